Context: an optimization exercise on an open-source flow, tuned for small area, a short achievable clock period and few clock cycles per item. The choices shown serve that exercise and are no tape-out recipe.
At most, simulation tests tie the RTL to the original design; equivalence was not proved.
The runs stand in the order in which they began. Some may have run side by side, so a run need not build on the results above it, and the first need not be the original design.
Not every run is shown, and edits may drop behaviour that the tests do not exercise.
No functional check of the RTL was part of run 2.

===== flow/design.v =====
module mem_responder #(
    parameter int DEPTH_WORDS = 64,
    parameter int LATENCY     = 2
) (
    input  logic        clk,
    input  logic        reset,
    input  logic        req_valid,
    output logic        req_ready,
    input  logic        req_write,
    input  logic [1:0]  req_size,
    input  logic [31:0] req_addr,
    input  logic [31:0] req_wdata,
    output logic        resp_valid,
    output logic [31:0] resp_rdata,
    output logic        resp_error
);
    localparam int          AW         = (DEPTH_WORDS > 1) ? $clog2(DEPTH_WORDS) : 1;
    localparam logic [3:0]  CNT_INIT   = 4'(LATENCY - 1);
    localparam logic [31:0] ADDR_LIMIT = 32'(4 * DEPTH_WORDS);
    typedef enum logic [1:0] {IDLE, WAIT, RESP} state_t;
    state_t      state_reg, state_next;
    logic [3:0]  cnt_reg, cnt_next;
    logic        commit;
    logic        write_reg;
    logic [1:0]  size_reg;
    logic [31:0] addr_reg;
    logic [31:0] wdata_reg;
    logic        resp_valid_reg;
    logic        resp_error_reg;
    logic [31:0] resp_rdata_reg;
    assign req_ready = (state_reg == IDLE) && !reset;
    always_ff @(posedge clk) begin
        if (reset) begin
            state_reg <= IDLE;
            cnt_reg   <= 4'd0;
        end else begin
            state_reg <= state_next;
            cnt_reg   <= cnt_next;
        end
    end
    always_comb begin
        state_next = state_reg;
        cnt_next   = cnt_reg;
        commit     = 1'b0;
        case (state_reg)
            IDLE: begin
                if (req_valid) begin
                    cnt_next = CNT_INIT;
                    if (LATENCY > 1) begin
                        state_next = WAIT;
                    end else begin
                        state_next = RESP;
                        commit     = 1'b1;
                    end
                end
            end
            WAIT: begin
                cnt_next = cnt_reg - 4'd1;
                if (cnt_reg == 4'd1) begin
                    state_next = RESP;
                    commit     = 1'b1;
                end
            end
            RESP:    state_next = IDLE;
            default: state_next = IDLE;
        endcase
    end
    always_ff @(posedge clk) begin
        if (state_reg == IDLE && req_valid && !reset) begin
            write_reg <= req_write;
            size_reg  <= req_size;
            addr_reg  <= req_addr;
            wdata_reg <= req_wdata;
        end
    end
    logic        cur_write;
    logic [1:0]  cur_size;
    logic [31:0] cur_addr;
    logic [31:0] cur_wdata;
    assign cur_write = (state_reg == IDLE) ? req_write : write_reg;
    assign cur_size  = (state_reg == IDLE) ? req_size  : size_reg;
    assign cur_addr  = (state_reg == IDLE) ? req_addr  : addr_reg;
    assign cur_wdata = (state_reg == IDLE) ? req_wdata : wdata_reg;
    logic          err;
    logic [AW-1:0] idx;
    logic [1:0]    offset;
    logic [3:0]    be;
    logic [31:0]   wdata_word;
    logic [31:0]   rd_word;
    logic [31:0]   load_data;
    logic          mem_we;
    assign err = (cur_size == 2'b11)
               || (cur_size == 2'b01 && cur_addr[0])
               || (cur_size == 2'b00 && cur_addr[1:0] != 2'b00)
               || (cur_addr >= ADDR_LIMIT);
    assign idx    = cur_addr[AW+1:2];
    assign offset = cur_addr[1:0];
    assign mem_we = commit && !reset && cur_write && !err;
    always_comb begin
        be         = 4'b0000;
        wdata_word = {4{cur_wdata[7:0]}};
        load_data  = 32'd0;
        case (cur_size)
            2'b00: begin
                be         = 4'b1111;
                wdata_word = cur_wdata;
                load_data  = rd_word;
            end
            2'b01: begin
                be         = offset[1] ? 4'b0011 : 4'b1100;
                wdata_word = {2{cur_wdata[15:0]}};
                load_data  = {16'd0, 16'(rd_word >> {~offset[1], 4'b0000})};
            end
            2'b10: begin
                be        = 4'b1000 >> offset;
                load_data = {24'd0, 8'(rd_word >> {~offset, 3'b000})};
            end
            default: ;
        endcase
    end
    genvar gi;
    generate
        for (gi = 0; gi < 4; gi++) begin : g_lane
            logic [7:0] lane_mem [DEPTH_WORDS];
            always_ff @(posedge clk) begin
                if (mem_we && be[gi]) begin
                    lane_mem[idx] <= wdata_word[8*gi +: 8];
                end
            end
            assign rd_word[8*gi +: 8] = lane_mem[idx];
        end
    endgenerate
    always_ff @(posedge clk) begin
        if (reset) begin
            resp_valid_reg <= 1'b0;
            resp_error_reg <= 1'b0;
            resp_rdata_reg <= 32'd0;
        end else begin
            resp_valid_reg <= commit;
            resp_error_reg <= commit && err;
            if (commit) begin
                resp_rdata_reg <= (cur_write || err) ? 32'd0 : load_data;
            end
        end
    end
    assign resp_valid = resp_valid_reg;
    assign resp_error = resp_error_reg;
    assign resp_rdata = resp_rdata_reg;
endmodule

===== flow/run.sh =====
#!/bin/bash
# synth_recipe.tcl (not shown) runs the flow's synth.tcl, then flattens the netlist and writes it again
# the make line also repeats each setting of config.mk as NAME=value (left out here)
make -C /OpenROAD-flow-scripts/flow DESIGN_CONFIG=/design/flow/config.mk WORK_HOME=/design/flow/orfs CLKGATE_MAP_FILE= SYNTH_SCRIPT=/design/flow/synth_recipe.tcl finish

===== flow/config.mk =====
export PLATFORM = sky130hd
export DESIGN_NAME = mem_responder
export DESIGN_NICKNAME = mem_responder
export VERILOG_FILES = /design/flow/design.v
export SDC_FILE = /design/flow/constraint.sdc
export NUM_CORES = 4
export LEC_CHECK = 0
export CAP_MARGIN = 20
export CORE_MARGIN = 2
export CORE_UTILIZATION = 40
export SLEW_MARGIN = 20

===== flow/constraint.sdc =====
create_clock -name core_clock -period 6.0 [get_ports {clk}]
set_input_delay 1.2000 -clock core_clock [delete_from_list [all_inputs] [get_ports {clk}]]
set_output_delay 1.2000 -clock core_clock [all_outputs]
set_load 0.01 [all_outputs]

==> flow_summary_export.csv, run 1 <==
group,metric,value,unit
status,outcome,"finished clean",
placement,post-dp-hpwl,174000,um
setup_path,worstSetupStartpointType,"register",
setup_path,reg2reg_depth,11,
clocking,h-tree-depth,4,
logic_synthesis,yosys.area.top_type,"edfxtp_1",
logic_synthesis,ys_warn_count,1,
floorplanning,ioPinCount,105,
finish,final_cell_mix,"edfxtp_1 (2,115), o22ai_1 (570), nand2_1 (489), buf_4 (466), nor3_1 (265)",
route,vias,55442,
floorplanning,die_area,0.211,mm^2
clocking,ctsResizeCount,0,
clocking,clockBufferDepth,3,
finish,regMostFlops,"g_lane.lane_mem",
setup_path,crit_family,"compound AO/OA/AOI/OAI gates",
route,wl_per_cell,32.1,um
finish,largest_register_ff_count,2048,
finish,final_nets,5966,
logic_synthesis,async_reset_ff_frac,0,
route,drcViolationCount,0,
timing,fin_crit,4.92,ns
setup_path,path_buf_inv,2,
worst_hold_path,hold_path.class,"register to register",
floorplanning,start_util,0.402,
timing,relSlewSlack,0.166,
clocking,clkLatencyLatePin,0.87,ns
setup_path,worst-path-max-fanout,53,
clocking,path_clk_slew,0.06,ns
global_route,grt_start_max_net_pins,106,
finish,layout.cells.most_common,"edfxtp_1",
timing,setup_ws,1.08,ns
timing,hold_viol,0,
logic_synthesis,yosys-top-cells-area,"edfxtp_1 (77%), o22ai_1 (4.3%), nand2_1 (2.3%), nor3_1 (1.6%), a21oi_1 (1.4%)",
global_route,grt_pass1_vias,53092,
global_route,met1_usage,0.358,
finish,final_cells,8781,
placement,dp.cells,8379,
route,ant_nets,0,
clocking,cts_tree,"built",
logic_synthesis,synth_top_area_frac,0.765,
placement,dpl_cell_area,0.0907,mm^2
timing,tightest_slew,1.25,ns
clocking,cts-root-buf,"clkbuf_16",
placement,port_buffers,104,
timing,slew_violations,0,
timing,fin_tns_setup,0,ns
logic_synthesis,syn_inst,5480,
logic_synthesis,synth_seq_cells,2155,
clocking,cts_made_buffers,214,
finish,drive_above_1_share,0.154,
finish,areaGrowthSynthToFinish,17.5,%
timing,fmax,0.203,GHz
global_route,gr-usage-met3,0.0603,
setup_path,worstSetupPathType,"register to register",
placement,pre_cts_ws,0.417,ns
timing,min_period_over_period,0.820,
timing,rsz0062_at_grt,"false",
route,first_pass_iters,7,
setup_path,setup.worst_path.start,"state_reg[0]",
clocking,post-cts-setup-buffers,0,
setup_path,rr_endpoint,"resp_rdata_reg[15]",
logic_synthesis,syn-num-nets,5552,
setup_path,critPathSlowestCell,"or4b_1",
setup_path,reg2reg_from,"state_reg[0]",
floorplanning,die-width,459,um
clocking,hold_buffers,0,
setup_path,path_depth,11,
logic_synthesis,syn_area_per_cell,15.1,um^2
placement,place_congestion,0.911,
setup_path,r2r_slack,1.08,ns
run,drv_cap,0,
timing,setup_viol,0,
global_route,gr-total-overflow,0,
floorplanning,coreArea,0.207,mm^2
finish,fill_cells,17605,
finish,final_cell_area,0.0975,mm^2
setup_path,required,6.78,ns
route,drtIter0Drc,8640,
route,drt_wl_total,282000,um
setup_path,arrival,5.70,ns
floorplanning,rows,167,
setup_path,end_kind,"register",
setup_path,crit_chain,"buf_4 -> or2_2 -> mux2i_4 -> buf_12 -> o22ai_1 -> a21oi_1 -> a21oi_1 -> a2111oi_0 -> or4b_1 -> o22a_1 -> o32ai_2",
global_route,grt-busiest-layer,"met2",
clocking,cts_sinks,2155,
global_route,use_met2,0.405,
setup_path,critPathMaxStageDelay,0.72,ns
global_route,grtUsageTotal,0.262,
logic_synthesis,synth_edf_count,2115,
global_route,grt_pass1_wl,398000,um
logic_synthesis,ys_types,87,
setup_path,path_common_cell,"a21oi_1",
route,avgViaCountPerCell,6.31,
floorplanning,dieHeight,459,um
logic_synthesis,ys.flop_type,"edfxtp_1",
setup_path,worstSetupEndpoint,"resp_rdata_reg[15]",
logic_synthesis,yosysSeqAreaShare,0.775,
logic_synthesis,netlist_area,0.0830,mm^2
timing,skew,0.0375,ns
global_route,antenna_found_initial,10,
[layer usage]
layer,share of wire,wire length [um]
met3,0.12,32500
met5,0.00035,100
met2,0.46,129000
met4,0.045,12800
met1,0.38,108000
[kinds of logic (layout without fill, tap and decap cells)]
kind of cell,count (synthesis),count (layout),synth area share
adders and majority gates,2,2,0.000301
AOI/OAI and AO/OA,1532,1532,0.122
DFF,2155,2155,0.775
and+or+nand+nor,1261,1261,0.0682
other,0,3,0
buffers and inverters,454,1048,0.0250
muxes,76,76,0.00957
[final cells by class]
cell class                 count  area, um^2  area share
clock buffer                 279        5760      0.0590
multi-input combinational   2871       17200       0.176
inverter                      21        78.8    0.000809
sequential                  2155       64300       0.660
clock inverter               117         980      0.0101
antenna                        3        7.51   0.0000770
timing repair buffer         631        5790      0.0594
tap                         2704        3380      0.0347
[cells in the mapped netlist (84+ instances only)]
| cell | instances |
|---|---|
| a21oi_1 | 226 |
| buf_2 | 159 |
| nor3_1 | 267 |
| o22ai_1 | 572 |
| nand2_1 | 500 |
| o21ai_0 | 198 |
| nand3_1 | 85 |
| nor2_1 | 250 |
| edfxtp_1 | 2115 |
| a32oi_1 | 84 |
| clkbuf_1 | 175 |
| o221ai_1 | 127 |
[per-stage QoR]
| stage | hold WS, ns | utilization |
|---|---|---|
| detailed placement | 0.476 | 0.439 |
| finish | 0.476 | 0.472 |
| CTS | 0.487 | 0.471 |
| global route | 0.510 | 0.472 |
| global placement | 0.470 | 0.439 |
| floorplan | 0.470 | - |
[worst min-delay path by stage]
stage / startpoint / slack, ns / cells after the start / end
floorplan: cnt_reg[1] / 0.47 / 2 / cnt_reg[1]
global placement: resp_rdata_reg[23] / 0.47 / 2 / resp_rdata_reg[23]
global route: resp_rdata_reg[23] / 0.51 / 2 / resp_rdata_reg[23]
CTS: resp_rdata_reg[23] / 0.49 / 2 / resp_rdata_reg[23]
detailed placement: resp_rdata_reg[23] / 0.48 / 2 / resp_rdata_reg[23]
finish: resp_rdata_reg[23] / 0.48 / 2 / resp_rdata_reg[23]
[worst min-delay path: cells and delay by family (launching register included)]
family / cells / cell delay (ns)
flops: 1 / 0.32
simple gates: 1 / 0.06
compound gates: 1 / 0.05
Testbench counts, summed over its fixed seeds: cycles 28,800, items 9,600.
Power of run 1 is not shown: the default activity estimate is doubtful for this run.
==> run 2: changes to the inputs <==
==> flow/design.v (replaced) <==
module mem_responder #(
    parameter int DEPTH_WORDS = 64,
    parameter int LATENCY     = 2
) (
    input  logic        clk,
    input  logic        reset,
    input  logic        req_valid,
    output logic        req_ready,
    input  logic        req_write,
    input  logic [1:0]  req_size,
    input  logic [31:0] req_addr,
    input  logic [31:0] req_wdata,
    output logic        resp_valid,
    output logic [31:0] resp_rdata,
    output logic        resp_error
);
    localparam int AW = $clog2(DEPTH_WORDS);
    assign req_ready = !reset;
    logic        in_err;
    logic [3:0]  in_be;
    logic [31:0] in_wword;
    logic [3:0]  in_sel0;    
    logic [1:0]  in_sel1;    
    logic        in_sel2;    
    assign in_err = (req_size == 2'b11)
                  || (req_size == 2'b01 && req_addr[0])
                  || (req_size == 2'b00 && req_addr[1:0] != 2'b00)
                  || (req_addr[31:8] != 24'd0);
    always_comb begin
        in_be    = 4'b0000;
        in_wword = {4{req_wdata[7:0]}};
        in_sel0  = 4'b0000;
        in_sel1  = 2'b00;
        in_sel2  = 1'b0;
        case (req_size)
            2'b00: begin
                in_be    = 4'b1111;
                in_wword = req_wdata;
                in_sel0  = 4'b0001;
                in_sel1  = 2'b01;
                in_sel2  = 1'b1;
            end
            2'b01: begin
                in_be    = req_addr[1] ? 4'b0011 : 4'b1100;
                in_wword = {2{req_wdata[15:0]}};
                in_sel0  = req_addr[1] ? 4'b0001 : 4'b0100;
                in_sel1  = req_addr[1] ? 2'b01 : 2'b10;
            end
            2'b10: begin
                in_be    = 4'b1000 >> req_addr[1:0];
                in_sel0  = 4'b1000 >> req_addr[1:0];
            end
            default: ;
        endcase
        if (req_write || in_err) begin
            in_sel0 = 4'b0000;
            in_sel1 = 2'b00;
            in_sel2 = 1'b0;
        end
        if (!req_write || in_err) in_be = 4'b0000;
    end
    logic          s_valid;
    logic          s_err;
    logic [AW-1:0] s_idx;
    logic [3:0]    s_be;
    logic [31:0]   s_wword;
    logic [3:0]    s_sel0;
    logic [1:0]    s_sel1;
    logic          s_sel2;
    always_ff @(posedge clk) begin
        s_valid <= req_valid && !reset;
        s_err   <= in_err;
        s_idx   <= req_addr[AW+1:2];
        s_be    <= in_be;
        s_sel0  <= in_sel0;
        s_sel1  <= in_sel1;
        s_sel2  <= in_sel2;
        s_wword <= in_wword;
    end
    logic [31:0] rd_word;
    logic        s_we;
    assign s_we = s_valid;    
    logic [DEPTH_WORDS-1:0] s_word;
    assign s_word = DEPTH_WORDS'(1) << s_idx;
    genvar gi, wi;
    generate
        for (gi = 0; gi < 4; gi++) begin : g_lane
            logic [8*DEPTH_WORDS-1:0]    lane_mem;
            logic [8*DEPTH_WORDS-1:0]    rd_and;
            logic [7:0]                  rd_lane;
            for (wi = 0; wi < DEPTH_WORDS; wi++) begin : g_word
                always_ff @(posedge clk) begin
                    if (s_we && s_be[gi] && s_word[wi]) begin
                        lane_mem[8*wi +: 8] <= s_wword[8*gi +: 8];
                    end
                end
                assign rd_and[8*wi +: 8] = {8{s_word[wi]}} & lane_mem[8*wi +: 8];
            end
            always_comb begin
                logic [7:0] acc;
                acc = 8'd0;
                for (int k = 0; k < DEPTH_WORDS; k++) acc = acc | rd_and[8*k +: 8];
                rd_lane = acc;
            end
            assign rd_word[8*gi +: 8] = rd_lane;
        end
    endgenerate
    logic [31:0] load_data;
    always_comb begin
        load_data[7:0]   = ({8{s_sel0[0]}} & rd_word[7:0])
                         | ({8{s_sel0[1]}} & rd_word[15:8])
                         | ({8{s_sel0[2]}} & rd_word[23:16])
                         | ({8{s_sel0[3]}} & rd_word[31:24]);
        load_data[15:8]  = ({8{s_sel1[0]}} & rd_word[15:8])
                         | ({8{s_sel1[1]}} & rd_word[31:24]);
        load_data[31:16] = {16{s_sel2}} & rd_word[31:16];
    end
    logic        resp_valid_reg;
    logic        resp_error_reg;
    logic [31:0] resp_rdata_reg;
    always_ff @(posedge clk) begin
        resp_valid_reg <= s_valid && !reset;
        resp_error_reg <= s_err;
        resp_rdata_reg <= load_data;
    end
    assign resp_valid = resp_valid_reg;
    assign resp_error = resp_error_reg;
    assign resp_rdata = resp_rdata_reg;
endmodule
==> flow_summary_export.csv, run 2 <==
group,metric,value,unit
setup_path,arrival,5.63,ns
timing,setup_ws,1.05,ns
worst_hold_path,hold_path.class,"register to register",
logic_synthesis,yosysSeqAreaShare,0.786,
floorplanning,coreArea,0.200,mm^2
route,wl_per_cell,39.2,um
timing,min_period_over_period,0.826,
floorplanning,die_area,0.205,mm^2
route,drcViolationCount,0,
timing,timing.hold.ws,0.335,ns
setup_path,worstSetupEndpoint,"resp_rdata_reg[6]",
floorplanning,rows,164,
logic_synthesis,yosys-top-cells-area,"edfxtp_1 (76%), a22oi_1 (4.0%), nand3_1 (3.3%), dfxtp_1 (2.1%), nand4_1 (1.7%)",
route,drtIter0Drc,9257,
floorplanning,start_util,0.402,
logic_synthesis,ys_warn_count,1,
clocking,cts-root-buf,"clkbuf_16",
floorplanning,dieHeight,452,um
placement,place_congestion,0.997,
logic_synthesis,syn_inst,4953,
clocking,h-tree-depth,4,
route,avgViaCountPerCell,6.49,
global_route,grt_start_max_net_pins,104,
finish,layout.cells.most_common,"edfxtp_1",
clocking,post-cts-setup-buffers,0,
global_route,gr-total-overflow,0,
timing,fmax,0.202,GHz
clocking,clockBufferDepth,3,
logic_synthesis,synth_top_area_frac,0.765,
run,drv_cap,0,
global_route,grt_pass1_vias,49063,
logic_synthesis,synth_most_common_cell,"edfxtp_1",
floorplanning,ioPinCount,105,
logic_synthesis,synthTopCellsByCount,"edfxtp_1 (2,048), nand3_1 (537), a22oi_1 (427), nor2_1 (321), nand4_1 (223)",
timing,fin_tns_setup,0,ns
clocking,cts_made_buffers,216,
clocking,path_clk_slew,0.06,ns
route,first_pass_iters,6,
setup_path,reg2reg_depth,9,
logic_synthesis,syn-num-nets,5023,
global_route,grt_pass1_wl,422000,um
logic_synthesis,synth_seq_cells,2133,
timing,relSlewSlack,0.171,
timing,skew,0.0578,ns
placement,pre_cts_ws,1.27,ns
floorplanning,die-width,452,um
logic_synthesis,ys_types,68,
timing,tightest_slew,1.23,ns
clocking,hold_buffers,0,
timing,rsz0062_at_grt,"false",
logic_synthesis,netlist_area,0.0804,mm^2
setup_path,required,6.67,ns
finish,largest_register_ff_count,2048,
logic_synthesis,synth_edf_count,2048,
setup_path,end_kind,"register",
timing,hold_viol,0,
logic_synthesis,syn_area_per_cell,16.2,um^2
route,drt_wl_total,315000,um
setup_path,worst-path-max-fanout,45,
setup_path,setup.worst_path.start,"s_idx[3]",
status,outcome,"finished clean",
finish,final_cell_mix,"edfxtp_1 (2,048), nand3_1 (537), a22oi_1 (427), nor2_1 (265), buf_4 (237)",
clocking,clkLatencyLatePin,0.88,ns
logic_synthesis,async_reset_ff_frac,0,
setup_path,worstSetupPathType,"register to register",
timing,setup_viol,0,
logic_synthesis,yosys.area.top_type,"edfxtp_1",
route,vias,52107,
timing,fin_crit,4.95,ns
clocking,cts_sinks,2133,
setup_path,r2r_slack,1.05,ns
finish,drive_above_1_share,0.143,
global_route,antenna_found_initial,30,
setup_path,rr_endpoint,"resp_rdata_reg[6]",
finish,final_nets,5245,
placement,port_buffers,104,
route,ant_nets,0,
global_route,grtUsageTotal,0.302,
timing,slew_violations,0,
logic_synthesis,ys.flop_type,"edfxtp_1",
clocking,cts_tree,"built",
setup_path,worstSetupStartpointType,"register",
clocking,ctsResizeCount,0,
finish,areaGrowthSynthToFinish,15.1,%
setup_path,reg2reg_from,"s_idx[3]",
placement,post-dp-hpwl,208000,um
[run 2: logic make-up (layout without fill, tap and decap cells)]
logic type / after synthesis / in the layout / synth area share
multiplexers: 178 / 178 / 0.0234
flip-flops: 2133 / 2133 / 0.786
AND/OR/NAND/NOR: 1541 / 1541 / 0.101
other: 0 / 20 / 0
AO/OA/AOI/OAI: 741 / 741 / 0.0705
buffers and inverters: 360 / 764 / 0.0194
[run 2: worst min path at each step]
stage / start / end / cells past startpoint
after floorplan: s_err / resp_error_reg / 0
after global placement: s_err / resp_error_reg / 0
after detailed placement: s_err / resp_error_reg / 0
after CTS: s_err / resp_error_reg / 0
after global routing: s_err / resp_error_reg / 0
final: s_err / resp_error_reg / 0
[run 2: worst max-delay path, cell delays in order, from the launching register on]
cell,delay [ns]
dfxtp_4,0.87
nand2b_1,0.89
nor3_4,0.26
buf_4,0.32
buf_4,0.20
a22oi_1,0.19
nand4_1,0.12
or4_1,0.60
o41ai_1,1.00
o2111ai_1,0.24
[run 2: layout make-up]
cell class              count  area, um^2
flip-flops and latches   2133       63300
clock buffers             291        5810
repair buffers            350        2980
inverters                  14        52.6
multi-input cells        2460       16100
well taps                2656        3320
fillers                 17239      107000
clock inverters           109         981
diodes                     20        50.0
[run 2: per-layer routing]
layer	track usage	wire length, um
met1	0.396	116000
met2	0.437	135000
met3	0.0993	42200
met4	0.177	21700
met5	0	125
[run 2: metrics by stage]
| stage | cells | area (um^2) | util |
|---|---|---|---|
| after CTS | 8010 | 92500 | 0.463 |
| after floorplan | 4953 | 80400 | - |
| after global routing | 8016 | 92500 | 0.463 |
| final | 8033 | 92600 | 0.463 |
| after global placement | 7605 | 85500 | 0.428 |
| after detailed placement | 7610 | 85700 | 0.429 |
Power of run 2 is not shown: the default activity estimate is doubtful for this run.
==> run 3: changes to the inputs <==
--- a/flow/design.v
+++ b/flow/design.v
@@ -58,9 +58,9 @@
             in_sel2 = 1'b0;
         end
-        if (!req_write || in_err) in_be = 4'b0000;
+        if (!req_write || in_err || !req_valid || reset) in_be = 4'b0000;
     end
     logic          s_valid;
     logic          s_err;
-    logic [AW-1:0] s_idx;
+    logic [DEPTH_WORDS-1:0] s_word;    
     logic [3:0]    s_be;
     logic [31:0]   s_wword;
@@ -71,5 +71,5 @@
         s_valid <= req_valid && !reset;
         s_err   <= in_err;
-        s_idx   <= req_addr[AW+1:2];
+        s_word  <= DEPTH_WORDS'(1) << req_addr[AW+1:2];
         s_be    <= in_be;
         s_sel0  <= in_sel0;
@@ -79,8 +79,4 @@
     end
     logic [31:0] rd_word;
-    logic        s_we;
-    assign s_we = s_valid;    
-    logic [DEPTH_WORDS-1:0] s_word;
-    assign s_word = DEPTH_WORDS'(1) << s_idx;
     genvar gi, wi;
     generate
@@ -91,5 +87,5 @@
             for (wi = 0; wi < DEPTH_WORDS; wi++) begin : g_word
                 always_ff @(posedge clk) begin
-                    if (s_we && s_be[gi] && s_word[wi]) begin
+                    if (s_be[gi] && s_word[wi]) begin
                         lane_mem[8*wi +: 8] <= s_wword[8*gi +: 8];
                     end
--- a/flow/config.mk
+++ b/flow/config.mk
@@ -9,3 +9,6 @@
 export CORE_MARGIN = 2
 export CORE_UTILIZATION = 40
+export CTS_BUF_LIST = sky130_fd_sc_hd__clkbuf_8
+export CTS_CLUSTER_SIZE = 24
+export SETUP_SLACK_MARGIN = 3.2
 export SLEW_MARGIN = 20
==> flow_summary_export.csv, run 3 <==
group,metric,value,unit
clocking,cts-root-buf,"clkbuf_8",
logic_synthesis,syn_inst,4198,
logic_synthesis,syn_area_per_cell,18.7,um^2
global_route,gr-total-overflow,0,
timing,fin_crit,2.77,ns
placement,dp.cells,6693,
finish,layout.cells.most_common,"edfxtp_1",
clocking,cts_tree,"built",
clocking,post-cts-setup-buffers,0,
timing,tightest_slew,1.23,ns
placement,post-dp-hpwl,127000,um
timing,rsz0062_at_grt,"true",
logic_synthesis,yosys-top-cells-area,"edfxtp_1 (78%), a22o_1 (5.0%), a221oi_1 (4.9%), dfxtp_1 (3.6%), and2_1 (2.2%)",
floorplanning,coreArea,0.195,mm^2
global_route,antenna_found_initial,18,
logic_synthesis,netlist_area,0.0785,mm^2
placement,place_congestion,0.886,
finish,drive_above_1_share,0.151,
placement,port_buffers,104,
floorplanning,start_util,0.403,
setup_path,arrival,3.65,ns
finish,final_nets,4496,
clocking,h-tree-depth,5,
global_route,grt_pass1_wl,297000,um
finish,final_cell_mix,"edfxtp_1 (2,048), a22o_1 (448), a221oi_1 (416), clkbuf_8 (378), and2_1 (274)",
finish,final_cell_area,0.0888,mm^2
timing,slew_violations,0,
timing,skew,0.0944,ns
route,drtIter0Drc,4814,
route,vias,42519,
clocking,cts_sinks,2191,
setup_path,worstSetupPathType,"register to register",
finish,final_cells,7314,
floorplanning,die-width,447,um
floorplanning,die_area,0.200,mm^2
timing,fin_tns_setup,0,ns
run,drv_cap,0,
setup_path,end_kind,"register",
logic_synthesis,syn-num-nets,4268,
global_route,grt_pass1_vias,42091,
timing,hold_viol,0,
clocking,clkLatencyLatePin,1.04,ns
timing,setup_viol,0,
logic_synthesis,async_reset_ff_frac,0,
status,outcome,"finished clean",
route,ant_nets,0,
logic_synthesis,synthTopCellsByCount,"edfxtp_1 (2,048), a22o_1 (448), a221oi_1 (438), and2_1 (274), clkbuf_1 (219)",
clocking,path_clk_slew,0.06,ns
finish,regMostFlops,"g_lane.lane_mem",
logic_synthesis,synth_most_common_cell,"edfxtp_1",
clocking,hold_buffers,0,
timing,relSlewSlack,0.178,
logic_synthesis,synth_edf_count,2048,
global_route,grt_start_max_net_pins,65,
route,drcViolationCount,0,
setup_path,required,6.87,ns
floorplanning,rows,162,
floorplanning,ioPinCount,105,
logic_synthesis,synth_top_area_frac,0.783,
logic_synthesis,yosys.area.top_type,"edfxtp_1",
route,wl_per_cell,28.8,um
logic_synthesis,ys.flop_type,"edfxtp_1",
route,drt_wl_total,211000,um
logic_synthesis,ys_warn_count,1,
timing,min_period_over_period,0.462,
global_route,grtUsageTotal,0.207,
timing,fmax,0.360,GHz
logic_synthesis,yosysSeqAreaShare,0.820,
clocking,clockBufferDepth,4,
finish,areaGrowthSynthToFinish,13.1,%
route,first_pass_iters,6,
floorplanning,dieHeight,447,um
setup_path,worst-path-max-fanout,36,
logic_synthesis,synth_seq_cells,2191,
route,avgViaCountPerCell,5.81,
finish,largest_register_ff_count,2048,
placement,dpl_cell_area,0.0822,mm^2
logic_synthesis,ys_types,37,
clocking,cts_made_buffers,354,
setup_path,worstSetupStartpointType,"register",
worst_hold_path,hold_path.class,"primary input to register",
-- run 3: cell count changes after synthesis, moves of 61 or more --
cell      change
nand2_1     -104
a22o_1      +430
mux2_2       -61
a221oi_1    +409
nor2_1      -260
a22oi_1     -275
mux2i_1      -99
nand3_1     -501
nand4_1      -93
and2_1      +245
and3_1       -90
-- run 3: timing repair --
item	CTS	global route
gates resized for setup	240	36
setup endpoints to repair	67	16
pin swaps	20	11
endpoints found under the hold margin	0	0
-- run 3: metal layers --
| metal | global-route usage | share of wire | vias to the layer above |
|---|---|---|---|
| met5 | 0 | 0.00010 | - |
| met4 | 0.0724 | 0.030 | 4 |
| met1 | 0.284 | 0.41 | 22260 |
| met2 | 0.331 | 0.48 | 1785 |
| met3 | 0.0408 | 0.078 | 324 |
| li1 | - | - | 18146 |
-- run 3: layout make-up --
class	count	area (um^2)
clock buffers	378	5200
well taps	2624	3280
fillers	16703	106000
diodes	9	22.5
multi-input cells	1691	13100
clock inverters	233	943
inverters	12	45.0
repair buffers	176	1570
flip-flops and latches	2191	64600
-- run 3: cells by family after synthesis --
| group | Yosys count | synth area share |
|---|---|---|
| compound gates | 1073 | 0.116 |
| buf+inv | 316 | 0.0166 |
| flops | 2191 | 0.820 |
| mux | 16 | 0.00217 |
| simple gates | 602 | 0.0451 |
-- run 3: critical path, cell delays in order, from the launching register on --
cell and delay, ns:
dfxtp_2 0.68, a221oi_1 0.54, nand4_1 0.39, or4_4 0.71
a22o_1 0.31
-- run 3: metrics by stage --
stage | hold slack [ns] | util | worst slack, ns
final | 0.404 | 0.455 | 3.23
after floorplan | 0.310 | - | 3.53
after detailed placement | 0.417 | 0.422 | 2.52
after global routing | 0.337 | 0.455 | 3.16
after global placement | 0.416 | 0.422 | 2.51
after CTS | 0.412 | 0.454 | 3.17
-- run 3: worst paths after layout --
check,from,endpoint,slack (ns),cells past startpoint
max,s_word[22],resp_rdata_reg[8],3.23,4
min,reset,resp_valid_reg,0.40,2
max reg2reg,s_word[22],resp_rdata_reg[8],3.23,4
min reg2reg,s_err,resp_error_reg,0.41,0
Testbench counts for the RTL of run 3, summed over its fixed seeds: cycles 9,616, items 9,600.
Power of run 3 is not shown: the default activity estimate is doubtful for this run.
==> run 4: changes to the inputs <==
--- a/flow/design.v
+++ b/flow/design.v
@@ -16,11 +16,13 @@
 );
     localparam int AW = $clog2(DEPTH_WORDS);
+    localparam int NG = (DEPTH_WORDS + 2) / 3;    
     assign req_ready = !reset;
     logic        in_err;
-    logic [3:0]  in_be;
+    logic [3:0]  in_lane;    
     logic [31:0] in_wword;
     logic [3:0]  in_sel0;    
     logic [1:0]  in_sel1;    
     logic        in_sel2;    
+    logic [3:0]  in_be_n;    
     assign in_err = (req_size == 2'b11)
                   || (req_size == 2'b01 && req_addr[0])
@@ -28,5 +30,5 @@
                   || (req_addr[31:8] != 24'd0);
     always_comb begin
-        in_be    = 4'b0000;
+        in_lane  = 4'b0000;
         in_wword = {4{req_wdata[7:0]}};
         in_sel0  = 4'b0000;
@@ -35,5 +37,5 @@
         case (req_size)
             2'b00: begin
-                in_be    = 4'b1111;
+                in_lane  = 4'b1111;
                 in_wword = req_wdata;
                 in_sel0  = 4'b0001;
@@ -42,5 +44,5 @@
             end
             2'b01: begin
-                in_be    = req_addr[1] ? 4'b0011 : 4'b1100;
+                in_lane  = req_addr[1] ? 4'b0011 : 4'b1100;
                 in_wword = {2{req_wdata[15:0]}};
                 in_sel0  = req_addr[1] ? 4'b0001 : 4'b0100;
@@ -48,5 +50,5 @@
             end
             2'b10: begin
-                in_be    = 4'b1000 >> req_addr[1:0];
+                in_lane  = 4'b1000 >> req_addr[1:0];
                 in_sel0  = 4'b1000 >> req_addr[1:0];
             end
@@ -58,46 +60,59 @@
             in_sel2 = 1'b0;
         end
-        if (!req_write || in_err || !req_valid || reset) in_be = 4'b0000;
+        in_be_n = ~(in_lane & {4{req_valid && !reset && req_write && !in_err}});
     end
-    logic          s_valid;
-    logic          s_err;
-    logic [DEPTH_WORDS-1:0] s_word;    
-    logic [3:0]    s_be;
-    logic [31:0]   s_wword;
-    logic [3:0]    s_sel0;
-    logic [1:0]    s_sel1;
-    logic          s_sel2;
+    logic                   s_valid;
+    logic                   s_err;
+    logic [DEPTH_WORDS-1:0] s_word;       
+    logic [DEPTH_WORDS-1:0] s_word_n;
+    logic [3:0]             s_be_n;
+    logic [31:0]            s_wword;
+    logic [3:0]             s_sel0;
+    logic [1:0]             s_sel1;
+    logic                   s_sel2;
     always_ff @(posedge clk) begin
         s_valid <= req_valid && !reset;
         s_err   <= in_err;
         s_word  <= DEPTH_WORDS'(1) << req_addr[AW+1:2];
-        s_be    <= in_be;
+        s_be_n  <= in_be_n;
+        s_wword <= in_wword;
         s_sel0  <= in_sel0;
         s_sel1  <= in_sel1;
         s_sel2  <= in_sel2;
-        s_wword <= in_wword;
     end
+    assign s_word_n = ~s_word;
     logic [31:0] rd_word;
     genvar gi, wi;
     generate
         for (gi = 0; gi < 4; gi++) begin : g_lane
-            logic [8*DEPTH_WORDS-1:0]    lane_mem;
-            logic [8*DEPTH_WORDS-1:0]    rd_and;
-            logic [7:0]                  rd_lane;
+            logic [8*DEPTH_WORDS-1:0] lane_mem;
+            logic [DEPTH_WORDS-1:0]   we;
             for (wi = 0; wi < DEPTH_WORDS; wi++) begin : g_word
+                mr_nor2 u_we (.a(s_word_n[wi]), .b(s_be_n[gi]), .y(we[wi]));
                 always_ff @(posedge clk) begin
-                    if (s_be[gi] && s_word[wi]) begin
-                        lane_mem[8*wi +: 8] <= s_wword[8*gi +: 8];
+                    if (we[wi]) lane_mem[8*wi +: 8] <= s_wword[8*gi +: 8];
+                end
+            end
+            for (genvar bi = 0; bi < 8; bi++) begin : g_bit
+                logic [NG-1:0] grp_n;
+                for (genvar ki = 0; ki < NG; ki++) begin : g_grp
+                    if (3 * ki + 2 < DEPTH_WORDS) begin : g_3
+                        mr_aoi222 u_aoi (
+                            .a1(s_word[3*ki]),     .a2(lane_mem[8*(3*ki)     + bi]),
+                            .b1(s_word[3*ki + 1]), .b2(lane_mem[8*(3*ki + 1) + bi]),
+                            .c1(s_word[3*ki + 2]), .c2(lane_mem[8*(3*ki + 2) + bi]),
+                            .y(grp_n[ki]));
+                    end else if (3 * ki + 1 < DEPTH_WORDS) begin : g_2
+                        mr_aoi22 u_aoi (
+                            .a1(s_word[3*ki]),     .a2(lane_mem[8*(3*ki)     + bi]),
+                            .b1(s_word[3*ki + 1]), .b2(lane_mem[8*(3*ki + 1) + bi]),
+                            .y(grp_n[ki]));
+                    end else begin : g_1
+                        mr_nand2 u_nand (
+                            .a(s_word[3*ki]), .b(lane_mem[8*(3*ki) + bi]), .y(grp_n[ki]));
                     end
                 end
-                assign rd_and[8*wi +: 8] = {8{s_word[wi]}} & lane_mem[8*wi +: 8];
+                assign rd_word[8*gi + bi] = ~&grp_n;
             end
-            always_comb begin
-                logic [7:0] acc;
-                acc = 8'd0;
-                for (int k = 0; k < DEPTH_WORDS; k++) acc = acc | rd_and[8*k +: 8];
-                rd_lane = acc;
-            end
-            assign rd_word[8*gi +: 8] = rd_lane;
         end
     endgenerate
@@ -124,2 +139,36 @@
     assign resp_rdata = resp_rdata_reg;
 endmodule
+module mr_nor2 (
+    input  logic a,
+    input  logic b,
+    output logic y
+);
+    assign y = ~(a | b);
+endmodule
+module mr_nand2 (
+    input  logic a,
+    input  logic b,
+    output logic y
+);
+    assign y = ~(a & b);
+endmodule
+module mr_aoi22 (
+    input  logic a1,
+    input  logic a2,
+    input  logic b1,
+    input  logic b2,
+    output logic y
+);
+    assign y = ~((a1 & a2) | (b1 & b2));
+endmodule
+module mr_aoi222 (
+    input  logic a1,
+    input  logic a2,
+    input  logic b1,
+    input  logic b2,
+    input  logic c1,
+    input  logic c2,
+    output logic y
+);
+    assign y = ~((a1 & a2) | (b1 & b2) | (c1 & c2));
+endmodule
--- a/flow/config.mk
+++ b/flow/config.mk
@@ -9,6 +9,8 @@
 export CORE_MARGIN = 2
 export CORE_UTILIZATION = 40
-export CTS_BUF_LIST = sky130_fd_sc_hd__clkbuf_8
-export CTS_CLUSTER_SIZE = 24
-export SETUP_SLACK_MARGIN = 3.2
+export CTS_BUF_LIST = sky130_fd_sc_hd__clkbuf_16
+export CTS_CLUSTER_DIAMETER = 100
+export CTS_CLUSTER_SIZE = 28
+export SETUP_SLACK_MARGIN = 3.35
 export SLEW_MARGIN = 20
+export SYNTH_HIERARCHICAL = 1
==> flow_summary_export.csv, run 4 <==
group,metric,value,unit
clocking,hold_buffers,0,
setup_path,required,6.67,ns
floorplanning,ioPinCount,105,
finish,fill_cells,15947,
logic_synthesis,yosysSeqAreaShare,0.854,
timing,setup_viol,0,
finish,largest_register_ff_count,2048,
timing,fin_tns_setup,0,ns
clocking,cts-root-buf,"clkbuf_16",
placement,place_congestion,0.886,
run,drv_cap,0,
global_route,grt_pass1_wl,307000,um
logic_synthesis,ys_warn_count,7,
route,wl_met2,106000,um
floorplanning,coreArea,0.187,mm^2
route,wl_per_cell,33.7,um
clocking,cts_tree,"built",
floorplanning,die_area,0.192,mm^2
finish,final_nets,4114,
logic_synthesis,synth_edf_count,2048,
setup_path,arrival,4.01,ns
logic_synthesis,synth_seq_cells,2191,
setup_path,worstSetupPathType,"register to register",
timing,hold_viol,0,
logic_synthesis,netlist_area,0.0753,mm^2
logic_synthesis,ys.flop_type,"edfxtp_1",
global_route,grt_start_max_net_pins,65,
route,drt_wl_total,223000,um
timing,fmax,0.299,GHz
setup_path,worst-path-max-fanout,6,
floorplanning,die-width,438,um
worst_hold_path,hold_path.class,"register to register",
floorplanning,rows,159,
logic_synthesis,ys_types,33,
finish,final_cell_mix,"edfxtp_1 (2,048), a222oi_1 (672), nor2_1 (332), nand4_1 (162), inv_1 (134)",
floorplanning,start_util,0.402,
placement,dp.cells,6393,
timing,min_period_over_period,0.557,
logic_synthesis,syn_area_per_cell,20.3,um^2
clocking,path_clk_slew,0.11,ns
global_route,grt_pass1_vias,39427,
setup_path,critPathMaxStageDelay,0.78,ns
route,avgViaCountPerCell,6.33,
route,first_pass_iters,10,
route,drcViolationCount,0,
placement,port_buffers,104,
route,ant_nets,0,
setup_path,worstSetupStartpointType,"register",
timing,relSlewSlack,0.268,
setup_path,end_kind,"register",
setup_path,critPathSlowestCell,"or4_4",
logic_synthesis,syn-num-nets,3777,
timing,rsz0062_at_grt,"true",
logic_synthesis,yosys-top-cells-area,"edfxtp_1 (82%), a222oi_1 (8.9%), dfxtp_1 (3.8%), nor2_1 (1.7%), nand4_1 (1.3%)",
logic_synthesis,yosys.area.top_type,"edfxtp_1",
status,outcome,"finished clean",
route,vias,41874,
clocking,clockBufferDepth,3,
setup_path,crit_chain,"buf_12 -> buf_4 -> buf_8 -> a222oi_1 -> nand4_1 -> or4_4 -> o31a_1 -> a2111o_1",
global_route,antenna_found_initial,18,
logic_synthesis,synth_most_common_cell,"edfxtp_1",
route,wl_met3,23700,um
logic_synthesis,synthTopCellsByCount,"edfxtp_1 (2,048), a222oi_1 (672), nor2_1 (332), nand4_1 (162), dfxtp_1 (143)",
route,highest_layer,"met5",
timing,fin_crit,3.34,ns
finish,final_cells,6618,
global_route,gr-total-overflow,0,
timing,tightest_slew,1.09,ns
logic_synthesis,async_reset_ff_frac,0,
clocking,cts_sinks,2191,
finish,areaGrowthSynthToFinish,11.6,%
finish,regMostFlops,"g_lane.lane_mem",
timing,slew_violations,0,
finish,layout.cells.most_common,"edfxtp_1",
timing,skew,0.0623,ns
clocking,cts_made_buffers,88,
route,drtIter0Drc,9017,
floorplanning,dieHeight,438,um
global_route,grtUsageTotal,0.226,
logic_synthesis,syn_inst,3707,
finish,final_util,0.449,
clocking,h-tree-depth,3,
logic_synthesis,synth_top_area_frac,0.816,
finish,drive_above_1_share,0.101,
clocking,clkLatencyLatePin,0.79,ns
placement,post-dp-hpwl,140000,um
route,met1_length,83300,um
## run 4: final timing paths
check	cells after the start	endpoint	slack, ns	start
max	8	resp_rdata_reg[1]	2.66	s_word[6]
min	0	resp_error_reg	0.34	s_err
max reg2reg	8	resp_rdata_reg[1]	2.66	s_word[6]
min reg2reg	0	resp_error_reg	0.34	s_err
## run 4: metrics by stage
step	hold slack, ns	cell area, um^2	worst slack, ns
floorplan	0.310	75300	3.53
detailed placement	0.316	80300	2.24
finish	0.345	84100	2.66
CTS	0.347	83900	2.71
global route	0.358	84000	2.62
global placement	0.312	80300	2.25
## run 4: cells by family (layout without fill, tap and decap cells)
logic type	after synthesis	after routing	synth area share
flops	2191	2191	0.854
compound gates	744	744	0.0965
simple gates	663	663	0.0424
buf+inv	93	497	0.00465
mux	16	16	0.00226
other cells	0	12	0
## run 4: routing by layer
layer / GRT usage / vias to the layer above
li1: - / 17206
met1: 0.309 / 21687
met2: 0.365 / 2617
met3: 0.0382 / 354
met4: 0.0862 / 10
met5: 0 / -
## run 4: modules after synthesis (local to each module, per instance)
module / cells / flops+latches / copies in the design / cell area (um^2)
mr_nand2: 1 / 0 / 32 / 3.75
mr_aoi222: 1 / 0 / 672 / 10.0
mem_responder: 2747 / 2191 / 1 / 67500
mr_nor2: 1 / 0 / 256 / 3.75
## run 4: final cells by class
class | instances | area, um^2 | share of cell area
inverters | 76 | 285 | 0.00339
clock inverters | 68 | 372 | 0.00442
flip-flops and latches | 2191 | 64600 | 0.768
diodes | 12 | 30.0 | 0.000357
clock buffers | 89 | 2230 | 0.0265
well taps | 2495 | 3120 | 0.0371
multi-input cells | 1423 | 11000 | 0.130
repair buffers | 264 | 2500 | 0.0298
## run 4: timing repair
item / 4_1_cts / 5_1_grt
cloned: 6 / 0
setup endpoints to repair: 67 / 28
setup buffers: 40 / 10
resized for setup: 285 / 22
pin swaps: 118 / 56
## run 4: worst max-delay path, delay by kind of cell, from the launching register on
kind	cells	cell delay, ns
buffers and inverters	3	0.41
AOI/OAI and AO/OA	3	0.99
and+or+nand+nor	2	1.42
DFF	1	0.37
Testbench counts for the RTL of run 4, summed over its fixed seeds: cycles 9,616, items 9,600.
Power of run 4 is not shown: the default activity estimate is doubtful for this run.
==> run 5: changes to the inputs <==
--- a/flow/design.v
+++ b/flow/design.v
@@ -113,5 +113,15 @@
                     end
                 end
-                assign rd_word[8*gi + bi] = ~&grp_n;
+                logic [5:0] part;
+                logic [1:0] part_n;
+                mr_nand4 u_p0 (.a(grp_n[0]),  .b(grp_n[1]),  .c(grp_n[2]),  .d(grp_n[3]),  .y(part[0]));
+                mr_nand4 u_p1 (.a(grp_n[4]),  .b(grp_n[5]),  .c(grp_n[6]),  .d(grp_n[7]),  .y(part[1]));
+                mr_nand4 u_p2 (.a(grp_n[8]),  .b(grp_n[9]),  .c(grp_n[10]), .d(grp_n[11]), .y(part[2]));
+                mr_nand4 u_p3 (.a(grp_n[12]), .b(grp_n[13]), .c(grp_n[14]), .d(grp_n[15]), .y(part[3]));
+                mr_nand3 u_p4 (.a(grp_n[16]), .b(grp_n[17]), .c(grp_n[18]), .y(part[4]));
+                mr_nand3 u_p5 (.a(grp_n[19]), .b(grp_n[20]), .c(grp_n[21]), .y(part[5]));
+                mr_nor3  u_q0 (.a(part[0]), .b(part[1]), .c(part[2]), .y(part_n[0]));
+                mr_nor3  u_q1 (.a(part[3]), .b(part[4]), .c(part[5]), .y(part_n[1]));
+                mr_nand2 u_r  (.a(part_n[0]), .b(part_n[1]), .y(rd_word[8*gi + bi]));
             end
         end
@@ -153,4 +163,29 @@
     assign y = ~(a & b);
 endmodule
+module mr_nand3 (
+    input  logic a,
+    input  logic b,
+    input  logic c,
+    output logic y
+);
+    assign y = ~(a & b & c);
+endmodule
+module mr_nand4 (
+    input  logic a,
+    input  logic b,
+    input  logic c,
+    input  logic d,
+    output logic y
+);
+    assign y = ~(a & b & c & d);
+endmodule
+module mr_nor3 (
+    input  logic a,
+    input  logic b,
+    input  logic c,
+    output logic y
+);
+    assign y = ~(a | b | c);
+endmodule
 module mr_aoi22 (
     input  logic a1,
==> flow_summary_export.csv, run 5 <==
group,metric,value,unit
status,outcome,"finished clean",
logic_synthesis,syn_area_per_cell,20.2,um^2
route,vias,39895,
clocking,cts_tree,"built",
global_route,grt_pass1_wl,274000,um
setup_path,worstSetupStartpointType,"primary input",
logic_synthesis,ys_warn_count,7,
finish,layout.cells.most_common,"edfxtp_1",
finish,drive_above_1_share,0.0847,
floorplanning,start_util,0.403,
logic_synthesis,synth_top_area_frac,0.813,
floorplanning,die_area,0.193,mm^2
floorplanning,die-width,439,um
logic_synthesis,yosysSeqAreaShare,0.850,
timing,setup_viol,0,
route,wl_per_cell,29.0,um
route,met1_length,75900,um
clocking,cts_sinks,2191,
logic_synthesis,yosys.area.top_type,"edfxtp_1",
clocking,post-cts-setup-buffers,0,
setup_path,worst-path-max-fanout,3,
setup_path,path_buf_inv,3,
logic_synthesis,synthTopCellsByCount,"edfxtp_1 (2,048), a222oi_1 (672), nor2_1 (322), dfxtp_1 (143), nand4_1 (129)",
timing,tightest_slew,0.972,ns
timing,min_period_over_period,0.444,
route,drt_wl_total,191000,um
placement,place_congestion,0.834,
setup_path,worstSetupPathType,"primary input to output port",
timing,fin_crit,2.66,ns
logic_synthesis,synth_seq_cells,2191,
route,drtIter0Drc,6638,
run,drv_cap,0,
timing,fin_tns_setup,0,ns
floorplanning,ioPinCount,105,
finish,largest_register_ff_count,2048,
worst_hold_path,hold_path.class,"register to register",
clocking,path_clk_slew,0.10,ns
logic_synthesis,ys_types,36,
route,wl_met3,12400,um
route,highest_layer,"met5",
clocking,clockBufferDepth,3,
floorplanning,rows,159,
clocking,cts-root-buf,"clkbuf_16",
setup_path,crit_family,"buffers and inverters",
finish,final_cell_mix,"edfxtp_1 (2,048), a222oi_1 (672), nor2_1 (321), inv_1 (133), nand4_1 (129)",
route,wl_met2,95900,um
finish,regMostFlops,"g_lane.lane_mem",
setup_path,required,4.80,ns
placement,port_buffers,104,
logic_synthesis,syn_inst,3755,
timing,rsz0062_at_grt,"true",
logic_synthesis,synth_most_common_cell,"edfxtp_1",
floorplanning,coreArea,0.188,mm^2
clocking,clkLatencyLatePin,0.75,ns
clocking,h-tree-depth,3,
global_route,antenna_found_initial,3,
global_route,grtUsageTotal,0.193,
finish,areaGrowthSynthToFinish,10.2,%
global_route,grt_pass1_vias,38486,
finish,fill_cells,16216,
route,first_pass_iters,9,
route,drcViolationCount,0,
timing,slew_violations,0,
setup_path,critPathSlowestCell,"buf_2",
logic_synthesis,netlist_area,0.0757,mm^2
placement,post-dp-hpwl,130000,um
finish,num_antenna_cells,0,
route,avgViaCountPerCell,6.05,
setup_path,end_kind,"output port",
global_route,gr-total-overflow,0,
finish,final_nets,4099,
logic_synthesis,ys.flop_type,"edfxtp_1",
setup_path,crit_chain,"clkbuf_2 -> inv_1 -> buf_2",
timing,skew,0.0447,ns
timing,hold_viol,0,
setup_path,arrival,1.46,ns
route,ant_nets,0,
timing,relSlewSlack,0.349,
logic_synthesis,async_reset_ff_frac,0,
timing,fmax,0.376,GHz
logic_synthesis,syn-num-nets,3825,
global_route,grt_start_max_net_pins,65,
clocking,cts_made_buffers,90,
logic_synthesis,synth_edf_count,2048,
floorplanning,dieHeight,439,um
logic_synthesis,yosys-top-cells-area,"edfxtp_1 (81%), a222oi_1 (8.9%), dfxtp_1 (3.8%), nor2_1 (1.6%), nand4_1 (1.1%)",
clocking,hold_buffers,0,
setup_path,critPathMaxStageDelay,0.12,ns
-- run 5: logic make-up (layout without fill, tap and decap cells) --
family	after synthesis	after routing	synth area share
buffers and inverters	95	438	0.00483
AO/OA/AOI/OAI	721	721	0.0933
multiplexers	16	16	0.00225
flip-flops	2191	2191	0.850
AND/OR/NAND/NOR	732	732	0.0491
-- run 5: Yosys stat by module, one instance, submodules excluded --
| module | times used | area [um^2] | flops+latches |
|---|---|---|---|
| mem_responder | 1 | 66000 | 2191 |
| mr_nand2 | 64 | 3.75 | 0 |
| mr_nor3 | 64 | 10.0 | 0 |
| mr_nor2 | 256 | 3.75 | 0 |
| mr_aoi222 | 672 | 10.0 | 0 |
| mr_nand3 | 64 | 5.00 | 0 |
| mr_nand4 | 128 | 6.26 | 0 |
-- run 5: per-stage QoR --
stage           util  hold WS [ns]  setup slack [ns]  cells  area [um^2]
2_1_floorplan      -         0.310              3.53   3755        75700
3_3_place_gp   0.429         0.356              2.51   6432        80500
3_5_place_dp   0.429         0.357              2.52   6432        80500
4_1_cts        0.444         0.380              3.18   6593        83300
5_1_grt        0.444         0.381              3.31   6593        83400
6_report       0.444         0.366              3.34   6593        83400
-- run 5: worst paths after layout --
path / startpoint / end / slack (ns) / cells after the start
min reg2reg: s_err / resp_error_reg / 0.37 / 0
max reg2reg: s_word[36] / resp_rdata_reg[15] / 3.36 / 6
max: reset / req_ready / 3.34 / 3
min: s_err / resp_error_reg / 0.37 / 0
-- run 5: timing repair --
item                                    CTS  global route
gates resized for setup                  93            21
endpoints found under the setup margin   43            20
pin swaps                                 8            30
cloned                                    0             0
-- run 5: cell type report --
cell class	instances	area, um^2	area share
Clock inverter	68	375	0.00450
Sequential cell	2191	64500	0.773
Clock buffer	93	2330	0.0279
Tap cell	2495	3120	0.0374
Multi-Input combinational cell	1469	11100	0.133
Inverter	75	282	0.00338
Timing Repair Buffer	202	1760	0.0211
-- run 5: metal layers --
layer,track usage,vias up
li1,-,17135
met1,0.261,20797
met2,0.329,1704
met3,0.0213,257
met4,0.0613,2
met5,0,-
Testbench counts for the RTL of run 5, summed over its fixed seeds: cycles 9,616, items 9,600.
Power of run 5 is not shown: the default activity estimate is doubtful for this run.
==> run 6: changes to the inputs <==
--- a/flow/config.mk
+++ b/flow/config.mk
@@ -8,5 +8,5 @@
 export CAP_MARGIN = 20
 export CORE_MARGIN = 2
-export CORE_UTILIZATION = 40
+export CORE_UTILIZATION = 50
 export CTS_BUF_LIST = sky130_fd_sc_hd__clkbuf_16
 export CTS_CLUSTER_DIAMETER = 100
==> flow_summary_export.csv, run 6 <==
group,metric,value,unit
status,outcome,"finished clean",
finish,drive_above_1_share,0.0933,
global_route,grt_pass1_wl,293000,um
timing,min_period_over_period,0.457,
finish,final_cells,6090,
clocking,clockBufferDepth,3,
floorplanning,die_area,0.154,mm^2
finish,final_cell_mix,"edfxtp_1 (2,048), a222oi_1 (672), nor2_1 (321), nand4_1 (129), inv_1 (128)",
timing,fin_crit,2.74,ns
logic_synthesis,syn-num-nets,3825,
logic_synthesis,yosysSeqAreaShare,0.850,
placement,place_congestion,0.895,
setup_path,path_common_cell,"nand2_1",
logic_synthesis,ys.flop_type,"edfxtp_1",
setup_path,reg2reg_from,"s_word[1]",
logic_synthesis,synth_seq_cells,2191,
clocking,path_clk_slew,0.10,ns
timing,slew_violations,0,
floorplanning,start_util,0.504,
timing,hold_viol,0,
logic_synthesis,async_reset_ff_frac,0,
clocking,cts-root-buf,"clkbuf_16",
timing,skew,0.0353,ns
clocking,cts_sinks,2191,
floorplanning,dieHeight,393,um
placement,post-dp-hpwl,129000,um
floorplanning,rows,142,
logic_synthesis,ys_types,36,
route,ant_nets,0,
logic_synthesis,synth_edf_count,2048,
clocking,hold_buffers,0,
logic_synthesis,ys_warn_count,7,
global_route,antenna_found_initial,9,
clocking,cts_tree,"built",
finish,final_util,0.550,
logic_synthesis,yosys-top-cells-area,"edfxtp_1 (81%), a222oi_1 (8.9%), dfxtp_1 (3.8%), nor2_1 (1.6%), nand4_1 (1.1%)",
worst_hold_path,hp-start,"s_err",
setup_path,end_kind,"register",
run,drv_cap,0,
route,wl_per_cell,34.5,um
timing,fin_tns_setup,0,ns
logic_synthesis,synth_most_common_cell,"edfxtp_1",
timing,tightest_slew,1.08,ns
finish,final_nets,4082,
clocking,post-cts-setup-buffers,0,
route,drt_wl_total,210000,um
setup_path,arrival,3.38,ns
timing,rsz0062_at_grt,"true",
setup_path,critPathMaxStageDelay,0.63,ns
finish,largest_register_ff_count,2048,
setup_path,critPathSlowestCell,"dfxtp_1",
setup_path,r2r_slack,3.26,ns
timing,relSlewSlack,0.278,
logic_synthesis,syn_inst,3755,
logic_synthesis,netlist_area,0.0757,mm^2
logic_synthesis,synth_top_area_frac,0.813,
global_route,gr-total-overflow,0,
worst_hold_path,hold_path.class,"register to register",
logic_synthesis,syn_area_per_cell,20.2,um^2
setup_path,crit_family,"simple AND/OR/NAND/NOR gates",
setup_path,worst-path-max-fanout,20,
worst_hold_path,hold-path-endpoint,"resp_error_reg",
placement,dp.cells,5938,
finish,layout.cells.most_common,"edfxtp_1",
timing,setup_viol,0,
setup_path,rr_endpoint,"resp_rdata_reg[3]",
route,avgViaCountPerCell,6.74,
setup_path,required,6.63,ns
logic_synthesis,yosys.area.top_type,"edfxtp_1",
placement,port_buffers,104,
finish,areaGrowthSynthToFinish,9.09,%
setup_path,path_buf_inv,1,
global_route,grt_pass1_vias,38671,
timing,fmax,0.364,GHz
clocking,h-tree-depth,3,
route,drtIter0Drc,8143,
clocking,clkLatencyLatePin,0.74,ns
floorplanning,ioPinCount,105,
route,first_pass_iters,10,
setup_path,worstSetupStartpointType,"register",
global_route,grtUsageTotal,0.271,
timing,setup_ws,3.26,ns
floorplanning,coreArea,0.150,mm^2
clocking,cts_made_buffers,88,
worst_hold_path,hold_depth,0,
setup_path,worstSetupPathType,"register to register",
route,vias,41026,
global_route,grt_start_max_net_pins,65,
logic_synthesis,synthTopCellsByCount,"edfxtp_1 (2,048), a222oi_1 (672), nor2_1 (322), dfxtp_1 (143), nand4_1 (129)",
setup_path,crit_chain,"buf_4 -> a222oi_1 -> nand4_1 -> nor3_2 -> nand2_1 -> a22oi_1 -> nand2_1",
route,drcViolationCount,0,
finish,regMostFlops,"g_lane.lane_mem",
setup_path,reg2reg_depth,7,
floorplanning,die-width,393,um
placement,pre_cts_ws,2.34,ns
run 6: metrics by stage:
stage               hold WS, ns  instance area [um^2]
floorplan                 0.310                 75700
global placement          0.313                 79900
detailed placement        0.323                 79900
CTS                       0.347                 82500
global route              0.363                 82600
finish                    0.348                 82600
run 6: repair_timing:
item / CTS / global route
pin swaps: 0 / 25
endpoints found under the setup margin: 58 / 46
resized for setup: 145 / 45
run 6: Yosys stat by module (local to each module, per instance):
module	copies in the design	cells inside
mem_responder	1	2507
mr_nand4	128	1
mr_aoi222	672	1
mr_nor2	256	1
mr_nor3	64	1
mr_nand2	64	1
mr_nand3	64	1
run 6: area by class of cell:
cell class / count / area [um^2]
well taps: 2016 / 2520
clock buffers: 91 / 2280
repair buffers: 187 / 1590
inverters: 75 / 282
clock inverters: 59 / 254
flip-flops and latches: 2191 / 64600
diodes: 2 / 5.00
fillers: 11507 / 67600
multi-input cells: 1469 / 11100
run 6: how the worst max path moves through the flow:
| stage | startpoint | slack (ns) | to | depth (start not counted) |
|---|---|---|---|---|
| 2_1_floorplan | reset | 3.53 | req_ready | 1 |
| 6_report | s_word[1] | 3.26 | resp_rdata_reg[3] | 7 |
| 4_1_cts | reset | 3.16 | req_ready | 3 |
| 3_3_place_gp | req_size[1] | 2.40 | s_sel1[0] | 6 |
| 5_1_grt | reset | 3.31 | req_ready | 3 |
| 3_5_place_dp | req_size[1] | 2.34 | s_wword[22] | 3 |
run 6: routing by layer:
layer,track usage,wire length (um),up-vias
met5,0,13,-
li1,-,-,17097
met4,0.0542,4540,2
met3,0.0604,24400,194
met1,0.407,85000,21368
met2,0.411,96200,2365
run 6: cells by family (layout without fill, tap and decap cells):
group	Yosys count	in the layout	synth area share
and+or+nand+nor	732	732	0.0491
DFF	2191	2191	0.850
muxes	16	16	0.00225
AOI/OAI and AO/OA	721	721	0.0933
buffers and inverters	95	412	0.00483
other	0	2	0
Power of run 6 is not shown: the default activity estimate is doubtful for this run.
==> run 7: changes to the inputs <==
--- a/flow/design.v
+++ b/flow/design.v
@@ -127,13 +127,27 @@
         end
     endgenerate
+    logic        r_valid;
+    logic        r_err;
+    logic [31:0] r_word;
+    logic [3:0]  r_sel0;
+    logic [1:0]  r_sel1;
+    logic        r_sel2;
+    always_ff @(posedge clk) begin
+        r_valid <= s_valid && !reset;
+        r_err   <= s_err;
+        r_word  <= rd_word;
+        r_sel0  <= s_sel0;
+        r_sel1  <= s_sel1;
+        r_sel2  <= s_sel2;
+    end
     logic [31:0] load_data;
     always_comb begin
-        load_data[7:0]   = ({8{s_sel0[0]}} & rd_word[7:0])
-                         | ({8{s_sel0[1]}} & rd_word[15:8])
-                         | ({8{s_sel0[2]}} & rd_word[23:16])
-                         | ({8{s_sel0[3]}} & rd_word[31:24]);
-        load_data[15:8]  = ({8{s_sel1[0]}} & rd_word[15:8])
-                         | ({8{s_sel1[1]}} & rd_word[31:24]);
-        load_data[31:16] = {16{s_sel2}} & rd_word[31:16];
+        load_data[7:0]   = ({8{r_sel0[0]}} & r_word[7:0])
+                         | ({8{r_sel0[1]}} & r_word[15:8])
+                         | ({8{r_sel0[2]}} & r_word[23:16])
+                         | ({8{r_sel0[3]}} & r_word[31:24]);
+        load_data[15:8]  = ({8{r_sel1[0]}} & r_word[15:8])
+                         | ({8{r_sel1[1]}} & r_word[31:24]);
+        load_data[31:16] = {16{r_sel2}} & r_word[31:16];
     end
     logic        resp_valid_reg;
@@ -141,6 +155,6 @@
     logic [31:0] resp_rdata_reg;
     always_ff @(posedge clk) begin
-        resp_valid_reg <= s_valid && !reset;
-        resp_error_reg <= s_err;
+        resp_valid_reg <= r_valid && !reset;
+        resp_error_reg <= r_err;
         resp_rdata_reg <= load_data;
     end
--- a/flow/config.mk
+++ b/flow/config.mk
@@ -8,5 +8,5 @@
 export CAP_MARGIN = 20
 export CORE_MARGIN = 2
-export CORE_UTILIZATION = 50
+export CORE_UTILIZATION = 40
 export CTS_BUF_LIST = sky130_fd_sc_hd__clkbuf_16
 export CTS_CLUSTER_DIAMETER = 100
==> flow_summary_export.csv, run 7 <==
group,metric,value,unit
status,outcome,"finished clean",
logic_synthesis,yosysSeqAreaShare,0.852,
timing,setup_viol,0,
setup_path,required,4.80,ns
finish,drive_above_1_share,0.0812,
placement,post-dp-hpwl,126000,um
finish,layout.cells.most_common,"edfxtp_1",
timing,skew,0.0454,ns
finish,areaGrowthSynthToFinish,9.64,%
finish,register_area,0.0653,mm^2
logic_synthesis,synth_most_common_cell,"edfxtp_1",
finish,fill_cells,16475,
logic_synthesis,synth_edf_count,2048,
finish,regMostFlops,"g_lane.lane_mem",
clocking,ctsResizeCount,44,
setup_path,r2r_slack,3.40,ns
finish,largest_register_ff_count,2048,
floorplanning,rows,160,
placement,place_congestion,0.837,
finish,final_nets,4124,
route,wl_per_cell,31.1,um
run,drv_cap,0,
route,drt_wl_total,206000,um
timing,rsz0062_at_grt,"true",
setup_path,rr_endpoint,"r_word[2]",
route,drcViolationCount,0,
route,drtIter0Drc,7929,
clocking,path_clk_slew,0.10,ns
logic_synthesis,synth_top_area_frac,0.804,
clocking,cts_sinks,2232,
logic_synthesis,syn_inst,3797,
setup_path,setup.worst_path.start,"reset",
route,first_pass_iters,9,
clocking,cts-root-buf,"clkbuf_16",
floorplanning,dieHeight,441,um
logic_synthesis,yosys-top-cells-area,"edfxtp_1 (80%), a222oi_1 (8.8%), dfxtp_1 (4.8%), nor2_1 (1.5%), nand4_1 (1.1%)",
setup_path,worst-path-max-fanout,4,
logic_synthesis,syn_area_per_cell,20.2,um^2
clocking,cts_tree,"built",
setup_path,arrival,1.48,ns
clocking,clkLatencyLatePin,0.76,ns
timing,relSlewSlack,0.283,
floorplanning,die_area,0.195,mm^2
logic_synthesis,yosys.area.top_type,"edfxtp_1",
timing,fmax,0.373,GHz
timing,hold_viol,0,
logic_synthesis,ys_types,36,
logic_synthesis,netlist_area,0.0765,mm^2
logic_synthesis,ys_warn_count,7,
route,vias,41264,
global_route,grt_pass1_vias,39193,
clocking,clockBufferDepth,3,
timing,fin_tns_setup,0,ns
setup_path,end_kind,"output port",
logic_synthesis,async_reset_ff_frac,0,
global_route,grt_start_max_net_pins,65,
floorplanning,coreArea,0.190,mm^2
clocking,post-cts-setup-buffers,0,
setup_path,reg2reg_from,"s_word[14]",
floorplanning,ioPinCount,105,
route,avgViaCountPerCell,6.22,
global_route,antenna_found_initial,12,
finish,final_cell_mix,"edfxtp_1 (2,048), a222oi_1 (672), nor2_1 (300), nand4_1 (129), inv_1 (126)",
timing,slew_violations,0,
timing,tightest_slew,1.07,ns
finish,multi_input_area,0.0110,mm^2
global_route,grt_pass1_wl,287000,um
clocking,cts_made_buffers,90,
global_route,gr-total-overflow,0,
logic_synthesis,ys.flop_type,"edfxtp_1",
route,ant_nets,0,
timing,fin_crit,2.68,ns
setup_path,worstSetupEndpoint,"req_ready",
logic_synthesis,synth_seq_cells,2232,
setup_path,worstSetupPathType,"primary input to output port",
floorplanning,die-width,441,um
worst_hold_path,hold_path.class,"register to register",
setup_path,reg2reg_depth,4,
global_route,grtUsageTotal,0.206,
timing,timing.hold.ws,0.334,ns
logic_synthesis,syn-num-nets,3867,
timing,min_period_over_period,0.447,
clocking,hold_buffers,0,
setup_path,worstSetupStartpointType,"primary input",
logic_synthesis,synthTopCellsByCount,"edfxtp_1 (2,048), a222oi_1 (672), nor2_1 (307), dfxtp_1 (184), nand4_1 (129)",
floorplanning,start_util,0.402,
placement,port_buffers,104,
clocking,h-tree-depth,3,
run 7: per-stage QoR:
stage | util | cell area [um^2] | cells | setup slack [ns]
4_1_cts | 0.441 | 83900 | 6624 | 3.11
2_1_floorplan | - | 76500 | 3797 | 3.53
3_3_place_gp | 0.428 | 81300 | 6473 | 2.54
5_1_grt | 0.441 | 83900 | 6624 | 3.31
6_report | 0.441 | 83900 | 6629 | 3.32
3_5_place_dp | 0.428 | 81300 | 6473 | 2.53
run 7: kinds of logic after synthesis:
family,share of synthesized area
muxes,0.00222
AOI/OAI and AO/OA,0.0923
and+or+nand+nor,0.0487
buffers and inverters,0.00497
DFF,0.852
run 7: metal layers:
metal,share of wire,global-route usage
met1,0.40,0.290
met2,0.48,0.333
met3,0.093,0.0279
met4,0.032,0.0652
met5,0,0
run 7: layout make-up:
cell class / instances / share of cell area
clock inverter: 60 / 0.00368
tap: 2511 / 0.0374
clock buffer: 91 / 0.0271
inverter: 75 / 0.00336
timing repair buffer: 189 / 0.0194
multi-input combinational: 1466 / 0.131
sequential: 2232 / 0.778
antenna: 5 / 0.000149
run 7: worst min path at each step:
stage | startpoint | depth (start not counted) | end
final | r_err | 0 | resp_error_reg
after global routing | s_sel0[1] | 0 | r_sel0[1]
after CTS | r_err | 0 | resp_error_reg
after detailed placement | r_err | 0 | resp_error_reg
after global placement | r_err | 0 | resp_error_reg
after floorplan | s_err | 0 | r_err
run 7: worst max-delay path, stage by stage:
cell	delay (ns)
buf_2	0.12
inv_1	0.05
buf_2	0.11
run 7: per-module statistics from Yosys (local to each module, per instance):
| module | area, um^2 | times used | cells |
|---|---|---|---|
| mem_responder | 66800 | 1 | 2549 |
| mr_aoi222 | 10.0 | 672 | 1 |
| mr_nor3 | 10.0 | 64 | 1 |
| mr_nand4 | 6.26 | 128 | 1 |
| mr_nand3 | 5.00 | 64 | 1 |
| mr_nand2 | 3.75 | 64 | 1 |
| mr_nor2 | 3.75 | 256 | 1 |
Testbench counts for the RTL of run 7, summed over its fixed seeds: cycles 9,624, items 9,600.
Power of run 7 is not shown: the default activity estimate is doubtful for this run.
==> run 8: changes to the inputs <==
--- a/flow/design.v
+++ b/flow/design.v
@@ -127,27 +127,13 @@
         end
     endgenerate
-    logic        r_valid;
-    logic        r_err;
-    logic [31:0] r_word;
-    logic [3:0]  r_sel0;
-    logic [1:0]  r_sel1;
-    logic        r_sel2;
-    always_ff @(posedge clk) begin
-        r_valid <= s_valid && !reset;
-        r_err   <= s_err;
-        r_word  <= rd_word;
-        r_sel0  <= s_sel0;
-        r_sel1  <= s_sel1;
-        r_sel2  <= s_sel2;
-    end
     logic [31:0] load_data;
     always_comb begin
-        load_data[7:0]   = ({8{r_sel0[0]}} & r_word[7:0])
-                         | ({8{r_sel0[1]}} & r_word[15:8])
-                         | ({8{r_sel0[2]}} & r_word[23:16])
-                         | ({8{r_sel0[3]}} & r_word[31:24]);
-        load_data[15:8]  = ({8{r_sel1[0]}} & r_word[15:8])
-                         | ({8{r_sel1[1]}} & r_word[31:24]);
-        load_data[31:16] = {16{r_sel2}} & r_word[31:16];
+        load_data[7:0]   = ({8{s_sel0[0]}} & rd_word[7:0])
+                         | ({8{s_sel0[1]}} & rd_word[15:8])
+                         | ({8{s_sel0[2]}} & rd_word[23:16])
+                         | ({8{s_sel0[3]}} & rd_word[31:24]);
+        load_data[15:8]  = ({8{s_sel1[0]}} & rd_word[15:8])
+                         | ({8{s_sel1[1]}} & rd_word[31:24]);
+        load_data[31:16] = {16{s_sel2}} & rd_word[31:16];
     end
     logic        resp_valid_reg;
@@ -155,6 +141,6 @@
     logic [31:0] resp_rdata_reg;
     always_ff @(posedge clk) begin
-        resp_valid_reg <= r_valid && !reset;
-        resp_error_reg <= r_err;
+        resp_valid_reg <= s_valid && !reset;
+        resp_error_reg <= s_err;
         resp_rdata_reg <= load_data;
     end
==> flow/flow/run.sh (new file) <==
#!/bin/bash
# The standard layout (standard.sh, the standard flow's own ORFS run) with three changes:
#   - port buffers are sky130_fd_sc_hd__buf_1 (the resizer upsizes them where timing needs it)
#     instead of the clkdlybuf4s50_1 delay cells buffer_ports picks by default;
#   - clock tree synthesis inserts no dummy loads;
#   - the resizer may change a cell's footprint when it resizes it.
# Every tool's output is in orfs/logs/ (one log per step) and the make output in standard.log.
set -euo pipefail
bash standard.sh \
  "BUFFER_PORTS_ARGS=-buffer_cell sky130_fd_sc_hd__buf_1" \
  "CTS_ARGS=-sink_clustering_enable -repair_clock_nets -sink_clustering_size 28 -sink_clustering_max_diameter 100 -buf_list sky130_fd_sc_hd__clkbuf_16 -dont_use_dummy_load" \
  MATCH_CELL_FOOTPRINT=0 \
  finish > standard.log 2>&1
==> flow/standard.sh (new file) <==
#!/bin/bash
# synth_recipe.tcl (not shown) runs the flow's synth.tcl, then flattens the netlist and writes it again
# the make line also repeats each setting of config.mk as NAME=value (left out here)
make -C /OpenROAD-flow-scripts/flow DESIGN_CONFIG=/design/flow/config.mk WORK_HOME=/design/flow/orfs CLKGATE_MAP_FILE= SYNTH_SCRIPT=/design/flow/synth_recipe.tcl "${@:-finish}"
removed: flow/run.sh
==> flow_summary_export.csv, run 8 <==
group,metric,value,unit
global_route,grt_pass1_vias,38670,
floorplanning,start_util,0.403,
timing,rsz0062_at_grt,"true",
logic_synthesis,synth_most_common_cell,"edfxtp_1",
timing,fin_crit,2.62,ns
finish,final_nets,4102,
run,drv_cap,0,
clocking,cts_made_buffers,91,
clocking,cts_sinks,2191,
clocking,clkLatencyLatePin,0.75,ns
floorplanning,rows,159,
route,first_pass_iters,10,
setup_path,worstSetupStartpointType,"primary input",
finish,final_cell_mix,"edfxtp_1 (2,048), a222oi_1 (672), nor2_1 (321), nand4_1 (129), buf_4 (100)",
logic_synthesis,netlist_area,0.0757,mm^2
logic_synthesis,ys_warn_count,7,
route,avgViaCountPerCell,6.11,
timing,fin_tns_setup,0,ns
logic_synthesis,syn-num-nets,3825,
timing,hold_viol,0,
setup_path,worstSetupPathType,"primary input to output port",
timing,slew_violations,0,
setup_path,required,4.80,ns
clocking,cts-root-buf,"clkbuf_16",
floorplanning,die_area,0.193,mm^2
global_route,grt_start_max_net_pins,65,
clocking,post-cts-setup-buffers,0,
clocking,clockBufferDepth,3,
floorplanning,ioPinCount,105,
clocking,cts_tree,"built",
logic_synthesis,syn_inst,3755,
logic_synthesis,syn_area_per_cell,20.2,um^2
route,ant_nets,0,
finish,num_antenna_cells,0,
route,vias,39863,
finish,largest_register_ff_count,2048,
logic_synthesis,ys_types,36,
global_route,antenna_found_initial,3,
global_route,gr-total-overflow,0,
clocking,h-tree-depth,3,
timing,skew,0.0606,ns
finish,areaGrowthSynthToFinish,8.71,%
logic_synthesis,async_reset_ff_frac,0,
placement,place_congestion,0.821,
setup_path,arrival,1.42,ns
global_route,grtUsageTotal,0.194,
placement,post-dp-hpwl,130000,um
floorplanning,die-width,439,um
logic_synthesis,yosys.area.top_type,"edfxtp_1",
timing,setup_viol,0,
setup_path,end_kind,"output port",
finish,layout.cells.most_common,"edfxtp_1",
timing,tightest_slew,0.968,ns
timing,min_period_over_period,0.437,
placement,port_buffers,104,
setup_path,worst-path-max-fanout,3,
route,drtIter0Drc,6926,
finish,regMostFlops,"g_lane.lane_mem",
logic_synthesis,synth_edf_count,2048,
status,outcome,"finished clean",
logic_synthesis,synth_top_area_frac,0.813,
clocking,path_clk_slew,0.04,ns
timing,fmax,0.381,GHz
route,drcViolationCount,0,
finish,drive_above_1_share,0.0821,
logic_synthesis,ys.flop_type,"edfxtp_1",
floorplanning,dieHeight,439,um
route,drt_wl_total,192000,um
global_route,grt_pass1_wl,276000,um
timing,relSlewSlack,0.354,
floorplanning,coreArea,0.188,mm^2
logic_synthesis,synth_seq_cells,2191,
route,wl_per_cell,29.3,um
logic_synthesis,yosysSeqAreaShare,0.850,
logic_synthesis,yosys-top-cells-area,"edfxtp_1 (81%), a222oi_1 (8.9%), dfxtp_1 (3.8%), nor2_1 (1.6%), nand4_1 (1.1%)",
worst_hold_path,hold_path.class,"register to register",
logic_synthesis,synthTopCellsByCount,"edfxtp_1 (2,048), a222oi_1 (672), nor2_1 (322), dfxtp_1 (143), nand4_1 (129)",
[run 8: cell count changes after synthesis, moves of 3 or more]
cell and delta:
dfxtp_1 -41, nor2_1 +15, nor3_1 -12, or3_1 -4, clkbuf_1 -3, nand2_1 +3
[run 8: per-module statistics from Yosys, one instance, submodules excluded]
module | times used | cell area (um^2) | cells inside | flops+latches
mem_responder | 1 | 66000 | 2507 | 2191
mr_nand2 | 64 | 3.75 | 1 | 0
mr_nor2 | 256 | 3.75 | 1 | 0
mr_nand3 | 64 | 5.00 | 1 | 0
mr_aoi222 | 672 | 10.0 | 1 | 0
mr_nand4 | 128 | 6.26 | 1 | 0
mr_nor3 | 64 | 10.0 | 1 | 0
[run 8: cell families after synthesis]
kind of cell	after synthesis	share of synthesized area
DFF	2191	0.850
buffers and inverters	95	0.00483
and+or+nand+nor	732	0.0491
muxes	16	0.00225
AOI/OAI and AO/OA	721	0.0933
[run 8: layout make-up]
cell class | count | area (um^2)
clock buffers | 91 | 2280
fillers | 16235 | 106000
inverters | 75 | 282
multi-input cells | 1469 | 11000
flip-flops and latches | 2191 | 64400
well taps | 2495 | 3120
repair buffers | 204 | 1170
[run 8: path summary, 6_finish.rpt]
check | start | to | slack [ns] | cells after the start
min reg2reg | s_valid | resp_valid_reg | 0.43 | 1
max | reset | req_ready | 3.38 | 3
max reg2reg | s_word[15] | resp_rdata_reg[1] | 3.40 | 7
min | s_valid | resp_valid_reg | 0.43 | 1
[run 8: timing repair]
action	4_1_cts	5_1_grt
setup endpoints to repair	23	15
pin swaps	7	15
hold buffers	0	0
gates resized for setup	23	10
gates cloned	0	0
[run 8: worst max-delay path, stage by stage]
cell,delay (ns)
buf_6,0.10
inv_2,0.04
buf_6,0.09
[run 8: per-stage QoR]
stage / cell area [um^2] / util / setup WS, ns / instances / hold slack (ns)
finish: 82300 / 0.438 / 3.38 / 6525 / 0.434
global route: 82300 / 0.438 / 3.33 / 6525 / 0.470
detailed placement: 79900 / 0.425 / 2.79 / 6434 / 0.376
floorplan: 75700 / - / 3.53 / 3755 / 0.310
global placement: 79900 / 0.425 / 2.85 / 6434 / 0.370
CTS: 82200 / 0.438 / 3.32 / 6525 / 0.437
[run 8: routing by layer]
layer  vias up  global-route usage  share of wire
li1      17078                   -              -
met1     20854               0.267           0.41
met2      1714               0.331           0.50
met3       217              0.0206          0.062
met4         0              0.0466          0.025
met5         -                   0              0
Testbench counts for the RTL of run 8, summed over its fixed seeds: cycles 9,616, items 9,600.
Power of run 8 is not shown: the default activity estimate is doubtful for this run.
==> run 9: changes to the inputs <==
--- a/flow/design.v
+++ b/flow/design.v
@@ -114,5 +114,5 @@
                 end
                 logic [5:0] part;
-                logic [1:0] part_n;
+                logic [2:0] part_n;
                 mr_nand4 u_p0 (.a(grp_n[0]),  .b(grp_n[1]),  .c(grp_n[2]),  .d(grp_n[3]),  .y(part[0]));
                 mr_nand4 u_p1 (.a(grp_n[4]),  .b(grp_n[5]),  .c(grp_n[6]),  .d(grp_n[7]),  .y(part[1]));
@@ -121,7 +121,8 @@
                 mr_nand3 u_p4 (.a(grp_n[16]), .b(grp_n[17]), .c(grp_n[18]), .y(part[4]));
                 mr_nand3 u_p5 (.a(grp_n[19]), .b(grp_n[20]), .c(grp_n[21]), .y(part[5]));
-                mr_nor3  u_q0 (.a(part[0]), .b(part[1]), .c(part[2]), .y(part_n[0]));
-                mr_nor3  u_q1 (.a(part[3]), .b(part[4]), .c(part[5]), .y(part_n[1]));
-                mr_nand2 u_r  (.a(part_n[0]), .b(part_n[1]), .y(rd_word[8*gi + bi]));
+                mr_nor2  u_q0 (.a(part[0]), .b(part[1]), .y(part_n[0]));
+                mr_nor2  u_q1 (.a(part[2]), .b(part[3]), .y(part_n[1]));
+                mr_nor2  u_q2 (.a(part[4]), .b(part[5]), .y(part_n[2]));
+                mr_nand3 u_r  (.a(part_n[0]), .b(part_n[1]), .c(part_n[2]), .y(rd_word[8*gi + bi]));
             end
         end
@@ -180,12 +181,4 @@
     assign y = ~(a & b & c & d);
 endmodule
-module mr_nor3 (
-    input  logic a,
-    input  logic b,
-    input  logic c,
-    output logic y
-);
-    assign y = ~(a | b | c);
-endmodule
 module mr_aoi22 (
     input  logic a1,
==> flow_summary_export.csv, run 9 <==
group,metric,value,unit
status,outcome,"finished clean",
finish,largest_register_ff_count,2048,
timing,min_period_over_period,0.448,
finish,final_cell_area,0.0820,mm^2
logic_synthesis,synth_edf_count,2048,
route,first_pass_iters,7,
floorplanning,start_util,0.402,
route,highest_layer,"met4",
finish,fill_cells,16021,
logic_synthesis,synth_top_area_frac,0.815,
setup_path,worst-path-max-fanout,33,
route,vias,41147,
timing,setup_viol,0,
setup_path,required,6.66,ns
clocking,cts_made_buffers,88,
clocking,h-tree-depth,3,
run,drv_cap,0,
timing,skew,0.113,ns
logic_synthesis,ys.flop_type,"edfxtp_1",
route,wl_met3,18000,um
global_route,grt_pass1_vias,38892,
setup_path,crit_family,"simple AND/OR/NAND/NOR gates",
setup_path,critPathMaxStageDelay,0.61,ns
route,met1_length,82100,um
clocking,cts-root-buf,"clkbuf_16",
logic_synthesis,async_reset_ff_frac,0,
logic_synthesis,ys_types,35,
timing,fmax,0.372,GHz
route,wl_per_cell,31.9,um
floorplanning,die_area,0.192,mm^2
placement,dpl_cell_area,0.0796,mm^2
global_route,grt_pass1_wl,290000,um
logic_synthesis,ys_warn_count,7,
logic_synthesis,synth_seq_cells,2191,
setup_path,path_buf_inv,1,
logic_synthesis,netlist_area,0.0754,mm^2
logic_synthesis,syn-num-nets,3857,
setup_path,critPathSlowestCell,"a222oi_1",
setup_path,rr_endpoint,"resp_rdata_reg[7]",
floorplanning,coreArea,0.188,mm^2
worst_hold_path,hold_path.class,"register to register",
finish,layout.cells.most_common,"edfxtp_1",
setup_path,end_kind,"register",
timing,hold_viol,0,
timing,fin_tns_setup,0,ns
setup_path,worstSetupPathType,"register to register",
logic_synthesis,yosysSeqAreaShare,0.853,
logic_synthesis,synth_most_common_cell,"edfxtp_1",
finish,final_cell_mix,"edfxtp_1 (2,048), a222oi_1 (672), nor2_1 (383), nand4_1 (129), nand3_1 (104)",
setup_path,reg2reg_depth,7,
setup_path,reg2reg_from,"s_word[6]",
clocking,path_clk_slew,0.10,ns
floorplanning,rows,159,
logic_synthesis,syn_area_per_cell,19.9,um^2
finish,areaGrowthSynthToFinish,8.66,%
logic_synthesis,synthTopCellsByCount,"edfxtp_1 (2,048), a222oi_1 (672), nor2_1 (418), dfxtp_1 (143), nand4_1 (129)",
floorplanning,die-width,438,um
setup_path,worstSetupStartpointType,"register",
clocking,clkLatencyLatePin,0.77,ns
route,ant_nets,0,
floorplanning,dieHeight,438,um
finish,regMostFlops,"g_lane.lane_mem",
setup_path,worstSetupEndpoint,"resp_rdata_reg[7]",
placement,port_buffers,104,
global_route,grt_start_max_net_pins,65,
timing,rsz0062_at_grt,"true",
setup_path,r2r_slack,3.31,ns
route,drt_wl_total,209000,um
route,wl_met2,102000,um
global_route,gr-total-overflow,0,
setup_path,crit_chain,"buf_4 -> a222oi_1 -> nand4_1 -> nor2_1 -> nand3_1 -> a22oi_1 -> nand2_1",
setup_path,arrival,3.35,ns
timing,tightest_slew,1.06,ns
timing,slew_violations,0,
logic_synthesis,syn_inst,3787,
route,drtIter0Drc,8273,
floorplanning,ioPinCount,105,
logic_synthesis,yosys.area.top_type,"edfxtp_1",
clocking,post-cts-setup-buffers,0,
placement,post-dp-hpwl,129000,um
global_route,grtUsageTotal,0.211,
clocking,clockBufferDepth,3,
setup_path,setup.worst_path.start,"s_word[6]",
finish,final_nets,4118,
placement,place_congestion,0.850,
timing,fin_crit,2.69,ns
clocking,cts_tree,"built",
logic_synthesis,yosys-top-cells-area,"edfxtp_1 (82%), a222oi_1 (8.9%), dfxtp_1 (3.8%), nor2_1 (2.1%), nand4_1 (1.1%)",
setup_path,path_depth,7,
global_route,antenna_found_initial,12,
route,drcViolationCount,0,
timing,relSlewSlack,0.293,
finish,drive_above_1_share,0.0724,
clocking,cts_sinks,2191,
route,avgViaCountPerCell,6.29,
## run 9: routing by layer
layer,vias up,track usage
li1,17100,-
met1,21606,0.294
met2,2216,0.350
met3,225,0.0229
met4,0,0.0681
met5,-,0
## run 9: what timing repair did
item	in CTS	in global routing
setup endpoints to repair	43	15
hold buffers	0	0
pin swaps	2	8
resized for setup	43	21
## run 9: logic make-up after synthesis
group                  Yosys count  share of synthesized area
flip-flops                    2191                      0.853
AND/OR/NAND/NOR                764                     0.0461
AO/OA/AOI/OAI                  721                     0.0936
buffers and inverters           95                    0.00484
multiplexers                    16                    0.00226
## run 9: layout make-up
class	instances	area (um^2)	area share
flip-flops and latches	2191	64500	0.786
multi-input cells	1501	10800	0.132
well taps	2495	3120	0.0381
clock buffers	88	2200	0.0269
repair buffers	191	1060	0.0129
inverters	75	282	0.00343
diodes	5	12.5	0.000153
## run 9: modules after synthesis, one instance, submodules excluded
| module | copies in the design | cell area (um^2) | cells | flip-flops and latches |
|---|---|---|---|---|
| mem_responder | 1 | 66000 | 2507 | 2191 |
| mr_aoi222 | 672 | 10.0 | 1 | 0 |
| mr_nand4 | 128 | 6.26 | 1 | 0 |
| mr_nand3 | 96 | 5.00 | 1 | 0 |
| mr_nand2 | 32 | 3.75 | 1 | 0 |
| mr_nor2 | 352 | 3.75 | 1 | 0 |
## run 9: how the worst min path moves through the flow
stage | startpoint | end | slack [ns] | cells after the start
2_1_floorplan | s_err | resp_error_reg | 0.31 | 0
3_3_place_gp | s_err | resp_error_reg | 0.32 | 0
3_5_place_dp | s_err | resp_error_reg | 0.33 | 0
4_1_cts | s_err | resp_error_reg | 0.35 | 0
5_1_grt | s_err | resp_error_reg | 0.35 | 0
6_report | s_err | resp_error_reg | 0.35 | 0
## run 9: stage by stage
stage / cells / hold slack (ns) / setup slack (ns) / utilization
floorplan: 3787 / 0.310 / 3.53 / -
global placement: 6453 / 0.319 / 2.69 / 0.424
detailed placement: 6453 / 0.328 / 2.68 / 0.424
CTS: 6541 / 0.352 / 3.29 / 0.437
global route: 6543 / 0.354 / 3.31 / 0.437
finish: 6546 / 0.352 / 3.31 / 0.437
Testbench counts for the RTL of run 9, summed over its fixed seeds: cycles 9,616, items 9,600.
Power of run 9 is not shown: the default activity estimate is doubtful for this run.
==> run 10: changes to the inputs <==
--- a/flow/design.v
+++ b/flow/design.v
@@ -128,13 +128,27 @@
         end
     endgenerate
+    logic        r_valid;
+    logic        r_err;
+    logic [31:0] r_word;
+    logic [3:0]  r_sel0;
+    logic [1:0]  r_sel1;
+    logic        r_sel2;
+    always_ff @(posedge clk) begin
+        r_valid <= s_valid && !reset;
+        r_err   <= s_err;
+        r_word  <= rd_word;
+        r_sel0  <= s_sel0;
+        r_sel1  <= s_sel1;
+        r_sel2  <= s_sel2;
+    end
     logic [31:0] load_data;
     always_comb begin
-        load_data[7:0]   = ({8{s_sel0[0]}} & rd_word[7:0])
-                         | ({8{s_sel0[1]}} & rd_word[15:8])
-                         | ({8{s_sel0[2]}} & rd_word[23:16])
-                         | ({8{s_sel0[3]}} & rd_word[31:24]);
-        load_data[15:8]  = ({8{s_sel1[0]}} & rd_word[15:8])
-                         | ({8{s_sel1[1]}} & rd_word[31:24]);
-        load_data[31:16] = {16{s_sel2}} & rd_word[31:16];
+        load_data[7:0]   = ({8{r_sel0[0]}} & r_word[7:0])
+                         | ({8{r_sel0[1]}} & r_word[15:8])
+                         | ({8{r_sel0[2]}} & r_word[23:16])
+                         | ({8{r_sel0[3]}} & r_word[31:24]);
+        load_data[15:8]  = ({8{r_sel1[0]}} & r_word[15:8])
+                         | ({8{r_sel1[1]}} & r_word[31:24]);
+        load_data[31:16] = {16{r_sel2}} & r_word[31:16];
     end
     logic        resp_valid_reg;
@@ -142,6 +156,6 @@
     logic [31:0] resp_rdata_reg;
     always_ff @(posedge clk) begin
-        resp_valid_reg <= s_valid && !reset;
-        resp_error_reg <= s_err;
+        resp_valid_reg <= r_valid && !reset;
+        resp_error_reg <= r_err;
         resp_rdata_reg <= load_data;
     end
--- a/flow/config.mk
+++ b/flow/config.mk
@@ -12,5 +12,5 @@
 export CTS_CLUSTER_DIAMETER = 100
 export CTS_CLUSTER_SIZE = 28
-export SETUP_SLACK_MARGIN = 3.35
+export SETUP_SLACK_MARGIN = 3.42
 export SLEW_MARGIN = 20
 export SYNTH_HIERARCHICAL = 1
==> flow_summary_export.csv, run 10 <==
group,metric,value,unit
floorplanning,start_util,0.402,
clocking,h-tree-depth,3,
finish,drive_above_1_share,0.0643,
logic_synthesis,synth_top_area_frac,0.806,
setup_path,worstSetupStartpointType,"primary input",
global_route,grt_start_max_net_pins,65,
global_route,grt_pass1_wl,296000,um
placement,port_buffers,104,
floorplanning,rows,160,
timing,fin_crit,2.62,ns
finish,fill_cells,16313,
timing,fin_tns_setup,0,ns
floorplanning,dieHeight,441,um
placement,dpl_cell_area,0.0805,mm^2
setup_path,worstSetupPathType,"primary input to output port",
floorplanning,ioPinCount,105,
logic_synthesis,yosys-top-cells-area,"edfxtp_1 (81%), a222oi_1 (8.8%), dfxtp_1 (4.8%), nor2_1 (2.0%), nand4_1 (1.1%)",
timing,hold_viol,0,
floorplanning,die_area,0.194,mm^2
route,vias,41685,
setup_path,setup.worst_path.start,"reset",
setup_path,worst-path-max-fanout,2,
route,drtIter0Drc,8449,
logic_synthesis,yosys.area.top_type,"edfxtp_1",
run,drv_cap,0,
clocking,cts_made_buffers,91,
clocking,path_clk_slew,0.10,ns
logic_synthesis,ys.flop_type,"edfxtp_1",
clocking,clockBufferDepth,3,
logic_synthesis,syn-num-nets,3899,
setup_path,end_kind,"output port",
timing,relSlewSlack,0.231,
route,avgViaCountPerCell,6.29,
logic_synthesis,syn_area_per_cell,19.9,um^2
clocking,cts_tree,"built",
logic_synthesis,ys_warn_count,7,
setup_path,worstSetupEndpoint,"req_ready",
global_route,grtUsageTotal,0.213,
placement,post-dp-hpwl,129000,um
logic_synthesis,synth_most_common_cell,"edfxtp_1",
placement,place_congestion,0.860,
setup_path,rr_endpoint,"r_word[30]",
status,outcome,"finished clean",
logic_synthesis,netlist_area,0.0763,mm^2
setup_path,reg2reg_depth,4,
route,drt_wl_total,212000,um
clocking,cts-root-buf,"clkbuf_16",
logic_synthesis,yosysSeqAreaShare,0.854,
floorplanning,die-width,441,um
logic_synthesis,synth_seq_cells,2232,
logic_synthesis,async_reset_ff_frac,0,
timing,skew,0.111,ns
clocking,hold_buffers,0,
finish,final_cell_area,0.0829,mm^2
timing,tightest_slew,1.15,ns
global_route,grt_pass1_vias,39405,
route,drcViolationCount,0,
logic_synthesis,synth_edf_count,2048,
finish,areaGrowthSynthToFinish,8.65,%
finish,regMostFlops,"g_lane.lane_mem",
setup_path,required,4.80,ns
route,wl_per_cell,32.1,um
global_route,antenna_found_initial,17,
timing,rsz0062_at_grt,"true",
setup_path,r2r_slack,3.40,ns
clocking,cts_sinks,2232,
logic_synthesis,syn_inst,3829,
worst_hold_path,hold_depth,0,
finish,largest_register_ff_count,2048,
global_route,gr-total-overflow,0,
finish,layout.cells.most_common,"edfxtp_1",
worst_hold_path,hold_path.class,"register to register",
timing,setup_viol,0,
logic_synthesis,ys_types,35,
finish,final_nets,4164,
floorplanning,coreArea,0.190,mm^2
finish,final_cell_mix,"edfxtp_1 (2,048), a222oi_1 (672), nor2_1 (394), dfxtp_1 (133), nand4_1 (129)",
setup_path,arrival,1.42,ns
setup_path,reg2reg_from,"s_word[9]",
timing,min_period_over_period,0.437,
timing,fmax,0.382,GHz
timing,slew_violations,0,
route,ant_nets,0,
logic_synthesis,synthTopCellsByCount,"edfxtp_1 (2,048), a222oi_1 (672), nor2_1 (403), dfxtp_1 (184), nand4_1 (129)",
route,first_pass_iters,9,
clocking,clkLatencyLatePin,0.77,ns
[run 10: how the worst min path moves through the flow]
| stage | from | to | slack [ns] |
|---|---|---|---|
| floorplan | s_err | r_err | 0.31 |
| global placement | s_sel1[0] | r_sel1[0] | 0.31 |
| detailed placement | s_sel1[0] | r_sel1[0] | 0.32 |
| CTS | s_sel1[0] | r_sel1[0] | 0.34 |
| global route | s_sel0[3] | r_sel0[3] | 0.34 |
| finish | s_sel1[0] | r_sel1[0] | 0.34 |
[run 10: through the flow]
step                      utilization  cells  setup WS [ns]  hold WS, ns
after floorplan                     -   3829           3.53        0.310
after global placement          0.424   6511           2.77        0.313
after detailed placement        0.424   6511           2.81        0.315
after CTS                       0.436   6603           3.37        0.339
after global routing            0.437   6622           3.37        0.342
final                           0.437   6627           3.38        0.338
[run 10: final cells by class]
type	count	area, um^2	area share
Antenna cell	24	60.1	0.000725
Inverter	75	287	0.00346
Multi-Input combinational cell	1498	10700	0.130
Sequential cell	2232	65300	0.787
Tap cell	2511	3140	0.0379
Clock buffer	91	2280	0.0275
Timing Repair Buffer	196	1110	0.0134
[run 10: kinds of logic (layout without fill, tap and decap cells)]
family	Yosys count	count (layout)	share of synthesized area
other	0	24	0
DFF	2232	2232	0.854
buffers and inverters	99	362	0.00499
AOI/OAI and AO/OA	721	721	0.0926
muxes	16	16	0.00223
and+or+nand+nor	761	761	0.0457
[run 10: routing by layer]
layer  GRT usage  wire (um)  up-vias  part of all wire
met1       0.294      81000    21770              0.38
met3      0.0233      19200      207             0.090
li1            -          -    17252                 -
met5           0          0        -                 0
met2       0.351     105000     2456              0.49
met4      0.0798       7620        0             0.036
[run 10: timing repair]
item	CTS	global route
setup endpoints to repair	8	7
setup buffers	1	0
gates resized for setup	17	7
endpoints found under the hold margin	0	0
[run 10: modules after synthesis (local to each module, per instance)]
module         cells  times used  flip-flops and latches
mr_aoi222          1         672                       0
mr_nor2            1         352                       0
mr_nand3           1          96                       0
mr_nand2           1          32                       0
mr_nand4           1         128                       0
mem_responder   2549           1                    2232
[run 10: worst max-delay path: stages]
cell and delay (ns):
buf_8 0.08, clkinv_4 0.03, buf_6 0.11
Testbench counts for the RTL of run 10, summed over its fixed seeds: cycles 9,624, items 9,600.
Power of run 10 is not shown: the default activity estimate is doubtful for this run.
==> run 11: changes to the inputs <==
--- a/flow/config.mk
+++ b/flow/config.mk
@@ -12,5 +12,5 @@
 export CTS_CLUSTER_DIAMETER = 100
 export CTS_CLUSTER_SIZE = 28
-export SETUP_SLACK_MARGIN = 3.42
+export SETUP_SLACK_MARGIN = 3.5
 export SLEW_MARGIN = 20
 export SYNTH_HIERARCHICAL = 1
==> flow_summary_export.csv, run 11 <==
group,metric,value,unit
global_route,gr-total-overflow,0,
setup_path,end_kind,"output port",
finish,regMostFlops,"g_lane.lane_mem",
global_route,grt_pass1_vias,39406,
timing,tightest_slew,1.14,ns
timing,slew_violations,0,
timing,hold_viol,0,
logic_synthesis,ys_warn_count,7,
logic_synthesis,syn-num-nets,3899,
logic_synthesis,synth_seq_cells,2232,
route,avgViaCountPerCell,6.27,
logic_synthesis,synth_most_common_cell,"edfxtp_1",
finish,drive_above_1_share,0.0674,
placement,post-dp-hpwl,129000,um
finish,final_cell_mix,"edfxtp_1 (2,048), a222oi_1 (672), nor2_1 (382), dfxtp_1 (132), nand4_1 (129)",
global_route,grtUsageTotal,0.213,
logic_synthesis,ys.flop_type,"edfxtp_1",
logic_synthesis,yosys.area.top_type,"edfxtp_1",
global_route,grt_start_max_net_pins,65,
logic_synthesis,async_reset_ff_frac,0,
route,wl_per_cell,32.0,um
global_route,antenna_found_initial,18,
clocking,clockBufferDepth,3,
setup_path,arrival,1.42,ns
worst_hold_path,hold_path.class,"register to register",
logic_synthesis,syn_inst,3829,
timing,fmax,0.382,GHz
clocking,clkLatencyLatePin,0.76,ns
route,ant_nets,0,
setup_path,worstSetupPathType,"primary input to output port",
timing,fin_tns_setup,0,ns
placement,dp.cells,6511,
logic_synthesis,ys_types,35,
clocking,hold_buffers,0,
finish,final_cells,6627,
timing,skew,0.106,ns
clocking,cts_sinks,2232,
clocking,cts_tree,"built",
clocking,cts_made_buffers,91,
floorplanning,coreArea,0.190,mm^2
route,vias,41558,
floorplanning,die-width,441,um
timing,relSlewSlack,0.238,
finish,largest_register_ff_count,2048,
logic_synthesis,yosys-top-cells-area,"edfxtp_1 (81%), a222oi_1 (8.8%), dfxtp_1 (4.8%), nor2_1 (2.0%), nand4_1 (1.1%)",
logic_synthesis,syn_area_per_cell,19.9,um^2
logic_synthesis,synth_edf_count,2048,
timing,fin_crit,2.62,ns
placement,place_congestion,0.860,
status,outcome,"finished clean",
floorplanning,start_util,0.402,
route,drcViolationCount,0,
setup_path,worstSetupStartpointType,"primary input",
logic_synthesis,netlist_area,0.0763,mm^2
clocking,cts-root-buf,"clkbuf_16",
timing,timing.hold.ws,0.338,ns
floorplanning,rows,160,
clocking,path_clk_slew,0.10,ns
finish,final_nets,4164,
placement,port_buffers,104,
route,drtIter0Drc,8305,
finish,final_util,0.437,
floorplanning,dieHeight,441,um
floorplanning,die_area,0.194,mm^2
run,drv_cap,0,
route,drt_wl_total,212000,um
clocking,h-tree-depth,3,
route,first_pass_iters,9,
timing,setup_viol,0,
setup_path,required,4.80,ns
logic_synthesis,synthTopCellsByCount,"edfxtp_1 (2,048), a222oi_1 (672), nor2_1 (403), dfxtp_1 (184), nand4_1 (129)",
global_route,grt_pass1_wl,296000,um
floorplanning,ioPinCount,105,
logic_synthesis,yosysSeqAreaShare,0.854,
timing,rsz0062_at_grt,"true",
logic_synthesis,synth_top_area_frac,0.806,
timing,min_period_over_period,0.437,
setup_path,worst-path-max-fanout,2,
finish,areaGrowthSynthToFinish,8.70,%
finish,layout.cells.most_common,"edfxtp_1",
run 11: kinds of logic after synthesis:
family          synth area share
mux                      0.00223
simple gates              0.0457
compound gates            0.0926
buf+inv                  0.00499
flops                      0.854
run 11: area by class of cell:
class	count	area (um^2)
Sequential cell	2232	65300
Inverter	75	287
Timing Repair Buffer	196	1120
Fill cell	16322	107000
Clock buffer	91	2280
Multi-Input combinational cell	1498	10800
Antenna cell	24	60.1
Tap cell	2511	3140
run 11: metrics by stage:
step / instance area (um^2) / worst slack, ns
after floorplan: 76300 / 3.53
after global placement: 80500 / 2.77
after detailed placement: 80500 / 2.81
after CTS: 82800 / 3.38
after global routing: 82900 / 3.37
final: 82900 / 3.38
run 11: modules after synthesis, one instance, submodules excluded:
module	cell area [um^2]	cells inside
mr_aoi222	10.0	1
mr_nor2	3.75	1
mr_nand2	3.75	1
mr_nand3	5.00	1
mem_responder	66800	2549
mr_nand4	6.26	1
run 11: worst paths after layout:
kind              from         end  slack (ns)  cells past startpoint
min          s_sel1[0]   r_sel1[0]        0.34                      0
min reg2reg  s_sel1[0]   r_sel1[0]        0.34                      0
max              reset   req_ready        3.38                      3
max reg2reg  s_word[9]  r_word[29]        3.48                      4
run 11: critical path, cell delays in order:
cell	delay, ns
buf_8	0.08
clkinv_4	0.03
buf_6	0.11
run 11: what timing repair did:
action | CTS | global route
endpoints found under the setup margin | 27 | 49
gates cloned | 0 | 0
pin swaps | 0 | 1
gates resized for setup | 24 | 15
setup buffers | 1 | 0
run 11: metal layers:
| layer | vias up | wire length [um] | GRT usage |
|---|---|---|---|
| li1 | 17247 | - | - |
| met1 | 21713 | 80800 | 0.295 |
| met2 | 2378 | 104000 | 0.351 |
| met3 | 220 | 19100 | 0.0215 |
| met4 | 0 | 8380 | 0.0801 |
| met5 | - | 0 | 0 |
Power of run 11 is not shown: the default activity estimate is doubtful for this run.
==> run 12: changes to the inputs <==
--- a/flow/design.v
+++ b/flow/design.v
@@ -68,7 +68,7 @@
     logic [3:0]             s_be_n;
     logic [31:0]            s_wword;
-    logic [3:0]             s_sel0;
-    logic [1:0]             s_sel1;
-    logic                   s_sel2;
+    logic [3:0]             s_sel0_n;     
+    logic [1:0]             s_sel1_n;
+    logic                   s_sel2_n;
     always_ff @(posedge clk) begin
         s_valid <= req_valid && !reset;
@@ -77,10 +77,10 @@
         s_be_n  <= in_be_n;
         s_wword <= in_wword;
-        s_sel0  <= in_sel0;
-        s_sel1  <= in_sel1;
-        s_sel2  <= in_sel2;
+        s_sel0_n <= ~in_sel0;
+        s_sel1_n <= ~in_sel1;
+        s_sel2_n <= ~in_sel2;
     end
     assign s_word_n = ~s_word;
-    logic [31:0] rd_word;
+    logic [1:0][31:0] rd_half_n;
     genvar gi, wi;
     generate
@@ -114,5 +114,5 @@
                 end
                 logic [5:0] part;
-                logic [2:0] part_n;
+                logic [1:0] part_n;
                 mr_nand4 u_p0 (.a(grp_n[0]),  .b(grp_n[1]),  .c(grp_n[2]),  .d(grp_n[3]),  .y(part[0]));
                 mr_nand4 u_p1 (.a(grp_n[4]),  .b(grp_n[5]),  .c(grp_n[6]),  .d(grp_n[7]),  .y(part[1]));
@@ -121,41 +121,35 @@
                 mr_nand3 u_p4 (.a(grp_n[16]), .b(grp_n[17]), .c(grp_n[18]), .y(part[4]));
                 mr_nand3 u_p5 (.a(grp_n[19]), .b(grp_n[20]), .c(grp_n[21]), .y(part[5]));
-                mr_nor2  u_q0 (.a(part[0]), .b(part[1]), .y(part_n[0]));
-                mr_nor2  u_q1 (.a(part[2]), .b(part[3]), .y(part_n[1]));
-                mr_nor2  u_q2 (.a(part[4]), .b(part[5]), .y(part_n[2]));
-                mr_nand3 u_r  (.a(part_n[0]), .b(part_n[1]), .c(part_n[2]), .y(rd_word[8*gi + bi]));
+                mr_nor3  u_q0 (.a(part[0]), .b(part[1]), .c(part[2]), .y(part_n[0]));
+                mr_nor3  u_q1 (.a(part[3]), .b(part[4]), .c(part[5]), .y(part_n[1]));
+                assign rd_half_n[0][8*gi + bi] = part_n[0];
+                assign rd_half_n[1][8*gi + bi] = part_n[1];
             end
         end
     endgenerate
-    logic        r_valid;
-    logic        r_err;
-    logic [31:0] r_word;
-    logic [3:0]  r_sel0;
-    logic [1:0]  r_sel1;
-    logic        r_sel2;
-    always_ff @(posedge clk) begin
-        r_valid <= s_valid && !reset;
-        r_err   <= s_err;
-        r_word  <= rd_word;
-        r_sel0  <= s_sel0;
-        r_sel1  <= s_sel1;
-        r_sel2  <= s_sel2;
+    logic [7:0] g0_0, g0_1, g0_2, g0_3;    
+    logic [7:0] g1_1, g1_3;                
+    logic [7:0] g2_2, g2_3;                
+    for (genvar bi = 0; bi < 8; bi++) begin : g_align
+        mr_aoi21 u_00 (.a1(rd_half_n[0][bi]),      .a2(rd_half_n[1][bi]),      .b1(s_sel0_n[0]), .y(g0_0[bi]));
+        mr_aoi21 u_01 (.a1(rd_half_n[0][8 + bi]),  .a2(rd_half_n[1][8 + bi]),  .b1(s_sel0_n[1]), .y(g0_1[bi]));
+        mr_aoi21 u_02 (.a1(rd_half_n[0][16 + bi]), .a2(rd_half_n[1][16 + bi]), .b1(s_sel0_n[2]), .y(g0_2[bi]));
+        mr_aoi21 u_03 (.a1(rd_half_n[0][24 + bi]), .a2(rd_half_n[1][24 + bi]), .b1(s_sel0_n[3]), .y(g0_3[bi]));
+        mr_aoi21 u_11 (.a1(rd_half_n[0][8 + bi]),  .a2(rd_half_n[1][8 + bi]),  .b1(s_sel1_n[0]), .y(g1_1[bi]));
+        mr_aoi21 u_13 (.a1(rd_half_n[0][24 + bi]), .a2(rd_half_n[1][24 + bi]), .b1(s_sel1_n[1]), .y(g1_3[bi]));
+        mr_aoi21 u_22 (.a1(rd_half_n[0][16 + bi]), .a2(rd_half_n[1][16 + bi]), .b1(s_sel2_n),    .y(g2_2[bi]));
+        mr_aoi21 u_23 (.a1(rd_half_n[0][24 + bi]), .a2(rd_half_n[1][24 + bi]), .b1(s_sel2_n),    .y(g2_3[bi]));
     end
     logic [31:0] load_data;
-    always_comb begin
-        load_data[7:0]   = ({8{r_sel0[0]}} & r_word[7:0])
-                         | ({8{r_sel0[1]}} & r_word[15:8])
-                         | ({8{r_sel0[2]}} & r_word[23:16])
-                         | ({8{r_sel0[3]}} & r_word[31:24]);
-        load_data[15:8]  = ({8{r_sel1[0]}} & r_word[15:8])
-                         | ({8{r_sel1[1]}} & r_word[31:24]);
-        load_data[31:16] = {16{r_sel2}} & r_word[31:16];
-    end
+    assign load_data[7:0]   = g0_0 | g0_1 | g0_2 | g0_3;
+    assign load_data[15:8]  = g1_1 | g1_3;
+    assign load_data[23:16] = g2_2;
+    assign load_data[31:24] = g2_3;
     logic        resp_valid_reg;
     logic        resp_error_reg;
     logic [31:0] resp_rdata_reg;
     always_ff @(posedge clk) begin
-        resp_valid_reg <= r_valid && !reset;
-        resp_error_reg <= r_err;
+        resp_valid_reg <= s_valid && !reset;
+        resp_error_reg <= s_err;
         resp_rdata_reg <= load_data;
     end
@@ -171,4 +165,12 @@
     assign y = ~(a | b);
 endmodule
+module mr_aoi21 (
+    input  logic a1,
+    input  logic a2,
+    input  logic b1,
+    output logic y
+);
+    assign y = ~((a1 & a2) | b1);
+endmodule
 module mr_nand2 (
     input  logic a,
@@ -194,4 +196,12 @@
 );
     assign y = ~(a & b & c & d);
+endmodule
+module mr_nor3 (
+    input  logic a,
+    input  logic b,
+    input  logic c,
+    output logic y
+);
+    assign y = ~(a | b | c);
 endmodule
 module mr_aoi22 (
--- a/flow/config.mk
+++ b/flow/config.mk
@@ -12,5 +12,5 @@
 export CTS_CLUSTER_DIAMETER = 100
 export CTS_CLUSTER_SIZE = 28
-export SETUP_SLACK_MARGIN = 3.5
+export SETUP_SLACK_MARGIN = 3.35
 export SLEW_MARGIN = 20
 export SYNTH_HIERARCHICAL = 1
==> flow_summary_export.csv, run 12 <==
group,metric,value,unit
clocking,cts_sinks,2191,
logic_synthesis,syn_inst,3742,
logic_synthesis,async_reset_ff_frac,0,
worst_hold_path,hold_path.class,"register to register",
clocking,hold_buffers,0,
timing,min_period_over_period,0.465,
timing,rsz0062_at_grt,"true",
route,avgViaCountPerCell,6.33,
setup_path,crit_chain,"buf_12 -> a222oi_1 -> nand4_1 -> nor3_4 -> a21oi_2 -> or4_1",
setup_path,worstSetupPathType,"register to register",
global_route,grt_start_max_net_pins,65,
route,wl_per_cell,33.0,um
logic_synthesis,synth_top_area_frac,0.811,
clocking,cts_tree,"built",
timing,fin_tns_setup,0,ns
route,first_pass_iters,7,
global_route,grt_pass1_vias,38670,
finish,drive_above_1_share,0.109,
finish,largest_register_ff_count,2048,
global_route,gr-total-overflow,0,
timing,fin_crit,2.79,ns
finish,layout.cells.most_common,"edfxtp_1",
logic_synthesis,synth_seq_cells,2191,
finish,fill_cells,16049,
placement,place_congestion,0.883,
logic_synthesis,syn_area_per_cell,20.3,um^2
route,vias,41414,
logic_synthesis,ys_types,30,
run,drv_cap,0,
setup_path,critPathSlowestCell,"a222oi_1",
placement,dpl_cell_area,0.0799,mm^2
timing,hold_viol,0,
timing,slew_violations,0,
timing,timing.hold.ws,0.453,ns
clocking,path_clk_slew,0.10,ns
finish,multi_input_area,0.0114,mm^2
setup_path,worstSetupStartpointType,"register",
global_route,antenna_found_initial,16,
route,drcViolationCount,0,
clocking,cts_made_buffers,89,
placement,port_buffers,104,
logic_synthesis,syn-num-nets,3812,
logic_synthesis,ys_warn_count,7,
logic_synthesis,yosys.area.top_type,"edfxtp_1",
setup_path,end_kind,"register",
global_route,grtUsageTotal,0.216,
logic_synthesis,yosysSeqAreaShare,0.849,
timing,fmax,0.358,GHz
finish,areaGrowthSynthToFinish,9.47,%
route,drtIter0Drc,8843,
floorplanning,start_util,0.403,
timing,skew,0.0993,ns
floorplanning,dieHeight,439,um
finish,final_cell_mix,"edfxtp_1 (2,048), a222oi_1 (672), nor2_1 (327), nand4_1 (131), buf_1 (100)",
status,outcome,"finished clean",
floorplanning,rows,159,
setup_path,path_buf_inv,1,
finish,regMostFlops,"g_lane.lane_mem",
logic_synthesis,yosys-top-cells-area,"edfxtp_1 (81%), a222oi_1 (8.9%), dfxtp_1 (3.8%), nor2_1 (1.6%), nand4_1 (1.1%)",
finish,final_cell_area,0.0830,mm^2
logic_synthesis,synthTopCellsByCount,"edfxtp_1 (2,048), a222oi_1 (672), nor2_1 (327), dfxtp_1 (143), nand4_1 (131)",
route,ant_nets,0,
setup_path,worst-path-max-fanout,17,
setup_path,critPathMaxStageDelay,0.55,ns
clocking,cts-root-buf,"clkbuf_16",
placement,post-dp-hpwl,132000,um
floorplanning,die-width,439,um
setup_path,crit_family,"simple AND/OR/NAND/NOR gates",
logic_synthesis,synth_most_common_cell,"edfxtp_1",
setup_path,required,6.65,ns
finish,final_nets,4097,
floorplanning,coreArea,0.188,mm^2
floorplanning,ioPinCount,105,
floorplanning,die_area,0.193,mm^2
finish,final_util,0.442,
finish,register_area,0.0645,mm^2
logic_synthesis,netlist_area,0.0758,mm^2
clocking,clkLatencyLatePin,0.78,ns
timing,tightest_slew,1.05,ns
timing,relSlewSlack,0.298,
timing,setup_viol,0,
route,drt_wl_total,216000,um
clocking,h-tree-depth,3,
global_route,grt_pass1_wl,295000,um
clocking,clockBufferDepth,3,
setup_path,arrival,3.44,ns
logic_synthesis,synth_edf_count,2048,
logic_synthesis,ys.flop_type,"edfxtp_1",
-- run 12: layer usage --
layer	global-route usage	up-vias	wire [um]
met5	0	-	11
met4	0.0872	2	8520
met3	0.0422	256	22900
met2	0.339	2430	102000
met1	0.296	21621	82000
li1	-	17105	-
-- run 12: final cells by class --
cell class / instances / share of cell area
inverters: 75 / 0.00339
repair buffers: 211 / 0.0169
clock buffers: 89 / 0.0268
multi-input cells: 1459 / 0.137
well taps: 2495 / 0.0376
diodes: 22 / 0.000663
flip-flops and latches: 2191 / 0.777
-- run 12: what timing repair did --
item,4_1_cts,5_1_grt
endpoints found under the setup margin,31,13
gates resized for setup,76,60
setup buffers,5,21
pin swaps,29,90
gates cloned,0,3
-- run 12: cells by family after synthesis --
logic type             synth area share
buffers and inverters           0.00482
AND/OR/NAND/NOR                  0.0466
flip-flops                        0.849
multiplexers                    0.00224
AO/OA/AOI/OAI                    0.0978
-- run 12: Yosys stat by module, one instance, submodules excluded --
module,cells,times used,cell area (um^2)
mem_responder,2462,1,65700
mr_aoi222,1,672,10.0
mr_nor3,1,64,10.0
mr_aoi21,1,64,8.76
mr_nand4,1,128,6.26
mr_nand3,1,64,5.00
mr_nand2,1,32,3.75
mr_nor2,1,256,3.75
-- run 12: final timing paths --
path	start	end	slack [ns]	cells after the start
max	s_word[15]	resp_rdata_reg[7]	3.21	6
min	s_valid	resp_valid_reg	0.45	1
max reg2reg	s_word[15]	resp_rdata_reg[7]	3.21	6
min reg2reg	s_valid	resp_valid_reg	0.45	1
-- run 12: metrics by stage --
step / setup slack, ns / cells
floorplan: 3.53 / 3742
global placement: 2.98 / 6402
detailed placement: 2.99 / 6402
CTS: 3.25 / 6496
global route: 3.20 / 6538
finish: 3.21 / 6542
Testbench counts for the RTL of run 12, summed over its fixed seeds: cycles 9,616, items 9,600.
Power of run 12 is not shown: the default activity estimate is doubtful for this run.
==> run 13: changes to the inputs <==
==> flow/design.v: back to that of run 5 <==
--- a/flow/config.mk
+++ b/flow/config.mk
@@ -12,5 +12,5 @@
 export CTS_CLUSTER_DIAMETER = 100
 export CTS_CLUSTER_SIZE = 28
-export SETUP_SLACK_MARGIN = 3.35
+export SETUP_SLACK_MARGIN = 3.5
 export SLEW_MARGIN = 20
 export SYNTH_HIERARCHICAL = 1
==> flow_summary_export.csv, run 13 <==
group,metric,value,unit
run,drv_cap,0,
placement,post-dp-hpwl,130000,um
finish,layout.cells.most_common,"edfxtp_1",
logic_synthesis,ys.flop_type,"edfxtp_1",
logic_synthesis,syn_inst,3755,
placement,port_buffers,104,
timing,skew,0.0638,ns
logic_synthesis,synth_seq_cells,2191,
timing,fin_tns_setup,0,ns
logic_synthesis,netlist_area,0.0757,mm^2
setup_path,worstSetupStartpointType,"primary input",
floorplanning,die-width,439,um
route,first_pass_iters,9,
placement,place_congestion,0.821,
clocking,clockBufferDepth,3,
clocking,h-tree-depth,3,
timing,timing.hold.ws,0.439,ns
timing,hold_viol,0,
global_route,antenna_found_initial,3,
route,drcViolationCount,0,
route,vias,39889,
timing,fmax,0.382,GHz
timing,min_period_over_period,0.437,
global_route,grt_pass1_vias,38708,
logic_synthesis,yosysSeqAreaShare,0.850,
clocking,path_clk_slew,0.04,ns
setup_path,required,4.80,ns
worst_hold_path,hold_path.class,"register to register",
floorplanning,rows,159,
finish,final_cells,6533,
route,avgViaCountPerCell,6.11,
setup_path,arrival,1.42,ns
timing,tightest_slew,0.964,ns
floorplanning,dieHeight,439,um
route,wl_per_cell,29.4,um
clocking,cts_tree,"built",
logic_synthesis,ys_warn_count,7,
logic_synthesis,ys_types,36,
clocking,clkLatencyLatePin,0.75,ns
finish,regMostFlops,"g_lane.lane_mem",
timing,fin_crit,2.62,ns
clocking,cts_sinks,2191,
clocking,cts-root-buf,"clkbuf_16",
setup_path,worst-path-max-fanout,2,
finish,num_antenna_cells,0,
route,drtIter0Drc,6754,
setup_path,end_kind,"output port",
clocking,cts_made_buffers,91,
timing,setup_viol,0,
timing,slew_violations,0,
logic_synthesis,synth_most_common_cell,"edfxtp_1",
route,ant_nets,0,
floorplanning,ioPinCount,105,
finish,largest_register_ff_count,2048,
global_route,grtUsageTotal,0.194,
logic_synthesis,synth_top_area_frac,0.813,
finish,final_cell_area,0.0827,mm^2
global_route,grt_start_max_net_pins,65,
logic_synthesis,synth_edf_count,2048,
finish,drive_above_1_share,0.0968,
floorplanning,die_area,0.193,mm^2
timing,relSlewSlack,0.357,
logic_synthesis,async_reset_ff_frac,0,
floorplanning,start_util,0.403,
logic_synthesis,syn_area_per_cell,20.2,um^2
global_route,gr-total-overflow,0,
placement,dpl_cell_area,0.0799,mm^2
floorplanning,coreArea,0.188,mm^2
finish,final_cell_mix,"edfxtp_1 (2,048), a222oi_1 (672), nor2_1 (321), nand4_1 (129), buf_4 (98)",
route,drt_wl_total,192000,um
status,outcome,"finished clean",
finish,final_nets,4110,
logic_synthesis,yosys.area.top_type,"edfxtp_1",
logic_synthesis,syn-num-nets,3825,
placement,dp.cells,6434,
finish,areaGrowthSynthToFinish,9.34,%
timing,rsz0062_at_grt,"true",
global_route,grt_pass1_wl,276000,um
setup_path,worstSetupPathType,"primary input to output port",
logic_synthesis,yosys-top-cells-area,"edfxtp_1 (81%), a222oi_1 (8.9%), dfxtp_1 (3.8%), nor2_1 (1.6%), nand4_1 (1.1%)",
logic_synthesis,synthTopCellsByCount,"edfxtp_1 (2,048), a222oi_1 (672), nor2_1 (322), dfxtp_1 (143), nand4_1 (129)",
run 13: timing repair:
item / 4_1_cts / 5_1_grt
endpoints found under the setup margin: 53 / 31
gates cloned: 0 / 1
pin swaps: 34 / 55
gates resized for setup: 152 / 39
hold buffers: 0 / 0
setup buffers: 1 / 6
run 13: layout make-up:
| cell class | instances | area (um^2) |
|---|---|---|
| inverter | 75 | 282 |
| tap | 2495 | 3120 |
| clock buffer | 91 | 2280 |
| timing repair buffer | 212 | 1480 |
| fill | 16195 | 105000 |
| sequential | 2191 | 64500 |
| multi-input combinational | 1469 | 11100 |
run 13: path summary, 6_finish.rpt:
path / start / cells after the start / endpoint / slack [ns]
max: reset / 3 / req_ready / 3.38
max reg2reg: s_word[39] / 8 / resp_rdata_reg[4] / 3.49
min reg2reg: s_valid / 1 / resp_valid_reg / 0.44
min: s_valid / 1 / resp_valid_reg / 0.44
run 13: worst max-delay path, cell delays in order:
cell	delay (ns)
buf_6	0.09
inv_2	0.04
buf_6	0.09
run 13: cell families (layout without fill, tap and decap cells):
logic type / Yosys count / in the layout / share of synthesized area
compound gates: 721 / 721 / 0.0933
buf+inv: 95 / 378 / 0.00483
flops: 2191 / 2191 / 0.850
mux: 16 / 16 / 0.00225
simple gates: 732 / 732 / 0.0491
run 13: Yosys stat by module, one instance, submodules excluded:
module         times used  cells  cell area (um^2)
mr_nor2               256      1              3.75
mr_nand3               64      1              5.00
mr_nand2               64      1              3.75
mr_nor3                64      1              10.0
mem_responder           1   2507             66000
mr_nand4              128      1              6.26
mr_aoi222             672      1              10.0
run 13: metrics by stage:
stage,utilization,setup WS [ns]
detailed placement,0.425,2.79
global route,0.441,3.37
global placement,0.425,2.85
finish,0.441,3.38
CTS,0.439,3.38
floorplan,-,3.53
run 13: metal layers:
layer	routed length (um)	up-vias	track usage
met3	12500	214	0.0206
met1	77900	20804	0.267
met2	96600	1778	0.332
met5	0	-	0
met4	4860	0	0.0467
li1	-	17093	-
Testbench counts for the RTL of run 13, summed over its fixed seeds: cycles 9,616, items 9,600.
Power of run 13 is not shown: the default activity estimate is doubtful for this run.
==> run 14: changes to the inputs <==
==> flow/design.v: back to that of run 10 <==
==> flow/flow/run.sh (replaced) <==
#!/bin/bash
# The standard layout (standard.sh, the standard flow's own ORFS run) with these changes:
#   - port buffers are sky130_fd_sc_hd__buf_1 (the resizer upsizes them where timing needs it)
#     instead of the clkdlybuf4s50_1 delay cells buffer_ports picks by default;
#   - clock tree synthesis inserts no dummy loads;
#   - the resizer may change a cell's footprint when it resizes it;
#   - the reset and req_ready pins are placed side by side (req_ready = !reset is a path
#     from one port straight to the other).
# Every tool's output is in orfs/logs/ (one log per step) and the make output in standard.log.
set -euo pipefail
bash standard.sh \
  "BUFFER_PORTS_ARGS=-buffer_cell sky130_fd_sc_hd__buf_1" \
  "CTS_ARGS=-sink_clustering_enable -repair_clock_nets -sink_clustering_size 28 -sink_clustering_max_diameter 100 -buf_list sky130_fd_sc_hd__clkbuf_16 -dont_use_dummy_load" \
  MATCH_CELL_FOOTPRINT=0 \
  "PLACE_PINS_ARGS=-group_pins {reset req_ready}" \
  finish > standard.log 2>&1
==> flow_summary_export.csv, run 14 <==
group,metric,value,unit
clocking,h-tree-depth,3,
logic_synthesis,yosys.area.top_type,"edfxtp_1",
logic_synthesis,synthMuxAreaShare,0.00223,
setup_path,worstSetupPathType,"primary input to output port",
logic_synthesis,synth_edf_count,2048,
finish,final_util,0.437,
global_route,gr-total-overflow,0,
timing,skew,0.106,ns
route,drt_wl_total,212000,um
timing,fin_tns_setup,0,ns
floorplanning,rows,160,
logic_synthesis,syn-num-nets,3899,
finish,final_cells,6627,
clocking,cts_sinks,2232,
logic_synthesis,yosys.area_share.simple,0.0457,
timing,fin_crit,2.62,ns
timing,hold_viol,0,
clocking,clkLatencyLatePin,0.76,ns
finish,final_nets,4164,
logic_synthesis,yosys-top-cells-area,"edfxtp_1 (81%), a222oi_1 (8.8%), dfxtp_1 (4.8%), nor2_1 (2.0%), nand4_1 (1.1%)",
timing,fmax,0.382,GHz
finish,regMostFlops,"g_lane.lane_mem",
route,vias,41558,
floorplanning,die-width,441,um
placement,post-dp-hpwl,129000,um
global_route,grtUsageTotal,0.213,
floorplanning,die_area,0.194,mm^2
global_route,grt_pass1_vias,39406,
timing,rsz0062_at_grt,"true",
logic_synthesis,synth_comb_area_leader,"compound AO/OA/AOI/OAI gates",
status,outcome,"finished clean",
floorplanning,dieHeight,441,um
logic_synthesis,ys.flop_type,"edfxtp_1",
logic_synthesis,synth_xor_area_frac,0,
logic_synthesis,ys_warn_count,7,
worst_hold_path,hold_path.class,"register to register",
setup_path,worst-path-max-fanout,2,
placement,place_congestion,0.860,
logic_synthesis,synth_seq_cells,2232,
route,wl_per_cell,32.0,um
finish,fill_cells,16322,
logic_synthesis,yosysSeqAreaShare,0.854,
finish,drive_above_1_share,0.0674,
placement,port_buffers,104,
logic_synthesis,synth_compound_area_frac,0.0926,
setup_path,r2r_slack,3.48,ns
clocking,cts-root-buf,"clkbuf_16",
setup_path,end_kind,"output port",
global_route,grt_start_max_net_pins,65,
route,drcViolationCount,0,
logic_synthesis,ys_types,35,
logic_synthesis,syn_inst,3829,
logic_synthesis,syn_area_per_cell,19.9,um^2
logic_synthesis,synth_top_area_frac,0.806,
floorplanning,start_util,0.402,
clocking,clockBufferDepth,3,
timing,setup_viol,0,
setup_path,required,4.80,ns
global_route,grt_pass1_wl,296000,um
timing,relSlewSlack,0.238,
logic_synthesis,netlist_area,0.0763,mm^2
route,first_pass_iters,9,
setup_path,worstSetupStartpointType,"primary input",
run,drv_cap,0,
timing,min_period_over_period,0.437,
clocking,cts_tree,"built",
floorplanning,coreArea,0.190,mm^2
finish,multi_input_area,0.0108,mm^2
timing,slew_violations,0,
clocking,cts_made_buffers,91,
logic_synthesis,synthTopCellsByCount,"edfxtp_1 (2,048), a222oi_1 (672), nor2_1 (403), dfxtp_1 (184), nand4_1 (129)",
finish,largest_register_ff_count,2048,
logic_synthesis,synth_most_common_cell,"edfxtp_1",
logic_synthesis,synthAdderAreaFrac,0,
finish,final_cell_mix,"edfxtp_1 (2,048), a222oi_1 (672), nor2_1 (382), dfxtp_1 (132), nand4_1 (129)",
global_route,antenna_found_initial,18,
logic_synthesis,async_reset_ff_frac,0,
timing,tightest_slew,1.14,ns
clocking,hold_buffers,0,
setup_path,arrival,1.42,ns
route,drtIter0Drc,8305,
finish,register_area,0.0653,mm^2
route,ant_nets,0,
finish,areaGrowthSynthToFinish,8.70,%
route,avgViaCountPerCell,6.27,
clocking,path_clk_slew,0.10,ns
finish,layout.cells.most_common,"edfxtp_1",
placement,dp.cells,6511,
floorplanning,ioPinCount,105,
run 14: changes by cell type in the layout (fill, tap and decap cells not counted), sizes merged, moves of 4 or more:
cell    delta
nor3      -52
nor2      +81
diode     +24
buf        -9
or3        +4
nand3     +31
dfxtp     +41
nand2     -35
clkbuf     -7
run 14: metal layers:
layer / vias to the layer above / global-route usage / wire (um)
li1: 17247 / - / -
met1: 21713 / 0.295 / 80800
met2: 2378 / 0.351 / 104000
met3: 220 / 0.0215 / 19100
met4: 0 / 0.0801 / 8380
met5: - / 0 / 0
run 14: cell type report:
| type | instances | share of cell area |
|---|---|---|
| inverters | 75 | 0.00346 |
| flip-flops and latches | 2232 | 0.787 |
| repair buffers | 196 | 0.0135 |
| well taps | 2511 | 0.0379 |
| clock buffers | 91 | 0.0275 |
| diodes | 24 | 0.000724 |
| multi-input cells | 1498 | 0.130 |
run 14: Yosys stat by module, one instance, submodules excluded:
| module | area (um^2) | copies in the design | flops+latches |
|---|---|---|---|
| mem_responder | 66800 | 1 | 2232 |
| mr_aoi222 | 10.0 | 672 | 0 |
| mr_nand2 | 3.75 | 32 | 0 |
| mr_nand3 | 5.00 | 96 | 0 |
| mr_nand4 | 6.26 | 128 | 0 |
| mr_nor2 | 3.75 | 352 | 0 |
run 14: worst max-delay path: stages:
cell	delay [ns]
buf_8	0.08
clkinv_4	0.03
buf_6	0.11
run 14: final timing paths:
check	from	endpoint	cells past startpoint
max	reset	req_ready	3
min	s_sel1[0]	r_sel1[0]	0
max reg2reg	s_word[9]	r_word[29]	4
min reg2reg	s_sel1[0]	r_sel1[0]	0
run 14: kinds of logic (layout without fill, tap and decap cells):
kind of cell    Yosys count  count (layout)
flops                  2232            2232
simple gates            761             761
compound gates          721             721
buf+inv                  99             362
mux                      16              16
other cells               0              24
run 14: repair_timing:
action | 4_1_cts | 5_1_grt
gates cloned | 0 | 0
resized for setup | 24 | 15
setup buffers | 1 | 0
pin swaps | 0 | 1
setup endpoints to repair | 27 | 49
run 14: per-stage QoR:
stage	worst slack (ns)	cell area (um^2)	hold WS [ns]
2_1_floorplan	3.53	76300	0.310
3_3_place_gp	2.77	80500	0.313
3_5_place_dp	2.81	80500	0.315
4_1_cts	3.38	82800	0.339
5_1_grt	3.37	82900	0.342
6_report	3.38	82900	0.338
Testbench counts for the RTL of run 14, summed over its fixed seeds: cycles 9,624, items 9,600.
Power of run 14 is not shown: the default activity estimate is doubtful for this run.
==> run 15: changes to the inputs <==
==> flow/design.v: back to that of run 5 <==
--- a/flow/config.mk
+++ b/flow/config.mk
@@ -12,5 +12,5 @@
 export CTS_CLUSTER_DIAMETER = 100
 export CTS_CLUSTER_SIZE = 28
-export SETUP_SLACK_MARGIN = 3.5
+export SETUP_SLACK_MARGIN = 3.65
 export SLEW_MARGIN = 20
 export SYNTH_HIERARCHICAL = 1
==> flow_summary_export.csv, run 15 <==
group,metric,value,unit
global_route,grt_pass1_wl,293000,um
finish,final_cell_mix,"edfxtp_1 (2,048), a222oi_1 (672), nor2_1 (297), nand4_1 (129), clkbuf_16 (96)",
setup_path,end_kind,"output port",
global_route,grt_start_max_net_pins,65,
finish,layout.cells.most_common,"edfxtp_1",
logic_synthesis,syn_inst,3755,
placement,pre_cts_ws,2.65,ns
logic_synthesis,synth_most_common_cell,"edfxtp_1",
placement,dp.cells,6407,
clocking,cts_tree,"built",
setup_path,worstSetupStartpointType,"primary input",
setup_path,crit_chain,"buf_6 -> inv_2 -> buf_6",
timing,relSlewSlack,0.259,
finish,areaGrowthSynthToFinish,10.6,%
global_route,antenna_found_initial,13,
finish,regMostFlops,"g_lane.lane_mem",
finish,final_cell_area,0.0837,mm^2
floorplanning,start_util,0.403,
logic_synthesis,yosys-top-cells-area,"edfxtp_1 (81%), a222oi_1 (8.9%), dfxtp_1 (3.8%), nor2_1 (1.6%), nand4_1 (1.1%)",
finish,largest_register_ff_count,2048,
placement,place_congestion,0.892,
finish,drive_above_1_share,0.129,
floorplanning,dieHeight,439,um
global_route,grtUsageTotal,0.214,
logic_synthesis,async_reset_ff_frac,0,
logic_synthesis,ys.flop_type,"edfxtp_1",
setup_path,arrival,1.42,ns
timing,slew_violations,0,
placement,dpl_cell_area,0.0798,mm^2
clocking,clkLatencyLatePin,0.75,ns
logic_synthesis,ys_types,36,
logic_synthesis,ys_warn_count,7,
timing,hold_viol,0,
status,outcome,"finished clean",
route,drt_wl_total,215000,um
route,avgViaCountPerCell,6.33,
clocking,cts_made_buffers,89,
logic_synthesis,netlist_area,0.0757,mm^2
worst_hold_path,hp-start,"s_err",
setup_path,worstSetupPathType,"primary input to output port",
route,wl_per_cell,32.8,um
timing,fin_crit,2.62,ns
placement,post-dp-hpwl,127000,um
logic_synthesis,synth_seq_cells,2191,
floorplanning,die_area,0.193,mm^2
timing,fin_tns_setup,0,ns
global_route,gr-total-overflow,0,
setup_path,reg2reg_from,"s_word[24]",
worst_hold_path,hold_path.class,"register to register",
timing,min_period_over_period,0.437,
route,vias,41451,
route,ant_nets,0,
route,first_pass_iters,9,
timing,setup_ws,3.38,ns
logic_synthesis,yosys.area.top_type,"edfxtp_1",
global_route,grt_pass1_vias,38759,
setup_path,r2r_slack,3.53,ns
setup_path,critPathMaxStageDelay,0.10,ns
placement,port_buffers,104,
timing,setup_viol,0,
setup_path,setup.worst_path.start,"reset",
timing,tightest_slew,1.11,ns
run,drv_cap,0,
setup_path,path_common_cell,"buf_6",
setup_path,required,4.80,ns
route,drtIter0Drc,8556,
setup_path,worst-path-max-fanout,2,
setup_path,critPathSlowestCell,"buf_6",
timing,rsz0062_at_grt,"true",
floorplanning,rows,159,
logic_synthesis,synthTopCellsByCount,"edfxtp_1 (2,048), a222oi_1 (672), nor2_1 (322), dfxtp_1 (143), nand4_1 (129)",
logic_synthesis,yosysSeqAreaShare,0.850,
clocking,cts_sinks,2191,
finish,final_nets,4115,
floorplanning,ioPinCount,105,
logic_synthesis,syn-num-nets,3825,
logic_synthesis,synth_edf_count,2048,
route,drcViolationCount,0,
clocking,cts-root-buf,"clkbuf_16",
clocking,h-tree-depth,3,
finish,fill_cells,15959,
logic_synthesis,synth_top_area_frac,0.813,
timing,skew,0.0575,ns
timing,fmax,0.381,GHz
logic_synthesis,syn_area_per_cell,20.2,um^2
floorplanning,coreArea,0.188,mm^2
clocking,clockBufferDepth,3,
clocking,path_clk_slew,0.11,ns
floorplanning,die-width,439,um
finish,final_cells,6546,
-- run 15: timing repair --
item / CTS / global route
setup buffers: 15 / 19
cloned: 1 / 7
pin swaps: 98 / 123
hold buffers: 0 / 0
resized for setup: 284 / 97
setup endpoints to repair: 481 / 169
-- run 15: kinds of logic (layout without fill, tap and decap cells) --
group / after synthesis / after routing / share of synthesized area
mux: 16 / 16 / 0.00225
other cells: 0 / 8 / 0
simple gates: 732 / 732 / 0.0491
buf+inv: 95 / 383 / 0.00483
compound gates: 721 / 721 / 0.0933
flops: 2191 / 2191 / 0.850
-- run 15: critical path, delay by kind of cell --
family	cells	cell delay [ns]
buffers and inverters	3	0.23
-- run 15: worst paths after layout --
check,to,cells after the start
setup / recovery,req_ready,3
setup reg to reg,resp_rdata_reg[22],7
hold / removal,resp_error_reg,0
hold reg to reg,resp_error_reg,0
-- run 15: Yosys stat by module, one instance, submodules excluded --
| module | times used | flops+latches | cells |
|---|---|---|---|
| mem_responder | 1 | 2191 | 2507 |
| mr_aoi222 | 672 | 0 | 1 |
| mr_nand2 | 64 | 0 | 1 |
| mr_nand3 | 64 | 0 | 1 |
| mr_nand4 | 128 | 0 | 1 |
| mr_nor2 | 256 | 0 | 1 |
| mr_nor3 | 64 | 0 | 1 |
-- run 15: cell type report --
class                           count  area, um^2  area share
Antenna cell                        8        20.0    0.000239
Timing Repair Buffer              219        1930      0.0231
Clock buffer                       89        2230      0.0266
Tap cell                         2495        3120      0.0373
Sequential cell                  2191       64600       0.772
Inverter                           75         282     0.00336
Multi-Input combinational cell   1469       11500       0.137
-- run 15: per-stage QoR --
step | hold slack, ns | utilization
4_1_cts | 0.333 | 0.442
3_3_place_gp | 0.321 | 0.425
3_5_place_dp | 0.312 | 0.425
2_1_floorplan | 0.310 | -
5_1_grt | 0.347 | 0.446
6_report | 0.336 | 0.446
-- run 15: routing by layer --
layer  GRT usage  routed length (um)  up-vias
met5           0                  12        -
li1            -                   -    17107
met4      0.0856                8570        2
met1       0.302               82300    21651
met3      0.0274               22000      259
met2       0.340              102000     2432
Testbench counts for the RTL of run 15, summed over its fixed seeds: cycles 9,616, items 9,600.
Power of run 15 is not shown: the default activity estimate is doubtful for this run.
==> run 16: changes to the inputs <==
==> flow/design.v: back to that of run 10 <==
==> flow_summary_export.csv, run 16 <==
group,metric,value,unit
status,outcome,"finished clean",
placement,post-dp-hpwl,132000,um
finish,final_cell_area,0.0833,mm^2
logic_synthesis,synthTopCellsByCount,"edfxtp_1 (2,048), a222oi_1 (672), nor2_1 (403), dfxtp_1 (184), nand4_1 (129)",
worst_hold_path,hold_path.class,"register to register",
global_route,use_met2,0.345,
logic_synthesis,netlist_area,0.0763,mm^2
placement,dpl_cell_area,0.0805,mm^2
clocking,clkLatencyLatePin,0.77,ns
floorplanning,ioPinCount,105,
finish,drive_above_1_share,0.0886,
route,avgViaCountPerCell,6.32,
timing,tightest_slew,1.03,ns
logic_synthesis,syn_inst,3829,
logic_synthesis,ys.flop_type,"edfxtp_1",
timing,rsz0062_at_grt,"true",
placement,port_buffers,104,
finish,regMostFlops,"g_lane.lane_mem",
logic_synthesis,async_reset_ff_frac,0,
timing,setup_ws,3.38,ns
setup_path,critPathMaxStageDelay,0.09,ns
floorplanning,rows,160,
clocking,hold_buffers,0,
logic_synthesis,synth_top_area_frac,0.806,
clocking,h-tree-depth,3,
global_route,grt_start_max_net_pins,65,
global_route,met1_usage,0.303,
timing,min_period_over_period,0.436,
global_route,grt_pass1_wl,297000,um
route,drtIter0Drc,8378,
run,drv_cap,0,
logic_synthesis,syn_area_per_cell,19.9,um^2
finish,final_nets,4171,
floorplanning,coreArea,0.190,mm^2
timing,hold_viol,0,
route,vias,41825,
global_route,grt_pass1_vias,39467,
global_route,gr-usage-met3,0.0216,
setup_path,critPathSlowestCell,"buf_8",
finish,final_cells,6622,
global_route,grtUsageTotal,0.214,
clocking,cts_made_buffers,91,
global_route,gr-total-overflow,0,
logic_synthesis,synth_edf_count,2048,
setup_path,arrival,1.42,ns
route,ant_nets,0,
timing,fmax,0.382,GHz
timing,fin_crit,2.62,ns
timing,slew_violations,0,
clocking,clockBufferDepth,3,
setup_path,required,4.80,ns
logic_synthesis,ys_types,35,
floorplanning,dieHeight,441,um
route,first_pass_iters,9,
timing,relSlewSlack,0.311,
clocking,path_clk_slew,0.11,ns
setup_path,end_kind,"output port",
setup_path,worstSetupPathType,"primary input to output port",
setup_path,reg2reg_depth,5,
global_route,grt-busiest-layer,"met2",
setup_path,crit_chain,"buf_8 -> inv_2 -> buf_6",
floorplanning,die-width,441,um
finish,final_cell_mix,"edfxtp_1 (2,048), a222oi_1 (672), nor2_1 (354), nand4_1 (129), dfxtp_1 (111)",
logic_synthesis,synth_most_common_cell,"edfxtp_1",
route,wl_per_cell,32.2,um
logic_synthesis,yosys-top-cells-area,"edfxtp_1 (81%), a222oi_1 (8.8%), dfxtp_1 (4.8%), nor2_1 (2.0%), nand4_1 (1.1%)",
logic_synthesis,yosys.area.top_type,"edfxtp_1",
timing,fin_tns_setup,0,ns
floorplanning,start_util,0.402,
route,drt_wl_total,213000,um
placement,dp.cells,6518,
logic_synthesis,synth_seq_cells,2232,
timing,setup_viol,0,
global_route,antenna_found_initial,17,
floorplanning,die_area,0.194,mm^2
route,drcViolationCount,0,
timing,skew,0.0715,ns
placement,place_congestion,0.854,
clocking,cts_sinks,2232,
setup_path,worstSetupStartpointType,"primary input",
worst_hold_path,hold_depth,0,
finish,layout.cells.most_common,"edfxtp_1",
logic_synthesis,syn-num-nets,3899,
finish,fill_cells,16349,
finish,largest_register_ff_count,2048,
clocking,cts_tree,"built",
logic_synthesis,ys_warn_count,7,
setup_path,worst-path-max-fanout,2,
clocking,cts-root-buf,"clkbuf_16",
finish,areaGrowthSynthToFinish,9.15,%
logic_synthesis,yosysSeqAreaShare,0.854,
placement,pre_cts_ws,2.96,ns
[run 16: cell types whose count changed in the layout (fill, tap and decap cells not counted), sizes merged, moves of 4 or more]
cell	previous run	this run
buf	210	202
or3	0	4
nor3	68	16
clkbuf	98	92
nor2	322	403
nand3	72	103
dfxtp	143	184
nand2	92	57
diode	8	12
[run 16: modules after synthesis (local to each module, per instance)]
module         times used  cell area (um^2)
mr_nand4              128              6.26
mr_nand3               96              5.00
mr_nand2               32              3.75
mr_nor2               352              3.75
mem_responder           1             66800
mr_aoi222             672              10.0
[run 16: through the flow]
stage,hold WS (ns),utilization
after floorplan,0.310,-
after global placement,0.317,0.424
after detailed placement,0.313,0.424
after CTS,0.339,0.438
after global routing,0.343,0.439
final,0.339,0.439
[run 16: layout make-up]
cell class / count / area (um^2) / area share
inverters: 75 / 282 / 0.00338
flip-flops and latches: 2232 / 65300 / 0.784
diodes: 12 / 30.0 / 0.000361
clock buffers: 91 / 2280 / 0.0273
repair buffers: 203 / 1370 / 0.0165
multi-input cells: 1498 / 10900 / 0.131
well taps: 2511 / 3140 / 0.0377
[run 16: worst paths after layout]
path / from / to / slack [ns]
max: reset / req_ready / 3.38
max reg2reg: s_word[27] / r_word[5] / 3.63
min reg2reg: s_sel0[1] / r_sel0[1] / 0.34
min: s_sel0[1] / r_sel0[1] / 0.34
[run 16: repair_timing]
item,4_1_cts,5_1_grt
setup buffers,1,0
gates resized for setup,157,34
pin swaps,9,6
setup endpoints to repair,143,109
[run 16: logic make-up after synthesis]
family / after synthesis / synth area share
DFF: 2232 / 0.854
and+or+nand+nor: 761 / 0.0457
AOI/OAI and AO/OA: 721 / 0.0926
buffers and inverters: 99 / 0.00499
muxes: 16 / 0.00223
[run 16: routing by layer]
layer | up-vias | routed length [um]
met5 | - | 0
met2 | 2528 | 102000
met1 | 21790 | 83000
met3 | 244 | 19700
met4 | 0 | 7730
li1 | 17263 | -
[run 16: worst max-delay path: cells and delay by family]
| kind | cells | cell delay [ns] |
|---|---|---|
| buffers and inverters | 3 | 0.22 |
Testbench counts for the RTL of run 16, summed over its fixed seeds: cycles 9,624, items 9,600.
Power of run 16 is not shown: the default activity estimate is doubtful for this run.
==> run 17: changes to the inputs <==
==> flow/design.v: back to that of run 5 <==
==> flow/flow/run.sh (replaced) <==
#!/bin/bash
# The standard layout (standard.sh, the standard flow's own ORFS run) with three changes:
#   - port buffers are sky130_fd_sc_hd__buf_1 (the resizer upsizes them where timing needs it)
#     instead of the clkdlybuf4s50_1 delay cells buffer_ports picks by default;
#   - clock tree synthesis inserts no dummy loads;
#   - the resizer may change a cell's footprint when it resizes it.
# Every tool's output is in orfs/logs/ (one log per step) and the make output in standard.log.
set -euo pipefail
bash standard.sh \
  "BUFFER_PORTS_ARGS=-buffer_cell sky130_fd_sc_hd__buf_1" \
  "CTS_ARGS=-sink_clustering_enable -repair_clock_nets -sink_clustering_size 28 -sink_clustering_max_diameter 100 -buf_list sky130_fd_sc_hd__clkbuf_16 -dont_use_dummy_load" \
  MATCH_CELL_FOOTPRINT=0 \
  finish > standard.log 2>&1
--- a/flow/config.mk
+++ b/flow/config.mk
@@ -8,9 +8,9 @@
 export CAP_MARGIN = 20
 export CORE_MARGIN = 2
-export CORE_UTILIZATION = 40
+export CORE_UTILIZATION = 35
 export CTS_BUF_LIST = sky130_fd_sc_hd__clkbuf_16
 export CTS_CLUSTER_DIAMETER = 100
 export CTS_CLUSTER_SIZE = 28
-export SETUP_SLACK_MARGIN = 3.65
+export SETUP_SLACK_MARGIN = 3.5
 export SLEW_MARGIN = 20
 export SYNTH_HIERARCHICAL = 1
==> flow_summary_export.csv, run 17 <==
group,metric,value,unit
logic_synthesis,ys_types,36,
setup_path,end_kind,"output port",
timing,fin_crit,2.62,ns
global_route,met1_usage,0.235,
logic_synthesis,syn_area_per_cell,20.2,um^2
route,vias,39841,
finish,final_nets,4098,
global_route,use_met2,0.278,
global_route,grt_start_max_net_pins,65,
run,drv_cap,0,
finish,final_util,0.387,
timing,setup_viol,0,
logic_synthesis,yosys.area.top_type,"edfxtp_1",
global_route,antenna_found_initial,4,
clocking,cts_tree,"built",
placement,place_congestion,0.853,
floorplanning,die-width,469,um
logic_synthesis,synth_seq_cells,2191,
route,ant_nets,0,
clocking,cts_sinks,2191,
global_route,grt_pass1_vias,38618,
floorplanning,ioPinCount,105,
global_route,grtUsageTotal,0.170,
global_route,grt-busiest-layer,"met2",
finish,regMostFlops,"g_lane.lane_mem",
placement,port_buffers,104,
route,drt_wl_total,192000,um
clocking,path_clk_slew,0.10,ns
logic_synthesis,async_reset_ff_frac,0,
setup_path,worstSetupPathType,"primary input to output port",
finish,layout.cells.most_common,"edfxtp_1",
timing,min_period_over_period,0.437,
clocking,h-tree-depth,3,
logic_synthesis,synth_top_area_frac,0.813,
route,wl_per_cell,28.0,um
timing,relSlewSlack,0.254,
placement,post-dp-hpwl,127000,um
timing,fmax,0.381,GHz
timing,slew_violations,0,
clocking,clkLatencyLatePin,0.75,ns
worst_hold_path,hold_path.class,"register to register",
global_route,gr-total-overflow,0,
logic_synthesis,ys.flop_type,"edfxtp_1",
logic_synthesis,yosysSeqAreaShare,0.850,
global_route,grt_pass1_wl,274000,um
logic_synthesis,synth_edf_count,2048,
worst_hold_path,hold_depth,0,
logic_synthesis,netlist_area,0.0757,mm^2
logic_synthesis,synthTopCellsByCount,"edfxtp_1 (2,048), a222oi_1 (672), nor2_1 (322), dfxtp_1 (143), nand4_1 (129)",
logic_synthesis,syn-num-nets,3825,
route,avgViaCountPerCell,5.80,
timing,rsz0062_at_grt,"true",
setup_path,required,4.80,ns
clocking,cts-root-buf,"clkbuf_16",
floorplanning,rows,170,
finish,areaGrowthSynthToFinish,9.77,%
finish,final_cell_mix,"edfxtp_1 (2,048), a222oi_1 (672), nor2_1 (322), nand4_1 (129), buf_4 (93)",
floorplanning,start_util,0.352,
setup_path,worstSetupStartpointType,"primary input",
floorplanning,coreArea,0.215,mm^2
route,drtIter0Drc,7084,
status,outcome,"finished clean",
floorplanning,die_area,0.220,mm^2
floorplanning,dieHeight,469,um
setup_path,arrival,1.42,ns
route,first_pass_iters,9,
global_route,gr-usage-met3,0.0246,
logic_synthesis,ys_warn_count,7,
clocking,cts_made_buffers,88,
setup_path,reg2reg_depth,7,
logic_synthesis,yosys-top-cells-area,"edfxtp_1 (81%), a222oi_1 (8.9%), dfxtp_1 (3.8%), nor2_1 (1.6%), nand4_1 (1.1%)",
timing,skew,0.0503,ns
timing,tightest_slew,1.12,ns
setup_path,worst-path-max-fanout,2,
timing,fin_tns_setup,0,ns
logic_synthesis,synth_most_common_cell,"edfxtp_1",
route,drcViolationCount,0,
timing,hold_viol,0,
clocking,clockBufferDepth,3,
logic_synthesis,syn_inst,3755,
finish,largest_register_ff_count,2048,
finish,drive_above_1_share,0.0946,
clocking,hold_buffers,0,
run 17: changes by cell type after synthesis, sizes merged, moves of 3 or more:
cell,delta
nand3,-31
nor3,+52
or3,-4
dfxtp,-41
nor2,-81
clkbuf,-3
nand2,+35
run 17: logic make-up after synthesis:
kind of cell,count (synthesis),synth area share
DFF,2191,0.850
and+or+nand+nor,732,0.0491
AOI/OAI and AO/OA,721,0.0933
buffers and inverters,95,0.00483
muxes,16,0.00225
run 17: layout make-up:
type / count / area, um^2
inverters: 75 / 282
flip-flops and latches: 2191 / 64500
well taps: 2838 / 3550
diodes: 8 / 20.0
repair buffers: 203 / 1370
multi-input cells: 1469 / 11100
fillers: 19375 / 132000
clock buffers: 88 / 2200
run 17: modules after synthesis, one instance, submodules excluded:
module	cell area, um^2	copies in the design	cells	flops+latches
mem_responder	66000	1	2507	2191
mr_aoi222	10.0	672	1	0
mr_nor3	10.0	64	1	0
mr_nand4	6.26	128	1	0
mr_nand3	5.00	64	1	0
mr_nand2	3.75	64	1	0
mr_nor2	3.75	256	1	0
run 17: routing by layer:
metal / up-vias / part of all wire
met5: - / 0
met4: 0 / 0.033
met3: 229 / 0.079
met2: 1842 / 0.48
met1: 20678 / 0.41
li1: 17092 / -
run 17: worst paths after layout:
path	from	end	slack, ns
worst max-delay path	reset	req_ready	3.38
worst min-delay path	s_err	resp_error_reg	0.37
worst max register to register	s_word[23]	resp_rdata_reg[4]	3.45
worst min register to register	s_err	resp_error_reg	0.37
run 17: repair_timing:
item	CTS	global route
pin swaps	26	60
gates resized for setup	158	40
setup buffers	1	0
hold endpoints to repair	0	0
endpoints found under the setup margin	66	30
run 17: metrics by stage:
stage	instances	setup WS [ns]	cell area, um^2	hold WS, ns
after floorplan	3755	3.53	75700	0.310
after global placement	6775	2.68	80300	0.334
after detailed placement	6775	2.66	80300	0.339
after CTS	6864	3.38	82900	0.364
after global routing	6870	3.37	83100	0.383
final	6872	3.38	83100	0.366
run 17: critical path: stages:
cell	delay, ns
buf_6	0.09
inv_2	0.04
buf_6	0.09
Testbench counts for the RTL of run 17, summed over its fixed seeds: cycles 9,616, items 9,600.
Power of run 17 is not shown: the default activity estimate is doubtful for this run.

==> separate check: timing with driven ports <==
The results above use ideal ports. As a check the final layouts listed here were re-extracted and re-timed, cells and wires unchanged. Step 1: set_driving_cell puts a clkbuf_16 on clk and a buf_2 on each other input, an assumption about the parent block. Step 2 adds t to the input delays and takes it off the output delays; t is the mean of the earliest and latest rising clock arrival at the registers after step 1. Input paths then give back, and output paths get back, about the clock's delay inside the block. a / b / c = ideal / step 1 / step 2; a / b = the first two.
run	t (ns)	setup WS [ns]	worst hold slack (ns)	latest minus earliest clock arrival (ns)	worst slew at a driven data input, ns
run 1	0.952	1.083 / 1.083 / 0.269	0.476 / 0.476 / 0.476	0.046 / 0.046	0.18
run 2	0.945	1.046 / 1.046 / 1.046	0.335 / 0.335 / 0.335	0.060 / 0.060	0.05
run 3	1.075	3.225 / 3.191 / 2.468	0.404 / 0.349 / 0.411	0.103 / 0.103	0.11
run 4	0.847	2.660 / 2.660 / 2.660	0.345 / 0.345 / 0.345	0.070 / 0.069	0.20
run 5	0.806	3.337 / 3.311 / 2.672	0.366 / 0.366 / 0.366	0.047 / 0.047	0.11
run 6	0.800	3.256 / 3.256 / 2.761	0.348 / 0.348 / 0.348	0.041 / 0.041	0.17
run 7	0.826	3.320 / 3.299 / 2.748	0.334 / 0.334 / 0.334	0.046 / 0.047	0.18
run 8	0.797	3.377 / 3.329 / 2.783	0.434 / 0.434 / 0.434	0.063 / 0.063	0.10
run 9	0.803	3.312 / 3.309 / 2.765	0.352 / 0.352 / 0.352	0.114 / 0.114	0.21
run 10	0.796	3.380 / 3.329 / 2.886	0.338 / 0.338 / 0.338	0.111 / 0.110	0.20
run 11	0.792	3.380 / 3.329 / 2.891	0.338 / 0.338 / 0.338	0.106 / 0.107	0.21
run 12	0.809	3.211 / 3.211 / 2.976	0.453 / 0.453 / 0.453	0.100 / 0.100	0.17
run 13	0.795	3.379 / 3.347 / 2.986	0.439 / 0.439 / 0.439	0.065 / 0.065	0.10
run 14	0.792	3.380 / 3.329 / 2.891	0.338 / 0.338 / 0.338	0.106 / 0.107	0.21
run 15	0.809	3.376 / 3.335 / 3.153	0.336 / 0.336 / 0.336	0.062 / 0.062	0.25
run 16	0.815	3.381 / 3.342 / 2.950	0.339 / 0.339 / 0.339	0.071 / 0.072	0.20
run 17	0.816	3.378 / 3.342 / 2.883	0.366 / 0.366 / 0.366	0.053 / 0.054	0.35
After both steps setup and hold are still met in every run listed. The setup slack of run 1, which loses most, moves by 0.000 ns with the drivers and by -0.814 ns with both steps.
